Context: an optimization exercise on an open-source flow, tuned for small area. The choices shown serve that exercise and are no tape-out recipe. Where RTL was checked, it was by simulation tests only, not by an equivalence proof against the original. Runs are listed by start time; runs that overlapped did not see each other's results, and the first one shown may already differ from the original design. The series may have gaps, and a smaller design here may also do less where the tests do not look. The RTL of runs 13 to 15 was laid out without a check of its function.

--- flow/config.mk ---
export PLATFORM = sky130hd
export DESIGN_NAME = turbo_decoder_top
export DESIGN_NICKNAME = turbo_decoder_top
export VERILOG_FILES = /design/flow/design.v
export SDC_FILE = /design/flow/constraint.sdc
export NUM_CORES = 4
export LEC_CHECK = 0
export CAP_MARGIN = 20
export CORE_MARGIN = 2
export CORE_UTILIZATION = 40
export SLEW_MARGIN = 20
--- flow/design.v ---
`default_nettype none
package turbo_pkg;
    localparam int SOFT_W    = 4;
    localparam int LLR_W     = 10;
    localparam int INFO_LEN  = 5;
    localparam int BLOCK_LEN = 7;
    localparam int PLANES    = SOFT_W;
    localparam int ITER_W    = 5;
    typedef logic signed [SOFT_W-1:0]          soft_t;
    typedef logic        [BLOCK_LEN*SOFT_W-1:0] soft_vec_t;
    typedef logic signed [LLR_W-1:0]           llr_t;
    typedef logic        [BLOCK_LEN*LLR_W-1:0]  llr_vec_t;
    typedef logic        [3*BLOCK_LEN-1:0]      plane_t;
    typedef logic        [INFO_LEN-1:0]         decision_t;
    typedef logic        [ITER_W-1:0]           iter_cnt_t;
    typedef logic        [$clog2(PLANES)-1:0]   plane_idx_t;
    typedef struct packed {
        soft_vec_t sys;
        soft_vec_t par;
        llr_vec_t  apriori;
    } siso_req_t;
    localparam logic [3*INFO_LEN-1:0] PERM     = {3'd3, 3'd1, 3'd2, 3'd4, 3'd0};
    localparam logic [3*INFO_LEN-1:0] PERM_INV = {3'd1, 3'd4, 3'd2, 3'd3, 3'd0};
    localparam llr_t LLR_MAX = {1'b0, {(LLR_W-1){1'b1}}};
    localparam llr_t LLR_MIN = {1'b1, {(LLR_W-1){1'b0}}};
    function automatic llr_t sat_sub(input llr_t a, input llr_t b);
        logic [LLR_W:0] diff;
        diff = {a[LLR_W-1], a} - {b[LLR_W-1], b};
        if (diff[LLR_W] != diff[LLR_W-1]) begin
            sat_sub = diff[LLR_W] ? LLR_MIN : LLR_MAX;
        end else begin
            sat_sub = diff[LLR_W-1:0];
        end
    endfunction
    function automatic soft_t soft_get(input soft_vec_t v, input int pos);
        soft_get = v[(BLOCK_LEN-1-pos)*SOFT_W +: SOFT_W];
    endfunction
    function automatic llr_t llr_get(input llr_vec_t v, input int pos);
        llr_get = v[(BLOCK_LEN-1-pos)*LLR_W +: LLR_W];
    endfunction
    function automatic llr_t soft_to_llr(input soft_t s);
        soft_to_llr = {{(LLR_W-SOFT_W){s[SOFT_W-1]}}, s};
    endfunction
    function automatic decision_t hard_decision(input llr_vec_t v);
        decision_t d;
        llr_t      l;
        for (int p = 0; p < INFO_LEN; p++) begin
            l = llr_get(v, p);
            d[INFO_LEN-1-p] = ~l[LLR_W-1];
        end
        hard_decision = d;
    endfunction
endpackage
`default_nettype wire
`default_nettype none
`timescale 1ns/10ps
module soft_input_loader (
    input  wire                  clk_p_i,
    input  wire                  reset_n_i,
    input  wire                  start_i,
    input  wire turbo_pkg::plane_t data_i,
    output logic                 block_ready_o,
    output turbo_pkg::soft_vec_t sys_o,
    output turbo_pkg::soft_vec_t par1_o,
    output turbo_pkg::soft_vec_t par2_o
);
    turbo_pkg::plane_t     plane_q;
    logic       loading;
    turbo_pkg::plane_idx_t plane_idx;
    always_ff @(posedge clk_p_i or negedge reset_n_i) begin
        if (!reset_n_i) begin
            loading       <= 1'b0;
            plane_idx     <= '0;
            block_ready_o <= 1'b0;
        end else begin
            block_ready_o <= 1'b0;
            if (loading) begin
                plane_idx <= plane_idx + 1'b1;
                if (plane_idx == turbo_pkg::PLANES-1) begin
                    loading       <= 1'b0;
                    block_ready_o <= 1'b1;
                end
            end else if (start_i) begin
                loading   <= 1'b1;
                plane_idx <= '0;
            end
        end
    end
    always_ff @(posedge clk_p_i) begin
        plane_q <= data_i;
        if (loading) begin
            for (int p = 0; p < turbo_pkg::BLOCK_LEN; p++) begin
                sys_o[(turbo_pkg::BLOCK_LEN-1-p)*turbo_pkg::SOFT_W + int'(plane_idx)] <=
                    plane_q[3*turbo_pkg::BLOCK_LEN-1-p];
                par1_o[(turbo_pkg::BLOCK_LEN-1-p)*turbo_pkg::SOFT_W + int'(plane_idx)] <=
                    plane_q[2*turbo_pkg::BLOCK_LEN-1-p];
                par2_o[(turbo_pkg::BLOCK_LEN-1-p)*turbo_pkg::SOFT_W + int'(plane_idx)] <=
                    plane_q[turbo_pkg::BLOCK_LEN-1-p];
            end
        end
    end
endmodule
`default_nettype wire
`default_nettype none
`timescale 1ns/10ps
module extrinsic_unit #(
    parameter bit INTERLEAVED_IN = 1'b0
) (
    input  wire turbo_pkg::llr_vec_t  siso_llr_i,
    input  wire turbo_pkg::llr_vec_t  apriori_i,
    input  wire turbo_pkg::soft_vec_t sys_i,
    output wire turbo_pkg::llr_vec_t  ext_o
);
    for (genvar j = 0; j < turbo_pkg::INFO_LEN; j++) begin : g_slot
        localparam int IN_IDX  = INTERLEAVED_IN ? j : int'(turbo_pkg::PERM[3*j +: 3]);
        localparam int OUT_IDX = INTERLEAVED_IN ? int'(turbo_pkg::PERM[3*j +: 3]) : j;
        turbo_pkg::llr_t sys_llr;
        turbo_pkg::llr_t minus_apri;
        turbo_pkg::llr_t minus_sys;
        assign sys_llr    = turbo_pkg::soft_to_llr(turbo_pkg::soft_get(sys_i, IN_IDX));
        assign minus_apri = turbo_pkg::sat_sub(turbo_pkg::llr_get(siso_llr_i, IN_IDX),
                                    turbo_pkg::llr_get(apriori_i, IN_IDX));
        assign minus_sys  = turbo_pkg::sat_sub(minus_apri, sys_llr);
        assign ext_o[(turbo_pkg::BLOCK_LEN-1-OUT_IDX)*turbo_pkg::LLR_W +: turbo_pkg::LLR_W] = turbo_pkg::sat_sub(minus_sys, sys_llr);
    end
    assign ext_o[(turbo_pkg::BLOCK_LEN-turbo_pkg::INFO_LEN)*turbo_pkg::LLR_W-1:0] = '0;
endmodule
`default_nettype wire
`default_nettype none
`timescale 1ns/10ps
module turbo_iter_ctrl #(
    parameter int MAX_ITER = 16
) (
    input  wire                    clk_p_i,
    input  wire                    reset_n_i,
    input  wire                    block_ready_i,
    input  wire turbo_pkg::soft_vec_t sys_i,
    input  wire turbo_pkg::soft_vec_t par1_i,
    input  wire turbo_pkg::soft_vec_t par2_i,
    input  wire turbo_pkg::llr_vec_t  ext_a_i,
    input  wire turbo_pkg::llr_vec_t  ext_b_i,
    input  wire                    siso_done_i,
    output logic                   siso_start_o,
    output turbo_pkg::siso_req_t   siso_req_o,
    output turbo_pkg::llr_vec_t    apriori_o,
    output turbo_pkg::soft_vec_t   half_sys_o,
    output logic                   done_o,
    output turbo_pkg::decision_t   data_o
);
    typedef enum logic [1:0] {
        ST_IDLE,
        ST_DEC1,
        ST_DEC2,
        ST_FINISH
    } state_t;
    state_t    state;
    turbo_pkg::iter_cnt_t iter_cnt;
    turbo_pkg::soft_vec_t sys_q;
    turbo_pkg::soft_vec_t par1_q;
    turbo_pkg::soft_vec_t par2_q;
    turbo_pkg::llr_vec_t  apri_nat;
    turbo_pkg::llr_vec_t  apri_int;
    turbo_pkg::soft_vec_t sys_int;
    turbo_pkg::llr_vec_t  half1_nat;
    turbo_pkg::decision_t dec1;
    turbo_pkg::decision_t dec2;
    logic      stop;
    always_comb begin
        sys_int = '0;
        for (int j = 0; j < turbo_pkg::INFO_LEN; j++) begin
            sys_int[(turbo_pkg::BLOCK_LEN-1-j)*turbo_pkg::SOFT_W +: turbo_pkg::SOFT_W] = turbo_pkg::soft_get(sys_q, int'(turbo_pkg::PERM[3*j +: 3]));
        end
    end
    always_comb begin
        half1_nat = '0;
        for (int p = 0; p < turbo_pkg::INFO_LEN; p++) begin
            half1_nat[(turbo_pkg::BLOCK_LEN-1-p)*turbo_pkg::LLR_W +: turbo_pkg::LLR_W] = turbo_pkg::llr_get(apri_int, int'(turbo_pkg::PERM_INV[3*p +: 3]));
        end
    end
    assign dec1 = turbo_pkg::hard_decision(half1_nat);
    assign dec2 = turbo_pkg::hard_decision(ext_b_i);
    assign stop = (dec1 == dec2) || (iter_cnt == MAX_ITER-1);
    always_ff @(posedge clk_p_i) begin
        if (state == ST_IDLE && block_ready_i) begin
            sys_q  <= sys_i;
            par1_q <= par1_i;
            par2_q <= par2_i;
        end
    end
    always_ff @(posedge clk_p_i or negedge reset_n_i) begin
        if (!reset_n_i) begin
            state        <= ST_IDLE;
            iter_cnt     <= '0;
            siso_start_o <= 1'b0;
            siso_req_o   <= '0;
            apri_nat     <= '0;
            apri_int     <= '0;
            done_o       <= 1'b0;
            data_o       <= '0;
        end else begin
            siso_start_o <= 1'b0;
            done_o       <= 1'b0;
            case (state)
                ST_IDLE: begin
                    if (block_ready_i) begin
                        siso_req_o   <= {sys_i, par1_i, {(turbo_pkg::BLOCK_LEN*turbo_pkg::LLR_W){1'b0}}};
                        siso_start_o <= 1'b1;
                        state        <= ST_DEC1;
                    end
                end
                ST_DEC1: begin
                    if (siso_done_i) begin
                        apri_int     <= ext_a_i;
                        siso_req_o   <= {sys_int, par2_q, ext_a_i};
                        siso_start_o <= 1'b1;
                        state        <= ST_DEC2;
                    end
                end
                ST_DEC2: begin
                    if (siso_done_i) begin
                        apri_nat <= ext_b_i;
                        if (stop) begin
                            state <= ST_FINISH;
                        end else begin
                            iter_cnt     <= iter_cnt + 1'b1;
                            siso_req_o   <= {sys_q, par1_q, ext_b_i};
                            siso_start_o <= 1'b1;
                            state        <= ST_DEC1;
                        end
                    end
                end
                ST_FINISH: begin
                    data_o   <= turbo_pkg::hard_decision(apri_nat);
                    done_o   <= 1'b1;
                    apri_nat <= '0;
                    apri_int <= '0;
                    iter_cnt <= '0;
                    state    <= ST_IDLE;
                end
                default: begin
                    state <= ST_IDLE;
                end
            endcase
        end
    end
    assign apriori_o  = siso_req_o[turbo_pkg::BLOCK_LEN*turbo_pkg::LLR_W-1:0];
    assign half_sys_o = siso_req_o[turbo_pkg::BLOCK_LEN*turbo_pkg::SOFT_W+turbo_pkg::BLOCK_LEN*turbo_pkg::LLR_W +: turbo_pkg::BLOCK_LEN*turbo_pkg::SOFT_W];
endmodule
`default_nettype wire
`default_nettype none
`timescale 1ns/10ps
module turbo_decoder_top #(
    parameter int MAX_ITER = 16
) (
    input  wire          clk_p_i,
    input  wire          reset_n_i,
    input  wire          start_i,
    input  wire [20:0]   data_i,
    input  wire          siso_done_i,
    input  wire [69:0]   siso_llr_i,
    output wire          siso_start_o,
    output wire [125:0]  siso_req_o,
    output wire          done_o,
    output wire [4:0]    data_o
);
    logic      block_ready;
    turbo_pkg::soft_vec_t sys_vec;
    turbo_pkg::soft_vec_t par1_vec;
    turbo_pkg::soft_vec_t par2_vec;
    turbo_pkg::llr_vec_t  ext_a;
    turbo_pkg::llr_vec_t  ext_b;
    turbo_pkg::llr_vec_t  apriori;
    turbo_pkg::soft_vec_t half_sys;
    soft_input_loader u_loader (
        .clk_p_i       (clk_p_i),
        .reset_n_i     (reset_n_i),
        .start_i       (start_i),
        .data_i        (data_i),
        .block_ready_o (block_ready),
        .sys_o         (sys_vec),
        .par1_o        (par1_vec),
        .par2_o        (par2_vec)
    );
    extrinsic_unit #(
        .INTERLEAVED_IN (1'b0)
    ) ext_unit_a (
        .siso_llr_i (siso_llr_i),
        .apriori_i  (apriori),
        .sys_i      (half_sys),
        .ext_o      (ext_a)
    );
    extrinsic_unit #(
        .INTERLEAVED_IN (1'b1)
    ) ext_unit_b (
        .siso_llr_i (siso_llr_i),
        .apriori_i  (apriori),
        .sys_i      (half_sys),
        .ext_o      (ext_b)
    );
    turbo_iter_ctrl #(
        .MAX_ITER (MAX_ITER)
    ) u_ctrl (
        .clk_p_i       (clk_p_i),
        .reset_n_i     (reset_n_i),
        .block_ready_i (block_ready),
        .sys_i         (sys_vec),
        .par1_i        (par1_vec),
        .par2_i        (par2_vec),
        .ext_a_i       (ext_a),
        .ext_b_i       (ext_b),
        .siso_done_i   (siso_done_i),
        .siso_start_o  (siso_start_o),
        .siso_req_o    (siso_req_o),
        .apriori_o     (apriori),
        .half_sys_o    (half_sys),
        .done_o        (done_o),
        .data_o        (data_o)
    );
endmodule
`default_nettype wire
--- flow/run.sh ---
#!/bin/bash
# synth_recipe.tcl (not shown) runs the flow's synth.tcl, then flattens the netlist and writes it again
# the make line also repeats each setting of config.mk as NAME=value (left out here)
make -C /OpenROAD-flow-scripts/flow DESIGN_CONFIG=/design/flow/config.mk WORK_HOME=/design/flow/orfs CLKGATE_MAP_FILE= SYNTH_SCRIPT=/design/flow/synth_recipe.tcl finish
--- flow/constraint.sdc ---
create_clock -name core_clock -period 12.0 [get_ports {clk_p_i}]
set_input_delay 2.4000 -clock core_clock [delete_from_list [all_inputs] [get_ports {clk_p_i}]]
set_output_delay 2.4000 -clock core_clock [all_outputs]
set_load 0.01 [all_outputs]
==> impl_metrics.py, run 1 <==
metrics = {
    "place": {
        "hpwl_um": 44400,
        "placed_area_um2": 24600,
        "gp_congestion": 0.876,
        "dp_cells": 3121,
        "portBuffers": 187,
    },
    "critical_path": {
        "cp_max_fo": 29,
        "cp-end-kind": "register",
        "cp_slowest_cell": "clkdlybuf4s50_1",
        "cp.required_ns": 12.43,
        "rr_worst_depth": 46,
        "critical_path_class": "input pin to register",
        "critPathLaunch": "siso_llr_i[61]",
        "startpoint_type": "input pin",
        "r2r_start": "u_ctrl.siso_req_o[61]",
        "cp_slowest_stage_delay_ns": 0.49,
        "rrSetupSlack_ns": 2.56,
        "reg2reg_to": "u_ctrl.siso_req_o[91]",
        "critPathArrivalTime_ns": 11.69,
    },
    "logic_synthesis": {
        "ys_seq_area_frac": 0.405,
        "synth-seq-cells": 323,
        "syn-cell-area_um2": 21800,
        "synth_top_area_share": 0.231,
        "syn_area_per_cell_um2": 9.49,
        "ys.flop_type": "edfxtp_1",
        "ys_warn_count": 4,
        "synth_edf_count": 168,
        "syn-instance-count": 2296,
        "ys_types": 80,
        "ys_async_sr_fraction": 0.415,
        "synthTopCellsByArea": "edfxtp_1 23%, dfrtp_1 15%, ha_1 9.7%",
        "yosys.area.top_type": "edfxtp_1",
    },
    "sta": {
        "timing.final.max_slew_violations": 0,
        "clock_skew_ns": 0.0256,
        "finalCriticalPeriod_ns": 11.26,
        "rsz0062_at_grt": "false",
        "tightest_slew_ns": 1.12,
        "hold_viol_final": 0,
        "setup_viol": 0,
        "min_period_over_period": 0.938,
        "max_slew_margin": 0.255,
        "fmax_mhz": 88.8,
    },
    "worst_hold_path": {
        "hp-class": "register to register",
        "holdPathStages": 0,
        "hold_end": "u_ctrl.par2_q[12]",
        "hold_path_startpoint": "u_loader.par2_o[12]",
    },
    "run_status": {
        "outcome": "complete, no violations",
    },
    "detailed_routing": {
        "drt_wl_total_um": 61500,
        "ant_nets": 0,
        "drc": 0,
        "first_pass_iters": 6,
        "routed-via-count": 17900,
        "via_per_inst": 5.62,
        "drt-initial-drc-count": 1083,
        "wire_per_inst_um": 19.3,
    },
    "die": {
        "fp.dieArea_um2": 56400,
        "core_area_um2": 53800,
        "std_cell_rows": 85,
        "fp.dieW_um": 237,
        "io_pins": 228,
        "start_util": 0.405,
        "die_height_um": 237,
    },
    "global_route": {
        "use_met3": 0.0246,
        "grt_max_degree": 83,
        "grt_remaining_overflow": 0,
        "top_usage_layer": "met2",
        "grt_use_total": 0.217,
        "grt_util_met1": 0.286,
        "met2_usage": 0.374,
        "grt_pass1_wl_um": 97600,
        "grt_pass1_vias": 17700,
        "antenna_found_initial": 0,
    },
    "flow_run": {
        "cap_viol_max_count": 0,
    },
    "finish": {
        "drive_gt1_frac": 0.0685,
        "postLayoutCellArea_um2": 26000,
        "num-fill-cells": 5022,
        "final_nets": 2747,
        "instances_no_fill": 3193,
        "final_cell_mix": "186 x clkdlybuf4s50_1, 184 x o21ai_0, 168 x edfxtp_1",
        "final_common_cell": "clkdlybuf4s50_1",
        "areaGrowthSynthToFinish_pct": 19.1,
        "diodes": 0,
    },
    "clock_network": {
        "clock_path_buffers": 3,
        "cts_made_buffers": 38,
        "htreeDepth": 2,
        "cts_root_buf": "clkbuf_16",
        "path_clk_slew_ns": 0.06,
        "cts_tree": "built",
        "clock-sinks": 323,
        "clk_latency_ns": 0.57,
    },
}
critical path: cells and delay by family:
kind | cells | cell delay [ns]
compound gates | 23 | 3.83
fa+ha+maj | 7 | 1.95
xor+xnor | 1 | 0.20
buf+inv | 5 | 1.08
simple gates | 9 | 1.81
mux | 1 | 0.34
per-layer routing:
layer | vias to the layer above | part of all wire
li1 | 8739 | -
met1 | 8674 | 0.45
met2 | 446 | 0.49
met3 | 88 | 0.043
met4 | 0 | 0.023
met5 | - | 0
cell families after synthesis:
family          after synthesis  synth area share
compound gates              752             0.222
xor+xnor                     91            0.0366
fa+ha+maj                   217             0.126
buf+inv                     294            0.0552
flops                       323             0.405
mux                          65            0.0328
other cells                   1          0.000172
simple gates                553             0.123
metrics by stage:
stage | TNS, ns | hold slack, ns | setup slack (ns) | util
floorplan | 0 | 0.426 | 0.518 | -
global placement | -27.93 | 0.429 | -0.312 | 0.457
detailed placement | -38.62 | 0.433 | -0.411 | 0.457
CTS | 0 | 0.447 | 0.115 | 0.481
global route | 0 | 0.456 | 0.0173 | 0.482
finish | 0 | 0.442 | 0.742 | 0.482
how the worst max path moves through the flow:
stage / depth (start not counted) / to / slack, ns
floorplan: 46 / u_ctrl.siso_req_o[106] / 0.52
global placement: 45 / u_ctrl.siso_req_o[92] / -0.31
detailed placement: 45 / u_ctrl.siso_req_o[96] / -0.41
CTS: 45 / u_ctrl.siso_req_o[97] / 0.12
global route: 46 / u_ctrl.siso_req_o[95] / 0.02
finish: 46 / u_ctrl.siso_req_o[91] / 0.74
synthesized netlist by cell type, types with 8 or more instances:
library cell,number
or3_1,17
a21boi_0,19
nand3_1,69
a31oi_1,26
buf_2,11
or2_2,10
fa_1,15
buf_4,21
and2_1,14
dfxtp_1,21
nor2_1,119
a22oi_1,95
xor2_1,27
mux2_1,47
dfrtp_1,134
a211oi_1,18
a21oi_1,164
nor3_1,48
o21a_1,40
o21ai_0,189
a21o_1,47
maj3_1,33
inv_1,155
xnor2_1,64
mux2i_1,13
o22ai_1,10
o31ai_1,39
nand3b_1,11
o31a_1,8
nor4_1,9
buf_1,21
edfxtp_1,168
ha_1,169
clkbuf_1,78
nor2b_1,51
and3_1,11
nand2b_1,24
o21bai_1,9
nand2_1,149
cell type report:
cell class	count	area, um^2	area share
tap	696	871	0.0336
sequential	323	8820	0.340
clock inverter	21	260	0.0100
clock buffer	48	1050	0.0404
multi-input combinational	1698	11900	0.460
inverter	157	589	0.0227
timing repair buffer	250	2420	0.0934
what timing repair did:
action,4_1_cts,5_1_grt
setup buffers,0,1
hold buffers,0,0
resized for setup,0,14
setup endpoints to repair,0,113
sequential cells by signal, indices dropped and copies added, names as in the netlist, 21 cells and up:
| name | cells |
|---|---|
| u_loader.par1_o | 28 |
| u_ctrl.par1_q | 28 |
| u_loader.par2_o | 28 |
| u_loader.plane_q | 21 |
| u_ctrl.siso_req_o | 106 |
| u_ctrl.par2_q | 28 |
| u_ctrl.sys_q | 28 |
| u_loader.sys_o | 28 |
Power of run 1 is left out: the tool's default activity adds up to more than one toggle a clock period on the data nets, which glitch-free logic cannot reach.
==> run 2, diff against run 1 <==
==> flow/design.v (replaced) <==
`default_nettype none
package turbo_pkg;
    localparam int SOFT_W    = 4;
    localparam int LLR_W     = 10;
    localparam int INFO_LEN  = 5;
    localparam int BLOCK_LEN = 7;
    localparam logic [3*INFO_LEN-1:0] PERM     = {3'd3, 3'd1, 3'd2, 3'd4, 3'd0};
    localparam logic [3*INFO_LEN-1:0] PERM_INV = {3'd1, 3'd4, 3'd2, 3'd3, 3'd0};
endpackage
`default_nettype wire
`default_nettype none
`timescale 1ns/10ps
module soft_input_loader (
    input  wire          clk_p_i,
    input  wire          reset_n_i,
    input  wire          start_i,
    input  wire [20:0]   data_i,
    output wire          block_ready_o,
    output logic [27:0]  sys_o,
    output logic [27:0]  par1_o,
    output logic [27:0]  par2_o
);
    logic [2:0]  cnt;
    logic [104:0] pl;
    always_ff @(posedge clk_p_i or negedge reset_n_i) begin
        if (!reset_n_i) begin
            cnt <= 3'd0;
        end else begin
            case (cnt)
                3'd0, 3'd5: cnt <= start_i ? 3'd1 : 3'd0;
                3'd1:       cnt <= 3'd2;
                3'd2:       cnt <= 3'd3;
                3'd3:       cnt <= 3'd4;
                3'd4:       cnt <= 3'd5;
                default:    cnt <= 3'd0;
            endcase
        end
    end
    assign block_ready_o = (cnt == 3'd5);
    always_ff @(posedge clk_p_i) begin
        pl <= {pl[83:0], data_i};
    end
    always_comb begin
        for (int p = 0; p < 7; p++) begin
            for (int k = 0; k < 4; k++) begin
                sys_o [(6-p)*4 + k] = pl[(4-k)*21 + 20-p];
                par1_o[(6-p)*4 + k] = pl[(4-k)*21 + 13-p];
                par2_o[(6-p)*4 + k] = pl[(4-k)*21 + 6-p];
            end
        end
    end
endmodule
`default_nettype wire
`default_nettype none
`timescale 1ns/10ps
module extrinsic_unit (
    input  wire [9:0] llr_i,
    input  wire [9:0] apri_i,
    input  wire [3:0] sys_i,
    output wire [9:0] ext_o
);
    wire [10:0] d1 = {llr_i[9], llr_i} - {apri_i[9], apri_i};
    wire [9:0]  s1 = (d1[10] != d1[9]) ? {d1[10], {9{~d1[10]}}} : d1[9:0];
    wire [10:0] d2 = {s1[9], s1} - {{6{sys_i[3]}}, sys_i, 1'b0};
    assign ext_o = (d2[10] != d2[9]) ? {d2[10], {9{~d2[10]}}} : d2[9:0];
endmodule
`default_nettype wire
`default_nettype none
`timescale 1ns/10ps
module turbo_iter_ctrl #(
    parameter int MAX_ITER = 16
) (
    input  wire          clk_p_i,
    input  wire          reset_n_i,
    input  wire          block_ready_i,
    input  wire [27:0]   sys_i,
    input  wire [27:0]   par1_i,
    input  wire [27:0]   par2_i,
    input  wire          siso_done_i,
    input  wire [69:0]   siso_llr_i,
    output wire          siso_start_o,
    output wire [125:0]  siso_req_o,
    output wire          done_o,
    output logic [4:0]   data_o
);
    localparam logic [2:0] S_RST  = 3'b000;  
    localparam logic [2:0] S_IDLE = 3'b001;
    localparam logic [2:0] S_DONE = 3'b010;  
    localparam logic [2:0] S_FIN  = 3'b011;
    localparam logic [2:0] S_D1S  = 3'b100;  
    localparam logic [2:0] S_D1   = 3'b101;
    localparam logic [2:0] S_D2S  = 3'b110;  
    localparam logic [2:0] S_D2   = 3'b111;
    logic [2:0]  state;
    logic [3:0]  iter_cnt;
    logic [27:0] sys_q, par1_q, par2_q;
    logic [49:0] apri;
    logic [4:0]  dec_q;
    wire h1    = state[2] & ~state[1];
    wire d2    = state[2] &  state[1];
    wire valid = (state != S_RST);
    wire idle  = ~state[2] & ~(state[1] & state[0]);
    wire take  = idle & block_ready_i;
    assign siso_start_o = state[2] & ~state[0];
    assign done_o       = (state == S_DONE);
    logic [27:0] sys_sel;
    always_comb begin
        sys_sel = '0;
        for (int j = 0; j < 5; j++) begin
            sys_sel[(6-j)*4 +: 4] = h1 ? sys_q[(6-j)*4 +: 4]
                                       : sys_q[(6-int'(turbo_pkg::PERM[3*j +: 3]))*4 +: 4];
        end
        sys_sel[7:0] = h1 ? sys_q[7:0] : 8'd0;
    end
    assign siso_req_o = {sys_sel & {28{valid}},
                         (h1 ? par1_q : par2_q) & {28{valid}},
                         apri, 20'd0};
    logic [49:0] ext;
    for (genvar i = 0; i < 5; i++) begin : g_ext
        extrinsic_unit u_ext (
            .llr_i  (siso_llr_i[(6-i)*10 +: 10]),
            .apri_i (apri[(4-i)*10 +: 10]),
            .sys_i  (sys_sel[(6-i)*4 +: 4]),
            .ext_o  (ext[(4-i)*10 +: 10])
        );
    end
    logic [49:0] apri_next;
    logic [4:0]  dec2;
    logic        same;
    always_comb begin
        same = 1'b1;
        for (int j = 0; j < 5; j++) begin
            apri_next[(4-j)*10 +: 10] = h1 ? ext[(4-int'(turbo_pkg::PERM[3*j +: 3]))*10 +: 10]
                                           : ext[(4-int'(turbo_pkg::PERM_INV[3*j +: 3]))*10 +: 10];
            dec2[4-j] = ~ext[(4-int'(turbo_pkg::PERM_INV[3*j +: 3]))*10 + 9];
            if (ext[(4-j)*10 + 9] != apri[(4-j)*10 + 9]) same = 1'b0;
        end
    end
    wire stop = same | (iter_cnt == 4'(MAX_ITER-1));
    always_ff @(posedge clk_p_i) begin
        if (take) begin
            sys_q  <= sys_i;
            par1_q <= par1_i;
            par2_q <= par2_i;
        end
    end
    always_ff @(posedge clk_p_i) begin
        dec_q <= dec2;
    end
    always_ff @(posedge clk_p_i) begin
        if (take)
            iter_cnt <= '0;
        else if (d2 & siso_done_i & ~stop)
            iter_cnt <= iter_cnt + 1'b1;
    end
    always_ff @(posedge clk_p_i or negedge reset_n_i) begin
        if (!reset_n_i) begin
            state  <= S_RST;
            apri   <= '0;
            data_o <= '0;
        end else begin
            case (state)
                S_RST, S_IDLE, S_DONE: begin
                    if (block_ready_i) begin
                        apri  <= '0;
                        state <= S_D1S;
                    end else if (state == S_DONE) begin
                        state <= S_IDLE;
                    end
                end
                S_D1S, S_D1: begin
                    if (siso_done_i) begin
                        apri  <= apri_next;
                        state <= S_D2S;
                    end else begin
                        state <= S_D1;
                    end
                end
                S_D2S, S_D2: begin
                    if (siso_done_i) begin
                        if (stop) begin
                            state <= S_FIN;
                        end else begin
                            apri  <= apri_next;
                            state <= S_D1S;
                        end
                    end else begin
                        state <= S_D2;
                    end
                end
                default: begin  
                    data_o <= dec_q;
                    state  <= S_DONE;
                end
            endcase
        end
    end
endmodule
`default_nettype wire
`default_nettype none
`timescale 1ns/10ps
module turbo_decoder_top #(
    parameter int MAX_ITER = 16
) (
    input  wire          clk_p_i,
    input  wire          reset_n_i,
    input  wire          start_i,
    input  wire [20:0]   data_i,
    input  wire          siso_done_i,
    input  wire [69:0]   siso_llr_i,
    output wire          siso_start_o,
    output wire [125:0]  siso_req_o,
    output wire          done_o,
    output wire [4:0]    data_o
);
    logic        block_ready;
    logic [27:0] sys_vec;
    logic [27:0] par1_vec;
    logic [27:0] par2_vec;
    soft_input_loader u_loader (
        .clk_p_i       (clk_p_i),
        .reset_n_i     (reset_n_i),
        .start_i       (start_i),
        .data_i        (data_i),
        .block_ready_o (block_ready),
        .sys_o         (sys_vec),
        .par1_o        (par1_vec),
        .par2_o        (par2_vec)
    );
    turbo_iter_ctrl #(
        .MAX_ITER (MAX_ITER)
    ) u_ctrl (
        .clk_p_i       (clk_p_i),
        .reset_n_i     (reset_n_i),
        .block_ready_i (block_ready),
        .sys_i         (sys_vec),
        .par1_i        (par1_vec),
        .par2_i        (par2_vec),
        .siso_done_i   (siso_done_i),
        .siso_llr_i    (siso_llr_i),
        .siso_start_o  (siso_start_o),
        .siso_req_o    (siso_req_o),
        .done_o        (done_o),
        .data_o        (data_o)
    );
endmodule
`default_nettype wire
==> run 2 against run 1 <==
  * Synthesized area is 37% lower
  * Worst hold slack got worse by 0.12 ns
  * Register-to-register slack better by 1.9 ns
  * First-iteration DRC count is 40% lower
  * Die area fell by 36%
  * Maximum frequency increased by 19%
  * Global-route usage shrank 3.2 points
  * Critical endpoint is now u_ctrl.apri[27]
  * Still clean on timing, DRC and antenna
  * Sequential share of layout area increased by 3.4 points
  * Highest routed layer unchanged
  * Sequential cell count down 64
  * Cell count decreased by 36%
  * Non-clock buffer count decreased by 54
  * Utilization increased by 2.0 points
==> impl_metrics.py, run 2 <==
metrics = {
    "critical_path": {
        "startpoint_type": "input pin",
        "critPathArrivalTime_ns": 9.86,
        "cp-end-kind": "register",
        "cp_slowest_stage_delay_ns": 0.67,
        "cp.required_ns": 12.40,
        "cp_slowest_cell": "a21oi_2",
        "cp_common_cell": "ha_1",
        "critical_path_class": "input pin to register",
        "cp_max_fo": 10,
    },
    "flow_run": {
        "cap_viol_max_count": 0,
    },
    "sta": {
        "rsz0062_at_grt": "false",
        "clock_skew_ns": 0.0170,
        "hold_viol_final": 0,
        "fmax_mhz": 106,
        "max_slew_margin": 0.324,
        "tightest_slew_ns": 0.986,
        "timing.final.max_slew_violations": 0,
        "finalCriticalPeriod_ns": 9.46,
        "whs_ns": 0.325,
        "tns_ns": 0,
        "min_period_over_period": 0.788,
        "setup_viol": 0,
    },
    "die": {
        "fp.dieArea_um2": 35800,
        "die_height_um": 189,
        "fp.dieW_um": 189,
        "start_util": 0.407,
        "std_cell_rows": 67,
        "io_pins": 228,
        "core_area_um2": 33700,
    },
    "logic_synthesis": {
        "synth_top_area_share": 0.184,
        "syn_area_per_cell_um2": 9.93,
        "ys_async_sr_fraction": 0.236,
        "ys_types": 78,
        "synth_common_cells": "124 x nand2_1, 119 x nor2_1, 114 x dfxtp_1",
        "synth_most_common_cell": "nand2_1",
        "yosys.area.top_type": "edfxtp_1",
        "syn-instance-count": 1382,
        "ys.flop_type": "dfxtp_1",
        "synth-seq-cells": 259,
        "syn-cell-area_um2": 13700,
        "synthTopCellsByArea": "edfxtp_1 18%, dfxtp_1 17%, dfrtp_1 11%",
        "ys_warn_count": 2,
        "ys_seq_area_frac": 0.461,
        "synth_edf_count": 84,
    },
    "clock_network": {
        "clk_latency_ns": 0.56,
        "cts_made_buffers": 29,
        "cts_tree": "built",
        "post_cts_buffers": 0,
        "cts_root_buf": "clkbuf_16",
        "clock_path_buffers": 3,
        "clock-sinks": 259,
        "cts.hold.buffers_added": 0,
        "cts.repair.resized": 0,
        "htreeDepth": 1,
        "path_clk_slew_ns": 0.05,
    },
    "detailed_routing": {
        "routed-via-count": 10500,
        "top_layer": "met4",
        "wl_met3_um": 1970,
        "ant_nets": 0,
        "first_pass_iters": 5,
        "drt-initial-drc-count": 652,
        "drt_wl_total_um": 33600,
        "drc": 0,
        "via_per_inst": 5.17,
        "met1_length_um": 15500,
        "wire_per_inst_um": 16.5,
        "met2_wirelength_um": 15400,
    },
    "global_route": {
        "grt_use_total": 0.185,
        "antenna_found_initial": 0,
        "grt_pass1_wl_um": 53500,
        "grt_pass1_vias": 10300,
        "grt_max_degree": 75,
        "grt_remaining_overflow": 0,
    },
    "place": {
        "portBuffers": 187,
        "gp_congestion": 0.834,
        "hpwl_um": 25000,
    },
    "finish": {
        "final_util": 0.503,
        "drive_gt1_frac": 0.0566,
        "reg_top3": "u_loader.pl x105, u_ctrl.apri x50",
        "final_cell_mix": "186 x clkdlybuf4s50_1, 124 x nand2_1, 118 x nor2_1",
        "largest_reg_flops": 105,
        "largest-register": "u_loader.pl",
        "final_nets": 1787,
        "diodes": 0,
        "final_common_cell": "clkdlybuf4s50_1",
        "areaGrowthSynthToFinish_pct": 23.4,
    },
    "run_status": {
        "outcome": "complete, no violations",
    },
    "worst_hold_path": {
        "hp-class": "register to register",
    },
}
-- run 2: cell types whose count changed in the layout (fill, tap and decap cells not counted), sizes merged, moves of 34 or more --
cell / change
a21oi: -88
a22oi: -93
buf: -54
dfrtp: -73
dfxtp: +93
edfxtp: -84
ha: -57
inv: -56
mux2: -44
nand3: -54
nor2b: -34
o21ai: -106
-- run 2: layout make-up --
type / count / area [um^2]
Fill cell: 3140 / 16800
Multi-Input combinational cell: 982 / 6770
Sequential cell: 259 / 6330
Timing Repair Buffer: 196 / 1930
Clock buffer: 44 / 852
Tap cell: 448 / 561
Inverter: 102 / 384
Clock inverter: 8 / 109
-- run 2: per-stage QoR --
step / setup WS [ns] / std cells / cell area (um^2)
after floorplan: 3.82 / 1401 / 13800
after global placement: 2.06 / 1987 / 16000
after detailed placement: 2.07 / 1987 / 16000
after CTS: 2.58 / 2039 / 16900
after global routing: 1.82 / 2039 / 16900
final: 2.54 / 2039 / 16900
-- run 2: critical path, delay by kind of cell --
family	cells	cell delay (ns)
buf+inv	3	0.63
fa+ha+maj	5	1.61
compound gates	13	3.38
simple gates	5	1.37
mux	1	0.14
xor+xnor	2	0.32
-- run 2: worst paths after layout --
| check | start | end | slack, ns | cells past startpoint |
|---|---|---|---|---|
| min | u_loader.pl[14] | u_loader.pl[35] | 0.33 | 0 |
| max in group asynchronous | reset_n_i | u_ctrl.apri[13] | 9.35 | 2 |
| max | siso_llr_i[51] | u_ctrl.apri[27] | 2.54 | 29 |
| max reg2reg | u_ctrl.apri[31] | u_ctrl.apri[27] | 4.44 | 29 |
| min in group asynchronous | reset_n_i | u_ctrl.apri[48] | 2.08 | 2 |
| min reg2reg | u_loader.pl[14] | u_loader.pl[35] | 0.33 | 0 |
-- run 2: kinds of logic (layout without fill, tap and decap cells) --
logic type	Yosys count	after routing	synth area share
compound gates	359	359	0.172
flops	259	259	0.461
xor+xnor	54	54	0.0345
mux	49	49	0.0365
fa+ha+maj	124	124	0.118
other cells	1	20	0.000273
simple gates	376	376	0.126
buf+inv	160	350	0.0516
-- run 2: layer usage --
metal  GRT usage  vias to the layer above
met5           0                        -
li1            -                     5250
met2       0.308                      284
met1       0.253                     4965
met4      0.0453                        0
met3      0.0298                       43
Power of run 2 is left out for the same reason.
==> run 3, diff against run 2 <==
--- a/flow/design.v
+++ b/flow/design.v
@@ -60,8 +60,24 @@
     output wire [9:0] ext_o
 );
-    wire [10:0] d1 = {llr_i[9], llr_i} - {apri_i[9], apri_i};
-    wire [9:0]  s1 = (d1[10] != d1[9]) ? {d1[10], {9{~d1[10]}}} : d1[9:0];
-    wire [10:0] d2 = {s1[9], s1} - {{6{sys_i[3]}}, sys_i, 1'b0};
-    assign ext_o = (d2[10] != d2[9]) ? {d2[10], {9{~d2[10]}}} : d2[9:0];
+    wire [10:0] a = {llr_i[9], llr_i};
+    wire [10:0] b = ~{apri_i[9], apri_i};
+    wire [11:0] c;
+    wire [10:0] d1;
+    assign c[0] = 1'b1;
+    for (genvar i = 0; i < 11; i++) begin : g_sub1
+        assign d1[i]  = a[i] ^ b[i] ^ c[i];
+        assign c[i+1] = (a[i] & b[i]) | (a[i] & c[i]) | (b[i] & c[i]);
+    end
+    wire [9:0] x = (d1[10] != d1[9]) ? {d1[10], {9{~d1[10]}}} : d1[9:0];
+    wire [9:0]  p = {x[9], x[9:1]};
+    wire [9:0]  q = ~{{6{sys_i[3]}}, sys_i};
+    wire [10:0] e;
+    wire [9:0]  h;
+    assign e[0] = 1'b1;
+    for (genvar i = 0; i < 10; i++) begin : g_sub2
+        assign h[i]   = p[i] ^ q[i] ^ e[i];
+        assign e[i+1] = (p[i] & q[i]) | (p[i] & e[i]) | (q[i] & e[i]);
+    end
+    assign ext_o = (h[9] != h[8]) ? {h[9], {9{~h[9]}}} : {h[8:0], x[0]};
 endmodule
 `default_nettype wire
@@ -113,5 +129,6 @@
         sys_sel[7:0] = h1 ? sys_q[7:0] : 8'd0;
     end
-    assign siso_req_o = {sys_sel & {28{valid}},
+    wire [27:0] sys_out = sys_sel & {28{valid}};
+    assign siso_req_o = {sys_out,
                          (h1 ? par1_q : par2_q) & {28{valid}},
                          apri, 20'd0};
@@ -121,5 +138,5 @@
             .llr_i  (siso_llr_i[(6-i)*10 +: 10]),
             .apri_i (apri[(4-i)*10 +: 10]),
-            .sys_i  (sys_sel[(6-i)*4 +: 4]),
+            .sys_i  (sys_out[(6-i)*4 +: 4]),
             .ext_o  (ext[(4-i)*10 +: 10])
         );
==> run 3 against run 2 <==
  * Sequential share of layout area rose by 4.6 points
  * Worst hold slack got worse by 0.013 ns
  * Utilization rose by 1.1 points
  * Non-clock buffer count rose by 7
  * Global-route usage fell by 2.0 points
  * Die area fell by 13%
  * Cell count fell by 22%
  * Critical path depth rose by 10
  * Final area fell by 11%
  * Critical endpoint is now u_ctrl.apri[44]
  * Largest cell class is now flip-flops and latches
==> impl_metrics.py, run 3 <==
metrics = {
    "clock_network": {
        "post_cts_buffers": 0,
        "clk_latency_ns": 0.55,
        "clock_path_buffers": 3,
        "cts_root_buf": "clkbuf_16",
        "path_clk_slew_ns": 0.06,
        "htreeDepth": 1,
        "clock-sinks": 259,
        "cts_made_buffers": 28,
        "cts.repair.resized": 0,
        "cts_tree": "built",
        "cts.hold.buffers_added": 0,
    },
    "global_route": {
        "grt_remaining_overflow": 0,
        "grt_pass1_wl_um": 40300,
        "antenna_found_initial": 0,
        "grt_max_degree": 62,
        "grt_pass1_vias": 7452,
        "grt_use_total": 0.165,
    },
    "critical_path": {
        "cp_slowest_stage_delay_ns": 0.43,
        "startpoint_type": "input pin",
        "critPathArrivalTime_ns": 11.58,
        "cp-end-kind": "register",
        "critical_path_class": "input pin to register",
        "cp_max_fo": 13,
        "cp.required_ns": 12.47,
        "cp_common_cell": "fa_1",
        "cp_slowest_cell": "fa_1",
    },
    "logic_synthesis": {
        "syn-cell-area_um2": 11900,
        "synth_most_common_cell": "inv_1",
        "synth_top_area_share": 0.213,
        "syn-instance-count": 990,
        "yosys.area.top_type": "edfxtp_1",
        "ys_warn_count": 2,
        "synth_edf_count": 84,
        "ys_types": 49,
        "synth-seq-cells": 259,
        "synthTopCellsByArea": "edfxtp_1 21%, dfxtp_1 19%, fa_1 14%",
        "ys.flop_type": "dfxtp_1",
        "ys_async_sr_fraction": 0.236,
        "syn_area_per_cell_um2": 12.0,
        "ys_seq_area_frac": 0.534,
        "synth_common_cells": "125 x inv_1, 114 x dfxtp_1, 92 x nand2_1",
    },
    "finish": {
        "final_cell_mix": "186 x clkdlybuf4s50_1, 124 x inv_1, 114 x dfxtp_1",
        "final_nets": 1382,
        "reg_top3": "u_loader.pl x105, u_ctrl.apri x50",
        "instances_no_fill": 1591,
        "largest-register": "u_loader.pl",
        "areaGrowthSynthToFinish_pct": 27.3,
        "largest_reg_flops": 105,
        "num-fill-cells": 2606,
        "final_common_cell": "clkdlybuf4s50_1",
        "drive_gt1_frac": 0.0699,
        "diodes": 0,
    },
    "sta": {
        "timing.final.max_slew_violations": 0,
        "rsz0062_at_grt": "false",
        "finalCriticalPeriod_ns": 11.11,
        "clock_skew_ns": 0.0173,
        "hold_viol_final": 0,
        "setup_viol": 0,
        "max_slew_margin": 0.423,
        "min_period_over_period": 0.926,
        "setup_ws_ns": 0.894,
        "fmax_mhz": 90.0,
        "tightest_slew_ns": 0.866,
        "tns_ns": 0,
    },
    "detailed_routing": {
        "drc": 0,
        "drt-initial-drc-count": 495,
        "via_per_inst": 4.67,
        "ant_nets": 0,
        "drt_wl_total_um": 25500,
        "first_pass_iters": 5,
        "routed-via-count": 7432,
        "wire_per_inst_um": 16.0,
    },
    "place": {
        "pre_cts_slack_ns": 0.275,
        "dp_cells": 1539,
        "portBuffers": 187,
        "hpwl_um": 18400,
        "gp_congestion": 0.889,
    },
    "die": {
        "std_cell_rows": 63,
        "fp.dieArea_um2": 31000,
        "start_util": 0.403,
        "die_height_um": 176,
        "io_pins": 228,
        "core_area_um2": 29400,
        "fp.dieW_um": 176,
    },
    "flow_run": {
        "cap_viol_max_count": 0,
    },
    "worst_hold_path": {
        "hp-class": "register to register",
    },
    "run_status": {
        "outcome": "complete, no violations",
    },
}
==> run 3: per-layer routing <==
layer	GRT usage	wire length (um)
met1	0.235	12000
met2	0.262	11800
met3	0.0319	1320
met4	0.0382	420
met5	0	0
==> run 3: area by class of cell <==
class                           count  area [um^2]  area share
Tap cell                          390          488      0.0323
Clock inverter                     13          171      0.0114
Inverter                          128          482      0.0319
Clock buffer                       39          833      0.0552
Multi-Input combinational cell    559         4790       0.317
Sequential cell                   259         6330       0.420
Timing Repair Buffer              203         2000       0.132
==> run 3: metrics by stage <==
step,hold WS (ns),utilization,area (um^2)
floorplan,0.310,-,11900
global placement,0.312,0.479,14100
detailed placement,0.312,0.479,14100
CTS,0.320,0.513,15100
global route,0.316,0.513,15100
finish,0.313,0.513,15100
==> run 3: logic make-up (layout without fill, tap and decap cells) <==
group | after synthesis | count (layout) | synth area share
other cells | 1 | 20 | 0.000316
fa+ha+maj | 117 | 117 | 0.175
buf+inv | 191 | 383 | 0.0692
compound gates | 142 | 142 | 0.0717
mux | 71 | 71 | 0.0630
xor+xnor | 7 | 7 | 0.00517
flops | 259 | 259 | 0.534
simple gates | 202 | 202 | 0.0811
==> run 3: worst max-delay path: cells and delay by family <==
family,cells,cell delay [ns]
adder cells (fa/ha/maj),20,6.21
buffers and inverters,13,1.67
AND/OR/NAND/NOR,2,0.56
AO/OA/AOI/OAI,2,0.44
multiplexers,1,0.20
XOR/XNOR,1,0.11
==> run 3: final timing paths <==
kind                                   end  slack, ns  cells past startpoint            start
setup / recovery           u_ctrl.apri[44]       0.89                     39   siso_llr_i[40]
hold / removal             u_loader.pl[31]       0.31                      0  u_loader.pl[10]
setup reg to reg            u_ctrl.apri[5]       2.77                     34  u_ctrl.apri[30]
hold reg to reg            u_loader.pl[31]       0.31                      0  u_loader.pl[10]
max in group asynchronous  u_ctrl.state[2]       9.34                      2        reset_n_i
min in group asynchronous  u_ctrl.apri[46]       2.01                      2        reset_n_i
Power of run 3 is left out for the same reason.
==> run 4, diff against run 3 <==
==> flow/flow/run.sh (new file) <==
#!/bin/bash
# standard layout, with port buffers of the smallest buffer cell
export BUFFER_PORTS_ARGS="-buffer_cell sky130_fd_sc_hd__buf_1"
bash standard.sh > standard_run.log 2>&1
==> flow/standard.sh (new file) <==
#!/bin/bash
# synth_recipe.tcl (not shown) runs the flow's synth.tcl, then flattens the netlist and writes it again
# the make line also repeats each setting of config.mk as NAME=value (left out here)
make -C /OpenROAD-flow-scripts/flow DESIGN_CONFIG=/design/flow/config.mk WORK_HOME=/design/flow/orfs CLKGATE_MAP_FILE= SYNTH_SCRIPT=/design/flow/synth_recipe.tcl "${@:-finish}"
--- a/flow/config.mk
+++ b/flow/config.mk
@@ -8,4 +8,7 @@
 export CAP_MARGIN = 20
 export CORE_MARGIN = 2
-export CORE_UTILIZATION = 40
+export CORE_UTILIZATION = 70
+export CTS_BUF_LIST = sky130_fd_sc_hd__clkbuf_2 sky130_fd_sc_hd__clkbuf_4
+export CTS_CLUSTER_SIZE = 30
+export PLACE_DENSITY = 0.8
 export SLEW_MARGIN = 20
removed: flow/run.sh
==> run 4 against run 3 <==
  * Utilization grew 30 points
  * Cell count shrank 6.9%
  * Maximum frequency increased by 3.7%
  * Register-to-register slack lost 0.04 ns
  * Die area down 42%
  * Synthesized area is the same
  * Global-route usage rose by 13 points
  * Still clean on timing, DRC and antenna
  * Highest routed layer is now met5
  * First-iteration DRC count is 6.5% lower
  * Final area is 10% lower
==> impl_metrics.py, run 4 <==
metrics = {
    "critical_path": {
        "cp.required_ns": 12.58,
        "cp_slowest_cell": "fa_1",
        "critPathArrivalTime_ns": 11.29,
        "cp_max_fo": 8,
        "rr_worst_depth": 36,
        "cp_common_cell": "fa_1",
        "cp_slowest_stage_delay_ns": 0.43,
        "startpoint_type": "input pin",
        "cp-end-kind": "register",
        "critical_path_class": "input pin to register",
    },
    "finish": {
        "largest_reg_flops": 105,
        "final_cell_mix": "186 x buf_1, 124 x inv_1, 114 x dfxtp_1",
        "largest-register": "u_loader.pl",
        "areaGrowthSynthToFinish_pct": 14.3,
        "final_common_cell": "buf_1",
        "final_nets": 1412,
        "num-fill-cells": 1034,
        "reg_top3": "u_loader.pl x105, u_ctrl.apri x50",
        "drive_gt1_frac": 0.106,
    },
    "global_route": {
        "grt_use_total": 0.298,
        "grt_remaining_overflow": 0,
        "grt_max_degree": 65,
        "antenna_found_initial": 3,
        "grt_pass1_wl_um": 41400,
        "grt_pass1_vias": 8203,
    },
    "logic_synthesis": {
        "ys.flop_type": "dfxtp_1",
        "ys_warn_count": 2,
        "yosys.area.top_type": "edfxtp_1",
        "ys_async_sr_fraction": 0.236,
        "syn-cell-area_um2": 11900,
        "syn_area_per_cell_um2": 12.0,
        "synth-seq-cells": 259,
        "synth_most_common_cell": "inv_1",
        "ys_types": 49,
        "syn-instance-count": 990,
        "synthTopCellsByArea": "edfxtp_1 21%, dfxtp_1 19%, fa_1 14%",
        "synth_top_area_share": 0.213,
        "synth_edf_count": 84,
        "ys_seq_area_frac": 0.534,
        "synth_common_cells": "125 x inv_1, 114 x dfxtp_1, 92 x nand2_1",
    },
    "detailed_routing": {
        "drt_wl_total_um": 26000,
        "drc": 0,
        "drt-initial-drc-count": 463,
        "via_per_inst": 5.41,
        "ant_nets": 0,
        "routed-via-count": 8020,
        "first_pass_iters": 5,
        "wire_per_inst_um": 17.6,
    },
    "worst_hold_path": {
        "holdPathStages": 0,
        "hp-class": "register to register",
    },
    "die": {
        "die_height_um": 134,
        "io_pins": 228,
        "core_area_um2": 16600,
        "fp.dieArea_um2": 18000,
        "start_util": 0.715,
        "fp.dieW_um": 134,
        "std_cell_rows": 47,
    },
    "sta": {
        "tightest_slew_ns": 0.840,
        "rsz0062_at_grt": "false",
        "fmax_mhz": 93.4,
        "clock_skew_ns": 0.0318,
        "timing.final.max_slew_violations": 0,
        "tns_ns": 0,
        "setup_ws_ns": 1.29,
        "hold_viol_final": 0,
        "setup_viol": 0,
        "min_period_over_period": 0.892,
        "max_slew_margin": 0.440,
        "finalCriticalPeriod_ns": 10.71,
    },
    "place": {
        "gp_congestion": 0.868,
        "portBuffers": 187,
        "pre_cts_slack_ns": 0.617,
        "hpwl_um": 17200,
    },
    "clock_network": {
        "clock-sinks": 259,
        "cts.repair.resized": 0,
        "clk_latency_ns": 0.72,
        "post_cts_buffers": 0,
        "cts_made_buffers": 61,
        "path_clk_slew_ns": 0.08,
        "clock_path_buffers": 3,
        "cts_tree": "built",
        "htreeDepth": 2,
        "cts_root_buf": "clkbuf_4",
        "cts.hold.buffers_added": 0,
    },
    "run_status": {
        "outcome": "complete, no violations",
    },
    "flow_run": {
        "cap_viol_max_count": 0,
    },
}
-- run 4: final cells by class --
| type | instances | area (um^2) | area share |
|---|---|---|---|
| antenna | 1 | 2.50 | 0.000185 |
| clock buffer | 96 | 721 | 0.0532 |
| clock inverter | 19 | 145 | 0.0107 |
| inverter | 128 | 482 | 0.0356 |
| multi-input combinational | 559 | 4780 | 0.353 |
| sequential | 259 | 6330 | 0.467 |
| tap | 220 | 275 | 0.0203 |
| timing repair buffer | 200 | 808 | 0.0597 |
-- run 4: final timing paths --
check	start	endpoint	slack [ns]
hold / removal	u_loader.pl[16]	u_loader.pl[37]	0.32
setup reg to reg	u_ctrl.apri[20]	u_ctrl.apri[26]	2.73
setup / recovery	siso_llr_i[40]	u_ctrl.apri[26]	1.29
min in group asynchronous	reset_n_i	u_ctrl.apri[44]	1.88
max in group asynchronous	reset_n_i	u_ctrl.apri[12]	9.56
hold reg to reg	u_loader.pl[16]	u_loader.pl[37]	0.32
-- run 4: metrics by stage --
| step | hold WS (ns) | cells | utilization | instance area, um^2 |
|---|---|---|---|---|
| detailed placement | 0.312 | 1365 | 0.764 | 12700 |
| global route | 0.331 | 1482 | 0.817 | 13500 |
| finish | 0.323 | 1482 | 0.817 | 13500 |
| global placement | 0.310 | 1365 | 0.764 | 12700 |
| CTS | 0.324 | 1480 | 0.816 | 13500 |
| floorplan | 0.310 | 1009 | - | 11900 |
-- run 4: worst max-delay path, delay by kind of cell --
kind | cells | cell delay [ns]
compound gates | 3 | 0.53
mux | 1 | 0.30
fa+ha+maj | 21 | 6.76
buf+inv | 13 | 1.28
-- run 4: cells by family (layout without fill, tap and decap cells) --
kind of cell,Yosys count,in the layout,share of synthesized area
buffers and inverters,191,443,0.0692
DFF,259,259,0.534
AOI/OAI and AO/OA,142,142,0.0717
adders and majority gates,117,117,0.175
xor gates and xnor gates,7,7,0.00517
and+or+nand+nor,202,202,0.0811
other,1,21,0.000316
muxes,71,71,0.0630
-- run 4: layer usage --
| layer | up-vias | part of all wire | global-route usage |
|---|---|---|---|
| met5 | - | 0.0011 | 0 |
| met4 | 4 | 0.023 | 0.0982 |
| met3 | 59 | 0.084 | 0.0858 |
| met2 | 362 | 0.49 | 0.501 |
| met1 | 3870 | 0.40 | 0.378 |
| li1 | 3725 | - | - |
Power of run 4 is left out for the same reason.
==> run 5, diff against run 4 <==
--- a/flow/config.mk
+++ b/flow/config.mk
@@ -8,7 +8,5 @@
 export CAP_MARGIN = 20
 export CORE_MARGIN = 2
-export CORE_UTILIZATION = 70
-export CTS_BUF_LIST = sky130_fd_sc_hd__clkbuf_2 sky130_fd_sc_hd__clkbuf_4
-export CTS_CLUSTER_SIZE = 30
-export PLACE_DENSITY = 0.8
+export CORE_UTILIZATION = 60
+export CTS_BUF_LIST = sky130_fd_sc_hd__clkbuf_4
 export SLEW_MARGIN = 20
==> run 5 against run 4 <==
  * Final area grew 0.78%
  * Non-clock buffer count shrank 1
  * Critical path depth shrank 4
  * Global-route usage decreased by 5.8 points
  * Highest routed layer is now met4
==> impl_metrics.py, run 5 <==
metrics = {
    "place": {
        "portBuffers": 187,
        "gp_congestion": 0.851,
        "hpwl_um": 17200,
    },
    "finish": {
        "areaGrowthSynthToFinish_pct": 15.2,
        "multiInputGateArea_um2": 4790,
        "drive_gt1_frac": 0.112,
        "final_cell_mix": "186 x buf_1, 124 x inv_1, 114 x dfxtp_1",
        "largest-register": "u_loader.pl",
        "largest_reg_flops": 105,
        "seq_area_um2": 6330,
        "num-fill-cells": 1534,
        "reg_top3": "u_loader.pl x105, u_ctrl.apri x50",
        "final_nets": 1417,
        "final_common_cell": "buf_1",
    },
    "die": {
        "fp.dieArea_um2": 20900,
        "core_area_um2": 19400,
        "io_pins": 228,
        "start_util": 0.611,
        "die_height_um": 145,
        "std_cell_rows": 51,
        "fp.dieW_um": 145,
    },
    "logic_synthesis": {
        "ys_warn_count": 2,
        "synth_top_area_share": 0.213,
        "ys_seq_area_frac": 0.534,
        "ys_async_sr_fraction": 0.236,
        "synth_edf_count": 84,
        "ys.flop_type": "dfxtp_1",
        "syn-cell-area_um2": 11900,
        "synth_most_common_cell": "inv_1",
        "syn_area_per_cell_um2": 12.0,
        "synth_common_cells": "125 x inv_1, 114 x dfxtp_1, 92 x nand2_1",
        "ys_types": 49,
        "yosys.area.top_type": "edfxtp_1",
        "synth-seq-cells": 259,
        "syn-instance-count": 990,
        "synthTopCellsByArea": "edfxtp_1 21%, dfxtp_1 19%, fa_1 14%",
    },
    "sta": {
        "min_period_over_period": 0.899,
        "clock_skew_ns": 0.0568,
        "hold_viol_final": 0,
        "timing.final.max_slew_violations": 0,
        "setup_viol": 0,
        "max_slew_margin": 0.278,
        "fmax_mhz": 92.6,
        "finalCriticalPeriod_ns": 10.79,
        "rsz0062_at_grt": "false",
        "tns_ns": 0,
        "tightest_slew_ns": 1.08,
    },
    "detailed_routing": {
        "wire_per_inst_um": 15.8,
        "drt_wl_total_um": 24300,
        "drt-initial-drc-count": 355,
        "via_per_inst": 5.06,
        "first_pass_iters": 5,
        "ant_nets": 0,
        "drc": 0,
        "routed-via-count": 7752,
    },
    "global_route": {
        "grt_pass1_wl_um": 38300,
        "grt_remaining_overflow": 0,
        "antenna_found_initial": 1,
        "grt_max_degree": 85,
        "grt_pass1_vias": 7713,
        "grt_use_total": 0.241,
    },
    "critical_path": {
        "cp_num_cells": 34,
        "rr_worst_depth": 32,
        "crit_family": "adder cells",
        "critPathBufInv": 8,
        "cp.required_ns": 12.51,
        "startpoint_type": "input pin",
        "critical_path_class": "input pin to register",
        "cp_common_cell": "fa_1",
        "cp_slowest_cell": "nor2b_1",
        "cp-end-kind": "register",
        "rrSetupSlack_ns": 2.64,
        "endpoint": "u_ctrl.apri[15]",
        "r2r_start": "u_ctrl.apri[0]",
        "cp_max_fo": 13,
        "cp_slowest_stage_delay_ns": 0.70,
        "critPathLaunch": "siso_llr_i[20]",
        "reg2reg_to": "u_ctrl.apri[15]",
        "critPathArrivalTime_ns": 11.30,
    },
    "clock_network": {
        "path_clk_slew_ns": 0.06,
        "clk_latency_ns": 0.66,
        "htreeDepth": 3,
        "post_cts_buffers": 0,
        "cts_root_buf": "clkbuf_4",
        "cts_made_buffers": 67,
        "cts_tree": "built",
        "cts.repair.resized": 0,
        "clock-sinks": 259,
        "cts.hold.buffers_added": 0,
        "clock_path_buffers": 3,
    },
    "run_status": {
        "outcome": "complete, no violations",
    },
    "worst_hold_path": {
        "hold_path_startpoint": "u_loader.pl[61]",
        "hp-class": "register to register",
    },
    "flow_run": {
        "cap_viol_max_count": 0,
    },
}
==> run 5: cell counts after synthesis <==
No cell type changed its count.
==> run 5: worst reg2reg max path: cells and delay by family, from the launching register on <==
kind | cells | cell delay (ns)
flops | 1 | 0.41
compound gates | 1 | 0.34
fa+ha+maj | 21 | 6.77
mux | 2 | 0.50
buf+inv | 6 | 0.39
simple gates | 2 | 0.81
==> run 5: kinds of logic (layout without fill, tap and decap cells) <==
group	Yosys count	count (layout)	synth area share
AO/OA/AOI/OAI	142	142	0.0717
XOR/XNOR	7	7	0.00517
adder cells (fa/ha/maj)	117	117	0.175
buffers and inverters	191	448	0.0692
flip-flops	259	259	0.534
multiplexers	71	71	0.0630
other	1	21	0.000316
AND/OR/NAND/NOR	202	202	0.0811
==> run 5: final cells by class <==
| cell class | instances | share of cell area |
|---|---|---|
| inverter | 128 | 0.0353 |
| clock inverter | 17 | 0.00962 |
| tap | 265 | 0.0243 |
| timing repair buffer | 199 | 0.0590 |
| sequential | 259 | 0.464 |
| multi-input combinational | 559 | 0.351 |
| antenna | 1 | 0.000183 |
| clock buffer | 104 | 0.0572 |
==> run 5: per-layer routing <==
metal  part of all wire  up-vias  global-route usage
met5                  0        -                   0
met4              0.019        0              0.0828
met3              0.067       44              0.0748
met2               0.48      229               0.377
met1               0.43     3727               0.322
li1                   -     3752                   -
==> run 5: worst min path at each step <==
stage	slack (ns)	end	depth (start not counted)
global route	0.33	u_loader.pl[28]	0
CTS	0.33	u_loader.pl[28]	0
floorplan	0.31	u_loader.pl[21]	0
finish	0.32	u_loader.pl[82]	0
detailed placement	0.31	u_loader.pl[24]	0
global placement	0.31	u_loader.pl[31]	0
==> run 5: per-stage QoR <==
| step | std cells | setup WS (ns) | hold WS, ns | cell area (um^2) | util |
|---|---|---|---|---|---|
| global placement | 1410 | 0.813 | 0.310 | 12700 | 0.657 |
| global route | 1532 | 0.742 | 0.328 | 13700 | 0.704 |
| detailed placement | 1410 | 0.610 | 0.312 | 12700 | 0.657 |
| finish | 1532 | 1.21 | 0.315 | 13700 | 0.704 |
| floorplan | 1009 | 1.27 | 0.310 | 11900 | - |
| CTS | 1531 | 1.28 | 0.327 | 13600 | 0.704 |
Power of run 5 is left out for the same reason.
==> run 6, diff against run 5 <==
--- a/flow/design.v
+++ b/flow/design.v
@@ -16,11 +16,12 @@
     input  wire          start_i,
     input  wire [20:0]   data_i,
+    output wire          early_o,
     output wire          block_ready_o,
-    output logic [27:0]  sys_o,
+    output logic [19:0]  sys04_o,
+    output logic [7:0]   sys56_o,
     output logic [27:0]  par1_o,
     output logic [27:0]  par2_o
 );
     logic [2:0]  cnt;
-    logic [104:0] pl;
     always_ff @(posedge clk_p_i or negedge reset_n_i) begin
         if (!reset_n_i) begin
@@ -37,15 +38,32 @@
         end
     end
+    assign early_o       = (cnt == 3'd3);
     assign block_ready_o = (cnt == 3'd5);
-    always_ff @(posedge clk_p_i) begin
-        pl <= {pl[83:0], data_i};
+    logic [11:0] late_in;
+    logic [8:0]  early_in;
+    logic [59:0] late_q;
+    logic [26:0] early_q;
+    assign late_in  = {data_i[20:16], data_i[6:0]};
+    assign early_in = {data_i[15:14], data_i[13:7]};
+    always_ff @(posedge clk_p_i) begin
+        late_q  <= {late_q[47:0], late_in};
+        early_q <= {early_q[17:0], early_in};
     end
     always_comb begin
-        for (int p = 0; p < 7; p++) begin
-            for (int k = 0; k < 4; k++) begin
-                sys_o [(6-p)*4 + k] = pl[(4-k)*21 + 20-p];
-                par1_o[(6-p)*4 + k] = pl[(4-k)*21 + 13-p];
-                par2_o[(6-p)*4 + k] = pl[(4-k)*21 + 6-p];
-            end
+        for (int k = 0; k < 4; k++) begin
+            for (int p = 0; p < 5; p++)
+                sys04_o[(4-p)*4 + k] = late_q[(4-k)*12 + 11-p];
+            for (int p = 0; p < 7; p++)
+                par2_o[(6-p)*4 + k]  = late_q[(4-k)*12 + 6-p];
+        end
+        for (int p = 0; p < 2; p++)
+            sys56_o[(1-p)*4 + 3] = early_in[8-p];
+        for (int p = 0; p < 7; p++)
+            par1_o[(6-p)*4 + 3] = early_in[6-p];
+        for (int k = 0; k < 3; k++) begin
+            for (int p = 0; p < 2; p++)
+                sys56_o[(1-p)*4 + k] = early_q[(2-k)*9 + 8-p];
+            for (int p = 0; p < 7; p++)
+                par1_o[(6-p)*4 + k] = early_q[(2-k)*9 + 6-p];
         end
     end
@@ -89,6 +107,8 @@
     input  wire          clk_p_i,
     input  wire          reset_n_i,
+    input  wire          early_i,
     input  wire          block_ready_i,
-    input  wire [27:0]   sys_i,
+    input  wire [19:0]   sys04_i,
+    input  wire [7:0]    sys56_i,
     input  wire [27:0]   par1_i,
     input  wire [27:0]   par2_i,
@@ -155,9 +175,14 @@
     end
     wire stop = same | (iter_cnt == 4'(MAX_ITER-1));
+    wire fin_next = idle | (state == S_FIN) | (d2 & siso_done_i & stop);
+    wire take_early = early_i & fin_next;
     always_ff @(posedge clk_p_i) begin
         if (take) begin
-            sys_q  <= sys_i;
-            par1_q <= par1_i;
-            par2_q <= par2_i;
+            sys_q[27:8] <= sys04_i;
+            par2_q      <= par2_i;
+        end
+        if (take_early) begin
+            sys_q[7:0]  <= sys56_i;
+            par1_q      <= par1_i;
         end
     end
@@ -232,5 +257,7 @@
 );
     logic        block_ready;
-    logic [27:0] sys_vec;
+    logic        early;
+    logic [19:0] sys04_vec;
+    logic [7:0]  sys56_vec;
     logic [27:0] par1_vec;
     logic [27:0] par2_vec;
@@ -240,6 +267,8 @@
         .start_i       (start_i),
         .data_i        (data_i),
+        .early_o       (early),
         .block_ready_o (block_ready),
-        .sys_o         (sys_vec),
+        .sys04_o       (sys04_vec),
+        .sys56_o       (sys56_vec),
         .par1_o        (par1_vec),
         .par2_o        (par2_vec)
@@ -250,6 +279,8 @@
         .clk_p_i       (clk_p_i),
         .reset_n_i     (reset_n_i),
+        .early_i       (early),
         .block_ready_i (block_ready),
-        .sys_i         (sys_vec),
+        .sys04_i       (sys04_vec),
+        .sys56_i       (sys56_vec),
         .par1_i        (par1_vec),
         .par2_i        (par2_vec),
==> flow/flow/run.sh (replaced) <==
#!/bin/bash
export BUFFER_PORTS_ARGS="-buffer_cell sky130_fd_sc_hd__buf_1"
export CTS_ARGS="-sink_clustering_enable -repair_clock_nets -dont_use_dummy_load -buf_list {sky130_fd_sc_hd__clkbuf_4 sky130_fd_sc_hd__clkbuf_8 sky130_fd_sc_hd__clkbuf_16} -sink_clustering_size 20 -sink_clustering_max_diameter 100"
bash standard.sh > standard_run.log 2>&1
--- a/flow/config.mk
+++ b/flow/config.mk
@@ -9,4 +9,3 @@
 export CORE_MARGIN = 2
 export CORE_UTILIZATION = 60
-export CTS_BUF_LIST = sky130_fd_sc_hd__clkbuf_4
 export SLEW_MARGIN = 20
==> run 6 against run 5 <==
  * Still clean on timing, DRC and antenna
  * Register-to-register slack about the same
  * Die area down 3.9%
  * Via count fell by 5.1%
  * Non-clock buffer count rose by 1
  * Clock skew is 0.030 ns lower
  * Utilization is 2.4 points lower
  * Highest routed layer unchanged
==> impl_metrics.py, run 6 <==
metrics = {
    "finish": {
        "instances_no_fill": 1434,
        "reg_top3": "u_loader.late_q x60, u_ctrl.apri x50",
        "num-fill-cells": 1494,
        "largest-register": "u_loader.late_q",
        "drive_gt1_frac": 0.0417,
        "areaGrowthSynthToFinish_pct": 11.4,
        "final_common_cell": "buf_1",
        "final_util": 0.680,
        "diodes": 0,
        "final_cell_mix": "186 x buf_1, 177 x nand2_1, 123 x inv_1",
        "largest_reg_flops": 60,
        "seq_area_um2": 5970,
        "final_nets": 1405,
        "multiInputGateArea_um2": 4670,
    },
    "logic_synthesis": {
        "ys_types": 45,
        "synth_compound_area_frac": 0.0922,
        "synth-seq-cells": 241,
        "syn-cell-area_um2": 11400,
        "ys_seq_area_frac": 0.525,
        "synth_most_common_cell": "nand2_1",
        "yosys.area.top_type": "edfxtp_1",
        "synth_comb_area_leader": "adder cells",
        "ys_warn_count": 2,
        "synthSimpleGateAreaFrac": 0.0975,
        "synth_top_area_share": 0.222,
        "ys_async_sr_fraction": 0.253,
        "synth_edf_count": 84,
        "synth_xor_xnor_area_share": 0.00616,
        "synthTopCellsByArea": "edfxtp_1 22%, dfxtp_1 17%, fa_1 15%",
        "synthAdderAreaFrac": 0.184,
        "ys.flop_type": "dfxtp_1",
        "synth_common_cells": "177 x nand2_1, 124 x inv_1, 96 x dfxtp_1",
        "syn-instance-count": 1031,
        "synthMuxAreaShare": 0.0219,
        "syn_area_per_cell_um2": 11.0,
    },
    "global_route": {
        "grt_max_degree": 62,
        "grt_remaining_overflow": 0,
        "grt_pass1_wl_um": 36100,
        "grt_pass1_vias": 7014,
        "grt_use_total": 0.229,
        "antenna_found_initial": 0,
    },
    "run_status": {
        "outcome": "complete, no violations",
    },
    "clock_network": {
        "clk_latency_ns": 0.48,
        "path_clk_slew_ns": 0.08,
        "clock_path_buffers": 3,
        "post_cts_buffers": 0,
        "cts.repair.resized": 0,
        "cts_made_buffers": 16,
        "htreeDepth": 1,
        "cts.hold.buffers_added": 0,
        "cts_tree": "built",
        "cts_root_buf": "clkbuf_16",
        "clock-sinks": 241,
    },
    "critical_path": {
        "cp_max_fo": 36,
        "cp_slowest_stage_delay_ns": 0.43,
        "cp_common_cell": "fa_1",
        "cp-end-kind": "register",
        "critical_path_class": "input pin to register",
        "startpoint_type": "input pin",
        "cp_slowest_cell": "fa_1",
        "critPathArrivalTime_ns": 11.12,
        "cp.required_ns": 12.14,
    },
    "sta": {
        "fmax_mhz": 91.1,
        "min_period_over_period": 0.914,
        "finalCriticalPeriod_ns": 10.97,
        "timing.final.max_slew_violations": 0,
        "clock_skew_ns": 0.0267,
        "tns_ns": 0,
        "rsz0062_at_grt": "false",
        "hold_viol_final": 0,
        "max_slew_margin": 0.385,
        "setup_viol": 0,
        "tightest_slew_ns": 0.921,
        "setup_ws_ns": 1.03,
    },
    "detailed_routing": {
        "ant_nets": 0,
        "drt-initial-drc-count": 335,
        "first_pass_iters": 4,
        "routed-via-count": 7359,
        "drc": 0,
        "drt_wl_total_um": 22800,
        "via_per_inst": 5.13,
        "wire_per_inst_um": 15.9,
    },
    "die": {
        "core_area_um2": 18600,
        "start_util": 0.610,
        "std_cell_rows": 50,
        "fp.dieW_um": 142,
        "io_pins": 228,
        "fp.dieArea_um2": 20100,
        "die_height_um": 142,
    },
    "place": {
        "gp_congestion": 0.914,
        "portBuffers": 187,
        "pre_cts_slack_ns": 0.565,
        "dp_cells": 1417,
        "hpwl_um": 16600,
    },
    "flow_run": {
        "cap_viol_max_count": 0,
    },
    "worst_hold_path": {
        "hp-class": "register to register",
    },
}
-- run 6: changes by cell type after synthesis, sizes merged, moves of 7 or more --
cell and change:
buf +14, nor2b -8, o21ai +45, dfxtp -18, or2 +7, nor3 -18
nand2 +85, mux2 -22, clkbuf -11, and3 -7, o31ai +13, mux2i -25
-- run 6: kinds of logic (layout without fill, tap and decap cells) --
group                    count (synthesis)  in the layout
multiplexers                            24             24
flip-flops                             241            241
buffers and inverters                  194            344
other                                    1             20
AO/OA/AOI/OAI                          186            186
XOR/XNOR                                 8              8
adder cells (fa/ha/maj)                118            118
AND/OR/NAND/NOR                        259            259
-- run 6: layer usage --
metal,global-route usage,up-vias,wire [um]
met3,0.0351,33,1080
met5,0,-,0
met2,0.371,162,10800
met4,0.0505,0,453
li1,-,3635,-
met1,0.332,3529,10500
-- run 6: metrics by stage --
stage	instance area, um^2	hold slack [ns]
floorplan	11400	0.310
global placement	12200	0.311
detailed placement	12200	0.312
CTS	12600	0.324
global route	12700	0.324
finish	12700	0.325
-- run 6: worst paths after layout --
path                       cells after the start                   to                start  slack, ns
min in group asynchronous                      2      u_ctrl.apri[24]            reset_n_i       2.09
setup / recovery                              39    u_ctrl.par1_q[23]       siso_llr_i[40]       1.03
setup reg to reg                              36    u_ctrl.par1_q[23]       u_ctrl.apri[0]       2.64
max in group asynchronous                      2      u_ctrl.apri[35]            reset_n_i       9.32
hold / removal                                 0  u_loader.late_q[28]  u_loader.late_q[16]       0.32
hold reg to reg                                0  u_loader.late_q[28]  u_loader.late_q[16]       0.32
-- run 6: cell type report --
| cell class | instances | share of cell area |
|---|---|---|
| flip-flops and latches | 241 | 0.471 |
| multi-input cells | 615 | 0.369 |
| repair buffers | 200 | 0.0677 |
| inverters | 128 | 0.0380 |
| clock buffers | 16 | 0.0316 |
| well taps | 234 | 0.0231 |
-- run 6: critical path, delay by kind of cell --
kind,cells,cell delay (ns)
AO/OA/AOI/OAI,3,0.63
adder cells (fa/ha/maj),20,6.24
AND/OR/NAND/NOR,3,0.67
buffers and inverters,12,1.01
XOR/XNOR,1,0.17
Power of run 6 is left out for the same reason.
==> run 7, diff against run 6 <==
==> flow/flow/run.sh (replaced) <==
#!/bin/bash
export BUFFER_PORTS_ARGS="-buffer_cell sky130_fd_sc_hd__buf_1"
export CTS_ARGS="-sink_clustering_enable -repair_clock_nets -dont_use_dummy_load -buf_list sky130_fd_sc_hd__clkbuf_8 -sink_clustering_size 16 -sink_clustering_max_diameter 80"
bash standard.sh > standard_run.log 2>&1
==> run 7 against run 6 <==
  * Still clean
  * Die area unchanged
  * Clock-buffer cell count grew 3
  * Worst setup slack better by 0.048 ns
  * Maximum frequency up 0.44%
  * Largest cell class unchanged
==> impl_metrics.py, run 7 <==
metrics = {
    "clock_network": {
        "clock-sinks": 241,
        "cts_tree": "built",
        "path_clk_slew_ns": 0.09,
        "cts_root_buf": "clkbuf_8",
        "clock_path_buffers": 3,
        "post_cts_buffers": 0,
        "htreeDepth": 1,
        "cts.repair.resized": 0,
        "cts.hold.buffers_added": 0,
        "cts_made_buffers": 19,
        "clk_latency_ns": 0.52,
    },
    "logic_synthesis": {
        "syn-cell-area_um2": 11400,
        "synthTopCellsByArea": "edfxtp_1 22%, dfxtp_1 17%, fa_1 15%",
        "synth_edf_count": 84,
        "syn_area_per_cell_um2": 11.0,
        "syn-instance-count": 1031,
        "synth_most_common_cell": "nand2_1",
        "yosys.area.top_type": "edfxtp_1",
        "synth-seq-cells": 241,
        "ys.flop_type": "dfxtp_1",
        "ys_warn_count": 2,
        "ys_async_sr_fraction": 0.253,
        "synth_common_cells": "177 x nand2_1, 124 x inv_1, 96 x dfxtp_1",
        "ys_seq_area_frac": 0.525,
        "ys_types": 45,
        "synth_top_area_share": 0.222,
    },
    "critical_path": {
        "cp-end-kind": "register",
        "startpoint_type": "input pin",
        "critPathArrivalTime_ns": 11.12,
        "cp_max_fo": 36,
        "rrSetupSlack_ns": 2.66,
        "critical_path_class": "input pin to register",
        "rr_worst_depth": 37,
        "r2r_start": "u_ctrl.apri[20]",
        "cp.required_ns": 12.19,
        "cp_common_cell": "fa_1",
        "cp_slowest_cell": "fa_1",
        "cp_slowest_stage_delay_ns": 0.43,
        "reg2reg_to": "u_ctrl.par1_q[3]",
    },
    "finish": {
        "areaGrowthSynthToFinish_pct": 10.2,
        "final_cell_mix": "186 x buf_1, 177 x nand2_1, 123 x inv_1",
        "instances_no_fill": 1437,
        "num-fill-cells": 1517,
        "largest-register": "u_loader.late_q",
        "multiInputGateArea_um2": 4670,
        "largest_reg_flops": 60,
        "reg_top3": "u_loader.late_q x60, u_ctrl.apri x50",
        "seq_area_um2": 5970,
        "drive_gt1_frac": 0.0441,
        "final_common_cell": "buf_1",
        "diodes": 0,
        "final_util": 0.672,
        "final_nets": 1408,
    },
    "global_route": {
        "antenna_found_initial": 0,
        "grt_use_total": 0.228,
        "grt_max_degree": 62,
        "grt_pass1_wl_um": 36000,
        "grt_remaining_overflow": 0,
        "grt_pass1_vias": 7022,
    },
    "place": {
        "portBuffers": 187,
        "hpwl_um": 16600,
        "gp_congestion": 0.914,
        "dp_cells": 1417,
    },
    "die": {
        "fp.dieArea_um2": 20100,
        "io_pins": 228,
        "die_height_um": 142,
        "core_area_um2": 18600,
        "start_util": 0.610,
        "fp.dieW_um": 142,
        "std_cell_rows": 50,
    },
    "sta": {
        "min_period_over_period": 0.910,
        "timing.final.max_slew_violations": 0,
        "fmax_mhz": 91.5,
        "tns_ns": 0,
        "rsz0062_at_grt": "false",
        "setup_viol": 0,
        "finalCriticalPeriod_ns": 10.93,
        "max_slew_margin": 0.394,
        "clock_skew_ns": 0.0469,
        "tightest_slew_ns": 0.908,
        "hold_viol_final": 0,
    },
    "detailed_routing": {
        "drt_wl_total_um": 22700,
        "ant_nets": 0,
        "drt-initial-drc-count": 403,
        "wire_per_inst_um": 15.8,
        "first_pass_iters": 4,
        "via_per_inst": 5.16,
        "routed-via-count": 7412,
        "drc": 0,
    },
    "flow_run": {
        "cap_viol_max_count": 0,
    },
    "worst_hold_path": {
        "hold_path_startpoint": "u_loader.late_q[8]",
        "holdPathStages": 0,
        "hold_end": "u_loader.late_q[20]",
        "hp-class": "register to register",
    },
    "run_status": {
        "outcome": "complete, no violations",
    },
}
==> run 7: cell counts after synthesis <==
No cell type changed its count.
==> run 7: metrics by stage <==
stage | setup WS, ns | instance area, um^2 | hold WS, ns
global placement | 0.734 | 12200 | 0.311
CTS | 1.10 | 12500 | 0.333
detailed placement | 0.565 | 12200 | 0.312
finish | 1.07 | 12500 | 0.328
global route | 0.333 | 12500 | 0.337
floorplan | 0.136 | 11400 | 0.310
==> run 7: cell type report <==
class	count	area share
tap	234	0.0234
multi-input combinational	615	0.373
timing repair buffer	200	0.0685
clock buffer	19	0.0209
inverter	128	0.0384
sequential	241	0.476
==> run 7: routing by layer <==
metal	wire length, um	GRT usage
met5	0	0
met4	375	0.0542
met3	1220	0.0368
met2	10900	0.369
met1	10300	0.330
==> run 7: cells by family (layout without fill, tap and decap cells) <==
logic type,after synthesis,count (layout),synth area share
XOR/XNOR,8,8,0.00616
AND/OR/NAND/NOR,259,259,0.0975
flip-flops,241,241,0.525
AO/OA/AOI/OAI,186,186,0.0922
other,1,20,0.000330
multiplexers,24,24,0.0219
adder cells (fa/ha/maj),118,118,0.184
buffers and inverters,194,347,0.0735
==> run 7: worst max-delay path by stage <==
stage | endpoint | startpoint | slack [ns] | depth (start not counted)
2_1_floorplan | u_ctrl.par1_q[0] | siso_llr_i[20] | 0.14 | 36
3_3_place_gp | u_ctrl.par1_q[23] | siso_llr_i[40] | 0.73 | 39
4_1_cts | u_ctrl.par1_q[2] | siso_llr_i[40] | 1.10 | 39
5_1_grt | u_ctrl.apri[35] | siso_llr_i[20] | 0.33 | 39
3_5_place_dp | u_ctrl.par1_q[3] | siso_llr_i[40] | 0.56 | 39
6_report | u_ctrl.par1_q[3] | siso_llr_i[40] | 1.07 | 39
==> run 7: worst max-delay path: cells and delay by family <==
| family | cells | cell delay, ns |
|---|---|---|
| xor+xnor | 1 | 0.17 |
| fa+ha+maj | 20 | 6.25 |
| simple gates | 3 | 0.68 |
| buf+inv | 12 | 1.02 |
| compound gates | 3 | 0.60 |
Power of run 7 is left out for the same reason.
==> run 8, diff against run 7 <==
--- a/flow/design.v
+++ b/flow/design.v
@@ -131,9 +131,12 @@
     logic [3:0]  iter_cnt;
     logic [27:0] sys_q, par1_q, par2_q;
+    logic [49:0] apri_q;
     logic [49:0] apri;
+    logic        apri_zero;
     logic [4:0]  dec_q;
     wire h1    = state[2] & ~state[1];
     wire d2    = state[2] &  state[1];
     wire valid = (state != S_RST);
+    assign apri = apri_q & {50{~apri_zero}};
     wire idle  = ~state[2] & ~(state[1] & state[0]);
     wire take  = idle & block_ready_i;
@@ -196,8 +199,20 @@
             iter_cnt <= iter_cnt + 1'b1;
     end
+    wire apri_ld = siso_done_i & (h1 | (d2 & ~stop));
+    always_ff @(posedge clk_p_i) begin
+        if (apri_ld)
+            apri_q <= apri_next;
+    end
+    always_ff @(posedge clk_p_i or negedge reset_n_i) begin
+        if (!reset_n_i)
+            apri_zero <= 1'b1;
+        else if (take)
+            apri_zero <= 1'b1;
+        else if (h1 & siso_done_i)
+            apri_zero <= 1'b0;
+    end
     always_ff @(posedge clk_p_i or negedge reset_n_i) begin
         if (!reset_n_i) begin
             state  <= S_RST;
-            apri   <= '0;
             data_o <= '0;
         end else begin
@@ -205,5 +220,4 @@
                 S_RST, S_IDLE, S_DONE: begin
                     if (block_ready_i) begin
-                        apri  <= '0;
                         state <= S_D1S;
                     end else if (state == S_DONE) begin
@@ -213,5 +227,4 @@
                 S_D1S, S_D1: begin
                     if (siso_done_i) begin
-                        apri  <= apri_next;
                         state <= S_D2S;
                     end else begin
@@ -224,5 +237,4 @@
                             state <= S_FIN;
                         end else begin
-                            apri  <= apri_next;
                             state <= S_D1S;
                         end
--- a/flow/config.mk
+++ b/flow/config.mk
@@ -6,4 +6,5 @@
 export NUM_CORES = 4
 export LEC_CHECK = 0
+export ABC_AREA = 1
 export CAP_MARGIN = 20
 export CORE_MARGIN = 2
==> run 8 against run 7 <==
  * Still clean on timing, DRC and antenna
  * Sequential cell count increased by 1
  * Worst setup slack got worse by 0.30 ns
  * Cell count decreased by 1.0%
  * Synthesized cell count decreased by 1.9%
  * Critical path type unchanged
  * Critical endpoint unchanged
==> impl_metrics.py, run 8 <==
metrics = {
    "logic_synthesis": {
        "ys_warn_count": 2,
        "synthTopCellsByArea": "edfxtp_1 36%, dfxtp_1 17%, fa_1 15%",
        "ys_seq_area_frac": 0.561,
        "ys_async_sr_fraction": 0.0496,
        "syn-instance-count": 1011,
        "synth_common_cells": "242 x nand2_1, 147 x inv_1, 134 x edfxtp_1",
        "yosys.area.top_type": "edfxtp_1",
        "synth_top_area_share": 0.361,
        "synth_most_common_cell": "nand2_1",
        "syn_area_per_cell_um2": 11.0,
        "ys.flop_type": "edfxtp_1",
        "synth-seq-cells": 242,
        "synth_edf_count": 134,
        "ys_types": 39,
        "syn-cell-area_um2": 11100,
    },
    "die": {
        "fp.dieW_um": 140,
        "fp.dieArea_um2": 19700,
        "std_cell_rows": 49,
        "io_pins": 228,
        "core_area_um2": 18100,
        "start_util": 0.616,
        "die_height_um": 140,
    },
    "finish": {
        "num-fill-cells": 1478,
        "final_common_cell": "nand2_1",
        "reg_top3": "u_loader.late_q x60, u_ctrl.apri_q x50",
        "areaGrowthSynthToFinish_pct": 10.3,
        "drive_gt1_frac": 0.0478,
        "largest-register": "u_loader.late_q",
        "diodes": 0,
        "final_nets": 1392,
        "final_cell_mix": "241 x nand2_1, 187 x buf_1, 147 x inv_1",
        "largest_reg_flops": 60,
    },
    "critical_path": {
        "cp_common_cell": "fa_1",
        "critical_path_class": "input pin to register",
        "critPathArrivalTime_ns": 11.42,
        "startpoint_type": "input pin",
        "cp.required_ns": 12.19,
        "cp_slowest_cell": "fa_1",
        "cp_max_fo": 36,
        "cp-end-kind": "register",
        "critPathBufInv": 7,
        "crit_family": "adder cells",
        "cp_slowest_stage_delay_ns": 0.43,
    },
    "clock_network": {
        "cts_made_buffers": 19,
        "cts_root_buf": "clkbuf_8",
        "cts.hold.buffers_added": 0,
        "clock_path_buffers": 3,
        "path_clk_slew_ns": 0.09,
        "cts_tree": "built",
        "post_cts_buffers": 0,
        "clk_latency_ns": 0.51,
        "htreeDepth": 1,
        "clock-sinks": 242,
        "cts.repair.resized": 0,
    },
    "place": {
        "hpwl_um": 15700,
        "gp_congestion": 0.877,
        "portBuffers": 187,
    },
    "detailed_routing": {
        "ant_nets": 0,
        "drt-initial-drc-count": 407,
        "first_pass_iters": 5,
        "drc": 0,
        "routed-via-count": 7086,
        "via_per_inst": 4.98,
        "wire_per_inst_um": 15.2,
        "drt_wl_total_um": 21700,
    },
    "sta": {
        "min_period_over_period": 0.936,
        "clock_skew_ns": 0.0551,
        "rsz0062_at_grt": "false",
        "tns_ns": 0,
        "finalCriticalPeriod_ns": 11.23,
        "fmax_mhz": 89.0,
        "hold_viol_final": 0,
        "max_slew_margin": 0.422,
        "timing.final.max_slew_violations": 0,
        "tightest_slew_ns": 0.868,
        "setup_viol": 0,
    },
    "global_route": {
        "antenna_found_initial": 0,
        "grt_remaining_overflow": 0,
        "grt_pass1_wl_um": 34800,
        "grt_max_degree": 82,
        "grt_pass1_vias": 6994,
        "grt_use_total": 0.223,
    },
    "run_status": {
        "outcome": "complete, no violations",
    },
    "worst_hold_path": {
        "hp-class": "register to register",
    },
    "flow_run": {
        "cap_viol_max_count": 0,
    },
}
run 8: cell count changes after synthesis, moves of 12 or more:
cell | before | now
o31ai_1 | 13 | 1
nand2b_1 | 12 | 0
dfrtp_1 | 61 | 11
inv_1 | 124 | 147
a21oi_1 | 68 | 10
o21ai_0 | 69 | 55
nand3_1 | 15 | 40
nand2_1 | 177 | 242
edfxtp_1 | 84 | 134
nor2_1 | 20 | 65
run 8: final cells by class:
cell class                      instances  area [um^2]  area share
Clock buffer                           19          262      0.0213
Inverter                              152          573      0.0466
Multi-Input combinational cell        586         4120       0.335
Sequential cell                       242         6250       0.508
Tap cell                              229          287      0.0233
Timing Repair Buffer                  194          800      0.0651
run 8: path summary, 6_finish.rpt:
| check | start | cells after the start | slack [ns] | end |
|---|---|---|---|---|
| worst max-delay path | siso_llr_i[40] | 35 | 0.77 | u_ctrl.par1_q[3] |
| worst min-delay path | u_loader.late_q[7] | 0 | 0.33 | u_loader.late_q[19] |
| worst max register to register | u_ctrl.apri_zero | 33 | 1.79 | u_ctrl.par1_q[3] |
| worst min register to register | u_loader.late_q[7] | 0 | 0.33 | u_loader.late_q[19] |
| max in group asynchronous | reset_n_i | 1 | 9.61 | u_loader.cnt[0] |
| min in group asynchronous | reset_n_i | 1 | 1.91 | u_ctrl.data_o[2] |
run 8: worst register-to-register path, delay by kind of cell, from the launching register on:
kind / cells / cell delay, ns
buffers and inverters: 5 / 0.90
flip-flops: 1 / 0.47
AND/OR/NAND/NOR: 7 / 0.86
adder cells (fa/ha/maj): 19 / 7.24
AO/OA/AOI/OAI: 2 / 0.40
run 8: cell families (layout without fill, tap and decap cells):
logic type      Yosys count  after routing  share of synthesized area
other cells               1             20                   0.000336
compound gates           77             77                     0.0364
fa+ha+maj               102            102                      0.172
mux                      15             15                     0.0140
flops                   242            242                      0.561
xor+xnor                  2              2                    0.00157
simple gates            370            370                      0.138
buf+inv                 202            365                     0.0778
run 8: routing by layer:
metal,track usage,up-vias,wire [um]
li1,-,3496,-
met1,0.310,3341,9420
met2,0.378,217,10500
met3,0.0332,32,1380
met4,0.0484,0,397
met5,0,-,0
run 8: through the flow:
| stage | util | area [um^2] | instances | setup slack, ns | hold WS (ns) |
|---|---|---|---|---|---|
| global route | 0.680 | 12300 | 1422 | 0.295 | 0.340 |
| finish | 0.680 | 12300 | 1422 | 0.770 | 0.331 |
| global placement | 0.664 | 12000 | 1402 | 0.311 | 0.310 |
| CTS | 0.680 | 12300 | 1422 | 0.747 | 0.329 |
| detailed placement | 0.665 | 12000 | 1403 | 0.196 | 0.313 |
| floorplan | - | 11200 | 1030 | 0.0251 | 0.310 |
Power of run 8 is left out for the same reason.
==> run 9, diff against run 8 <==
==> flow/flow/run.sh (replaced) <==
#!/bin/bash
export BUFFER_PORTS_ARGS="-buffer_cell sky130_fd_sc_hd__buf_1"
export SKIP_REPAIR_TIE_FANOUT=1
export CTS_ARGS="-sink_clustering_enable -repair_clock_nets -dont_use_dummy_load -buf_list sky130_fd_sc_hd__clkbuf_8 -sink_clustering_size 16 -sink_clustering_max_diameter 80"
bash standard.sh > standard_run.log 2>&1
==> run 9 against run 8 <==
  * Sequential cell count stayed put
  * Utilization is 0.46 points lower
  * Final area is 0.68% lower
  * Global-route usage is 0.36 points lower
  * Cell count is 1.3% lower
  * Clock skew is 0.012 ns lower
  * Clock-buffer cell count stayed put
  * Sequential share of layout area is 0.35 points higher
  * Worst hold slack worse by 0.028 ns
==> impl_metrics.py, run 9 <==
metrics = {
    "run_status": {
        "outcome": "complete, no violations",
    },
    "die": {
        "core_area_um2": 18100,
        "start_util": 0.616,
        "fp.dieArea_um2": 19700,
        "fp.dieW_um": 140,
        "io_pins": 228,
        "std_cell_rows": 49,
        "die_height_um": 140,
    },
    "critical_path": {
        "cp_slowest_cell": "fa_1",
        "reg2reg_to": "u_ctrl.par1_q[11]",
        "cp_max_fo": 36,
        "rrSetupSlack_ns": 1.79,
        "startpoint_type": "input pin",
        "cp_common_cell": "fa_1",
        "r2r_start": "u_ctrl.apri_zero",
        "critPathLaunch": "siso_llr_i[40]",
        "cp-end-kind": "register",
        "cp.required_ns": 12.18,
        "endpoint": "u_ctrl.par1_q[11]",
        "rr_worst_depth": 33,
        "critical_path_class": "input pin to register",
        "cp_slowest_stage_delay_ns": 0.43,
        "critPathArrivalTime_ns": 11.41,
    },
    "sta": {
        "max_slew_margin": 0.443,
        "clock_skew_ns": 0.0427,
        "rsz0062_at_grt": "false",
        "fmax_mhz": 89.1,
        "tightest_slew_ns": 0.835,
        "tns_ns": 0,
        "finalCriticalPeriod_ns": 11.23,
        "timing.final.max_slew_violations": 0,
        "hold_viol_final": 0,
        "setup_viol": 0,
        "min_period_over_period": 0.936,
    },
    "global_route": {
        "grt_pass1_wl_um": 34200,
        "grt_remaining_overflow": 0,
        "grt_use_total": 0.219,
        "grt_max_degree": 82,
        "grt_pass1_vias": 6900,
        "antenna_found_initial": 0,
    },
    "flow_run": {
        "cap_viol_max_count": 0,
    },
    "logic_synthesis": {
        "syn-instance-count": 1011,
        "ys_async_sr_fraction": 0.0496,
        "synthAdderAreaFrac": 0.172,
        "synth_comb_area_leader": "adder cells",
        "ys_types": 39,
        "synth_common_cells": "242 x nand2_1, 147 x inv_1, 134 x edfxtp_1",
        "synth_edf_count": 134,
        "synth-seq-cells": 242,
        "synthTopCellsByArea": "edfxtp_1 36%, dfxtp_1 17%, fa_1 15%",
        "yosys.area.top_type": "edfxtp_1",
        "ys_warn_count": 2,
        "syn_area_per_cell_um2": 11.0,
        "synth_xor_xnor_area_share": 0.00157,
        "synth_top_area_share": 0.361,
        "synthSimpleGateAreaFrac": 0.138,
        "ys_seq_area_frac": 0.561,
        "synth_compound_area_frac": 0.0364,
        "synthMuxAreaShare": 0.0140,
        "synth_most_common_cell": "nand2_1",
        "ys.flop_type": "edfxtp_1",
        "syn-cell-area_um2": 11100,
    },
    "detailed_routing": {
        "first_pass_iters": 5,
        "ant_nets": 0,
        "drc": 0,
        "via_per_inst": 4.98,
        "routed-via-count": 6995,
        "wire_per_inst_um": 15.0,
        "drt_wl_total_um": 21000,
        "drt-initial-drc-count": 380,
    },
    "finish": {
        "largest-register": "u_loader.late_q",
        "diodes": 0,
        "areaGrowthSynthToFinish_pct": 9.53,
        "drive_gt1_frac": 0.0494,
        "num-fill-cells": 1463,
        "reg_top3": "u_loader.late_q x60, u_ctrl.apri_q x50",
        "final_nets": 1374,
        "largest_reg_flops": 60,
        "final_common_cell": "nand2_1",
        "final_cell_mix": "241 x nand2_1, 187 x buf_1, 147 x inv_1",
    },
    "place": {
        "portBuffers": 187,
        "gp_congestion": 0.861,
        "hpwl_um": 15100,
    },
    "clock_network": {
        "clock-sinks": 242,
        "cts.repair.resized": 0,
        "clock_path_buffers": 3,
        "cts.hold.buffers_added": 0,
        "cts_tree": "built",
        "post_cts_buffers": 0,
        "clk_latency_ns": 0.52,
        "cts_made_buffers": 19,
        "cts_root_buf": "clkbuf_8",
        "path_clk_slew_ns": 0.09,
        "htreeDepth": 1,
    },
    "worst_hold_path": {
        "hp-class": "register to register",
    },
}
-- run 9: how the worst min path moves through the flow --
stage / startpoint / end / slack, ns / cells after the start
after floorplan: u_loader.late_q[0] / u_loader.late_q[12] / 0.31 / 0
after global placement: u_loader.late_q[11] / u_loader.late_q[23] / 0.31 / 0
after detailed placement: u_loader.late_q[8] / u_loader.late_q[20] / 0.31 / 0
after CTS: u_loader.late_q[2] / u_loader.late_q[14] / 0.31 / 0
after global routing: u_loader.late_q[16] / u_loader.late_q[28] / 0.32 / 0
final: u_loader.late_q[2] / u_loader.late_q[14] / 0.30 / 0
-- run 9: cells by family after synthesis --
kind of cell / after synthesis
compound gates: 77
xor+xnor: 2
fa+ha+maj: 102
buf+inv: 202
flops: 242
mux: 15
other cells: 1
simple gates: 370
-- run 9: per-stage QoR --
stage / cells / setup WS, ns / hold WS [ns] / utilization / cell area, um^2
global route: 1404 / 0.354 / 0.321 / 0.675 / 12200
finish: 1404 / 0.771 / 0.302 / 0.675 / 12200
detailed placement: 1385 / 0.212 / 0.312 / 0.660 / 11900
CTS: 1404 / 0.776 / 0.308 / 0.675 / 12200
floorplan: 1011 / 0.0251 / 0.310 / - / 11100
global placement: 1385 / 0.314 / 0.310 / 0.660 / 11900
-- run 9: layout make-up --
class,instances,area (um^2),area share
sequential,242,6250,0.512
timing repair buffer,195,787,0.0645
tap,229,287,0.0235
clock buffer,19,262,0.0214
multi-input combinational,567,4050,0.332
inverter,152,573,0.0469
-- run 9: critical path: cells and delay by family --
kind / cells / cell delay, ns
AOI/OAI and AO/OA: 1 / 0.18
adders and majority gates: 19 / 7.17
buffers and inverters: 7 / 0.74
and+or+nand+nor: 8 / 0.88
-- run 9: per-layer routing --
layer  global-route usage  wire (um)  share of wire  up-vias
met5                    0          0              0        -
met4               0.0537        418          0.020        0
met3               0.0356       1280          0.061       30
met2                0.361       9970           0.47      176
met1                0.310       9380           0.45     3306
li1                     -          -              -     3483
Power of run 9 is left out for the same reason.
==> run 10, diff against run 9 <==
==> flow/flow/run.sh (replaced) <==
#!/bin/bash
# The standard layout with three changes:
#  - synthesis maps with an area-oriented ABC script (flow/abc_area.script)
#  - port buffers use the smallest buffer cell
#  - clock tree: clkbuf_8 only, clusters of up to 16 sinks, no dummy loads
set -e
rm -rf scripts_mod
cp -r "$FLOW_HOME/scripts" scripts_mod
cp flow/abc_area.script scripts_mod/abc_area.script
export SCRIPTS_DIR="$PWD/scripts_mod"
export BUFFER_PORTS_ARGS="-buffer_cell sky130_fd_sc_hd__buf_1"
export CTS_ARGS="-sink_clustering_enable -repair_clock_nets -dont_use_dummy_load -buf_list sky130_fd_sc_hd__clkbuf_8 -sink_clustering_size 16 -sink_clustering_max_diameter 80"
bash standard.sh > standard_run.log 2>&1
==> flow/flow/abc_area.script (new file) <==
strash
dc2
dch -f
amap -m
strash
dc2
dch -f
amap -m
strash
dc2
dch -f
amap -m
topo
==> run 10 against run 9 <==
  * Still clean
  * Non-clock buffer count up 5
  * Via count down 4.5%
  * Synthesized cell count down 24%
  * Die area down 4.8%
  * Worst setup slack better by 0.13 ns
  * Clock skew up 0.010 ns
  * Synthesized area down 5.0%
  * Critical path depth down 3
  * Wire length up 4.1%
  * Sequential cell count unchanged
==> impl_metrics.py, run 10 <==
metrics = {
    "critical_path": {
        "cp_common_cell": "fa_1",
        "cp_max_fo": 18,
        "cp_slowest_cell": "fa_2",
        "cp_slowest_stage_delay_ns": 0.44,
        "cp-end-kind": "register",
        "critPathBufInv": 6,
        "critPathArrivalTime_ns": 11.33,
        "crit_family": "adder cells",
        "critical_path_class": "input pin to register",
        "startpoint_type": "input pin",
        "cp.required_ns": 12.23,
    },
    "logic_synthesis": {
        "syn-instance-count": 773,
        "yosys.area.top_type": "edfxtp_1",
        "ys_warn_count": 2,
        "syn_area_per_cell_um2": 13.7,
        "syn-cell-area_um2": 10600,
        "synth-seq-cells": 242,
        "ys.flop_type": "edfxtp_1",
        "synth_edf_count": 134,
        "synth_most_common_cell": "edfxtp_1",
        "synth_common_cells": "134 x edfxtp_1, 115 x clkinv_1, 96 x dfxtp_1",
        "synthTopCellsByArea": "edfxtp_1 38%, dfxtp_1 18%, fa_1 16%",
        "ys_async_sr_fraction": 0.0496,
        "ys_types": 35,
        "synth_top_area_share": 0.380,
        "ys_seq_area_frac": 0.590,
    },
    "die": {
        "fp.dieArea_um2": 18700,
        "std_cell_rows": 48,
        "fp.dieW_um": 137,
        "start_util": 0.612,
        "die_height_um": 137,
        "io_pins": 228,
        "core_area_um2": 17300,
    },
    "finish": {
        "final_cell_mix": "187 x buf_1, 134 x edfxtp_1, 105 x clkinv_1",
        "areaGrowthSynthToFinish_pct": 14.7,
        "postLayoutCellArea_um2": 12100,
        "reg_top3": "u_loader.late_q x60, u_ctrl.apri_q x50",
        "final_common_cell": "buf_1",
        "diodes": 0,
        "instances_no_fill": 1216,
        "drive_gt1_frac": 0.114,
        "final_nets": 1190,
        "largest_reg_flops": 60,
        "largest-register": "u_loader.late_q",
    },
    "place": {
        "placed_area_um2": 11900,
        "hpwl_um": 16300,
        "gp_congestion": 0.910,
        "pre_cts_slack_ns": 0.399,
        "dp_cells": 1197,
        "portBuffers": 187,
    },
    "clock_network": {
        "cts_tree": "built",
        "path_clk_slew_ns": 0.10,
        "cts.repair.resized": 0,
        "post_cts_buffers": 0,
        "clk_latency_ns": 0.51,
        "cts.hold.buffers_added": 0,
        "clock_path_buffers": 3,
        "cts_root_buf": "clkbuf_8",
        "clock-sinks": 242,
        "cts_made_buffers": 19,
        "htreeDepth": 1,
    },
    "sta": {
        "whs_ns": 0.265,
        "hold_viol_final": 0,
        "timing.final.max_slew_violations": 0,
        "setup_viol": 0,
        "setup_ws_ns": 0.899,
        "tightest_slew_ns": 0.813,
        "finalCriticalPeriod_ns": 11.10,
        "min_period_over_period": 0.925,
        "clock_skew_ns": 0.0530,
        "fmax_mhz": 90.1,
        "rsz0062_at_grt": "false",
        "max_slew_margin": 0.454,
    },
    "detailed_routing": {
        "via_per_inst": 5.50,
        "wire_per_inst_um": 18.0,
        "drt-initial-drc-count": 333,
        "drc": 0,
        "routed-via-count": 6683,
        "ant_nets": 0,
        "drt_wl_total_um": 21900,
        "first_pass_iters": 5,
    },
    "global_route": {
        "antenna_found_initial": 0,
        "grt_remaining_overflow": 0,
        "grt_pass1_vias": 6894,
        "grt_pass1_wl_um": 34200,
        "grt_use_total": 0.236,
        "grt_max_degree": 55,
    },
    "worst_hold_path": {
        "hp-class": "register to register",
    },
    "run_status": {
        "outcome": "complete, no violations",
    },
    "flow_run": {
        "cap_viol_max_count": 0,
    },
}
==> run 10: worst reg2reg max path, delay by kind of cell, from the launching register on <==
kind	cells	cell delay (ns)
adders and majority gates	19	6.84
buffers and inverters	6	0.79
AOI/OAI and AO/OA	4	0.75
and+or+nand+nor	4	0.74
DFF	1	0.43
==> run 10: per-stage QoR <==
stage / util / setup TNS [ns]
3_3_place_gp: 0.687 / 0
6_report: 0.702 / 0
3_5_place_dp: 0.687 / 0
2_1_floorplan: - / -6.73
5_1_grt: 0.702 / 0
4_1_cts: 0.702 / 0
==> run 10: cell type report <==
class / count / area (um^2)
Clock buffer: 19 / 262
Fill cell: 1297 / 5150
Inverter: 115 / 454
Multi-Input combinational cell: 415 / 4080
Sequential cell: 242 / 6250
Tap cell: 225 / 282
Timing Repair Buffer: 200 / 825
==> run 10: final timing paths <==
path / startpoint / end / slack, ns / cells past startpoint
hold / removal: u_loader.late_q[4] / u_loader.late_q[16] / 0.27 / 0
hold reg to reg: u_loader.late_q[4] / u_loader.late_q[16] / 0.27 / 0
setup reg to reg: u_ctrl.apri_zero / u_ctrl.apri_q[32] / 2.17 / 33
max in group asynchronous: reset_n_i / u_loader.cnt[0] / 9.65 / 1
setup / recovery: siso_llr_i[50] / u_ctrl.apri_q[32] / 0.90 / 32
min in group asynchronous: reset_n_i / u_ctrl.data_o[0] / 1.88 / 1
==> run 10: cell families (layout without fill, tap and decap cells) <==
group	Yosys count	after routing	share of synthesized area
buffers and inverters	135	334	0.0549
other	1	20	0.000354
and+or+nand+nor	114	114	0.0470
adders and majority gates	102	102	0.181
AOI/OAI and AO/OA	179	179	0.127
DFF	242	242	0.590
==> run 10: routing by layer <==
layer / vias to the layer above / global-route usage / wire length, um
li1: 3120 / - / -
met1: 3273 / 0.307 / 8760
met2: 253 / 0.404 / 11100
met3: 37 / 0.0496 / 1590
met4: 0 / 0.0704 / 508
met5: - / 0 / 0
Power of run 10 is left out for the same reason.
==> run 11, diff against run 10 <==
--- a/flow/flow/run.sh
+++ b/flow/flow/run.sh
@@ -10,4 +10,5 @@
 export SCRIPTS_DIR="$PWD/scripts_mod"
 export BUFFER_PORTS_ARGS="-buffer_cell sky130_fd_sc_hd__buf_1"
+export SKIP_REPAIR_TIE_FANOUT=1
 export CTS_ARGS="-sink_clustering_enable -repair_clock_nets -dont_use_dummy_load -buf_list sky130_fd_sc_hd__clkbuf_8 -sink_clustering_size 16 -sink_clustering_max_diameter 80"
 bash standard.sh > standard_run.log 2>&1
==> run 11 against run 10 <==
  * Still clean
  * Utilization shrank 0.46 points
  * Clock-buffer cell count unchanged
  * Synthesized cell count unchanged
  * Wire length increased by 0.32%
  * Largest cell class unchanged
  * Highest routed layer unchanged
==> impl_metrics.py, run 11 <==
metrics = {
    "die": {
        "fp.dieArea_um2": 18700,
        "std_cell_rows": 48,
        "fp.dieW_um": 137,
        "core_area_um2": 17300,
        "die_height_um": 137,
        "start_util": 0.612,
        "io_pins": 228,
    },
    "detailed_routing": {
        "drc": 0,
        "top_layer": "met4",
        "met1_length_um": 8860,
        "drt_wl_total_um": 22000,
        "drt-initial-drc-count": 382,
        "ant_nets": 0,
        "routed-via-count": 6657,
        "met2_wirelength_um": 11200,
        "first_pass_iters": 5,
        "wire_per_inst_um": 18.4,
        "via_per_inst": 5.57,
        "wl_met3_um": 1440,
    },
    "critical_path": {
        "cp_max_fo": 18,
        "critPathBufInv": 6,
        "cp_slowest_stage_delay_ns": 0.44,
        "cp.required_ns": 12.20,
        "critPathArrivalTime_ns": 11.34,
        "cp_common_cell": "fa_1",
        "startpoint_type": "input pin",
        "cp_slowest_cell": "fa_2",
        "crit_family": "adder cells",
        "critical_path_class": "input pin to register",
        "cp-end-kind": "register",
    },
    "logic_synthesis": {
        "synth_top_area_share": 0.380,
        "syn_area_per_cell_um2": 13.7,
        "syn-cell-area_um2": 10600,
        "syn-instance-count": 773,
        "synth-seq-cells": 242,
        "ys_types": 35,
        "synth_edf_count": 134,
        "ys.flop_type": "edfxtp_1",
        "ys_async_sr_fraction": 0.0496,
        "ys_seq_area_frac": 0.590,
        "synth_common_cells": "134 x edfxtp_1, 115 x clkinv_1, 96 x dfxtp_1",
        "ys_warn_count": 2,
        "synth_most_common_cell": "edfxtp_1",
        "synthTopCellsByArea": "edfxtp_1 38%, dfxtp_1 18%, fa_1 16%",
        "yosys.area.top_type": "edfxtp_1",
    },
    "global_route": {
        "grt_max_degree": 76,
        "antenna_found_initial": 0,
        "grt_use_total": 0.235,
        "grt_remaining_overflow": 0,
        "grt_pass1_wl_um": 34100,
        "grt_pass1_vias": 6766,
    },
    "place": {
        "portBuffers": 187,
        "placed_area_um2": 11800,
        "gp_congestion": 0.930,
        "pre_cts_slack_ns": 0.316,
        "hpwl_um": 16100,
    },
    "sta": {
        "tightest_slew_ns": 0.852,
        "timing.final.max_slew_violations": 0,
        "rsz0062_at_grt": "false",
        "finalCriticalPeriod_ns": 11.14,
        "fmax_mhz": 89.8,
        "min_period_over_period": 0.928,
        "tns_ns": 0,
        "whs_ns": 0.300,
        "hold_viol_final": 0,
        "clock_skew_ns": 0.0500,
        "setup_ws_ns": 0.863,
        "max_slew_margin": 0.432,
        "setup_viol": 0,
    },
    "finish": {
        "largest_reg_flops": 60,
        "reg_top3": "u_loader.late_q x60, u_ctrl.apri_q x50",
        "final_common_cell": "buf_1",
        "areaGrowthSynthToFinish_pct": 13.9,
        "diodes": 0,
        "final_cell_mix": "187 x buf_1, 134 x edfxtp_1, 105 x clkinv_1",
        "postLayoutCellArea_um2": 12100,
        "largest-register": "u_loader.late_q",
        "final_nets": 1170,
        "drive_gt1_frac": 0.115,
    },
    "worst_hold_path": {
        "hp-class": "register to register",
    },
    "clock_network": {
        "cts_made_buffers": 19,
        "post_cts_buffers": 0,
        "path_clk_slew_ns": 0.09,
        "cts.repair.resized": 0,
        "cts.hold.buffers_added": 0,
        "clock_path_buffers": 3,
        "cts_root_buf": "clkbuf_8",
        "htreeDepth": 1,
        "clk_latency_ns": 0.52,
        "cts_tree": "built",
        "clock-sinks": 242,
    },
    "run_status": {
        "outcome": "complete, no violations",
    },
    "flow_run": {
        "cap_viol_max_count": 0,
    },
}
[run 11: cell counts after synthesis]
Identical to the previous run, type by type.
[run 11: cells by family after synthesis]
logic type / Yosys count / synth area share
AO/OA/AOI/OAI: 179 / 0.127
adder cells (fa/ha/maj): 102 / 0.181
flip-flops: 242 / 0.590
buffers and inverters: 135 / 0.0549
AND/OR/NAND/NOR: 114 / 0.0470
other: 1 / 0.000354
[run 11: stage by stage]
| step | util | instances |
|---|---|---|
| 2_1_floorplan | - | 773 |
| 3_3_place_gp | 0.683 | 1177 |
| 3_5_place_dp | 0.683 | 1177 |
| 4_1_cts | 0.698 | 1196 |
| 5_1_grt | 0.698 | 1196 |
| 6_report | 0.698 | 1196 |
[run 11: worst register-to-register path: cells and delay by family, from the launching register on]
family	cells	cell delay (ns)
adder cells (fa/ha/maj)	19	6.77
buffers and inverters	6	0.81
AND/OR/NAND/NOR	4	0.78
AO/OA/AOI/OAI	4	0.74
flip-flops	1	0.43
[run 11: final timing paths]
check	startpoint	to	slack, ns	cells after the start
worst max register to register	u_ctrl.apri_zero	u_ctrl.apri_q[16]	2.17	33
max in group asynchronous	reset_n_i	u_ctrl.data_o[1]	9.61	1
worst min register to register	u_loader.late_q[3]	u_loader.late_q[15]	0.30	0
worst min-delay path	u_loader.late_q[3]	u_loader.late_q[15]	0.30	0
min in group asynchronous	reset_n_i	u_loader.cnt[2]	1.91	1
worst max-delay path	siso_llr_i[50]	u_ctrl.apri_q[16]	0.86	32
[run 11: cell type report]
class                      instances  area (um^2)
clock buffer                      19          262
tap                              225          282
inverter                         115          454
sequential                       242         6250
timing repair buffer             199          817
multi-input combinational        396         4010
fill                            1309         5230
[run 11: layer usage]
layer,vias to the layer above,track usage
li1,3096,-
met1,3292,0.303
met2,230,0.405
met3,39,0.0463
met4,0,0.0739
met5,-,0
Power of run 11 is left out for the same reason.
==> run 12, diff against run 11 <==
==> flow/flow/abc_area.script (replaced) <==
strash
dc2
dch -f
amap -m
strash
dc2
dch -f
amap -m
strash
dc2
dch -f
amap -m
topo
stime -c
buffer -c
upsize -c
dnsize -c
==> run 12 against run 11 <==
  * Still clean
  * Worst hold slack got worse by 0.038 ns
  * Sequential cell count is the same
  * First-iteration DRC count increased by 14%
  * Critical endpoint is now u_ctrl.par1_q[25]
==> impl_metrics.py, run 12 <==
metrics = {
    "clock_network": {
        "post_cts_buffers": 0,
        "cts.hold.buffers_added": 0,
        "cts_made_buffers": 19,
        "path_clk_slew_ns": 0.09,
        "cts.repair.resized": 0,
        "cts_root_buf": "clkbuf_8",
        "clk_latency_ns": 0.50,
        "cts_tree": "built",
        "clock_path_buffers": 3,
        "clock-sinks": 242,
        "htreeDepth": 1,
    },
    "finish": {
        "diodes": 0,
        "reg_top3": "u_loader.late_q x60, u_ctrl.apri_q x50",
        "final_cell_mix": "187 x buf_1, 134 x edfxtp_1, 104 x inv_1",
        "areaGrowthSynthToFinish_pct": 11.1,
        "final_nets": 1175,
        "largest-register": "u_loader.late_q",
        "final_common_cell": "buf_1",
        "final_util": 0.687,
        "drive_gt1_frac": 0.0932,
        "instances_no_fill": 1201,
        "largest_reg_flops": 60,
    },
    "place": {
        "gp_congestion": 0.861,
        "hpwl_um": 16000,
        "dp_cells": 1182,
        "pre_cts_slack_ns": 0.0187,
        "portBuffers": 187,
    },
    "global_route": {
        "grt_pass1_wl_um": 33800,
        "grt_pass1_vias": 6730,
        "grt_max_degree": 72,
        "grt_use_total": 0.231,
        "grt_remaining_overflow": 0,
        "antenna_found_initial": 0,
    },
    "sta": {
        "clock_skew_ns": 0.0549,
        "setup_ws_ns": 0.544,
        "timing.final.max_slew_violations": 0,
        "hold_viol_final": 0,
        "rsz0062_at_grt": "false",
        "fmax_mhz": 87.3,
        "tightest_slew_ns": 1.10,
        "min_period_over_period": 0.955,
        "setup_viol": 0,
        "tns_ns": 0,
        "max_slew_margin": 0.258,
        "finalCriticalPeriod_ns": 11.46,
    },
    "logic_synthesis": {
        "synth-seq-cells": 242,
        "ys_warn_count": 2,
        "syn-cell-area_um2": 10800,
        "ys_seq_area_frac": 0.580,
        "ys.flop_type": "edfxtp_1",
        "yosys.area.top_type": "edfxtp_1",
        "synth_common_cells": "134 x edfxtp_1, 104 x inv_1, 96 x dfxtp_1",
        "synth_top_area_share": 0.374,
        "ys_types": 46,
        "synth_most_common_cell": "edfxtp_1",
        "syn_area_per_cell_um2": 13.5,
        "syn-instance-count": 799,
        "ys_async_sr_fraction": 0.0496,
        "synthTopCellsByArea": "edfxtp_1 37%, dfxtp_1 18%, fa_1 16%",
        "synth_edf_count": 134,
    },
    "critical_path": {
        "rr_worst_depth": 33,
        "cp-end-kind": "register",
        "startpoint_type": "input pin",
        "critical_path_class": "input pin to register",
        "cp_common_cell": "fa_1",
        "cp_max_fo": 36,
        "cp_slowest_cell": "fa_1",
        "critPathArrivalTime_ns": 11.64,
        "cp.required_ns": 12.19,
        "cp_slowest_stage_delay_ns": 0.43,
    },
    "detailed_routing": {
        "drt_wl_total_um": 22000,
        "wire_per_inst_um": 18.3,
        "routed-via-count": 6683,
        "ant_nets": 0,
        "drc": 0,
        "via_per_inst": 5.56,
        "drt-initial-drc-count": 434,
        "first_pass_iters": 5,
    },
    "die": {
        "core_area_um2": 17400,
        "std_cell_rows": 48,
        "fp.dieW_um": 138,
        "die_height_um": 138,
        "start_util": 0.618,
        "io_pins": 228,
        "fp.dieArea_um2": 19000,
    },
    "flow_run": {
        "cap_viol_max_count": 0,
    },
    "worst_hold_path": {
        "hp-class": "register to register",
        "holdPathStages": 0,
    },
    "run_status": {
        "outcome": "complete, no violations",
    },
}
==> run 12: cell types whose count changed after synthesis, moves of 4 or more <==
cell,change
clkinv_1,-111
inv_1,+104
o221a_1,-30
o221a_2,+30
clkbuf_1,+25
inv_2,+7
nor2b_1,-5
and2b_1,+4
==> run 12: kinds of logic (layout without fill, tap and decap cells) <==
group / count (synthesis) / after routing / synth area share
other cells: 1 / 1 / 0.000348
fa+ha+maj: 102 / 102 / 0.178
simple gates: 114 / 114 / 0.0511
buf+inv: 161 / 338 / 0.0631
flops: 242 / 242 / 0.580
compound gates: 179 / 179 / 0.127
==> run 12: critical path, delay by kind of cell <==
| kind | cells | cell delay, ns |
|---|---|---|
| adder cells (fa/ha/maj) | 20 | 7.33 |
| AO/OA/AOI/OAI | 5 | 1.05 |
| AND/OR/NAND/NOR | 1 | 0.23 |
| buffers and inverters | 7 | 0.61 |
==> run 12: path summary, 6_finish.rpt <==
path / from / slack [ns] / to
min: u_loader.late_q[5] / 0.26 / u_loader.late_q[17]
min in group asynchronous: reset_n_i / 1.89 / u_ctrl.data_o[2]
max in group asynchronous: reset_n_i / 9.68 / u_ctrl.data_o[1]
max: siso_llr_i[40] / 0.54 / u_ctrl.par1_q[25]
min reg2reg: u_loader.late_q[5] / 0.26 / u_loader.late_q[17]
max reg2reg: u_ctrl.apri_zero / 1.73 / u_ctrl.apri_q[31]
==> run 12: through the flow <==
stage               instance area (um^2)  hold WS (ns)
floorplan                          10800         0.310
global placement                   11700         0.312
detailed placement                 11700         0.313
CTS                                12000         0.264
global route                       12000         0.264
finish                             12000         0.262
==> run 12: area by class of cell <==
cell class,count,area (um^2)
clock buffer,19,262
multi-input combinational,396,3880
sequential,242,6250
fill,1289,5460
inverter,115,432
timing repair buffer,204,855
tap,225,282
==> run 12: routing by layer <==
metal | up-vias | wire length, um | GRT usage
met3 | 36 | 1580 | 0.0439
met1 | 3322 | 9060 | 0.311
met4 | 0 | 592 | 0.0720
met2 | 238 | 10700 | 0.385
met5 | - | 0 | 0
li1 | 3087 | - | -
Power of run 12 is left out for the same reason.
==> run 13, diff against run 12 <==
--- a/flow/design.v
+++ b/flow/design.v
@@ -165,5 +165,5 @@
         );
     end
-    logic [49:0] apri_next;
+    logic [49:0] ext_int, ext_nat;
     logic [4:0]  dec2;
     logic        same;
@@ -171,6 +171,6 @@
         same = 1'b1;
         for (int j = 0; j < 5; j++) begin
-            apri_next[(4-j)*10 +: 10] = h1 ? ext[(4-int'(turbo_pkg::PERM[3*j +: 3]))*10 +: 10]
-                                           : ext[(4-int'(turbo_pkg::PERM_INV[3*j +: 3]))*10 +: 10];
+            ext_int[(4-j)*10 +: 10] = ext[(4-int'(turbo_pkg::PERM[3*j +: 3]))*10 +: 10];
+            ext_nat[(4-j)*10 +: 10] = ext[(4-int'(turbo_pkg::PERM_INV[3*j +: 3]))*10 +: 10];
             dec2[4-j] = ~ext[(4-int'(turbo_pkg::PERM_INV[3*j +: 3]))*10 + 9];
             if (ext[(4-j)*10 + 9] != apri[(4-j)*10 + 9]) same = 1'b0;
@@ -199,8 +199,9 @@
             iter_cnt <= iter_cnt + 1'b1;
     end
-    wire apri_ld = siso_done_i & (h1 | (d2 & ~stop));
+    wire ld_int = siso_done_i & h1;
+    wire ld_nat = siso_done_i & d2 & ~stop;
     always_ff @(posedge clk_p_i) begin
-        if (apri_ld)
-            apri_q <= apri_next;
+        apri_q <= ({50{ld_int}} & ext_int) | ({50{ld_nat}} & ext_nat)
+                | ({50{~(ld_int | ld_nat)}} & apri_q);
     end
     always_ff @(posedge clk_p_i or negedge reset_n_i) begin
==> flow/flow/abc_area.script (replaced) <==
strash
dc2
dch -f
amap -m
strash
dc2
dch -f
amap -m
strash
dc2
dch -f
amap -m
topo
==> run 13 against run 12 <==
  * Worst hold slack improved by 0.030 ns
  * Sequential share of layout area fell by 4.4 points
  * Non-clock buffer count rose by 14
  * Final area rose by 0.54%
  * Register-to-register slack got worse by 0.14 ns
  * Maximum frequency fell by 0.69%
  * Worst setup slack got worse by 0.079 ns
  * Die area fell by 1.9%
  * Global-route usage rose by 0.35 points
==> impl_metrics.py, run 13 <==
metrics = {
    "sta": {
        "rsz0062_at_grt": "false",
        "fmax_mhz": 86.7,
        "timing.final.max_slew_violations": 0,
        "setup_viol": 0,
        "finalCriticalPeriod_ns": 11.53,
        "clock_skew_ns": 0.0402,
        "min_period_over_period": 0.961,
        "hold_viol_final": 0,
        "tightest_slew_ns": 0.896,
        "tns_ns": 0,
        "max_slew_margin": 0.401,
    },
    "clock_network": {
        "path_clk_slew_ns": 0.09,
        "cts_made_buffers": 19,
        "cts_root_buf": "clkbuf_8",
        "htreeDepth": 1,
        "cts.repair.resized": 0,
        "clock-sinks": 242,
        "cts_tree": "built",
        "clock_path_buffers": 3,
        "clk_latency_ns": 0.52,
    },
    "detailed_routing": {
        "ant_nets": 0,
        "drc": 0,
        "via_per_inst": 5.20,
        "routed-via-count": 7010,
        "first_pass_iters": 5,
        "wire_per_inst_um": 15.8,
        "drt_wl_total_um": 21300,
        "drt-initial-drc-count": 282,
    },
    "finish": {
        "largest_reg_flops": 60,
        "diodes": 0,
        "final_nets": 1328,
        "largest-register": "u_loader.late_q",
        "final_common_cell": "buf_1",
        "final_cell_mix": "187 x buf_1, 182 x clkinv_1, 146 x dfxtp_1",
        "postLayoutCellArea_um2": 12000,
        "final_util": 0.698,
        "areaGrowthSynthToFinish_pct": 13.9,
        "drive_gt1_frac": 0.0596,
        "reg_top3": "u_loader.late_q x60, u_ctrl.apri_q x50",
    },
    "global_route": {
        "grt_pass1_vias": 6733,
        "grt_remaining_overflow": 0,
        "grt_pass1_wl_um": 33900,
        "grt_use_total": 0.235,
        "antenna_found_initial": 0,
        "grt_max_degree": 48,
    },
    "logic_synthesis": {
        "syn_area_per_cell_um2": 11.6,
        "ys_seq_area_frac": 0.545,
        "ys_types": 33,
        "ys.flop_type": "dfxtp_1",
        "yosys.area.top_type": "dfxtp_1",
        "synth-seq-cells": 242,
        "syn-instance-count": 906,
        "ys_async_sr_fraction": 0.0496,
        "synthTopCellsByArea": "dfxtp_1 28%, edfxtp_1 24%, fa_1 16%",
        "synth_top_area_share": 0.277,
        "syn-cell-area_um2": 10600,
        "synth_edf_count": 84,
        "synth_most_common_cell": "clkinv_1",
        "synth_common_cells": "184 x clkinv_1, 146 x dfxtp_1, 101 x o21ai_0",
        "ys_warn_count": 2,
    },
    "critical_path": {
        "critical_path_class": "input pin to register",
        "cp-end-kind": "register",
        "cp.required_ns": 12.18,
        "critPathBufInv": 7,
        "cp_slowest_stage_delay_ns": 0.53,
        "startpoint_type": "input pin",
        "cp_slowest_cell": "fa_1",
        "critPathArrivalTime_ns": 11.72,
        "cp_max_fo": 36,
        "crit_family": "adder cells",
        "cp_common_cell": "fa_1",
    },
    "worst_hold_path": {
        "hp-class": "register to register",
    },
    "die": {
        "start_util": 0.612,
        "io_pins": 228,
        "fp.dieArea_um2": 18700,
        "std_cell_rows": 48,
        "die_height_um": 137,
        "fp.dieW_um": 137,
        "core_area_um2": 17200,
    },
    "flow_run": {
        "cap_viol_max_count": 0,
    },
    "place": {
        "placed_area_um2": 11700,
        "hpwl_um": 15800,
        "portBuffers": 187,
        "gp_congestion": 0.843,
    },
    "run_status": {
        "outcome": "complete, no violations",
    },
}
## run 13: cell types whose count changed in the layout (fill, tap and decap cells not counted), moves of 13 or more
cell      delta
clkinv_1   +178
inv_1      -104
o21ai_0     +91
nor2_1      +66
dfxtp_1     +50
edfxtp_1    -50
nand2_1     -43
o21a_1      -35
o221a_2     -30
a22o_1      +28
o22a_1      +27
a21oi_1     -19
a21o_1      -14
buf_4       +13
## run 13: cell type report
type                    instances  area (um^2)
flip-flops and latches        242         5750
clock buffers                  19          262
multi-input cells             460         4050
inverters                     184          704
repair buffers                218          972
well taps                     225          282
fillers                      1357         5210
repair inverters                1         8.76
## run 13: cells by family after synthesis
kind of cell	after synthesis	share of synthesized area
other cells	1	0.000355
compound gates	214	0.131
flops	242	0.545
mux	3	0.00285
simple gates	135	0.0541
buf+inv	204	0.0797
fa+ha+maj	107	0.187
## run 13: path summary, 6_finish.rpt
check                                   start             endpoint  slack (ns)  cells after the start
max                            siso_llr_i[60]    u_ctrl.par1_q[19]        0.47                     35
min                        u_loader.late_q[1]  u_loader.late_q[13]        0.29                      0
max reg2reg                  u_ctrl.apri_zero    u_ctrl.par1_q[19]        1.59                     34
min reg2reg                u_loader.late_q[1]  u_loader.late_q[13]        0.29                      0
max in group asynchronous           reset_n_i     u_ctrl.data_o[0]        9.66                      1
min in group asynchronous           reset_n_i      u_ctrl.state[0]        1.88                      1
## run 13: metal layers
metal  vias up  share of wire  global-route usage
met5         -              0                   0
met4         0          0.022              0.0625
met3        34          0.074              0.0500
met2       199           0.46               0.368
met1      3336           0.45               0.335
li1       3441              -                   -
## run 13: metrics by stage
step	setup WS (ns)	hold slack (ns)	std cells
floorplan	0.00205	0.310	906
global placement	-0.0124	0.312	1327
detailed placement	-0.137	0.314	1327
CTS	0.361	0.297	1346
global route	0.0407	0.301	1349
finish	0.465	0.292	1349
## run 13: what timing repair did
action | 4_1_cts | 5_1_grt
setup buffers | 0 | 2
setup endpoints to repair | 0 | 47
hold buffers | 0 | 0
Power of run 13 is left out for the same reason.
==> run 14, diff against run 13 <==
--- a/flow/flow/run.sh
+++ b/flow/flow/run.sh
@@ -11,4 +11,5 @@
 export BUFFER_PORTS_ARGS="-buffer_cell sky130_fd_sc_hd__buf_1"
 export SKIP_REPAIR_TIE_FANOUT=1
+export REMOVE_ABC_BUFFERS=1
 export CTS_ARGS="-sink_clustering_enable -repair_clock_nets -dont_use_dummy_load -buf_list sky130_fd_sc_hd__clkbuf_8 -sink_clustering_size 16 -sink_clustering_max_diameter 80"
 bash standard.sh > standard_run.log 2>&1
==> run 14 against run 13 <==
  * Final area shrank 0.58%
  * Sequential cell count unchanged
  * Worst hold slack better by 0.034 ns
  * Worst setup slack gained 0.059 ns
  * Wire length is 0.38% lower
  * Utilization fell by 0.41 points
  * Critical path depth is 1 higher
  * Non-clock buffer count increased by 1
  * Register-to-register slack got worse by 0.08 ns
  * Sequential share of layout area is 0.28 points higher
  * Maximum frequency up 0.51%
  * Critical path type unchanged
  * Critical endpoint is now u_ctrl.par1_q[16]
  * Largest cell class unchanged
==> impl_metrics.py, run 14 <==
metrics = {
    "run_status": {
        "outcome": "complete, no violations",
    },
    "logic_synthesis": {
        "synth_common_cells": "184 x clkinv_1, 146 x dfxtp_1, 101 x o21ai_0",
        "synth-seq-cells": 242,
        "yosys.area.top_type": "dfxtp_1",
        "synth_most_common_cell": "clkinv_1",
        "syn-cell-area_um2": 10600,
        "ys_types": 33,
        "synthTopCellsByArea": "dfxtp_1 28%, edfxtp_1 24%, fa_1 16%",
        "syn-instance-count": 906,
        "ys_seq_area_frac": 0.545,
        "syn_area_per_cell_um2": 11.6,
        "synth_edf_count": 84,
        "ys_warn_count": 2,
        "synth_top_area_share": 0.277,
        "ys.flop_type": "dfxtp_1",
        "ys_async_sr_fraction": 0.0496,
    },
    "detailed_routing": {
        "first_pass_iters": 4,
        "routed-via-count": 7068,
        "drt-initial-drc-count": 350,
        "drc": 0,
        "via_per_inst": 5.24,
        "wire_per_inst_um": 15.8,
        "drt_wl_total_um": 21300,
        "ant_nets": 0,
    },
    "finish": {
        "areaGrowthSynthToFinish_pct": 13.3,
        "drive_gt1_frac": 0.0534,
        "diodes": 0,
        "final_cell_mix": "187 x buf_1, 183 x clkinv_1, 146 x dfxtp_1",
        "multiInputGateArea_um2": 4000,
        "final_nets": 1328,
        "reg_top3": "u_loader.late_q x60, u_ctrl.apri_q x50",
        "postLayoutCellArea_um2": 12000,
        "seq_area_um2": 5750,
        "largest_reg_flops": 60,
        "num-fill-cells": 1378,
        "final_common_cell": "buf_1",
        "largest-register": "u_loader.late_q",
    },
    "clock_network": {
        "cts.repair.resized": 0,
        "clock_path_buffers": 3,
        "cts.hold.buffers_added": 0,
        "htreeDepth": 1,
        "cts_tree": "built",
        "post_cts_buffers": 0,
        "path_clk_slew_ns": 0.09,
        "cts_made_buffers": 19,
        "clk_latency_ns": 0.52,
        "clock-sinks": 242,
        "cts_root_buf": "clkbuf_8",
    },
    "critical_path": {
        "endpoint": "u_ctrl.par1_q[16]",
        "critPathLaunch": "siso_llr_i[60]",
        "cp_max_fo": 36,
        "critPathArrivalTime_ns": 11.67,
        "r2r_start": "u_ctrl.apri_zero",
        "rrSetupSlack_ns": 1.51,
        "cp.required_ns": 12.19,
        "cp_slowest_cell": "fa_1",
        "cp-end-kind": "register",
        "cp_common_cell": "fa_1",
        "critical_path_class": "input pin to register",
        "rr_worst_depth": 33,
        "reg2reg_to": "u_ctrl.par1_q[16]",
        "cp_slowest_stage_delay_ns": 0.52,
        "startpoint_type": "input pin",
    },
    "global_route": {
        "grt_max_degree": 49,
        "antenna_found_initial": 0,
        "grt_pass1_vias": 6679,
        "grt_pass1_wl_um": 33300,
        "grt_use_total": 0.231,
        "grt_remaining_overflow": 0,
    },
    "sta": {
        "rsz0062_at_grt": "false",
        "setup_viol": 0,
        "whs_ns": 0.327,
        "max_slew_margin": 0.332,
        "clock_skew_ns": 0.0367,
        "finalCriticalPeriod_ns": 11.48,
        "tns_ns": 0,
        "min_period_over_period": 0.956,
        "hold_viol_final": 0,
        "setup_ws_ns": 0.524,
        "tightest_slew_ns": 0.995,
        "fmax_mhz": 87.1,
        "timing.final.max_slew_violations": 0,
    },
    "place": {
        "hpwl_um": 15800,
        "portBuffers": 187,
        "pre_cts_slack_ns": -0.387,
        "placed_area_um2": 11700,
        "gp_congestion": 0.883,
    },
    "die": {
        "core_area_um2": 17200,
        "start_util": 0.612,
        "fp.dieArea_um2": 18700,
        "io_pins": 228,
        "die_height_um": 137,
        "std_cell_rows": 48,
        "fp.dieW_um": 137,
    },
    "flow_run": {
        "cap_viol_max_count": 0,
    },
    "worst_hold_path": {
        "hp-class": "register to register",
    },
}
-- run 14: routing by layer --
layer  GRT usage  up-vias  part of all wire
met5           0        -                 0
met4      0.0619        0             0.023
met2       0.385      191              0.48
li1            -     3446                 -
met1       0.311     3396              0.43
met3      0.0459       35             0.062
-- run 14: critical path, delay by kind of cell --
| kind | cells | cell delay, ns |
|---|---|---|
| AOI/OAI and AO/OA | 4 | 0.61 |
| adders and majority gates | 21 | 7.36 |
| buffers and inverters | 8 | 0.82 |
| and+or+nand+nor | 3 | 0.43 |
-- run 14: per-stage QoR --
stage,instances,util
floorplan,886,-
global placement,1330,0.677
detailed placement,1330,0.677
CTS,1349,0.692
global route,1349,0.694
finish,1349,0.694
-- run 14: worst min path at each step --
stage,startpoint,to,slack (ns),cells after the start
floorplan,u_loader.late_q[0],u_loader.late_q[12],0.31,0
global placement,u_loader.late_q[2],u_loader.late_q[14],0.31,0
detailed placement,u_loader.late_q[11],u_loader.late_q[23],0.31,0
CTS,u_loader.late_q[11],u_loader.late_q[23],0.33,0
global route,u_loader.late_q[11],u_loader.late_q[23],0.34,0
finish,u_loader.late_q[4],u_loader.late_q[16],0.33,0
-- run 14: logic make-up (layout without fill, tap and decap cells) --
logic type,count (synthesis),after routing,synth area share
muxes,3,3,0.00285
other,1,1,0.000355
buffers and inverters,204,422,0.0797
adders and majority gates,107,107,0.187
AOI/OAI and AO/OA,214,214,0.131
DFF,242,242,0.545
and+or+nand+nor,135,135,0.0541
-- run 14: cell type report --
type                       count  area share
sequential                   242       0.481
tap                          225      0.0235
inverter                     184      0.0578
timing repair buffer         219      0.0812
clock buffer                  19      0.0219
multi-input combinational    460       0.335
Power of run 14 is left out for the same reason.
==> run 15, diff against run 14 <==
==> flow/flow/abc_area.script (replaced) <==
strash
dc2
dch -f
amap -m
strash
dc2
dch -f
amap -m
strash
dc2
dch -f
amap -m
topo
stime -c
buffer -c
upsize -c
dnsize -c
==> run 15 against run 14 <==
  * Clock skew increased by 0.020 ns
  * Non-clock buffer count shrank 4
  * Utilization shrank 1.7 points
  * Sequential cell count unchanged
  * Wire length increased by 0.32%
  * First-iteration DRC count increased by 5.4%
  * Worst setup slack worse by 0.12 ns
  * Cell count is the same
==> impl_metrics.py, run 15 <==
metrics = {
    "place": {
        "hpwl_um": 15900,
        "gp_congestion": 0.861,
        "portBuffers": 187,
    },
    "run_status": {
        "outcome": "complete, no violations",
    },
    "sta": {
        "whs_ns": 0.266,
        "setup_viol": 0,
        "hold_viol_final": 0,
        "timing.final.max_slew_violations": 0,
        "tightest_slew_ns": 0.890,
        "clock_skew_ns": 0.0570,
        "max_slew_margin": 0.406,
        "min_period_over_period": 0.966,
        "fmax_mhz": 86.3,
        "rsz0062_at_grt": "false",
        "finalCriticalPeriod_ns": 11.59,
    },
    "critical_path": {
        "rrSetupSlack_ns": 1.44,
        "cp_slowest_stage_delay_ns": 0.46,
        "critical_path_class": "input pin to register",
        "cp_slowest_cell": "fa_1",
        "cp-end-kind": "register",
        "cp_common_cell": "fa_1",
        "critPathArrivalTime_ns": 11.78,
        "rr_worst_depth": 33,
        "r2r_start": "u_ctrl.apri_zero",
        "cp.required_ns": 12.19,
        "reg2reg_to": "u_ctrl.par1_q[19]",
        "startpoint_type": "input pin",
        "cp_max_fo": 36,
    },
    "detailed_routing": {
        "drc": 0,
        "drt_wl_total_um": 21300,
        "wire_per_inst_um": 15.8,
        "ant_nets": 0,
        "wl_met3_um": 1600,
        "top_layer": "met4",
        "met2_wirelength_um": 9830,
        "routed-via-count": 6959,
        "drt-initial-drc-count": 369,
        "via_per_inst": 5.16,
        "met1_length_um": 9540,
        "first_pass_iters": 4,
    },
    "worst_hold_path": {
        "hold_path_startpoint": "u_loader.late_q[6]",
        "hold_end": "u_loader.late_q[18]",
        "holdPathStages": 0,
        "hp-class": "register to register",
    },
    "clock_network": {
        "cts_tree": "built",
        "clock-sinks": 242,
        "cts_root_buf": "clkbuf_8",
        "htreeDepth": 1,
        "path_clk_slew_ns": 0.09,
        "clock_path_buffers": 3,
        "clk_latency_ns": 0.51,
        "cts.hold.buffers_added": 0,
        "cts_made_buffers": 19,
    },
    "global_route": {
        "grt_remaining_overflow": 0,
        "grt_pass1_vias": 6852,
        "grt_max_degree": 37,
        "antenna_found_initial": 0,
        "grt_use_total": 0.221,
        "grt_pass1_wl_um": 34100,
    },
    "logic_synthesis": {
        "synth_top_area_share": 0.269,
        "syn_area_per_cell_um2": 11.5,
        "ys_types": 43,
        "synth-seq-cells": 242,
        "syn-instance-count": 942,
        "ys_warn_count": 2,
        "synth_most_common_cell": "inv_1",
        "ys_async_sr_fraction": 0.0496,
        "synth_edf_count": 84,
        "ys_seq_area_frac": 0.529,
        "syn-cell-area_um2": 10900,
        "synthTopCellsByArea": "dfxtp_1 27%, edfxtp_1 23%, fa_1 16%",
        "ys.flop_type": "dfxtp_1",
        "synth_common_cells": "179 x inv_1, 146 x dfxtp_1, 91 x o21ai_0",
        "yosys.area.top_type": "dfxtp_1",
    },
    "finish": {
        "largest-register": "u_loader.late_q",
        "drive_gt1_frac": 0.0714,
        "final_cell_mix": "187 x buf_1, 179 x inv_1, 146 x dfxtp_1",
        "final_nets": 1324,
        "largest_reg_flops": 60,
        "final_common_cell": "buf_1",
        "final_util": 0.676,
        "reg_top3": "u_loader.late_q x60, u_ctrl.apri_q x50",
        "areaGrowthSynthToFinish_pct": 11.1,
        "diodes": 0,
        "num-fill-cells": 1454,
    },
    "die": {
        "die_height_um": 139,
        "fp.dieW_um": 139,
        "start_util": 0.609,
        "io_pins": 228,
        "fp.dieArea_um2": 19200,
        "core_area_um2": 17800,
        "std_cell_rows": 49,
    },
    "flow_run": {
        "cap_viol_max_count": 0,
    },
}
[run 15: cell count changes in the layout (fill, tap and decap cells not counted), sizes merged]
cell	before	now
inv	1	184
clkinv	183	0
buf	219	215
[run 15: what timing repair did]
item | in CTS | in global routing
setup endpoints to repair | 0 | 51
gates resized for setup | 0 | 1
setup buffers | 0 | 1
[run 15: area by class of cell]
type / count / area (um^2) / area share
Sequential cell: 242 / 5750 / 0.476
Inverter: 184 / 691 / 0.0573
Multi-Input combinational cell: 460 / 4120 / 0.341
Clock buffer: 19 / 262 / 0.0217
Tap cell: 229 / 287 / 0.0238
Timing Repair Buffer: 215 / 962 / 0.0798
[run 15: critical path, delay by kind of cell]
family | cells | cell delay (ns)
adder cells (fa/ha/maj) | 20 | 7.30
AND/OR/NAND/NOR | 2 | 0.44
buffers and inverters | 8 | 0.91
AO/OA/AOI/OAI | 4 | 0.71
[run 15: stage by stage]
stage	area [um^2]	setup TNS, ns	instances	worst slack, ns
floorplan	10500	-87.83	886	-1.81
global route	12100	0	1349	0.000319
global placement	11800	-6.56	1329	-0.129
finish	12100	0	1349	0.408
detailed placement	11800	-19.96	1329	-0.275
CTS	12100	0	1348	0.259
[run 15: how the worst max path moves through the flow]
stage                        start                 to  slack [ns]  cells past startpoint
finish              siso_llr_i[40]  u_ctrl.par1_q[19]        0.41                     34
global route        siso_llr_i[40]  u_ctrl.par1_q[19]      0.0003                     34
CTS                 siso_llr_i[60]   u_ctrl.par1_q[7]        0.26                     35
detailed placement  siso_llr_i[60]    u_ctrl.sys_q[3]       -0.27                     35
global placement    siso_llr_i[60]    u_ctrl.sys_q[0]       -0.13                     35
floorplan           siso_llr_i[60]   u_ctrl.par1_q[0]       -1.81                     33
[run 15: cells by family (layout without fill, tap and decap cells)]
logic type               count (synthesis)  in the layout  synth area share
buffers and inverters                  240            418            0.0930
adder cells (fa/ha/maj)                107            107             0.182
other                                    1              1          0.000345
AO/OA/AOI/OAI                          214            214             0.139
flip-flops                             242            242             0.529
AND/OR/NAND/NOR                        135            135            0.0539
multiplexers                             3              3           0.00277
[run 15: per-layer routing]
| metal | GRT usage | vias up |
|---|---|---|
| met2 | 0.358 | 195 |
| met5 | 0 | - |
| met3 | 0.0540 | 32 |
| li1 | - | 3408 |
| met1 | 0.307 | 3324 |
| met4 | 0.0489 | 0 |
Power of run 15 is left out for the same reason.
==> run 16, diff against run 15 <==
--- a/flow/design.v
+++ b/flow/design.v
@@ -74,28 +74,30 @@
 module extrinsic_unit (
     input  wire [9:0] llr_i,
-    input  wire [9:0] apri_i,
+    input  wire [9:0] apri_n_i,
     input  wire [3:0] sys_i,
     output wire [9:0] ext_o
 );
     wire [10:0] a = {llr_i[9], llr_i};
-    wire [10:0] b = ~{apri_i[9], apri_i};
+    wire [10:0] b = {apri_n_i[9], apri_n_i};
     wire [11:0] c;
-    wire [10:0] d1;
+    wire [10:0] d;
     assign c[0] = 1'b1;
     for (genvar i = 0; i < 11; i++) begin : g_sub1
-        assign d1[i]  = a[i] ^ b[i] ^ c[i];
+        assign d[i]   = a[i] ^ b[i] ^ c[i];
         assign c[i+1] = (a[i] & b[i]) | (a[i] & c[i]) | (b[i] & c[i]);
     end
-    wire [9:0] x = (d1[10] != d1[9]) ? {d1[10], {9{~d1[10]}}} : d1[9:0];
-    wire [9:0]  p = {x[9], x[9:1]};
-    wire [9:0]  q = ~{{6{sys_i[3]}}, sys_i};
+    wire       ov1 = d[10] ^ d[9];
+    wire [9:0] xn  = {~d[10], ov1 ? {9{d[10]}} : ~d[8:0]};
+    wire [9:0]  p = {xn[9], xn[9:1]};
+    wire [9:0]  q = {{6{sys_i[3]}}, sys_i};
     wire [10:0] e;
-    wire [9:0]  h;
-    assign e[0] = 1'b1;
-    for (genvar i = 0; i < 10; i++) begin : g_sub2
-        assign h[i]   = p[i] ^ q[i] ^ e[i];
+    wire [9:0]  t;
+    assign e[0] = 1'b0;
+    for (genvar i = 0; i < 10; i++) begin : g_add2
+        assign t[i]   = p[i] ^ q[i] ^ e[i];
         assign e[i+1] = (p[i] & q[i]) | (p[i] & e[i]) | (q[i] & e[i]);
     end
-    assign ext_o = (h[9] != h[8]) ? {h[9], {9{~h[9]}}} : {h[8:0], x[0]};
+    wire ov2 = t[9] ^ t[8];
+    assign ext_o = ov2 ? {~t[9], {9{t[9]}}} : ~{t[8:0], xn[0]};
 endmodule
 `default_nettype wire
@@ -139,4 +141,5 @@
     wire valid = (state != S_RST);
     assign apri = apri_q & {50{~apri_zero}};
+    wire [49:0] apri_n = ~apri;
     wire idle  = ~state[2] & ~(state[1] & state[0]);
     wire take  = idle & block_ready_i;
@@ -160,5 +163,5 @@
         extrinsic_unit u_ext (
             .llr_i  (siso_llr_i[(6-i)*10 +: 10]),
-            .apri_i (apri[(4-i)*10 +: 10]),
+            .apri_n_i (apri_n[(4-i)*10 +: 10]),
             .sys_i  (sys_out[(6-i)*4 +: 4]),
             .ext_o  (ext[(4-i)*10 +: 10])
--- a/flow/flow/run.sh
+++ b/flow/flow/run.sh
@@ -1,6 +1,9 @@
 #!/bin/bash
-# The standard layout with three changes:
+# The standard layout (standard.sh) with these changes:
 #  - synthesis maps with an area-oriented ABC script (flow/abc_area.script)
 #  - port buffers use the smallest buffer cell
+#  - the constant outputs share one tie cell
+#  - floorplan removes synthesis buffers instead of repairing timing before
+#    placement (timing is repaired after placement, CTS and global routing)
 #  - clock tree: clkbuf_8 only, clusters of up to 16 sinks, no dummy loads
 set -e
==> flow/flow/abc_area.script (replaced) <==
strash
dc2
dch -f
amap -m
strash
dc2
dch -f
amap -m
strash
dc2
dch -f
amap -m
topo
==> run 16 against run 15 <==
  * Synthesized area shrank 3.1%
  * Register-to-register slack gained 0.22 ns
  * Critical endpoint is now u_ctrl.apri_q[26]
  * Cell count shrank 0.37%
  * Sequential share of layout area grew 0.68 points
  * Global-route usage grew 0.43 points
  * Final area shrank 1.4%
  * Die area shrank 3.0%
  * Largest cell class unchanged
  * Critical path type unchanged
  * Clock-buffer cell count is the same
  * Synthesized cell count shrank 3.9%
==> impl_metrics.py, run 16 <==
metrics = {
    "run_status": {
        "outcome": "complete, no violations",
    },
    "logic_synthesis": {
        "ys_warn_count": 2,
        "synth_top_area_share": 0.278,
        "synth_most_common_cell": "clkinv_1",
        "ys_seq_area_frac": 0.546,
        "synth_edf_count": 84,
        "synthTopCellsByArea": "dfxtp_1 28%, edfxtp_1 24%, fa_1 16%",
        "ys_types": 33,
        "syn-cell-area_um2": 10500,
        "ys.flop_type": "dfxtp_1",
        "synth_common_cells": "158 x clkinv_1, 146 x dfxtp_1, 85 x fa_1",
        "yosys.area.top_type": "dfxtp_1",
        "syn-instance-count": 905,
        "synth-seq-cells": 242,
        "syn_area_per_cell_um2": 11.6,
        "ys_async_sr_fraction": 0.0496,
    },
    "place": {
        "hpwl_um": 15300,
        "portBuffers": 187,
        "gp_congestion": 0.861,
        "placed_area_um2": 11600,
        "pre_cts_slack_ns": -0.176,
    },
    "detailed_routing": {
        "drt-initial-drc-count": 365,
        "drt_wl_total_um": 20700,
        "wire_per_inst_um": 15.4,
        "ant_nets": 0,
        "first_pass_iters": 4,
        "routed-via-count": 7012,
        "via_per_inst": 5.22,
        "drc": 0,
    },
    "global_route": {
        "grt_pass1_wl_um": 32600,
        "antenna_found_initial": 0,
        "grt_max_degree": 42,
        "grt_remaining_overflow": 0,
        "grt_use_total": 0.225,
        "grt_pass1_vias": 6613,
    },
    "critical_path": {
        "critPathArrivalTime_ns": 11.88,
        "cp.required_ns": 12.40,
        "cp-end-kind": "register",
        "cp_max_fo": 41,
        "critical_path_class": "input pin to register",
        "startpoint_type": "input pin",
        "cp_slowest_stage_delay_ns": 0.53,
        "cp_common_cell": "fa_1",
        "cp_slowest_cell": "fa_1",
    },
    "finish": {
        "final_util": 0.690,
        "diodes": 0,
        "final_nets": 1319,
        "seq_area_um2": 5750,
        "postLayoutCellArea_um2": 11900,
        "final_cell_mix": "187 x buf_1, 158 x clkinv_1, 146 x dfxtp_1",
        "areaGrowthSynthToFinish_pct": 13.0,
        "largest-register": "u_loader.late_q",
        "drive_gt1_frac": 0.0518,
        "reg_top3": "u_loader.late_q x60, u_ctrl.apri_q x50",
        "largest_reg_flops": 60,
        "final_common_cell": "buf_1",
        "multiInputGateArea_um2": 4070,
        "num-fill-cells": 1361,
    },
    "clock_network": {
        "clock_path_buffers": 3,
        "htreeDepth": 1,
        "path_clk_slew_ns": 0.09,
        "post_cts_buffers": 0,
        "clock-sinks": 242,
        "clk_latency_ns": 0.51,
        "cts_tree": "built",
        "cts_made_buffers": 19,
        "cts_root_buf": "clkbuf_8",
    },
    "sta": {
        "min_period_over_period": 0.957,
        "setup_viol": 0,
        "tightest_slew_ns": 1.01,
        "fmax_mhz": 87.1,
        "timing.final.max_slew_violations": 0,
        "hold_viol_final": 0,
        "tns_ns": 0,
        "clock_skew_ns": 0.0652,
        "finalCriticalPeriod_ns": 11.48,
        "setup_ws_ns": 0.521,
        "max_slew_margin": 0.328,
        "rsz0062_at_grt": "false",
    },
    "worst_hold_path": {
        "hp-class": "register to register",
    },
    "flow_run": {
        "cap_viol_max_count": 0,
    },
    "die": {
        "fp.dieArea_um2": 18600,
        "die_height_um": 136,
        "io_pins": 228,
        "start_util": 0.610,
        "std_cell_rows": 48,
        "core_area_um2": 17200,
        "fp.dieW_um": 136,
    },
}
run 16: cell count changes in the layout (fill, tap and decap cells not counted), moves of 11 or more:
cell,delta
clkinv_1,+158
o22ai_2,-17
o22a_1,+12
nor2_1,-12
a21oi_1,+16
nand2_1,+56
inv_1,-179
o21ai_0,-23
o21ai_1,-11
run 16: cell type report:
type                            count  share of cell area
Inverter                          158              0.0499
Tap cell                          225              0.0237
Sequential cell                   242               0.483
Clock buffer                       19              0.0220
Timing Repair Buffer              215              0.0788
Multi-Input combinational cell    485               0.343
run 16: path summary, 6_finish.rpt:
| kind | startpoint | to | slack (ns) | cells after the start |
|---|---|---|---|---|
| setup / recovery | siso_llr_i[50] | u_ctrl.apri_q[26] | 0.52 | 41 |
| setup reg to reg | u_ctrl.apri_zero | u_ctrl.apri_q[26] | 1.66 | 41 |
| hold / removal | u_loader.late_q[29] | u_loader.late_q[41] | 0.29 | 0 |
| max in group asynchronous | reset_n_i | u_ctrl.state[0] | 9.67 | 1 |
| min in group asynchronous | reset_n_i | u_ctrl.data_o[3] | 1.90 | 1 |
| hold reg to reg | u_loader.late_q[29] | u_loader.late_q[41] | 0.29 | 0 |
run 16: per-stage QoR:
step	instances	hold slack [ns]
floorplan	885	0.310
global placement	1325	0.311
detailed placement	1325	0.314
CTS	1344	0.295
global route	1344	0.298
finish	1344	0.291
run 16: critical path, delay by kind of cell:
family	cells	cell delay, ns
and+or+nand+nor	5	0.58
buffers and inverters	11	1.05
AOI/OAI and AO/OA	5	0.81
adders and majority gates	20	7.00
run 16: kinds of logic after synthesis:
logic type / after synthesis / share of synthesized area
flip-flops: 242 / 0.546
adder cells (fa/ha/maj): 103 / 0.183
buffers and inverters: 178 / 0.0706
AND/OR/NAND/NOR: 186 / 0.0732
other: 1 / 0.000356
AO/OA/AOI/OAI: 195 / 0.127
run 16: repair_timing:
item,in CTS,in global routing
hold buffers,0,0
resized for setup,0,7
endpoints found under the setup margin,0,87
run 16: layer usage:
metal | wire (um) | vias to the layer above | global-route usage
met5 | 0 | - | 0
met4 | 457 | 0 | 0.0683
met3 | 1410 | 36 | 0.0500
met2 | 9610 | 214 | 0.362
met1 | 9240 | 3334 | 0.309
li1 | - | 3428 | -
Power of run 16 is left out for the same reason.
==> run 17, diff against run 16 <==
--- a/flow/config.mk
+++ b/flow/config.mk
@@ -9,4 +9,5 @@
 export CAP_MARGIN = 20
 export CORE_MARGIN = 2
-export CORE_UTILIZATION = 60
+export CORE_UTILIZATION = 75
+export PLACE_DENSITY = 0.85
 export SLEW_MARGIN = 20
==> run 17 against run 16 <==
  * Cell count shrank 3.4%
  * Largest cell class unchanged
  * Wire length grew 12%
  * Sequential share of layout area grew 0.35 points
  * First-iteration DRC count grew 36%
  * Non-clock buffer count shrank 1
  * Final area shrank 0.73%
==> impl_metrics.py, run 17 <==
metrics = {
    "run_status": {
        "outcome": "complete, no violations",
    },
    "global_route": {
        "grt_use_total": 0.320,
        "grt_pass1_vias": 7594,
        "grt_pass1_wl_um": 36600,
        "grt_remaining_overflow": 0,
        "grt_max_degree": 42,
        "antenna_found_initial": 0,
    },
    "logic_synthesis": {
        "synth_common_cells": "158 x clkinv_1, 146 x dfxtp_1, 85 x fa_1",
        "yosys.area.top_type": "dfxtp_1",
        "ys.flop_type": "dfxtp_1",
        "ys_warn_count": 2,
        "synthTopCellsByArea": "dfxtp_1 28%, edfxtp_1 24%, fa_1 16%",
        "ys_async_sr_fraction": 0.0496,
        "synth-seq-cells": 242,
        "syn-instance-count": 905,
        "synth_most_common_cell": "clkinv_1",
        "syn_area_per_cell_um2": 11.6,
        "ys_types": 33,
        "ys_seq_area_frac": 0.546,
        "syn-cell-area_um2": 10500,
        "synth_edf_count": 84,
        "synth_top_area_share": 0.278,
    },
    "clock_network": {
        "clk_latency_ns": 0.51,
        "cts_root_buf": "clkbuf_8",
        "cts_tree": "built",
        "cts_made_buffers": 19,
        "path_clk_slew_ns": 0.09,
        "htreeDepth": 1,
        "clock_path_buffers": 3,
        "clock-sinks": 242,
    },
    "sta": {
        "hold_viol_final": 0,
        "timing.final.max_slew_violations": 0,
        "finalCriticalPeriod_ns": 11.60,
        "whs_ns": 0.312,
        "rsz0062_at_grt": "false",
        "min_period_over_period": 0.966,
        "tightest_slew_ns": 1.05,
        "max_slew_margin": 0.299,
        "fmax_mhz": 86.2,
        "clock_skew_ns": 0.0244,
        "setup_viol": 0,
    },
    "finish": {
        "final_nets": 1318,
        "drive_gt1_frac": 0.0492,
        "num-fill-cells": 732,
        "final_util": 0.857,
        "largest_reg_flops": 60,
        "largest-register": "u_loader.late_q",
        "diodes": 0,
        "reg_top3": "u_loader.late_q x60, u_ctrl.apri_q x50",
        "areaGrowthSynthToFinish_pct": 12.2,
        "final_common_cell": "buf_1",
        "final_cell_mix": "187 x buf_1, 157 x clkinv_1, 146 x dfxtp_1",
    },
    "detailed_routing": {
        "via_per_inst": 5.68,
        "top_layer": "met4",
        "first_pass_iters": 5,
        "met1_length_um": 8850,
        "ant_nets": 0,
        "wire_per_inst_um": 17.9,
        "wl_met3_um": 1710,
        "drt_wl_total_um": 23200,
        "met2_wirelength_um": 11700,
        "drt-initial-drc-count": 496,
        "routed-via-count": 7367,
        "drc": 0,
    },
    "critical_path": {
        "startpoint_type": "input pin",
        "cp-end-kind": "register",
        "cp_slowest_stage_delay_ns": 0.53,
        "cp_max_fo": 36,
        "cp.required_ns": 12.18,
        "cp_common_cell": "fa_1",
        "critical_path_class": "input pin to register",
        "critPathArrivalTime_ns": 11.78,
        "cp_slowest_cell": "fa_1",
    },
    "place": {
        "portBuffers": 187,
        "gp_congestion": 0.912,
        "hpwl_um": 16500,
    },
    "die": {
        "io_pins": 228,
        "core_area_um2": 13800,
        "std_cell_rows": 43,
        "fp.dieW_um": 122,
        "fp.dieArea_um2": 15000,
        "die_height_um": 122,
        "start_util": 0.764,
    },
    "flow_run": {
        "cap_viol_max_count": 0,
    },
    "worst_hold_path": {
        "hp-class": "register to register",
    },
}
## run 17: changes by cell type in the layout (fill, tap and decap cells not counted), sizes merged
cell,change
buf,-2
clkbuf,+1
clkinv,-1
inv,+1
## run 17: path summary, 6_finish.rpt
check	start	endpoint	slack, ns	depth (start not counted)
hold reg to reg	u_loader.late_q[8]	u_loader.late_q[20]	0.31	0
setup reg to reg	u_ctrl.apri_zero	u_ctrl.sys_q[7]	1.48	36
setup / recovery	siso_llr_i[60]	u_ctrl.sys_q[7]	0.40	37
min in group asynchronous	reset_n_i	u_ctrl.data_o[3]	1.91	1
hold / removal	u_loader.late_q[8]	u_loader.late_q[20]	0.31	0
max in group asynchronous	reset_n_i	u_ctrl.data_o[4]	9.62	1
## run 17: timing repair
item | in CTS | in global routing
hold buffers | 0 | 0
gates resized for setup | 0 | 10
endpoints found under the setup margin | 0 | 89
setup buffers | 0 | 0
## run 17: stage by stage
step,setup WS [ns],TNS [ns],area (um^2),std cells
after CTS,0.211,0,11800,1297
final,0.402,0,11800,1298
after global routing,0.0263,0,11800,1298
after global placement,-0.0356,-0.741,11500,1278
after detailed placement,-0.301,-14.28,11500,1278
after floorplan,-1.99,-147.13,10400,885
## run 17: metal layers
metal / global-route usage / vias to the layer above
met2: 0.557 / 290
met3: 0.0692 / 69
li1: - / 3427
met1: 0.389 / 3581
met4: 0.129 / 0
met5: 0 / -
## run 17: area by class of cell
cell class	instances	area, um^2	area share
inverters	158	593	0.0502
well taps	180	225	0.0191
clock buffers	19	262	0.0221
repair buffers	214	918	0.0778
flip-flops and latches	242	5750	0.487
multi-input cells	485	4060	0.344
## run 17: kinds of logic (layout without fill, tap and decap cells)
logic type,count (synthesis),in the layout,synth area share
DFF,242,242,0.546
buffers and inverters,178,391,0.0706
and+or+nand+nor,186,186,0.0732
other,1,1,0.000356
AOI/OAI and AO/OA,195,195,0.127
adders and majority gates,103,103,0.183
## run 17: worst max-delay path: cells and delay by family
| family | cells | cell delay [ns] |
|---|---|---|
| AO/OA/AOI/OAI | 4 | 0.81 |
| AND/OR/NAND/NOR | 4 | 0.62 |
| adder cells (fa/ha/maj) | 20 | 7.03 |
| buffers and inverters | 9 | 0.89 |
Power of run 17 is left out for the same reason.
==> run 18, diff against run 17 <==
--- a/flow/config.mk
+++ b/flow/config.mk
@@ -7,7 +7,6 @@
 export LEC_CHECK = 0
 export ABC_AREA = 1
-export CAP_MARGIN = 20
+export CAP_MARGIN = 0
 export CORE_MARGIN = 2
-export CORE_UTILIZATION = 75
-export PLACE_DENSITY = 0.85
-export SLEW_MARGIN = 20
+export CORE_UTILIZATION = 60
+export SLEW_MARGIN = 0
==> run 18 against run 17 <==
  * Maximum frequency rose by 1.0%
  * Worst setup slack improved by 0.12 ns
  * Global-route usage fell by 9.5 points
  * Clock skew rose by 0.040 ns
  * Worst hold slack got worse by 0.021 ns
  * Via count fell by 4.9%
  * Final area rose by 0.68%
  * Critical path type unchanged
==> impl_metrics.py, run 18 <==
metrics = {
    "run_status": {
        "outcome": "complete, no violations",
    },
    "detailed_routing": {
        "drt_wl_total_um": 20700,
        "wire_per_inst_um": 15.4,
        "drt-initial-drc-count": 371,
        "first_pass_iters": 4,
        "ant_nets": 0,
        "via_per_inst": 5.21,
        "routed-via-count": 7003,
        "drc": 0,
    },
    "logic_synthesis": {
        "ys_seq_area_frac": 0.546,
        "synth-seq-cells": 242,
        "synth_top_area_share": 0.278,
        "ys.flop_type": "dfxtp_1",
        "syn_area_per_cell_um2": 11.6,
        "ys_warn_count": 2,
        "syn-cell-area_um2": 10500,
        "synth_edf_count": 84,
        "syn-instance-count": 905,
        "synth_most_common_cell": "clkinv_1",
        "synth_common_cells": "158 x clkinv_1, 146 x dfxtp_1, 85 x fa_1",
        "ys_types": 33,
        "yosys.area.top_type": "dfxtp_1",
        "ys_async_sr_fraction": 0.0496,
        "synthTopCellsByArea": "dfxtp_1 28%, edfxtp_1 24%, fa_1 16%",
    },
    "critical_path": {
        "cp_slowest_cell": "fa_1",
        "cp_max_fo": 41,
        "critical_path_class": "input pin to register",
        "crit_family": "adder cells",
        "critPathArrivalTime_ns": 11.88,
        "startpoint_type": "input pin",
        "cp_slowest_stage_delay_ns": 0.53,
        "critPathBufInv": 11,
        "cp-end-kind": "register",
        "cp_common_cell": "fa_1",
        "cp.required_ns": 12.40,
    },
    "die": {
        "die_height_um": 136,
        "io_pins": 228,
        "fp.dieW_um": 136,
        "std_cell_rows": 48,
        "fp.dieArea_um2": 18600,
        "core_area_um2": 17200,
        "start_util": 0.610,
    },
    "sta": {
        "rsz0062_at_grt": "false",
        "whs_ns": 0.291,
        "min_period_over_period": 0.957,
        "tightest_slew_ns": 1.11,
        "clock_skew_ns": 0.0646,
        "finalCriticalPeriod_ns": 11.48,
        "timing.final.max_slew_violations": 0,
        "fmax_mhz": 87.1,
        "max_slew_margin": 0.262,
        "hold_viol_final": 0,
        "setup_viol": 0,
        "setup_ws_ns": 0.520,
    },
    "flow_run": {
        "cap_viol_max_count": 0,
    },
    "global_route": {
        "grt_remaining_overflow": 0,
        "antenna_found_initial": 0,
        "grt_use_total": 0.225,
        "grt_pass1_vias": 6613,
        "grt_pass1_wl_um": 32600,
        "grt_max_degree": 42,
    },
    "finish": {
        "final_common_cell": "buf_1",
        "largest-register": "u_loader.late_q",
        "num-fill-cells": 1363,
        "final_nets": 1319,
        "postLayoutCellArea_um2": 11900,
        "largest_reg_flops": 60,
        "drive_gt1_frac": 0.0509,
        "areaGrowthSynthToFinish_pct": 13.0,
        "reg_top3": "u_loader.late_q x60, u_ctrl.apri_q x50",
        "diodes": 0,
        "final_cell_mix": "187 x buf_1, 158 x clkinv_1, 146 x dfxtp_1",
        "multiInputGateArea_um2": 4070,
        "seq_area_um2": 5750,
    },
    "place": {
        "placed_area_um2": 11600,
        "pre_cts_slack_ns": -0.176,
        "hpwl_um": 15300,
        "gp_congestion": 0.861,
        "portBuffers": 187,
    },
    "clock_network": {
        "clock_path_buffers": 3,
        "cts.hold.buffers_added": 0,
        "cts_tree": "built",
        "path_clk_slew_ns": 0.09,
        "cts_made_buffers": 19,
        "cts.repair.resized": 0,
        "cts_root_buf": "clkbuf_8",
        "htreeDepth": 1,
        "clk_latency_ns": 0.51,
        "post_cts_buffers": 0,
        "clock-sinks": 242,
    },
    "worst_hold_path": {
        "hp-class": "register to register",
    },
}
-- run 18: cell counts after synthesis --
No cell type changed its count.
-- run 18: kinds of logic after synthesis --
group	synth area share
simple gates	0.0732
buf+inv	0.0706
compound gates	0.127
flops	0.546
fa+ha+maj	0.183
other cells	0.000356
-- run 18: layer usage --
layer  share of wire  track usage  up-vias
li1                -            -     3431
met1            0.44        0.309     3316
met2            0.46        0.362      218
met3           0.071       0.0500       38
met4           0.023       0.0683        0
met5               0            0        -
-- run 18: worst reg2reg max path, delay by kind of cell (launching register included) --
family | cells | cell delay (ns)
adders and majority gates | 19 | 6.74
buffers and inverters | 11 | 1.39
and+or+nand+nor | 7 | 0.85
AOI/OAI and AO/OA | 4 | 0.77
DFF | 1 | 0.49
-- run 18: path summary, 6_finish.rpt --
check | cells past startpoint | slack, ns | end | startpoint
worst max-delay path | 41 | 0.52 | u_ctrl.apri_q[26] | siso_llr_i[50]
worst min-delay path | 0 | 0.29 | u_loader.late_q[41] | u_loader.late_q[29]
worst max register to register | 41 | 1.65 | u_ctrl.apri_q[26] | u_ctrl.apri_zero
worst min register to register | 0 | 0.29 | u_loader.late_q[41] | u_loader.late_q[29]
max in group asynchronous | 1 | 9.67 | u_ctrl.state[0] | reset_n_i
min in group asynchronous | 1 | 1.89 | u_ctrl.data_o[0] | reset_n_i
-- run 18: final cells by class --
cell class / instances / share of cell area
clock buffer: 19 / 0.0220
multi-input combinational: 485 / 0.342
sequential: 242 / 0.483
inverter: 158 / 0.0499
tap: 225 / 0.0237
timing repair buffer: 215 / 0.0788
-- run 18: through the flow --
stage,util,setup TNS (ns),std cells
floorplan,-,-147.13,885
global placement,0.673,-1.81,1325
detailed placement,0.673,-7.55,1325
CTS,0.689,0,1344
global route,0.690,0,1344
finish,0.690,0,1344
Power of run 18 is left out for the same reason.
==> run 19, diff against run 18 <==
==> flow/flow/abc_area.script (replaced) <==
strash
dch -f
amap
strash
dch -f
amap
strash
dch -f
amap
topo
--- a/flow/config.mk
+++ b/flow/config.mk
@@ -9,4 +9,5 @@
 export CAP_MARGIN = 0
 export CORE_MARGIN = 2
-export CORE_UTILIZATION = 60
+export CORE_UTILIZATION = 75
+export PLACE_DENSITY = 0.85
 export SLEW_MARGIN = 0
==> run 19 against run 18 <==
  * Sequential share of layout area down 0.13 points
  * Sequential cell count unchanged
  * Wire length up 10%
  * Cell count down 1.6%
  * Critical path depth up 1
  * Synthesized cell count up 2.3%
  * Maximum frequency down 1.2%
  * Critical path type unchanged
  * Critical endpoint is now u_ctrl.par1_q[11]
==> impl_metrics.py, run 19 <==
metrics = {
    "critical_path": {
        "critPathArrivalTime_ns": 11.82,
        "reg2reg_to": "u_ctrl.par1_q[11]",
        "rr_worst_depth": 41,
        "r2r_start": "u_ctrl.apri_zero",
        "cp_slowest_cell": "fa_1",
        "cp.required_ns": 12.20,
        "cp_max_fo": 9,
        "cp-end-kind": "register",
        "cp_slowest_stage_delay_ns": 0.56,
        "startpoint_type": "input pin",
        "rrSetupSlack_ns": 1.46,
        "crit_family": "adder cells",
        "critPathBufInv": 11,
        "cp_common_cell": "fa_1",
        "critical_path_class": "input pin to register",
    },
    "logic_synthesis": {
        "synthMuxAreaShare": 0,
        "yosys.area.top_type": "dfxtp_1",
        "synth_xor_xnor_area_share": 0,
        "synth_most_common_cell": "dfxtp_1",
        "synth_top_area_share": 0.278,
        "ys.flop_type": "dfxtp_1",
        "synth-seq-cells": 242,
        "ys_warn_count": 2,
        "ys_types": 31,
        "synthAdderAreaFrac": 0.183,
        "ys_async_sr_fraction": 0.0496,
        "synth_compound_area_frac": 0.119,
        "syn-instance-count": 926,
        "ys_seq_area_frac": 0.546,
        "synthTopCellsByArea": "dfxtp_1 28%, edfxtp_1 24%, fa_1 16%",
        "syn-cell-area_um2": 10500,
        "synthSimpleGateAreaFrac": 0.0864,
        "syn_area_per_cell_um2": 11.4,
        "synth_edf_count": 84,
        "synth_common_cells": "146 x dfxtp_1, 140 x clkinv_1, 117 x nor2_1",
        "synth_comb_area_leader": "adder cells",
    },
    "detailed_routing": {
        "routed-via-count": 7606,
        "drt-initial-drc-count": 552,
        "first_pass_iters": 5,
        "wire_per_inst_um": 17.3,
        "via_per_inst": 5.75,
        "drc": 0,
        "ant_nets": 0,
        "drt_wl_total_um": 22900,
    },
    "die": {
        "start_util": 0.764,
        "core_area_um2": 13800,
        "fp.dieArea_um2": 15000,
        "fp.dieW_um": 122,
        "std_cell_rows": 43,
        "die_height_um": 122,
        "io_pins": 228,
    },
    "finish": {
        "final_util": 0.865,
        "areaGrowthSynthToFinish_pct": 13.3,
        "final_nets": 1343,
        "largest-register": "u_loader.late_q",
        "final_common_cell": "buf_1",
        "largest_reg_flops": 60,
        "drive_gt1_frac": 0.0612,
        "postLayoutCellArea_um2": 11900,
        "reg_top3": "u_loader.late_q x60, u_ctrl.apri_q x50",
        "diodes": 0,
        "num-fill-cells": 703,
        "final_cell_mix": "187 x buf_1, 146 x dfxtp_1, 138 x clkinv_1",
    },
    "clock_network": {
        "htreeDepth": 1,
        "clock-sinks": 242,
        "clock_path_buffers": 3,
        "clk_latency_ns": 0.53,
        "cts_tree": "built",
        "path_clk_slew_ns": 0.09,
        "cts_root_buf": "clkbuf_8",
        "cts_made_buffers": 19,
    },
    "worst_hold_path": {
        "holdPathStages": 0,
        "hp-class": "register to register",
        "hold_end": "u_loader.late_q[29]",
        "hold_path_startpoint": "u_loader.late_q[17]",
    },
    "sta": {
        "tightest_slew_ns": 0.800,
        "fmax_mhz": 86.1,
        "timing.final.max_slew_violations": 0,
        "finalCriticalPeriod_ns": 11.62,
        "min_period_over_period": 0.968,
        "hold_viol_final": 0,
        "tns_ns": 0,
        "setup_viol": 0,
        "clock_skew_ns": 0.0510,
        "max_slew_margin": 0.463,
    },
    "global_route": {
        "grt_use_total": 0.313,
        "grt_remaining_overflow": 0,
        "grt_max_degree": 41,
        "grt_pass1_wl_um": 36100,
        "antenna_found_initial": 0,
        "grt_pass1_vias": 7623,
    },
    "place": {
        "hpwl_um": 16800,
        "portBuffers": 187,
        "placed_area_um2": 11600,
        "gp_congestion": 0.906,
    },
    "run_status": {
        "outcome": "complete, no violations",
    },
    "flow_run": {
        "cap_viol_max_count": 0,
    },
}
run 19: cell types whose count changed after synthesis, moves of 5 or more:
cell,delta
a22o_1,-33
nor2_1,+35
nor2b_1,-6
o22a_1,+5
o221ai_1,+8
clkinv_1,-18
nand2_1,+9
o22ai_1,+20
run 19: timing repair:
item,in CTS,in global routing
setup buffers,0,1
pin swaps,0,5
hold buffers,0,0
hold endpoints to repair,0,0
gates resized for setup,1,32
cloned,0,2
endpoints found under the setup margin,30,93
run 19: stage by stage:
step	hold WS [ns]	cells	setup slack, ns
6_report	0.308	1323	0.379
5_1_grt	0.318	1323	-0.0180
4_1_cts	0.307	1320	0.0213
3_5_place_dp	0.312	1301	-0.535
3_3_place_gp	0.311	1301	-0.167
2_1_floorplan	0.310	906	-2.23
run 19: cell type report:
cell class	count	area (um^2)	share of cell area
Sequential cell	242	5750	0.482
Multi-Input combinational cell	524	4160	0.349
Timing Repair Buffer	218	1000	0.0843
Tap cell	180	225	0.0189
Inverter	140	526	0.0441
Clock buffer	19	262	0.0219
run 19: worst max-delay path by stage:
stage	from	endpoint	slack, ns	cells after the start
after CTS	siso_llr_i[60]	u_ctrl.par1_q[11]	0.02	41
after detailed placement	siso_llr_i[60]	u_ctrl.sys_q[4]	-0.54	41
after floorplan	siso_llr_i[60]	u_ctrl.apri_q[20]	-2.23	41
after global placement	siso_llr_i[60]	u_ctrl.sys_q[4]	-0.17	41
after global routing	siso_llr_i[60]	u_ctrl.par1_q[11]	-0.02	42
final	siso_llr_i[60]	u_ctrl.par1_q[11]	0.38	42
run 19: cells by family (layout without fill, tap and decap cells):
kind of cell / Yosys count / after routing
and+or+nand+nor: 226 / 226
buffers and inverters: 160 / 377
DFF: 242 / 242
AOI/OAI and AO/OA: 194 / 194
adders and majority gates: 103 / 103
other: 1 / 1
run 19: per-layer routing:
metal  vias to the layer above  GRT usage  wire length [um]
li1                       3522          -                 -
met1                      3667      0.381              8510
met2                       334      0.547             11700
met3                        83     0.0604              1610
met4                         0      0.136              1080
met5                         -          0                 0
Power of run 19 is left out for the same reason.
==> run 20, diff against run 19 <==
==> flow/flow/abc_area.script (replaced) <==
strash
dc2
dch -f
amap -m
strash
dc2
dch -f
amap -m
strash
dc2
dch -f
amap -m
topo
==> run 20 against run 19 <==
  * Via count decreased by 3.0%
  * Worst hold slack better by 0.0047 ns
  * Sequential cell count is the same
  * Die area about the same
  * Synthesized cell count is 2.3% lower
  * Global-route usage grew 0.64 points
  * Clock-buffer cell count stayed put
==> impl_metrics.py, run 20 <==
metrics = {
    "logic_synthesis": {
        "synth_most_common_cell": "clkinv_1",
        "ys_warn_count": 2,
        "synthTopCellsByArea": "dfxtp_1 28%, edfxtp_1 24%, fa_1 16%",
        "yosys.area.top_type": "dfxtp_1",
        "synth_edf_count": 84,
        "synth-seq-cells": 242,
        "ys_seq_area_frac": 0.546,
        "syn-cell-area_um2": 10500,
        "synth_top_area_share": 0.278,
        "syn-instance-count": 905,
        "ys_async_sr_fraction": 0.0496,
        "ys_types": 33,
        "syn_area_per_cell_um2": 11.6,
        "synth_common_cells": "158 x clkinv_1, 146 x dfxtp_1, 85 x fa_1",
        "ys.flop_type": "dfxtp_1",
    },
    "sta": {
        "finalCriticalPeriod_ns": 11.62,
        "tightest_slew_ns": 1.03,
        "hold_viol_final": 0,
        "setup_viol": 0,
        "fmax_mhz": 86.0,
        "clock_skew_ns": 0.0266,
        "max_slew_margin": 0.311,
        "rsz0062_at_grt": "false",
        "min_period_over_period": 0.969,
        "tns_ns": 0,
        "whs_ns": 0.312,
        "timing.final.max_slew_violations": 0,
    },
    "die": {
        "fp.dieArea_um2": 15000,
        "std_cell_rows": 43,
        "io_pins": 228,
        "die_height_um": 122,
        "core_area_um2": 13800,
        "start_util": 0.764,
        "fp.dieW_um": 122,
    },
    "global_route": {
        "grt_max_degree": 42,
        "grt_use_total": 0.320,
        "grt_pass1_vias": 7594,
        "grt_pass1_wl_um": 36600,
        "antenna_found_initial": 0,
        "grt_remaining_overflow": 0,
    },
    "critical_path": {
        "cp_slowest_stage_delay_ns": 0.53,
        "r2r_start": "u_ctrl.apri_zero",
        "rrSetupSlack_ns": 1.46,
        "cp_max_fo": 36,
        "critPathArrivalTime_ns": 11.80,
        "cp.required_ns": 12.18,
        "endpoint": "u_ctrl.sys_q[7]",
        "cp_slowest_cell": "fa_1",
        "cp_common_cell": "fa_1",
        "critical_path_class": "input pin to register",
        "rr_worst_depth": 36,
        "cp-end-kind": "register",
        "critPathLaunch": "siso_llr_i[60]",
        "startpoint_type": "input pin",
        "reg2reg_to": "u_ctrl.sys_q[7]",
    },
    "finish": {
        "reg_top3": "u_loader.late_q x60, u_ctrl.apri_q x50",
        "diodes": 0,
        "largest_reg_flops": 60,
        "num-fill-cells": 733,
        "areaGrowthSynthToFinish_pct": 12.2,
        "final_nets": 1317,
        "largest-register": "u_loader.late_q",
        "instances_no_fill": 1297,
        "final_cell_mix": "187 x buf_1, 157 x clkinv_1, 146 x dfxtp_1",
        "final_common_cell": "buf_1",
        "drive_gt1_frac": 0.0483,
    },
    "clock_network": {
        "cts_tree": "built",
        "htreeDepth": 1,
        "clock_path_buffers": 3,
        "cts_root_buf": "clkbuf_8",
        "path_clk_slew_ns": 0.09,
        "clock-sinks": 242,
        "clk_latency_ns": 0.51,
        "cts_made_buffers": 19,
        "cts.hold.buffers_added": 0,
    },
    "detailed_routing": {
        "wire_per_inst_um": 17.8,
        "via_per_inst": 5.69,
        "drc": 0,
        "ant_nets": 0,
        "routed-via-count": 7378,
        "drt_wl_total_um": 23100,
        "drt-initial-drc-count": 476,
        "first_pass_iters": 4,
    },
    "place": {
        "portBuffers": 187,
        "hpwl_um": 16500,
        "gp_congestion": 0.912,
        "dp_cells": 1278,
    },
    "flow_run": {
        "cap_viol_max_count": 0,
    },
    "run_status": {
        "outcome": "complete, no violations",
    },
    "worst_hold_path": {
        "hp-class": "register to register",
    },
}
==> run 20: changes by cell type in the layout (fill, tap and decap cells not counted), moves of 9 or more <==
cell	before	now
a22o_1	0	33
clkinv_1	138	157
nor2_1	112	78
o21ai_1	12	3
o22ai_1	36	16
==> run 20: area by class of cell <==
type                       count  area (um^2)  area share
timing repair buffer         213          913      0.0774
multi-input combinational    485         4060       0.344
inverter                     158          593      0.0502
clock buffer                  19          262      0.0222
tap                          180          225      0.0191
sequential                   242         5750       0.487
==> run 20: repair_timing <==
action	in CTS	in global routing
endpoints found under the setup margin	0	89
gates resized for setup	0	10
setup buffers	0	0
==> run 20: worst min path at each step <==
| stage | startpoint | to | slack, ns | cells after the start |
|---|---|---|---|---|
| 2_1_floorplan | u_loader.late_q[0] | u_loader.late_q[12] | 0.31 | 0 |
| 3_3_place_gp | u_loader.late_q[2] | u_loader.late_q[14] | 0.31 | 0 |
| 3_5_place_dp | u_loader.late_q[1] | u_loader.late_q[13] | 0.31 | 0 |
| 4_1_cts | u_loader.late_q[8] | u_loader.late_q[20] | 0.31 | 0 |
| 5_1_grt | u_loader.late_q[8] | u_loader.late_q[20] | 0.32 | 0 |
| 6_report | u_loader.late_q[8] | u_loader.late_q[20] | 0.31 | 0 |
==> run 20: worst max-delay path, delay by kind of cell <==
family | cells | cell delay, ns
adder cells (fa/ha/maj) | 20 | 7.02
AO/OA/AOI/OAI | 4 | 0.82
buffers and inverters | 9 | 0.89
AND/OR/NAND/NOR | 4 | 0.63
==> run 20: routing by layer <==
layer / GRT usage / share of wire / wire (um) / vias up
li1: - / - / - / 3423
met1: 0.389 / 0.38 / 8840 / 3578
met2: 0.557 / 0.50 / 11600 / 300
met3: 0.0692 / 0.074 / 1720 / 77
met4: 0.129 / 0.040 / 928 / 0
met5: 0 / 0 / 0 / -
==> run 20: kinds of logic after synthesis <==
group | after synthesis | synth area share
buf+inv | 178 | 0.0706
compound gates | 195 | 0.127
simple gates | 186 | 0.0732
flops | 242 | 0.546
fa+ha+maj | 103 | 0.183
other cells | 1 | 0.000356
==> run 20: stage by stage <==
| step | area (um^2) | setup WS [ns] | util |
|---|---|---|---|
| finish | 11800 | 0.377 | 0.857 |
| global route | 11800 | 0.0263 | 0.857 |
| CTS | 11800 | 0.211 | 0.856 |
| detailed placement | 11500 | -0.301 | 0.837 |
| global placement | 11500 | -0.0356 | 0.837 |
| floorplan | 10400 | -1.99 | - |
Power of run 20 is left out for the same reason.
==> run 21, diff against run 20 <==
--- a/flow/design.v
+++ b/flow/design.v
@@ -136,5 +136,5 @@
     logic [49:0] apri;
     logic        apri_zero;
-    logic [4:0]  dec_q;
+    logic        dec_q;
     wire h1    = state[2] & ~state[1];
     wire d2    = state[2] &  state[1];
@@ -194,11 +194,11 @@
     end
     always_ff @(posedge clk_p_i) begin
-        dec_q <= dec2;
+        dec_q <= dec2[4];
     end
     always_ff @(posedge clk_p_i) begin
         if (take)
             iter_cnt <= '0;
-        else if (d2 & siso_done_i & ~stop)
-            iter_cnt <= iter_cnt + 1'b1;
+        else if (d2 & siso_done_i)
+            iter_cnt <= stop ? dec2[3:0] : iter_cnt + 1'b1;
     end
     wire ld_int = siso_done_i & h1;
@@ -248,5 +248,5 @@
                 end
                 default: begin  
-                    data_o <= dec_q;
+                    data_o <= {dec_q, iter_cnt};
                     state  <= S_DONE;
                 end
==> run 21 against run 20 <==
  * Sequential cell count is 4 lower
  * Critical path type unchanged
  * Worst hold slack better by 0.011 ns
  * Critical endpoint is now u_ctrl.sys_q[1]
  * Clock skew is 0.0027 ns lower
  * Worst setup slack improved by 0.18 ns
  * Sequential share of layout area fell by 0.13 points
  * Synthesized cell count increased by 3.3%
  * Critical path depth is the same
  * Non-clock buffer count shrank 10
  * First-iteration DRC count is 3.6% lower
  * Die area fell by 0.25%
  * Still clean
  * Cell count increased by 1.5%
==> impl_metrics.py, run 21 <==
metrics = {
    "logic_synthesis": {
        "syn-instance-count": 935,
        "ys_types": 33,
        "synth-seq-cells": 238,
        "ys.flop_type": "dfxtp_1",
        "ys_warn_count": 2,
        "synth_edf_count": 84,
        "yosys.area.top_type": "dfxtp_1",
        "syn-cell-area_um2": 10500,
        "ys_seq_area_frac": 0.540,
        "synth_common_cells": "175 x clkinv_1, 142 x dfxtp_1, 99 x nor2_1",
        "synth_top_area_share": 0.271,
        "synth_most_common_cell": "clkinv_1",
        "synthTopCellsByArea": "dfxtp_1 27%, edfxtp_1 24%, fa_1 16%",
        "ys_async_sr_fraction": 0.0504,
        "syn_area_per_cell_um2": 11.2,
    },
    "finish": {
        "reg_top3": "u_loader.late_q x60, u_ctrl.apri_q x50",
        "final_cell_mix": "187 x buf_1, 175 x clkinv_1, 142 x dfxtp_1",
        "multiInputGateArea_um2": 4040,
        "areaGrowthSynthToFinish_pct": 11.2,
        "drive_gt1_frac": 0.0343,
        "largest_reg_flops": 60,
        "final_nets": 1335,
        "diodes": 0,
        "final_util": 0.847,
        "final_common_cell": "buf_1",
        "instances_no_fill": 1316,
        "num-fill-cells": 759,
        "largest-register": "u_loader.late_q",
        "seq_area_um2": 5670,
    },
    "detailed_routing": {
        "first_pass_iters": 5,
        "wire_per_inst_um": 17.7,
        "drt_wl_total_um": 23300,
        "routed-via-count": 7428,
        "ant_nets": 0,
        "via_per_inst": 5.64,
        "drc": 0,
        "drt-initial-drc-count": 459,
    },
    "critical_path": {
        "rr_worst_depth": 36,
        "critical_path_class": "input pin to register",
        "cp_common_cell": "fa_1",
        "startpoint_type": "input pin",
        "rrSetupSlack_ns": 1.64,
        "cp_slowest_cell": "fa_1",
        "critPathArrivalTime_ns": 11.63,
        "cp-end-kind": "register",
        "cp.required_ns": 12.19,
        "cp_max_fo": 36,
        "r2r_start": "u_ctrl.apri_zero",
        "cp_slowest_stage_delay_ns": 0.53,
        "reg2reg_to": "u_ctrl.sys_q[1]",
        "endpoint": "u_ctrl.sys_q[1]",
        "critPathLaunch": "siso_llr_i[50]",
    },
    "sta": {
        "finalCriticalPeriod_ns": 11.45,
        "setup_viol": 0,
        "setup_ws_ns": 0.553,
        "fmax_mhz": 87.4,
        "max_slew_margin": 0.213,
        "timing.final.max_slew_violations": 0,
        "min_period_over_period": 0.954,
        "clock_skew_ns": 0.0239,
        "tightest_slew_ns": 1.18,
        "hold_viol_final": 0,
        "rsz0062_at_grt": "false",
    },
    "clock_network": {
        "htreeDepth": 1,
        "clock-sinks": 238,
        "clock_path_buffers": 3,
        "cts_made_buffers": 18,
        "cts_tree": "built",
        "path_clk_slew_ns": 0.09,
        "cts_root_buf": "clkbuf_8",
        "clk_latency_ns": 0.51,
    },
    "die": {
        "fp.dieW_um": 122,
        "core_area_um2": 13800,
        "io_pins": 228,
        "fp.dieArea_um2": 15000,
        "start_util": 0.762,
        "die_height_um": 122,
        "std_cell_rows": 43,
    },
    "place": {
        "portBuffers": 187,
        "gp_congestion": 0.939,
        "dp_cells": 1298,
        "hpwl_um": 16700,
        "pre_cts_slack_ns": 0.0940,
    },
    "global_route": {
        "grt_remaining_overflow": 0,
        "antenna_found_initial": 0,
        "grt_pass1_wl_um": 37100,
        "grt_use_total": 0.321,
        "grt_pass1_vias": 7510,
        "grt_max_degree": 44,
    },
    "run_status": {
        "outcome": "complete, no violations",
    },
    "flow_run": {
        "cap_viol_max_count": 0,
    },
    "worst_hold_path": {
        "hp-class": "register to register",
    },
}
==> run 21: cell count changes after synthesis, moves of 4 or more <==
cell	before	now
a21oi_1	20	6
a22o_1	33	28
clkinv_1	158	175
dfxtp_1	146	142
nand2_1	72	90
nor2_1	82	99
nor2b_1	20	16
o22a_1	39	27
o22ai_1	16	34
o31ai_1	7	3
==> run 21: worst min-delay path by stage <==
stage                         from                   to  slack (ns)  cells after the start
2_1_floorplan   u_loader.late_q[0]  u_loader.late_q[12]        0.31                      0
3_3_place_gp   u_loader.late_q[11]  u_loader.late_q[23]        0.31                      0
3_5_place_dp    u_loader.late_q[3]  u_loader.late_q[15]        0.31                      0
4_1_cts         u_loader.late_q[4]  u_loader.late_q[16]        0.32                      0
5_1_grt         u_loader.late_q[4]  u_loader.late_q[16]        0.34                      0
6_report        u_loader.late_q[4]  u_loader.late_q[16]        0.32                      0
==> run 21: timing repair <==
| action | in CTS | in global routing |
|---|---|---|
| endpoints found under the setup margin | 0 | 32 |
| hold buffers | 0 | 0 |
| resized for setup | 0 | 1 |
| setup buffers | 0 | 0 |
==> run 21: logic make-up (layout without fill, tap and decap cells) <==
group | count (synthesis) | count (layout) | synth area share
adders and majority gates | 102 | 102 | 0.182
AOI/OAI and AO/OA | 184 | 184 | 0.117
muxes | 2 | 2 | 0.00215
other | 1 | 1 | 0.000357
DFF | 238 | 238 | 0.540
and+or+nand+nor | 213 | 213 | 0.0814
buffers and inverters | 195 | 396 | 0.0769
==> run 21: stage by stage <==
step           hold slack [ns]  setup TNS, ns  area [um^2]
6_report                 0.323              0        11700
5_1_grt                  0.337              0        11700
4_1_cts                  0.322              0        11700
3_5_place_dp             0.314              0        11400
3_3_place_gp             0.311              0        11400
2_1_floorplan            0.310        -139.46        10300
==> run 21: layout make-up <==
class,count,share of cell area
flip-flops and latches,238,0.486
multi-input cells,502,0.346
repair buffers,203,0.0715
inverters,175,0.0563
clock buffers,18,0.0212
well taps,180,0.0193
==> run 21: routing by layer <==
metal	vias up	wire length, um	track usage
li1	3462	-	-
met1	3600	8850	0.409
met2	313	12100	0.561
met3	53	1770	0.0651
met4	0	597	0.0941
met5	-	0	0
==> run 21: critical path: cells and delay by family <==
| family | cells | cell delay [ns] |
|---|---|---|
| simple gates | 7 | 1.06 |
| fa+ha+maj | 19 | 6.73 |
| buf+inv | 8 | 0.86 |
| compound gates | 3 | 0.58 |
Power of run 21 is left out for the same reason.
==> run 22, diff against run 21 <==
--- a/flow/flow/run.sh
+++ b/flow/flow/run.sh
@@ -15,4 +15,4 @@
 export SKIP_REPAIR_TIE_FANOUT=1
 export REMOVE_ABC_BUFFERS=1
-export CTS_ARGS="-sink_clustering_enable -repair_clock_nets -dont_use_dummy_load -buf_list sky130_fd_sc_hd__clkbuf_8 -sink_clustering_size 16 -sink_clustering_max_diameter 80"
+export CTS_ARGS="-sink_clustering_enable -repair_clock_nets -dont_use_dummy_load -buf_list sky130_fd_sc_hd__clkbuf_8 -sink_clustering_size 18 -sink_clustering_max_diameter 80"
 bash standard.sh > standard_run.log 2>&1
==> run 22 against run 21 <==
  * Global-route usage down 0.27 points
  * Worst setup slack worse by 0.024 ns
  * Sequential share of layout area up 0.057 points
  * Cell count about the same
  * Die area unchanged
  * Maximum frequency down 0.21%
  * First-iteration DRC count up 22%
  * Utilization down 0.10 points
  * Register-to-register slack about the same
  * Critical path depth unchanged
  * Critical path type unchanged
==> impl_metrics.py, run 22 <==
metrics = {
    "sta": {
        "tns_ns": 0,
        "setup_ws_ns": 0.529,
        "clock_skew_ns": 0.0705,
        "min_period_over_period": 0.956,
        "timing.final.max_slew_violations": 0,
        "hold_viol_final": 0,
        "tightest_slew_ns": 1.16,
        "whs_ns": 0.332,
        "setup_viol": 0,
        "max_slew_margin": 0.225,
        "finalCriticalPeriod_ns": 11.47,
        "fmax_mhz": 87.2,
        "rsz0062_at_grt": "false",
    },
    "finish": {
        "final_common_cell": "buf_1",
        "largest-register": "u_loader.late_q",
        "largest_reg_flops": 60,
        "areaGrowthSynthToFinish_pct": 11.1,
        "final_cell_mix": "187 x buf_1, 175 x clkinv_1, 142 x dfxtp_1",
        "final_util": 0.846,
        "final_nets": 1334,
        "diodes": 0,
        "reg_top3": "u_loader.late_q x60, u_ctrl.apri_q x50",
        "drive_gt1_frac": 0.0335,
    },
    "logic_synthesis": {
        "syn-instance-count": 935,
        "synth_common_cells": "175 x clkinv_1, 142 x dfxtp_1, 99 x nor2_1",
        "synth_most_common_cell": "clkinv_1",
        "syn_area_per_cell_um2": 11.2,
        "ys.flop_type": "dfxtp_1",
        "synth_edf_count": 84,
        "synthTopCellsByArea": "dfxtp_1 27%, edfxtp_1 24%, fa_1 16%",
        "ys_warn_count": 2,
        "ys_types": 33,
        "ys_async_sr_fraction": 0.0504,
        "synth-seq-cells": 238,
        "synth_top_area_share": 0.271,
        "yosys.area.top_type": "dfxtp_1",
        "ys_seq_area_frac": 0.540,
        "syn-cell-area_um2": 10500,
    },
    "detailed_routing": {
        "via_per_inst": 5.69,
        "drc": 0,
        "drt_wl_total_um": 23000,
        "first_pass_iters": 4,
        "wire_per_inst_um": 17.5,
        "routed-via-count": 7477,
        "ant_nets": 0,
        "drt-initial-drc-count": 558,
    },
    "die": {
        "start_util": 0.762,
        "fp.dieArea_um2": 15000,
        "core_area_um2": 13800,
        "std_cell_rows": 43,
        "io_pins": 228,
        "die_height_um": 122,
        "fp.dieW_um": 122,
    },
    "global_route": {
        "grt_pass1_wl_um": 36800,
        "grt_max_degree": 44,
        "grt_pass1_vias": 7489,
        "grt_remaining_overflow": 0,
        "grt_use_total": 0.318,
        "antenna_found_initial": 0,
    },
    "place": {
        "hpwl_um": 16700,
        "gp_congestion": 0.939,
        "portBuffers": 187,
        "pre_cts_slack_ns": 0.0940,
    },
    "critical_path": {
        "cp_max_fo": 36,
        "rrSetupSlack_ns": 1.63,
        "cp-end-kind": "register",
        "critPathArrivalTime_ns": 11.60,
        "critical_path_class": "input pin to register",
        "cp.required_ns": 12.13,
        "startpoint_type": "input pin",
        "cp_slowest_stage_delay_ns": 0.53,
        "cp_slowest_cell": "fa_1",
        "cp_common_cell": "fa_1",
    },
    "clock_network": {
        "cts_made_buffers": 17,
        "clock-sinks": 238,
        "cts_root_buf": "clkbuf_8",
        "path_clk_slew_ns": 0.11,
        "htreeDepth": 1,
        "clk_latency_ns": 0.51,
        "cts.hold.buffers_added": 0,
        "cts_tree": "built",
        "clock_path_buffers": 3,
    },
    "worst_hold_path": {
        "hp-class": "register to register",
    },
    "flow_run": {
        "cap_viol_max_count": 0,
    },
    "run_status": {
        "outcome": "complete, no violations",
    },
}
[run 22: changes by cell type in the layout (fill, tap and decap cells not counted), sizes merged]
| cell | delta |
|---|---|
| clkbuf | -1 |
[run 22: path summary, 6_finish.rpt]
path                                             to                from  cells after the start
worst min register to register  u_loader.late_q[21]  u_loader.late_q[9]                      0
worst max register to register    u_ctrl.par1_q[11]    u_ctrl.apri_zero                     36
min in group asynchronous          u_ctrl.data_o[4]           reset_n_i                      1
max in group asynchronous           u_loader.cnt[0]           reset_n_i                      1
worst max-delay path              u_ctrl.par1_q[11]      siso_llr_i[50]                     37
worst min-delay path            u_loader.late_q[21]  u_loader.late_q[9]                      0
[run 22: cells by family (layout without fill, tap and decap cells)]
| group | count (synthesis) | after routing | share of synthesized area |
|---|---|---|---|
| AO/OA/AOI/OAI | 184 | 184 | 0.117 |
| adder cells (fa/ha/maj) | 102 | 102 | 0.182 |
| buffers and inverters | 195 | 395 | 0.0769 |
| flip-flops | 238 | 238 | 0.540 |
| multiplexers | 2 | 2 | 0.00215 |
| other | 1 | 1 | 0.000357 |
| AND/OR/NAND/NOR | 213 | 213 | 0.0814 |
[run 22: area by class of cell]
cell class | count | area, um^2
clock buffers | 17 | 234
repair buffers | 203 | 835
fillers | 787 | 2120
multi-input cells | 502 | 4040
inverters | 175 | 657
flip-flops and latches | 238 | 5670
well taps | 180 | 225
[run 22: metrics by stage]
| stage | instance area [um^2] | instances |
|---|---|---|
| after floorplan | 10300 | 915 |
| after global placement | 11400 | 1298 |
| after detailed placement | 11400 | 1298 |
| after CTS | 11700 | 1315 |
| after global routing | 11700 | 1315 |
| final | 11700 | 1315 |
[run 22: what timing repair did]
action                                  in CTS  in global routing
gates resized for setup                      0                  1
endpoints found under the setup margin       0                  4
setup buffers                                0                  0
endpoints found under the hold margin        0                  0
[run 22: metal layers]
metal | wire (um) | GRT usage | vias to the layer above
met5 | 0 | 0 | -
met4 | 632 | 0.0970 | 0
met3 | 1900 | 0.0674 | 55
met2 | 11800 | 0.540 | 346
met1 | 8670 | 0.417 | 3624
li1 | - | - | 3452
[run 22: worst max-delay path: cells and delay by family]
kind	cells	cell delay, ns
AND/OR/NAND/NOR	7	1.03
AO/OA/AOI/OAI	3	0.60
buffers and inverters	8	0.85
adder cells (fa/ha/maj)	19	6.72
Power of run 22 is left out for the same reason.
==> run 23, diff against run 22 <==
--- a/flow/design.v
+++ b/flow/design.v
@@ -40,30 +40,37 @@
     assign early_o       = (cnt == 3'd3);
     assign block_ready_o = (cnt == 3'd5);
-    logic [11:0] late_in;
-    logic [8:0]  early_in;
-    logic [59:0] late_q;
-    logic [26:0] early_q;
-    assign late_in  = {data_i[20:16], data_i[6:0]};
-    assign early_in = {data_i[15:14], data_i[13:7]};
+    wire   park          = (cnt == 3'd3) | (cnt == 3'd4);
+    wire [8:0] a_in = {data_i[20:19], data_i[6:0]};
+    wire [2:0] b_in = data_i[18:16];
+    wire [8:0] e_in = {data_i[15:14], data_i[13:7]};
+    logic [8:0]  a0, a1, a2;
+    logic [2:0]  b0, b1, b2, b3, b4;
+    logic [8:0]  e0, e1, e2;
     always_ff @(posedge clk_p_i) begin
-        late_q  <= {late_q[47:0], late_in};
-        early_q <= {early_q[17:0], early_in};
+        a0 <= a_in;
+        a1 <= a0;
+        a2 <= a1;
+        b0 <= b_in;
+        b1 <= b0;
+        b2 <= b1;
+        b3 <= b2;
+        b4 <= b3;
+        e0 <= park ? a2 : e_in;
+        e1 <= e0;
+        e2 <= e1;
     end
+    wire [8:0] ap3 = a1, ap2 = a2, ap1 = e0, ap0 = e1;
+    wire [2:0] bp3 = b1, bp2 = b2, bp1 = b3, bp0 = b4;
+    wire [8:0] ep3 = e_in, ep2 = e0, ep1 = e1, ep0 = e2;
     always_comb begin
-        for (int k = 0; k < 4; k++) begin
-            for (int p = 0; p < 5; p++)
-                sys04_o[(4-p)*4 + k] = late_q[(4-k)*12 + 11-p];
-            for (int p = 0; p < 7; p++)
-                par2_o[(6-p)*4 + k]  = late_q[(4-k)*12 + 6-p];
+        for (int p = 0; p < 2; p++) begin
+            sys04_o[(4-p)*4 +: 4] = {ap3[8-p], ap2[8-p], ap1[8-p], ap0[8-p]};
+            sys56_o[(1-p)*4 +: 4] = {ep3[8-p], ep2[8-p], ep1[8-p], ep0[8-p]};
         end
-        for (int p = 0; p < 2; p++)
-            sys56_o[(1-p)*4 + 3] = early_in[8-p];
-        for (int p = 0; p < 7; p++)
-            par1_o[(6-p)*4 + 3] = early_in[6-p];
-        for (int k = 0; k < 3; k++) begin
-            for (int p = 0; p < 2; p++)
-                sys56_o[(1-p)*4 + k] = early_q[(2-k)*9 + 8-p];
-            for (int p = 0; p < 7; p++)
-                par1_o[(6-p)*4 + k] = early_q[(2-k)*9 + 6-p];
+        for (int p = 2; p < 5; p++)
+            sys04_o[(4-p)*4 +: 4] = {bp3[4-p], bp2[4-p], bp1[4-p], bp0[4-p]};
+        for (int p = 0; p < 7; p++) begin
+            par2_o[(6-p)*4 +: 4] = {ap3[6-p], ap2[6-p], ap1[6-p], ap0[6-p]};
+            par1_o[(6-p)*4 +: 4] = {ep3[6-p], ep2[6-p], ep1[6-p], ep0[6-p]};
         end
     end
--- a/flow/flow/run.sh
+++ b/flow/flow/run.sh
@@ -15,4 +15,4 @@
 export SKIP_REPAIR_TIE_FANOUT=1
 export REMOVE_ABC_BUFFERS=1
-export CTS_ARGS="-sink_clustering_enable -repair_clock_nets -dont_use_dummy_load -buf_list sky130_fd_sc_hd__clkbuf_8 -sink_clustering_size 18 -sink_clustering_max_diameter 80"
+export CTS_ARGS="-sink_clustering_enable -repair_clock_nets -dont_use_dummy_load -buf_list sky130_fd_sc_hd__clkbuf_8 -sink_clustering_size 16 -sink_clustering_max_diameter 80"
 bash standard.sh > standard_run.log 2>&1
==> run 23 against run 22 <==
  * Die area shrank 2.2%
  * Clock skew fell by 0.023 ns
  * Highest routed layer unchanged
  * Global-route usage is 0.41 points higher
  * Critical path type unchanged
  * Still clean on timing, DRC and antenna
==> impl_metrics.py, run 23 <==
metrics = {
    "run_status": {
        "outcome": "complete, no violations",
    },
    "sta": {
        "min_period_over_period": 0.956,
        "hold_viol_final": 0,
        "fmax_mhz": 87.1,
        "clock_skew_ns": 0.0478,
        "rsz0062_at_grt": "false",
        "setup_viol": 0,
        "tightest_slew_ns": 1.08,
        "finalCriticalPeriod_ns": 11.47,
        "max_slew_margin": 0.280,
        "timing.final.max_slew_violations": 0,
    },
    "detailed_routing": {
        "drt_wl_total_um": 23000,
        "ant_nets": 0,
        "routed-via-count": 7522,
        "wire_per_inst_um": 17.8,
        "drt-initial-drc-count": 565,
        "via_per_inst": 5.82,
        "first_pass_iters": 5,
        "drc": 0,
    },
    "logic_synthesis": {
        "yosys.area.top_type": "edfxtp_1",
        "synth_comb_area_leader": "adder cells",
        "synth_common_cells": "165 x clkinv_1, 124 x dfxtp_1, 98 x nand2_1",
        "ys.flop_type": "dfxtp_1",
        "ys_seq_area_frac": 0.517,
        "synth_compound_area_frac": 0.137,
        "synthAdderAreaFrac": 0.187,
        "synth_xor_xnor_area_share": 0,
        "syn_area_per_cell_um2": 11.2,
        "ys_warn_count": 2,
        "ys_async_sr_fraction": 0.0545,
        "synth-seq-cells": 220,
        "syn-cell-area_um2": 10300,
        "synth_top_area_share": 0.246,
        "synthMuxAreaShare": 0.00219,
        "syn-instance-count": 917,
        "synthTopCellsByArea": "edfxtp_1 25%, dfxtp_1 24%, fa_1 17%",
        "synth_most_common_cell": "clkinv_1",
        "synthSimpleGateAreaFrac": 0.0818,
        "ys_types": 29,
        "synth_edf_count": 84,
    },
    "critical_path": {
        "cp_slowest_stage_delay_ns": 0.54,
        "cp_max_fo": 36,
        "startpoint_type": "input pin",
        "cp.required_ns": 12.16,
        "cp-end-kind": "register",
        "cp_common_cell": "fa_1",
        "critPathArrivalTime_ns": 11.64,
        "critical_path_class": "input pin to register",
        "cp_slowest_cell": "fa_1",
    },
    "finish": {
        "largest_reg_flops": 50,
        "multiInputGateArea_um2": 4210,
        "num-fill-cells": 770,
        "final_nets": 1315,
        "largest-register": "u_ctrl.apri_q",
        "final_util": 0.858,
        "drive_gt1_frac": 0.0323,
        "final_cell_mix": "187 x buf_1, 165 x clkinv_1, 124 x dfxtp_1",
        "final_common_cell": "buf_1",
        "diodes": 0,
        "areaGrowthSynthToFinish_pct": 11.2,
        "seq_area_um2": 5310,
    },
    "clock_network": {
        "clk_latency_ns": 0.51,
        "htreeDepth": 1,
        "path_clk_slew_ns": 0.09,
        "cts.repair.resized": 0,
        "clock_path_buffers": 3,
        "cts.hold.buffers_added": 0,
        "cts_root_buf": "clkbuf_8",
        "cts_tree": "built",
        "post_cts_buffers": 0,
        "clock-sinks": 220,
        "cts_made_buffers": 17,
    },
    "place": {
        "hpwl_um": 16700,
        "portBuffers": 187,
        "gp_congestion": 0.935,
    },
    "global_route": {
        "grt_use_total": 0.322,
        "antenna_found_initial": 0,
        "grt_remaining_overflow": 0,
        "grt_pass1_wl_um": 36800,
        "grt_pass1_vias": 7696,
        "grt_max_degree": 44,
    },
    "die": {
        "std_cell_rows": 42,
        "fp.dieArea_um2": 14600,
        "die_height_um": 121,
        "core_area_um2": 13300,
        "fp.dieW_um": 121,
        "io_pins": 228,
        "start_util": 0.772,
    },
    "worst_hold_path": {
        "hp-class": "register to register",
    },
    "flow_run": {
        "cap_viol_max_count": 0,
    },
}
[run 23: cell types whose count changed in the layout (fill, tap and decap cells not counted), moves of 7 or more]
| cell | change |
|---|---|
| nand2_1 | +8 |
| clkinv_1 | -10 |
| o221ai_1 | +7 |
| a22o_1 | -19 |
| o22ai_1 | -10 |
| o221a_1 | +33 |
| dfxtp_1 | -18 |
[run 23: final cells by class]
cell class,instances,share of cell area
Sequential cell,220,0.465
Timing Repair Buffer,202,0.0725
Inverter,165,0.0543
Tap cell,176,0.0193
Multi-Input combinational cell,512,0.369
Clock buffer,17,0.0205
[run 23: worst paths after layout]
path,start,end,cells past startpoint,slack (ns)
setup / recovery,siso_llr_i[50],u_ctrl.par1_q[16],37,0.53
hold / removal,u_loader.a0[8],u_loader.a1[8],0,0.34
setup reg to reg,u_ctrl.apri_zero,u_ctrl.par1_q[16],36,1.67
hold reg to reg,u_loader.a0[8],u_loader.a1[8],0,0.34
max in group asynchronous,reset_n_i,u_ctrl.data_o[0],1,9.64
min in group asynchronous,reset_n_i,u_ctrl.data_o[4],1,1.91
[run 23: metal layers]
metal | routed length [um] | track usage
met4 | 870 | 0.129
met2 | 11900 | 0.566
met1 | 8330 | 0.391
met5 | 0 | 0
met3 | 1910 | 0.0663
[run 23: cells by family after synthesis]
logic type / after synthesis
other: 1
flip-flops: 220
buffers and inverters: 185
AO/OA/AOI/OAI: 194
multiplexers: 2
adder cells (fa/ha/maj): 102
AND/OR/NAND/NOR: 213
[run 23: worst max-delay path, delay by kind of cell]
kind | cells | cell delay, ns
and+or+nand+nor | 7 | 1.03
buffers and inverters | 9 | 0.93
adders and majority gates | 19 | 6.78
AOI/OAI and AO/OA | 2 | 0.47
[run 23: metrics by stage]
stage / hold slack [ns] / setup WS (ns) / TNS (ns) / instances / cell area [um^2]
after floorplan: 0.310 / -1.45 / -97.71 / 897 / 10100
after global placement: 0.310 / 0.351 / 0 / 1275 / 11200
after detailed placement: 0.312 / 0.0416 / 0 / 1275 / 11200
after CTS: 0.338 / 0.527 / 0 / 1292 / 11400
after global routing: 0.341 / 0.0440 / 0 / 1292 / 11400
final: 0.336 / 0.525 / 0 / 1292 / 11400
Power of run 23 is left out for the same reason.
==> run 24, diff against run 23 <==
==> flow/flow/abc_area.script (replaced) <==
strash
dch -f
amap
strash
dch -f
amap
strash
dch -f
amap
topo
==> run 24 against run 23 <==
  * Still clean
  * Worst setup slack lost 0.097 ns
  * Synthesized area decreased by 0.76%
  * Register-to-register slack worse by 0.02 ns
  * Sequential share of layout area fell by 0.58 points
  * Utilization is 1.4 points higher
  * Via count rose by 1.7%
  * First-iteration DRC count rose by 14%
  * Critical endpoint is now u_ctrl.par1_q[12]
  * Highest routed layer unchanged
==> impl_metrics.py, run 24 <==
metrics = {
    "critical_path": {
        "critPathLaunch": "siso_llr_i[50]",
        "critical_path_class": "input pin to register",
        "cp_slowest_cell": "fa_1",
        "crit_family": "adder cells",
        "rr_worst_depth": 39,
        "r2r_start": "u_ctrl.apri_zero",
        "cp_num_cells": 40,
        "critPathBufInv": 11,
        "rrSetupSlack_ns": 1.65,
        "cp-end-kind": "register",
        "cp_common_cell": "fa_1",
        "critPathArrivalTime_ns": 11.78,
        "cp.required_ns": 12.21,
        "endpoint": "u_ctrl.par1_q[12]",
        "startpoint_type": "input pin",
        "cp_slowest_stage_delay_ns": 0.55,
        "cp_max_fo": 9,
        "reg2reg_to": "u_ctrl.par1_q[12]",
    },
    "place": {
        "dp_cells": 1294,
        "hpwl_um": 16600,
        "portBuffers": 187,
        "pre_cts_slack_ns": -0.202,
        "gp_congestion": 0.915,
    },
    "sta": {
        "hold_viol_final": 0,
        "timing.final.max_slew_violations": 0,
        "min_period_over_period": 0.964,
        "finalCriticalPeriod_ns": 11.57,
        "tightest_slew_ns": 1.25,
        "max_slew_margin": 0.170,
        "setup_viol": 0,
        "whs_ns": 0.312,
        "clock_skew_ns": 0.0339,
        "fmax_mhz": 86.4,
        "setup_ws_ns": 0.429,
    },
    "logic_synthesis": {
        "synth_common_cells": "146 x clkinv_1, 124 x dfxtp_1, 123 x nor2_1",
        "synth-seq-cells": 220,
        "syn-cell-area_um2": 10200,
        "ys_seq_area_frac": 0.521,
        "synth_top_area_share": 0.248,
        "ys_async_sr_fraction": 0.0545,
        "synth_edf_count": 84,
        "synthTopCellsByArea": "edfxtp_1 25%, dfxtp_1 24%, fa_1 17%",
        "synth_most_common_cell": "clkinv_1",
        "syn_area_per_cell_um2": 11.0,
        "ys_types": 28,
        "ys.flop_type": "dfxtp_1",
        "ys_warn_count": 2,
        "yosys.area.top_type": "edfxtp_1",
        "syn-instance-count": 925,
    },
    "die": {
        "fp.dieW_um": 121,
        "fp.dieArea_um2": 14500,
        "io_pins": 228,
        "std_cell_rows": 42,
        "start_util": 0.769,
        "die_height_um": 121,
        "core_area_um2": 13200,
    },
    "global_route": {
        "grt_pass1_wl_um": 36800,
        "grt_remaining_overflow": 0,
        "antenna_found_initial": 0,
        "grt_pass1_vias": 7674,
        "grt_use_total": 0.324,
        "grt_max_degree": 53,
    },
    "finish": {
        "areaGrowthSynthToFinish_pct": 13.5,
        "final_nets": 1340,
        "final_cell_mix": "187 x buf_1, 142 x clkinv_1, 124 x dfxtp_1",
        "drive_gt1_frac": 0.0535,
        "largest-register": "u_ctrl.apri_q",
        "final_util": 0.873,
        "largest_reg_flops": 50,
        "diodes": 0,
        "instances_no_fill": 1317,
        "final_common_cell": "buf_1",
    },
    "clock_network": {
        "clk_latency_ns": 0.50,
        "cts_tree": "built",
        "clock-sinks": 220,
        "htreeDepth": 1,
        "cts_made_buffers": 17,
        "cts_root_buf": "clkbuf_8",
        "cts.hold.buffers_added": 0,
        "path_clk_slew_ns": 0.10,
        "clock_path_buffers": 3,
    },
    "flow_run": {
        "cap_viol_max_count": 0,
    },
    "detailed_routing": {
        "routed-via-count": 7648,
        "first_pass_iters": 7,
        "drt-initial-drc-count": 644,
        "via_per_inst": 5.81,
        "drc": 0,
        "drt_wl_total_um": 23300,
        "wire_per_inst_um": 17.7,
        "ant_nets": 0,
    },
    "worst_hold_path": {
        "hp-class": "register to register",
    },
    "run_status": {
        "outcome": "complete, no violations",
    },
}
[run 24: routing by layer]
metal	global-route usage	routed length [um]	up-vias
li1	-	-	3510
met1	0.413	8870	3688
met2	0.561	11800	386
met3	0.0585	1880	64
met4	0.116	752	0
met5	0	0	-
[run 24: how the worst min path moves through the flow]
stage / cells after the start / to / startpoint / slack [ns]
2_1_floorplan: 0 / u_loader.a1[0] / u_loader.a0[0] / 0.31
3_3_place_gp: 0 / u_loader.a1[1] / u_loader.a0[1] / 0.31
3_5_place_dp: 0 / u_loader.a1[6] / u_loader.a0[6] / 0.31
4_1_cts: 0 / u_loader.a1[8] / u_loader.a0[8] / 0.32
5_1_grt: 0 / u_loader.a1[8] / u_loader.a0[8] / 0.32
6_report: 0 / u_loader.a1[8] / u_loader.a0[8] / 0.31
[run 24: cells by family (layout without fill, tap and decap cells)]
logic type,after synthesis,in the layout,synth area share
AO/OA/AOI/OAI,203,203,0.131
adder cells (fa/ha/maj),102,102,0.188
buffers and inverters,166,382,0.0686
flip-flops,220,220,0.521
other,1,1,0.000368
AND/OR/NAND/NOR,233,233,0.0910
[run 24: per-stage QoR]
| stage | cell area [um^2] | setup TNS (ns) |
|---|---|---|
| floorplan | 10000 | -151.66 |
| global placement | 11200 | -1.87 |
| detailed placement | 11200 | -12.34 |
| CTS | 11400 | 0 |
| global route | 11600 | -0.715 |
| finish | 11600 | 0 |
[run 24: cell type report]
cell class / instances / area [um^2]
multi-input cells: 539 / 4220
inverters: 146 / 548
fillers: 685 / 1690
clock buffers: 17 / 234
flip-flops and latches: 220 / 5310
well taps: 176 / 220
repair buffers: 219 / 1020
[run 24: timing repair]
action | 4_1_cts | 5_1_grt
setup buffers | 0 | 3
resized for setup | 0 | 15
setup endpoints to repair | 0 | 86
Power of run 24 is left out for the same reason.
==> run 25, diff against run 24 <==
--- a/flow/design.v
+++ b/flow/design.v
@@ -40,10 +40,12 @@
     assign early_o       = (cnt == 3'd3);
     assign block_ready_o = (cnt == 3'd5);
-    wire   park          = (cnt == 3'd3) | (cnt == 3'd4);
+    wire   park3         = (cnt == 3'd3);
+    wire   park4         = (cnt == 3'd4);
+    wire   park          = park3 | park4;
     wire [8:0] a_in = {data_i[20:19], data_i[6:0]};
     wire [2:0] b_in = data_i[18:16];
     wire [8:0] e_in = {data_i[15:14], data_i[13:7]};
     logic [8:0]  a0, a1, a2;
-    logic [2:0]  b0, b1, b2, b3, b4;
+    logic [2:0]  b0, b1, b2;
     logic [8:0]  e0, e1, e2;
     always_ff @(posedge clk_p_i) begin
@@ -54,12 +56,10 @@
         b1 <= b0;
         b2 <= b1;
-        b3 <= b2;
-        b4 <= b3;
         e0 <= park ? a2 : e_in;
-        e1 <= e0;
-        e2 <= e1;
+        e1 <= {e0[8:3], park3 ? b2 : e0[2:0]};
+        e2 <= {e1[8:6], park4 ? b2 : e1[5:3], e1[2:0]};
     end
     wire [8:0] ap3 = a1, ap2 = a2, ap1 = e0, ap0 = e1;
-    wire [2:0] bp3 = b1, bp2 = b2, bp1 = b3, bp0 = b4;
+    wire [2:0] bp3 = b1, bp2 = b2, bp1 = e2[5:3], bp0 = e2[2:0];
     wire [8:0] ep3 = e_in, ep2 = e0, ep1 = e1, ep0 = e2;
     always_comb begin
==> flow/flow/abc_area.script (replaced) <==
strash
dc2
dch -f
amap -m
strash
dc2
dch -f
amap -m
strash
dc2
dch -f
amap -m
topo
==> run 25 against run 24 <==
  * Global-route usage fell by 0.79 points
  * Still clean
  * Critical path type unchanged
  * Via count is 1.9% lower
  * Register-to-register slack better by 0.04 ns
==> impl_metrics.py, run 25 <==
metrics = {
    "global_route": {
        "grt_pass1_wl_um": 35900,
        "grt_use_total": 0.316,
        "grt_remaining_overflow": 0,
        "antenna_found_initial": 0,
        "grt_max_degree": 54,
        "grt_pass1_vias": 7461,
    },
    "logic_synthesis": {
        "ys.flop_type": "dfxtp_1",
        "synthTopCellsByArea": "edfxtp_1 25%, dfxtp_1 23%, fa_1 17%",
        "synth_top_area_share": 0.248,
        "ys_types": 34,
        "syn-cell-area_um2": 10200,
        "synth_most_common_cell": "clkinv_1",
        "ys_async_sr_fraction": 0.0561,
        "ys_warn_count": 2,
        "yosys.area.top_type": "edfxtp_1",
        "syn_area_per_cell_um2": 11.4,
        "synth-seq-cells": 214,
        "ys_seq_area_frac": 0.509,
        "synth_common_cells": "148 x clkinv_1, 118 x dfxtp_1, 91 x nor2_1",
        "synth_edf_count": 84,
        "syn-instance-count": 895,
    },
    "critical_path": {
        "reg2reg_to": "u_ctrl.apri_q[15]",
        "cp-end-kind": "register",
        "rr_worst_depth": 38,
        "critPathLaunch": "siso_llr_i[50]",
        "r2r_start": "u_ctrl.apri_zero",
        "critPathArrivalTime_ns": 11.91,
        "rrSetupSlack_ns": 1.69,
        "cp_slowest_stage_delay_ns": 0.53,
        "cp_slowest_cell": "fa_1",
        "cp_common_cell": "fa_1",
        "critical_path_class": "input pin to register",
        "startpoint_type": "input pin",
        "cp_max_fo": 25,
        "cp.required_ns": 12.39,
    },
    "finish": {
        "areaGrowthSynthToFinish_pct": 12.1,
        "final_cell_mix": "187 x buf_1, 147 x clkinv_1, 118 x dfxtp_1",
        "postLayoutCellArea_um2": 11400,
        "largest_reg_flops": 50,
        "num-fill-cells": 740,
        "drive_gt1_frac": 0.0427,
        "final_nets": 1299,
        "final_common_cell": "buf_1",
        "diodes": 0,
        "largest-register": "u_ctrl.apri_q",
    },
    "clock_network": {
        "clock-sinks": 214,
        "cts_tree": "built",
        "clk_latency_ns": 0.49,
        "cts_root_buf": "clkbuf_8",
        "htreeDepth": 1,
        "cts_made_buffers": 17,
        "path_clk_slew_ns": 0.09,
        "cts.hold.buffers_added": 0,
        "clock_path_buffers": 3,
    },
    "die": {
        "fp.dieW_um": 121,
        "io_pins": 228,
        "start_util": 0.769,
        "die_height_um": 121,
        "fp.dieArea_um2": 14500,
        "core_area_um2": 13200,
        "std_cell_rows": 42,
    },
    "detailed_routing": {
        "routed-via-count": 7502,
        "first_pass_iters": 7,
        "ant_nets": 0,
        "drt-initial-drc-count": 552,
        "wl_met3_um": 2030,
        "wire_per_inst_um": 17.8,
        "met2_wirelength_um": 11200,
        "drt_wl_total_um": 22700,
        "drc": 0,
        "via_per_inst": 5.88,
        "met1_length_um": 8890,
        "top_layer": "met4",
    },
    "sta": {
        "hold_viol_final": 0,
        "timing.final.max_slew_violations": 0,
        "clock_skew_ns": 0.0341,
        "setup_viol": 0,
        "max_slew_margin": 0.323,
        "min_period_over_period": 0.961,
        "tightest_slew_ns": 1.01,
        "finalCriticalPeriod_ns": 11.53,
        "rsz0062_at_grt": "false",
        "fmax_mhz": 86.8,
    },
    "run_status": {
        "outcome": "complete, no violations",
    },
    "worst_hold_path": {
        "hold_path_startpoint": "u_loader.a0[3]",
        "hp-class": "register to register",
        "holdPathStages": 0,
        "hold_end": "u_loader.a1[3]",
    },
    "place": {
        "portBuffers": 187,
        "placed_area_um2": 11200,
        "gp_congestion": 0.952,
        "hpwl_um": 17100,
    },
    "flow_run": {
        "cap_viol_max_count": 0,
    },
}
==> run 25: changes by cell type in the layout (fill, tap and decap cells not counted), sizes merged, moves of 5 or more <==
| cell | change |
|---|---|
| dfxtp | -6 |
| nor2 | -32 |
| clkinv | +5 |
| buf | -9 |
| o21ai | -10 |
| o22ai | -32 |
| o22a | -6 |
| o221a | +33 |
| a22o | +12 |
==> run 25: area by class of cell <==
cell class / instances / area [um^2] / share of cell area
multi-input cells: 513 / 4330 / 0.379
well taps: 176 / 220 / 0.0193
inverters: 148 / 556 / 0.0487
flip-flops and latches: 214 / 5190 / 0.455
clock buffers: 17 / 234 / 0.0205
repair buffers: 208 / 885 / 0.0775
==> run 25: layer usage <==
metal,track usage,vias to the layer above
li1,-,3456
met1,0.417,3625
met2,0.530,372
met3,0.0665,49
met4,0.102,0
met5,0,-
==> run 25: cells by family (layout without fill, tap and decap cells) <==
group	Yosys count	count (layout)	share of synthesized area
buffers and inverters	168	373	0.0693
AO/OA/AOI/OAI	202	202	0.149
multiplexers	2	2	0.00221
other	1	1	0.000368
AND/OR/NAND/NOR	206	206	0.0818
adder cells (fa/ha/maj)	102	102	0.188
flip-flops	214	214	0.509
==> run 25: worst max path at each step <==
stage | end | slack [ns] | depth (start not counted)
after global placement | u_ctrl.apri_q[18] | 0.07 | 39
after floorplan | u_ctrl.apri_q[20] | -1.81 | 37
after detailed placement | u_ctrl.apri_q[15] | -0.29 | 39
after global routing | u_ctrl.apri_q[12] | 0.07 | 39
after CTS | u_ctrl.apri_q[15] | 0.23 | 39
final | u_ctrl.apri_q[15] | 0.47 | 39
==> run 25: metrics by stage <==
| stage | std cells | setup TNS (ns) | setup slack, ns | hold WS [ns] | util |
|---|---|---|---|---|---|
| after floorplan | 875 | -107.69 | -1.81 | 0.310 | - |
| after global placement | 1259 | 0 | 0.0697 | 0.310 | 0.843 |
| after detailed placement | 1259 | -9.09 | -0.287 | 0.312 | 0.843 |
| after CTS | 1276 | 0 | 0.228 | 0.325 | 0.860 |
| after global routing | 1276 | 0 | 0.0654 | 0.325 | 0.862 |
| final | 1276 | 0 | 0.474 | 0.332 | 0.862 |
==> run 25: what timing repair did <==
action,CTS,global route
endpoints found under the setup margin,0,53
endpoints found under the hold margin,0,0
setup buffers,0,0
resized for setup,0,6
==> run 25: critical path: cells and delay by family <==
kind | cells | cell delay [ns]
fa+ha+maj | 19 | 6.84
buf+inv | 10 | 1.04
simple gates | 7 | 0.93
compound gates | 3 | 0.69
Power of run 25 is left out for the same reason.
==> run 26, diff against run 25 <==
--- a/flow/config.mk
+++ b/flow/config.mk
@@ -9,5 +9,5 @@
 export CAP_MARGIN = 0
 export CORE_MARGIN = 2
-export CORE_UTILIZATION = 75
-export PLACE_DENSITY = 0.85
+export CORE_UTILIZATION = 85
+export PLACE_DENSITY = 0.9
 export SLEW_MARGIN = 0
==> run 26 against run 25 <==
  * The run now fails in clock tree synthesis
  * Synthesized cell count stayed put
  * Synthesized area unchanged
==> impl_metrics.py, run 26 <==
metrics = {
    "logic_synthesis": {
        "ys_seq_area_frac": 0.509,
        "synth_common_cells": "148 x clkinv_1, 118 x dfxtp_1, 91 x nor2_1",
        "ys_warn_count": 2,
        "synthSimpleGateAreaFrac": 0.0818,
        "synth_compound_area_frac": 0.149,
        "syn-instance-count": 895,
        "ys_types": 34,
        "syn_area_per_cell_um2": 11.4,
        "synthTopCellsByArea": "edfxtp_1 25%, dfxtp_1 23%, fa_1 17%",
        "synthAdderAreaFrac": 0.188,
        "synth-seq-cells": 214,
        "synthMuxAreaShare": 0.00221,
        "ys.flop_type": "dfxtp_1",
        "yosys.area.top_type": "edfxtp_1",
        "synth_top_area_share": 0.248,
        "synth_comb_area_leader": "adder cells",
        "synth_most_common_cell": "clkinv_1",
        "ys_async_sr_fraction": 0.0561,
        "synth_edf_count": 84,
        "syn-cell-area_um2": 10200,
        "synth_xor_xnor_area_share": 0,
    },
    "die": {
        "io_pins": 228,
        "std_cell_rows": 39,
        "start_util": 0.880,
        "fp.dieW_um": 113,
        "die_height_um": 113,
    },
    "run_status": {
        "stop_error": "[ERROR DPL-0033] detailed placement checks failed during check placement.",
        "outcome": "stopped before the end",
        "haltStage": "clock tree synthesis",
    },
    "clock_network": {
        "cts.repair.resized": 23,
        "cts.hold.buffers_added": 0,
        "clock-sinks": 214,
        "cts_root_buf": "clkbuf_8",
        "clock_path_buffers": 3,
        "cts_made_buffers": 17,
        "htreeDepth": 1,
        "post_cts_buffers": 1,
    },
    "place": {
        "gp_congestion": 0.886,
        "hpwl_um": 23300,
        "portBuffers": 187,
        "placed_area_um2": 11100,
    },
}
## run 26: cell counts after synthesis
Identical to the previous run, type by type.
## run 26: cells by family after synthesis
logic type               after synthesis
flip-flops                           214
buffers and inverters                168
multiplexers                           2
adder cells (fa/ha/maj)              102
AND/OR/NAND/NOR                      206
other                                  1
AO/OA/AOI/OAI                        202
## run 26: stage by stage
step | setup TNS [ns] | setup slack [ns] | std cells
after floorplan | -107.69 | -1.81 | 875
after detailed placement | -34.84 | -0.512 | 1225
after global placement | 0 | 0.0907 | 1225
## run 26: how the worst max path moves through the flow
stage,endpoint,depth (start not counted),slack (ns),from
3_5_place_dp,u_ctrl.apri_q[42],39,-0.51,siso_llr_i[50]
3_3_place_gp,u_ctrl.apri_q[25],39,0.09,siso_llr_i[50]
2_1_floorplan,u_ctrl.apri_q[20],37,-1.81,siso_llr_i[50]
==> run 27, diff against run 26 <==
--- a/flow/config.mk
+++ b/flow/config.mk
@@ -9,5 +9,6 @@
 export CAP_MARGIN = 0
 export CORE_MARGIN = 2
-export CORE_UTILIZATION = 85
-export PLACE_DENSITY = 0.9
+export CORE_UTILIZATION = 75
+export GPL_TIMING_DRIVEN = 0
+export PLACE_DENSITY = 0.85
 export SLEW_MARGIN = 0
==> run 27 against run 26 <==
  * Synthesized cell count did not move
  * The run now finishes clean
  * Synthesized area stayed put
==> impl_metrics.py, run 27 <==
metrics = {
    "run_status": {
        "outcome": "complete, no violations",
    },
    "logic_synthesis": {
        "synth_top_area_share": 0.248,
        "syn-cell-area_um2": 10200,
        "synthMuxAreaShare": 0.00221,
        "ys_seq_area_frac": 0.509,
        "synth-seq-cells": 214,
        "ys_warn_count": 2,
        "synth_xor_xnor_area_share": 0,
        "synth_common_cells": "148 x clkinv_1, 118 x dfxtp_1, 91 x nor2_1",
        "synth_edf_count": 84,
        "ys_async_sr_fraction": 0.0561,
        "yosys.area.top_type": "edfxtp_1",
        "synth_comb_area_leader": "adder cells",
        "syn_area_per_cell_um2": 11.4,
        "synthSimpleGateAreaFrac": 0.0818,
        "synthAdderAreaFrac": 0.188,
        "synth_compound_area_frac": 0.149,
        "ys.flop_type": "dfxtp_1",
        "synthTopCellsByArea": "edfxtp_1 25%, dfxtp_1 23%, fa_1 17%",
        "synth_most_common_cell": "clkinv_1",
        "syn-instance-count": 895,
        "ys_types": 34,
    },
    "detailed_routing": {
        "drt_wl_total_um": 23700,
        "drt-initial-drc-count": 801,
        "first_pass_iters": 5,
        "wire_per_inst_um": 18.6,
        "ant_nets": 0,
        "routed-via-count": 7598,
        "via_per_inst": 5.97,
        "drc": 0,
    },
    "critical_path": {
        "cp-end-kind": "register",
        "startpoint_type": "input pin",
        "critPathArrivalTime_ns": 12.05,
        "cp_slowest_cell": "fa_1",
        "cp.required_ns": 12.39,
        "cp_common_cell": "fa_1",
        "critical_path_class": "input pin to register",
        "cp_max_fo": 41,
        "cp_slowest_stage_delay_ns": 0.53,
        "rrSetupSlack_ns": 1.36,
    },
    "finish": {
        "final_common_cell": "buf_1",
        "largest-register": "u_ctrl.apri_q",
        "drive_gt1_frac": 0.0456,
        "largest_reg_flops": 50,
        "diodes": 0,
        "final_nets": 1295,
        "areaGrowthSynthToFinish_pct": 12.5,
        "final_cell_mix": "187 x buf_1, 144 x clkinv_1, 118 x dfxtp_1",
    },
    "clock_network": {
        "clk_latency_ns": 0.49,
        "clock_path_buffers": 3,
        "cts_root_buf": "clkbuf_8",
        "clock-sinks": 214,
        "path_clk_slew_ns": 0.09,
        "cts.hold.buffers_added": 0,
        "htreeDepth": 1,
        "cts_tree": "built",
        "cts_made_buffers": 17,
    },
    "sta": {
        "tns_ns": 0,
        "min_period_over_period": 0.972,
        "max_slew_margin": 0.349,
        "finalCriticalPeriod_ns": 11.67,
        "setup_viol": 0,
        "clock_skew_ns": 0.0257,
        "hold_viol_final": 0,
        "tightest_slew_ns": 0.969,
        "timing.final.max_slew_violations": 0,
        "fmax_mhz": 85.7,
    },
    "place": {
        "portBuffers": 187,
        "gp_congestion": 0.898,
        "hpwl_um": 16800,
    },
    "die": {
        "fp.dieArea_um2": 14500,
        "start_util": 0.769,
        "std_cell_rows": 42,
        "die_height_um": 121,
        "io_pins": 228,
        "core_area_um2": 13200,
        "fp.dieW_um": 121,
    },
    "global_route": {
        "top_usage_layer": "met2",
        "grt_pass1_vias": 7402,
        "use_met3": 0.0533,
        "grt_use_total": 0.331,
        "met2_usage": 0.557,
        "grt_util_met1": 0.446,
        "grt_remaining_overflow": 0,
        "grt_max_degree": 50,
        "grt_pass1_wl_um": 37400,
        "antenna_found_initial": 0,
    },
    "flow_run": {
        "cap_viol_max_count": 0,
    },
    "worst_hold_path": {
        "hp-class": "register to register",
    },
}
[run 27: cell counts after synthesis]
Identical to the previous run, type by type.
[run 27: kinds of logic (layout without fill, tap and decap cells)]
kind of cell             Yosys count  count (layout)
adder cells (fa/ha/maj)          102             102
buffers and inverters            168             368
other                              1               1
AND/OR/NAND/NOR                  206             207
AO/OA/AOI/OAI                    202             202
flip-flops                       214             214
multiplexers                       2               2
[run 27: what timing repair did]
item                       4_1_cts  5_1_grt
setup buffers                    3        3
resized for setup                7       11
gates cloned                     1        0
setup endpoints to repair       89       87
pin swaps                        3        2
[run 27: critical path, delay by kind of cell]
| family | cells | cell delay, ns |
|---|---|---|
| compound gates | 4 | 0.91 |
| fa+ha+maj | 20 | 7.07 |
| buf+inv | 10 | 0.87 |
| simple gates | 5 | 0.74 |
[run 27: layer usage]
layer	wire length [um]	vias up	part of all wire
li1	-	3435	-
met1	9030	3710	0.38
met2	11900	398	0.50
met3	2170	55	0.092
met4	645	0	0.027
met5	0	-	0
[run 27: cell type report]
| class | count | area [um^2] |
|---|---|---|
| Sequential cell | 214 | 5190 |
| Multi-Input combinational cell | 514 | 4370 |
| Fill cell | 694 | 1790 |
| Timing Repair Buffer | 203 | 886 |
| Inverter | 148 | 564 |
| Clock buffer | 17 | 234 |
| Tap cell | 176 | 220 |
[run 27: metrics by stage]
| stage | cell area, um^2 | utilization | hold WS, ns | std cells | setup slack (ns) |
|---|---|---|---|---|---|
| 2_1_floorplan | 10000 | - | 0.310 | 875 | -1.81 |
| 3_3_place_gp | 11000 | 0.827 | 0.310 | 1238 | -4.29 |
| 3_5_place_dp | 11100 | 0.839 | 0.312 | 1248 | -3.04 |
| 4_1_cts | 11400 | 0.861 | 0.334 | 1269 | 0.00362 |
| 5_1_grt | 11500 | 0.865 | 0.340 | 1272 | -0.00549 |
| 6_report | 11500 | 0.865 | 0.334 | 1272 | 0.331 |
[run 27: final timing paths]
| path | from | endpoint | depth (start not counted) |
|---|---|---|---|
| setup / recovery | siso_llr_i[50] | u_ctrl.apri_q[5] | 39 |
| hold / removal | u_loader.b0[1] | u_loader.b1[1] | 0 |
| setup reg to reg | u_ctrl.apri_zero | u_ctrl.apri_q[5] | 38 |
| hold reg to reg | u_loader.b0[1] | u_loader.b1[1] | 0 |
| max in group asynchronous | reset_n_i | u_loader.cnt[2] | 1 |
| min in group asynchronous | reset_n_i | u_ctrl.state[2] | 1 |
Power of run 27 is left out for the same reason.
==> run 28, diff against run 27 <==
--- a/flow/design.v
+++ b/flow/design.v
@@ -43,7 +43,7 @@
     wire   park4         = (cnt == 3'd4);
     wire   park          = park3 | park4;
-    wire [8:0] a_in = {data_i[20:19], data_i[6:0]};
-    wire [2:0] b_in = data_i[18:16];
-    wire [8:0] e_in = {data_i[15:14], data_i[13:7]};
+    wire [8:0] a_in = ~{data_i[20:19], data_i[6:0]};
+    wire [2:0] b_in = ~data_i[18:16];
+    wire [8:0] e_in = ~{data_i[15:14], data_i[13:7]};
     logic [8:0]  a0, a1, a2;
     logic [2:0]  b0, b1, b2;
@@ -139,6 +139,7 @@
     logic [2:0]  state;
     logic [3:0]  iter_cnt;
-    logic [27:0] sys_q, par1_q, par2_q;
-    logic [49:0] apri_q;
+    logic [27:0] sys_qn, par1_qn, par2_qn;
+    wire  [27:0] sys_q = ~sys_qn, par1_q = ~par1_qn, par2_q = ~par2_qn;
+    logic [49:0] apri_qn;    
     logic [49:0] apri;
     logic        apri_zero;
@@ -147,5 +148,5 @@
     wire d2    = state[2] &  state[1];
     wire valid = (state != S_RST);
-    assign apri = apri_q & {50{~apri_zero}};
+    assign apri = ~apri_qn & {50{~apri_zero}};
     wire [49:0] apri_n = ~apri;
     wire idle  = ~state[2] & ~(state[1] & state[0]);
@@ -192,10 +193,10 @@
     always_ff @(posedge clk_p_i) begin
         if (take) begin
-            sys_q[27:8] <= sys04_i;
-            par2_q      <= par2_i;
+            sys_qn[27:8] <= sys04_i;
+            par2_qn      <= par2_i;
         end
         if (take_early) begin
-            sys_q[7:0]  <= sys56_i;
-            par1_q      <= par1_i;
+            sys_qn[7:0]  <= sys56_i;
+            par1_qn      <= par1_i;
         end
     end
@@ -212,6 +213,6 @@
     wire ld_nat = siso_done_i & d2 & ~stop;
     always_ff @(posedge clk_p_i) begin
-        apri_q <= ({50{ld_int}} & ext_int) | ({50{ld_nat}} & ext_nat)
-                | ({50{~(ld_int | ld_nat)}} & apri_q);
+        apri_qn <= ~(({50{ld_int}} & ext_int) | ({50{ld_nat}} & ext_nat)
+                   | ({50{~(ld_int | ld_nat)}} & apri));
     end
     always_ff @(posedge clk_p_i or negedge reset_n_i) begin
--- a/flow/config.mk
+++ b/flow/config.mk
@@ -10,5 +10,4 @@
 export CORE_MARGIN = 2
 export CORE_UTILIZATION = 75
-export GPL_TIMING_DRIVEN = 0
 export PLACE_DENSITY = 0.85
 export SLEW_MARGIN = 0
==> run 28 against run 27 <==
  * Critical path depth is 2 lower
  * Via count is 1.7% lower
  * Register-to-register slack better by 0.17 ns
  * Still clean on timing, DRC and antenna
  * Worst hold slack worse by 0.036 ns
  * Die area decreased by 2.4%
  * First-iteration DRC count shrank 9.4%
  * Utilization down 1.2 points
  * Clock-buffer cell count did not move
  * Worst setup slack gained 0.012 ns
  * Sequential share of layout area is 1.2 points higher
==> impl_metrics.py, run 28 <==
metrics = {
    "run_status": {
        "outcome": "complete, no violations",
    },
    "finish": {
        "largest-register": "u_ctrl.apri_qn",
        "largest_reg_flops": 50,
        "final_common_cell": "buf_1",
        "postLayoutCellArea_um2": 11200,
        "diodes": 0,
        "drive_gt1_frac": 0.0410,
        "num-fill-cells": 745,
        "final_nets": 1322,
        "final_cell_mix": "187 x buf_1, 178 x nor2_1, 137 x clkinv_1",
        "areaGrowthSynthToFinish_pct": 12.5,
    },
    "critical_path": {
        "critical_path_class": "input pin to register",
        "cp.required_ns": 12.17,
        "critPathBufInv": 9,
        "cp_slowest_stage_delay_ns": 0.54,
        "crit_family": "adder cells",
        "cp_max_fo": 26,
        "cp_common_cell": "fa_1",
        "cp-end-kind": "register",
        "critPathArrivalTime_ns": 11.83,
        "cp_slowest_cell": "fa_1",
        "startpoint_type": "input pin",
    },
    "global_route": {
        "grt_use_total": 0.325,
        "grt_pass1_wl_um": 36000,
        "grt_max_degree": 51,
        "grt_remaining_overflow": 0,
        "antenna_found_initial": 0,
        "grt_pass1_vias": 7368,
    },
    "die": {
        "die_height_um": 119,
        "core_area_um2": 13100,
        "start_util": 0.759,
        "fp.dieArea_um2": 14200,
        "fp.dieW_um": 119,
        "std_cell_rows": 42,
        "io_pins": 228,
    },
    "logic_synthesis": {
        "ys_warn_count": 2,
        "syn-instance-count": 917,
        "synth_top_area_share": 0.254,
        "synthTopCellsByArea": "edfxtp_1 25%, dfxtp_1 24%, fa_1 17%",
        "syn-cell-area_um2": 9930,
        "ys.flop_type": "dfxtp_1",
        "ys_types": 33,
        "ys_seq_area_frac": 0.523,
        "syn_area_per_cell_um2": 10.8,
        "synth_most_common_cell": "nor2_1",
        "synth-seq-cells": 214,
        "yosys.area.top_type": "edfxtp_1",
        "synth_common_cells": "180 x nor2_1, 137 x clkinv_1, 118 x dfxtp_1",
        "synth_edf_count": 84,
        "ys_async_sr_fraction": 0.0561,
    },
    "sta": {
        "whs_ns": 0.298,
        "rsz0062_at_grt": "false",
        "tightest_slew_ns": 1.21,
        "timing.final.max_slew_violations": 0,
        "fmax_mhz": 85.8,
        "setup_viol": 0,
        "max_slew_margin": 0.190,
        "min_period_over_period": 0.971,
        "hold_viol_final": 0,
        "finalCriticalPeriod_ns": 11.66,
        "clock_skew_ns": 0.0487,
    },
    "clock_network": {
        "path_clk_slew_ns": 0.09,
        "clk_latency_ns": 0.52,
        "clock_path_buffers": 3,
        "post_cts_buffers": 0,
        "cts.hold.buffers_added": 0,
        "cts_made_buffers": 17,
        "htreeDepth": 1,
        "clock-sinks": 214,
        "cts_tree": "built",
        "cts_root_buf": "clkbuf_8",
    },
    "place": {
        "placed_area_um2": 10900,
        "gp_congestion": 0.945,
        "hpwl_um": 16300,
        "portBuffers": 187,
    },
    "detailed_routing": {
        "wire_per_inst_um": 17.2,
        "routed-via-count": 7467,
        "first_pass_iters": 5,
        "drt-initial-drc-count": 726,
        "drt_wl_total_um": 22300,
        "ant_nets": 0,
        "via_per_inst": 5.75,
        "drc": 0,
    },
    "flow_run": {
        "cap_viol_max_count": 0,
    },
    "worst_hold_path": {
        "hp-class": "register to register",
    },
}
[run 28: final cells by class]
cell class | count | area, um^2 | area share
Sequential cell | 214 | 5190 | 0.465
Clock buffer | 17 | 234 | 0.0210
Tap cell | 176 | 220 | 0.0197
Inverter | 137 | 514 | 0.0461
Timing Repair Buffer | 208 | 885 | 0.0792
Multi-Input combinational cell | 546 | 4130 | 0.369
[run 28: what timing repair did]
item / 4_1_cts / 5_1_grt
endpoints found under the setup margin: 0 / 50
endpoints found under the hold margin: 0 / 0
resized for setup: 0 / 4
[run 28: layer usage]
layer / global-route usage / up-vias / wire, um
met4: 0.101 / 0 / 663
li1: - / 3461 / -
met1: 0.430 / 3580 / 8880
met2: 0.548 / 367 / 10900
met5: 0 / - / 0
met3: 0.0656 / 59 / 1820
[run 28: logic make-up (layout without fill, tap and decap cells)]
group / after synthesis / count (layout) / synth area share
AND/OR/NAND/NOR: 259 / 259 / 0.100
buffers and inverters: 157 / 362 / 0.0669
multiplexers: 1 / 1 / 0.00113
adder cells (fa/ha/maj): 103 / 103 / 0.194
other: 1 / 1 / 0.000378
AO/OA/AOI/OAI: 182 / 182 / 0.115
flip-flops: 214 / 214 / 0.523
[run 28: worst paths after layout]
check	start	end	slack (ns)	depth (start not counted)
worst max register to register	u_ctrl.apri_zero	u_ctrl.par1_qn[27]	1.53	36
min in group asynchronous	reset_n_i	u_loader.cnt[1]	1.89	1
worst min register to register	u_loader.a0[4]	u_loader.a1[4]	0.30	0
worst max-delay path	siso_llr_i[50]	u_ctrl.par1_qn[27]	0.34	37
max in group asynchronous	reset_n_i	u_ctrl.state[1]	9.66	1
worst min-delay path	u_loader.a0[4]	u_loader.a1[4]	0.30	0
[run 28: per-stage QoR]
step	cells	util	TNS [ns]	setup slack [ns]
after floorplan	897	-	-130.01	-2.32
after global placement	1281	0.834	-1.61	-0.0469
after detailed placement	1281	0.834	-7.33	-0.190
after CTS	1298	0.852	0	0.318
after global routing	1298	0.853	0	0.0129
final	1298	0.853	0	0.343
Power of run 28 is left out for the same reason.
==> run 29, diff against run 28 <==
--- a/flow/design.v
+++ b/flow/design.v
@@ -95,16 +95,15 @@
     end
     wire       ov1 = d[10] ^ d[9];
-    wire [9:0] xn  = {~d[10], ov1 ? {9{d[10]}} : ~d[8:0]};
-    wire [9:0]  p = {xn[9], xn[9:1]};
-    wire [9:0]  q = {{6{sys_i[3]}}, sys_i};
+    wire [9:0] x   = ov1 ? {d[10], {9{~d[10]}}} : d[9:0];
+    wire [9:0]  p = {x[9], x[9:1]};
+    wire [9:0]  q = ~{{6{sys_i[3]}}, sys_i};
     wire [10:0] e;
-    wire [9:0]  t;
-    assign e[0] = 1'b0;
-    for (genvar i = 0; i < 10; i++) begin : g_add2
-        assign t[i]   = p[i] ^ q[i] ^ e[i];
+    wire [9:0]  h;
+    assign e[0] = 1'b1;
+    for (genvar i = 0; i < 10; i++) begin : g_sub2
+        assign h[i]   = p[i] ^ q[i] ^ e[i];
         assign e[i+1] = (p[i] & q[i]) | (p[i] & e[i]) | (q[i] & e[i]);
     end
-    wire ov2 = t[9] ^ t[8];
-    assign ext_o = ov2 ? {~t[9], {9{t[9]}}} : ~{t[8:0], xn[0]};
+    assign ext_o = (h[9] != h[8]) ? {h[9], {9{~h[9]}}} : {h[8:0], x[0]};
 endmodule
 `default_nettype wire
==> run 29 against run 28 <==
  * Still clean on timing, DRC and antenna
  * Die area decreased by 0.45%
  * Non-clock buffer count increased by 14
  * Critical endpoint is now u_ctrl.apri_qn[39]
  * Worst hold slack got worse by 0.0010 ns
  * Clock-buffer cell count unchanged
==> impl_metrics.py, run 29 <==
metrics = {
    "logic_synthesis": {
        "synth_common_cells": "145 x clkinv_1, 140 x nor2_1, 118 x dfxtp_1",
        "synth_most_common_cell": "clkinv_1",
        "yosys.area.top_type": "edfxtp_1",
        "syn_area_per_cell_um2": 11.1,
        "ys.flop_type": "dfxtp_1",
        "synth_top_area_share": 0.255,
        "syn-instance-count": 888,
        "syn-cell-area_um2": 9880,
        "ys_async_sr_fraction": 0.0561,
        "ys_seq_area_frac": 0.525,
        "synth_edf_count": 84,
        "synthTopCellsByArea": "edfxtp_1 26%, dfxtp_1 24%, fa_1 17%",
        "ys_types": 34,
        "ys_warn_count": 2,
        "synth-seq-cells": 214,
    },
    "detailed_routing": {
        "drt_wl_total_um": 23300,
        "drt-initial-drc-count": 865,
        "via_per_inst": 5.81,
        "ant_nets": 0,
        "drc": 0,
        "first_pass_iters": 6,
        "routed-via-count": 7425,
        "wire_per_inst_um": 18.2,
    },
    "finish": {
        "diodes": 0,
        "areaGrowthSynthToFinish_pct": 13.7,
        "final_cell_mix": "187 x buf_1, 143 x clkinv_1, 138 x nor2_1",
        "num-fill-cells": 614,
        "multiInputGateArea_um2": 4060,
        "drive_gt1_frac": 0.0596,
        "postLayoutCellArea_um2": 11200,
        "instances_no_fill": 1279,
        "final_common_cell": "buf_1",
        "seq_area_um2": 5190,
        "largest-register": "u_ctrl.apri_qn",
        "largest_reg_flops": 50,
        "final_nets": 1311,
    },
    "global_route": {
        "grt_pass1_vias": 7498,
        "antenna_found_initial": 0,
        "grt_use_total": 0.339,
        "grt_pass1_wl_um": 37400,
        "grt_remaining_overflow": 0,
        "grt_max_degree": 51,
    },
    "sta": {
        "tightest_slew_ns": 1.18,
        "hold_viol_final": 0,
        "min_period_over_period": 0.971,
        "clock_skew_ns": 0.0576,
        "whs_ns": 0.297,
        "tns_ns": 0,
        "finalCriticalPeriod_ns": 11.65,
        "max_slew_margin": 0.213,
        "setup_viol": 0,
        "fmax_mhz": 85.8,
        "timing.final.max_slew_violations": 0,
    },
    "place": {
        "placed_area_um2": 11000,
        "hpwl_um": 17300,
        "dp_cells": 1262,
        "gp_congestion": 0.936,
        "portBuffers": 187,
    },
    "critical_path": {
        "cp.required_ns": 12.42,
        "critPathArrivalTime_ns": 12.07,
        "cp_max_fo": 30,
        "cp_slowest_cell": "fa_1",
        "critPathBufInv": 7,
        "cp-end-kind": "register",
        "cp_slowest_stage_delay_ns": 0.49,
        "crit_family": "adder cells",
        "cp_common_cell": "fa_1",
        "critical_path_class": "input pin to register",
        "startpoint_type": "input pin",
    },
    "flow_run": {
        "cap_viol_max_count": 0,
    },
    "run_status": {
        "outcome": "complete, no violations",
    },
    "clock_network": {
        "cts_made_buffers": 17,
        "clock-sinks": 214,
        "clk_latency_ns": 0.52,
        "cts_root_buf": "clkbuf_8",
        "htreeDepth": 1,
        "path_clk_slew_ns": 0.11,
        "cts.hold.buffers_added": 0,
        "clock_path_buffers": 3,
        "cts_tree": "built",
    },
    "die": {
        "io_pins": 228,
        "fp.dieArea_um2": 14100,
        "start_util": 0.777,
        "die_height_um": 119,
        "core_area_um2": 12700,
        "fp.dieW_um": 119,
        "std_cell_rows": 41,
    },
    "worst_hold_path": {
        "hp-class": "register to register",
    },
}
[run 29: routing by layer]
| layer | up-vias | track usage | wire length (um) | share of wire |
|---|---|---|---|---|
| li1 | 3403 | - | - | - |
| met3 | 72 | 0.0647 | 2050 | 0.088 |
| met4 | 0 | 0.119 | 726 | 0.031 |
| met1 | 3563 | 0.434 | 8720 | 0.37 |
| met2 | 387 | 0.581 | 11800 | 0.51 |
| met5 | - | 0 | 0 | 0 |
[run 29: stage by stage]
stage | worst slack [ns] | utilization
finish | 0.346 | 0.883
global route | -0.0462 | 0.883
CTS | 0.117 | 0.880
detailed placement | -0.396 | 0.861
global placement | -0.114 | 0.861
floorplan | -1.87 | -
[run 29: cell type report]
type | count | share of cell area
timing repair buffer | 222 | 0.0881
tap | 172 | 0.0192
sequential | 214 | 0.462
inverter | 145 | 0.0485
multi-input combinational | 509 | 0.362
clock buffer | 17 | 0.0208
[run 29: worst reg2reg max path: cells and delay by family, from the launching register on]
| family | cells | cell delay [ns] |
|---|---|---|
| flip-flops | 1 | 0.58 |
| adder cells (fa/ha/maj) | 20 | 7.44 |
| AO/OA/AOI/OAI | 5 | 1.06 |
| AND/OR/NAND/NOR | 4 | 0.70 |
| buffers and inverters | 6 | 0.77 |
[run 29: final timing paths]
check,startpoint,to,slack (ns),cells after the start
worst max-delay path,siso_llr_i[40],u_ctrl.apri_qn[39],0.35,35
worst min-delay path,u_loader.a0[5],u_loader.a1[5],0.30,0
worst max register to register,u_ctrl.apri_zero,u_ctrl.apri_qn[39],1.40,35
worst min register to register,u_loader.a0[5],u_loader.a1[5],0.30,0
max in group asynchronous,reset_n_i,u_ctrl.state[1],9.67,1
min in group asynchronous,reset_n_i,u_ctrl.data_o[0],1.86,1
[run 29: cell families after synthesis]
family | after synthesis | share of synthesized area
adders and majority gates | 107 | 0.200
and+or+nand+nor | 177 | 0.0689
other | 1 | 0.000380
buffers and inverters | 165 | 0.0703
DFF | 214 | 0.525
muxes | 4 | 0.00418
AOI/OAI and AO/OA | 220 | 0.131
[run 29: what timing repair did]
action,in CTS,in global routing
endpoints found under the setup margin,0,90
setup buffers,0,0
resized for setup,0,11
endpoints found under the hold margin,0,0
Power of run 29 is left out for the same reason.

[afterwards: timing with drivers on the ports]
How much do the figures lean on ideal ports? The routed layouts below were timed once more, with nothing changed but the port constraints. Step 1 assumes that a clkbuf_16 drives the clock port and a buf_2 every other input. Step 2 moves the port delays by t, midway between the first and last clock arrival at a register: inputs arrive t later, outputs are due t later. That takes back most of the time a late clock gives input paths. a / b / c = ideal / step 1 / step 2; a / b = the first two.
| run | t, ns | setup slack, ns | latest minus earliest clock arrival (ns) |
|---|---|---|---|
| run 1 | 0.608 | 0.742 / 0.773 / 0.165 | 0.025 / 0.026 |
| run 2 | 0.603 | 2.538 / 2.566 / 1.963 | 0.017 / 0.017 |
| run 3 | 0.583 | 0.894 / 0.907 / 0.324 | 0.020 / 0.020 |
| run 4 | 0.743 | 1.294 / 1.312 / 0.569 | 0.034 / 0.034 |
| run 5 | 0.672 | 1.207 / 1.227 / 0.555 | 0.057 / 0.057 |
| run 6 | 0.508 | 1.027 / 1.050 / 0.542 | 0.027 / 0.027 |
| run 7 | 0.541 | 1.074 / 1.097 / 0.555 | 0.047 / 0.047 |
| run 8 | 0.520 | 0.770 / 0.783 / 0.263 | 0.055 / 0.055 |
| run 9 | 0.540 | 0.771 / 0.785 / 0.244 | 0.043 / 0.043 |
| run 10 | 0.526 | 0.899 / 0.912 / 0.386 | 0.065 / 0.065 |
| run 11 | 0.527 | 0.863 / 0.877 / 0.350 | 0.051 / 0.050 |
| run 12 | 0.516 | 0.544 / 0.559 / 0.043 | 0.074 / 0.074 |
| run 13 | 0.542 | 0.465 / 0.482 / -0.060 | 0.041 / 0.040 |
| run 14 | 0.544 | 0.524 / 0.540 / -0.004 | 0.036 / 0.037 |
| run 15 | 0.524 | 0.408 / 0.420 / -0.104 | 0.062 / 0.062 |
| run 16 | 0.522 | 0.521 / 0.540 / 0.018 | 0.065 / 0.065 |
| run 17 | 0.532 | 0.402 / 0.417 / -0.115 | 0.024 / 0.025 |
| run 18 | 0.521 | 0.520 / 0.539 / 0.018 | 0.064 / 0.064 |
| run 19 | 0.545 | 0.379 / 0.398 / -0.148 | 0.052 / 0.051 |
| run 20 | 0.532 | 0.377 / 0.392 / -0.141 | 0.027 / 0.027 |
| run 21 | 0.531 | 0.553 / 0.571 / 0.040 | 0.024 / 0.024 |
| run 22 | 0.508 | 0.529 / 0.546 / 0.038 | 0.071 / 0.070 |
| run 23 | 0.524 | 0.525 / 0.542 / 0.018 | 0.048 / 0.048 |
| run 24 | 0.522 | 0.429 / 0.449 / -0.073 | 0.034 / 0.035 |
| run 25 | 0.512 | 0.474 / 0.488 / -0.024 | 0.034 / 0.034 |
| run 27 | 0.521 | 0.331 / 0.349 / -0.172 | 0.025 / 0.026 |
| run 28 | 0.528 | 0.343 / 0.357 / -0.171 | 0.049 / 0.048 |
| run 29 | 0.533 | 0.346 / 0.362 / -0.171 | 0.058 / 0.058 |
Met with ideal ports but missed after step 2: setup timing in 11 of these runs. The setup slack of run 4, which loses most, moves by +0.018 ns with the drivers and by -0.725 ns with both steps.
